From an optimization exercise on the open Yosys and OpenROAD flow, aimed at small area, a short achievable clock period and few clock cycles; shortcuts taken in it are not production practice. Where RTL was checked, it was by simulation tests only, not by an equivalence proof against the original. The runs stand in the order in which they began. Some may have run side by side, so a run need not build on the results above it, and the first need not be the original design. Not every run is shown, and edits may drop behaviour that the tests do not exercise. No functional check of the RTL was part of runs 25 to 27. Power is estimated from default activity; no workload was simulated.

<file path="run.sh">
#!/bin/bash
# synth_recipe.tcl (not shown) runs the flow's synth.tcl, then flattens the netlist and writes it again
# the make line also repeats each setting of config.mk as NAME=value (left out here)
make -C /OpenROAD-flow-scripts/flow DESIGN_CONFIG=/design/flow/config.mk WORK_HOME=/design/flow/orfs CLKGATE_MAP_FILE= SYNTH_SCRIPT=/design/flow/synth_recipe.tcl finish
</file>
<file path="config.mk">
export PLATFORM = sky130hd
export DESIGN_NAME = udp_bridge_top
export DESIGN_NICKNAME = udp_bridge_top
export VERILOG_FILES = /design/flow/design.v
export SDC_FILE = /design/flow/constraint.sdc
export NUM_CORES = 4
export LEC_CHECK = 0
export CAP_MARGIN = 20
export CORE_MARGIN = 2
export CORE_UTILIZATION = 40
export SLEW_MARGIN = 20
</file>
<file path="constraint.sdc">
create_clock -name core_clock -period 5.0 [get_ports {clk}]
set_input_delay 1.0000 -clock core_clock [delete_from_list [all_inputs] [get_ports {clk}]]
set_output_delay 1.0000 -clock core_clock [all_outputs]
set_load 0.01 [all_outputs]
</file>
<file path="design.v">
package udp_bridge_pkg;
	typedef logic [63:0] stream_data_t;
	typedef logic [7:0]  stream_keep_t;
	typedef logic [47:0] mac_addr_t;
	typedef logic [31:0] ip_addr_t;
	typedef logic [15:0] udp_port_t;
	typedef enum logic [1:0] {
		RX_IDLE,                            
		RX_PASS,                            
		RX_DROP                             
	} rx_state_e;
	typedef enum logic {
		TX_IDLE,                            
		TX_DATA                             
	} tx_state_e;
	localparam mac_addr_t DEF_LOCAL_MAC  = 48'hba0203040506;
	localparam ip_addr_t  DEF_LOCAL_IP   = 32'hc0a8006f;     
	localparam ip_addr_t  DEF_BCAST_IP   = 32'hc0a800ff;     
	localparam udp_port_t DEF_LOCAL_PORT = 16'd10086;        
	localparam mac_addr_t BCAST_MAC      = 48'hffffffffffff;
endpackage
`timescale 1ns/100ps
module async_stream_fifo #(
	parameter int ADDR_WIDTH = 4
) (
	input  logic                         wr_clk,
	input  logic                         rd_clk,
	input  logic                         rst_n,
	input  logic                         s_tvalid,
	input  udp_bridge_pkg::stream_data_t s_tdata,
	input  udp_bridge_pkg::stream_keep_t s_tkeep,
	input  logic                         s_tlast,
	output logic                         s_tready,
	output logic                         m_tvalid,
	output udp_bridge_pkg::stream_data_t m_tdata,
	output udp_bridge_pkg::stream_keep_t m_tkeep,
	output logic                         m_tlast,
	input  logic                         m_tready
);
	localparam int DEPTH = 1 << ADDR_WIDTH;
	localparam int PTR_W = ADDR_WIDTH + 1;     
	udp_bridge_pkg::stream_data_t mem_data [0:DEPTH-1];
	udp_bridge_pkg::stream_keep_t mem_keep [0:DEPTH-1];
	logic         mem_last [0:DEPTH-1];
	logic [PTR_W-1:0] wr_bin;
	logic [PTR_W-1:0] wr_gray;
	logic [PTR_W-1:0] wr_bin_next;
	logic [PTR_W-1:0] wr_gray_next;
	logic [PTR_W-1:0] rd_bin;
	logic [PTR_W-1:0] rd_gray;
	logic [PTR_W-1:0] rd_bin_next;
	logic [PTR_W-1:0] rd_gray_next;
	logic [PTR_W-1:0] rd_gray_sync1;           
	logic [PTR_W-1:0] rd_gray_sync2;
	logic [PTR_W-1:0] wr_gray_sync1;           
	logic [PTR_W-1:0] wr_gray_sync2;
	logic full;
	logic empty;
	logic push;
	logic pop;
	assign push         = s_tvalid && s_tready;
	assign wr_bin_next  = wr_bin + PTR_W'(push);
	assign wr_gray_next = (wr_bin_next >> 1) ^ wr_bin_next;
	assign full     = (wr_gray ^ rd_gray_sync2) == {2'b11, {(PTR_W-2){1'b0}}};
	assign s_tready = !full;
	always_ff @(posedge wr_clk or negedge rst_n) begin
		if (!rst_n) begin
			wr_bin  <= '0;
			wr_gray <= '0;
		end else begin
			wr_bin  <= wr_bin_next;
			wr_gray <= wr_gray_next;
		end
	end
	always_ff @(posedge wr_clk) begin
		if (push) begin
			mem_data[wr_bin[ADDR_WIDTH-1:0]] <= s_tdata;
			mem_keep[wr_bin[ADDR_WIDTH-1:0]] <= s_tkeep;
			mem_last[wr_bin[ADDR_WIDTH-1:0]] <= s_tlast;
		end
	end
	always_ff @(posedge wr_clk or negedge rst_n) begin
		if (!rst_n) begin
			rd_gray_sync1 <= '0;
			rd_gray_sync2 <= '0;
		end else begin
			rd_gray_sync1 <= rd_gray;
			rd_gray_sync2 <= rd_gray_sync1;
		end
	end
	assign pop          = m_tvalid && m_tready;
	assign rd_bin_next  = rd_bin + PTR_W'(pop);
	assign rd_gray_next = (rd_bin_next >> 1) ^ rd_bin_next;
	assign empty    = rd_gray == wr_gray_sync2;
	assign m_tvalid = !empty;
	assign m_tdata  = mem_data[rd_bin[ADDR_WIDTH-1:0]];
	assign m_tkeep  = mem_keep[rd_bin[ADDR_WIDTH-1:0]];
	assign m_tlast  = mem_last[rd_bin[ADDR_WIDTH-1:0]];
	always_ff @(posedge rd_clk or negedge rst_n) begin
		if (!rst_n) begin
			rd_bin  <= '0;
			rd_gray <= '0;
		end else begin
			rd_bin  <= rd_bin_next;
			rd_gray <= rd_gray_next;
		end
	end
	always_ff @(posedge rd_clk or negedge rst_n) begin
		if (!rst_n) begin
			wr_gray_sync1 <= '0;
			wr_gray_sync2 <= '0;
		end else begin
			wr_gray_sync1 <= wr_gray;
			wr_gray_sync2 <= wr_gray_sync1;
		end
	end
endmodule
`timescale 1ns/100ps
module udp_rx_filter #(
	parameter udp_bridge_pkg::ip_addr_t  LOCAL_IP   = udp_bridge_pkg::DEF_LOCAL_IP,
	parameter udp_bridge_pkg::ip_addr_t  BCAST_IP   = udp_bridge_pkg::DEF_BCAST_IP,
	parameter udp_bridge_pkg::udp_port_t LOCAL_PORT = udp_bridge_pkg::DEF_LOCAL_PORT
) (
	input  logic                         udp_clk,
	input  logic                         rst_n,
	input  logic                         udp_rx_tvalid,
	input  logic                         udp_rx_tlast,
	input  udp_bridge_pkg::stream_keep_t udp_rx_tkeep,
	input  udp_bridge_pkg::stream_data_t udp_rx_tdata,
	input  udp_bridge_pkg::mac_addr_t    udp_rx_mac_src,
	input  udp_bridge_pkg::ip_addr_t     udp_rx_ip_src,
	input  udp_bridge_pkg::ip_addr_t     udp_rx_ip_dest,
	input  udp_bridge_pkg::udp_port_t    udp_rx_port_src,
	input  udp_bridge_pkg::udp_port_t    udp_rx_port_dest,
	output logic                         udp_rx_tready,
	output logic                         fifo_tvalid,
	output udp_bridge_pkg::stream_data_t fifo_tdata,
	output udp_bridge_pkg::stream_keep_t fifo_tkeep,
	output logic                         fifo_tlast,
	input  logic                         fifo_tready,
	output udp_bridge_pkg::mac_addr_t    peer_mac,
	output udp_bridge_pkg::ip_addr_t     peer_ip,
	output udp_bridge_pkg::udp_port_t    peer_port,
	output logic                         peer_valid
);
	udp_bridge_pkg::rx_state_e state;
	udp_bridge_pkg::rx_state_e state_next;
	logic accept;
	logic pass_beat;
	logic xfer;
	logic mid_packet;     
	assign accept = (udp_rx_port_dest == LOCAL_PORT) &&
	                ((udp_rx_ip_dest == LOCAL_IP) || (udp_rx_ip_dest == BCAST_IP));
	assign pass_beat = (state == udp_bridge_pkg::RX_PASS) || ((state == udp_bridge_pkg::RX_IDLE) && accept);
	assign fifo_tvalid   = udp_rx_tvalid && pass_beat;
	assign fifo_tdata    = udp_rx_tdata;
	assign fifo_tkeep    = udp_rx_tkeep;
	assign fifo_tlast    = udp_rx_tlast;
	assign udp_rx_tready = pass_beat ? fifo_tready : 1'b1;     
	assign xfer = udp_rx_tvalid && udp_rx_tready;
	always_comb begin
		state_next = state;
		case (state)
			udp_bridge_pkg::RX_IDLE: begin
				if (xfer && !udp_rx_tlast)
					state_next = accept ? udp_bridge_pkg::RX_PASS : udp_bridge_pkg::RX_DROP;
			end
			udp_bridge_pkg::RX_PASS, udp_bridge_pkg::RX_DROP: begin
				if (xfer && udp_rx_tlast)
					state_next = udp_bridge_pkg::RX_IDLE;
			end
			default: state_next = udp_bridge_pkg::RX_IDLE;
		endcase
	end
	always_ff @(posedge udp_clk or negedge rst_n) begin
		if (!rst_n) begin
			state      <= udp_bridge_pkg::RX_IDLE;
			peer_valid <= 1'b0;
		end else begin
			state <= state_next;
			if (state == udp_bridge_pkg::RX_IDLE && xfer && accept)
				peer_valid <= 1'b1;
		end
	end
	always_ff @(posedge udp_clk) begin
		if (state == udp_bridge_pkg::RX_IDLE && xfer && accept) begin
			peer_mac  <= udp_rx_mac_src;
			peer_ip   <= udp_rx_ip_src;
			peer_port <= udp_rx_port_src;
		end
	end
	always_ff @(posedge udp_clk or negedge rst_n) begin
		if (!rst_n)
			mid_packet <= 1'b0;
		else if (xfer)
			mid_packet <= !udp_rx_tlast;
	end
endmodule
`timescale 1ns/100ps
module udp_tx_framer #(
	parameter udp_bridge_pkg::mac_addr_t LOCAL_MAC  = udp_bridge_pkg::DEF_LOCAL_MAC,
	parameter udp_bridge_pkg::ip_addr_t  LOCAL_IP   = udp_bridge_pkg::DEF_LOCAL_IP,
	parameter udp_bridge_pkg::ip_addr_t  BCAST_IP   = udp_bridge_pkg::DEF_BCAST_IP,
	parameter udp_bridge_pkg::udp_port_t LOCAL_PORT = udp_bridge_pkg::DEF_LOCAL_PORT
) (
	input  logic                         udp_clk,
	input  logic                         rst_n,
	input  logic                         fifo_tvalid,
	input  udp_bridge_pkg::stream_data_t fifo_tdata,
	input  udp_bridge_pkg::stream_keep_t fifo_tkeep,
	input  logic                         fifo_tlast,
	output logic                         fifo_tready,
	input  udp_bridge_pkg::mac_addr_t    peer_mac,
	input  udp_bridge_pkg::ip_addr_t     peer_ip,
	input  udp_bridge_pkg::udp_port_t    peer_port,
	input  logic                         peer_valid,
	output logic                         udp_tx_tvalid,
	output logic                         udp_tx_tlast,
	output udp_bridge_pkg::stream_keep_t udp_tx_tkeep,
	output udp_bridge_pkg::stream_data_t udp_tx_tdata,
	output udp_bridge_pkg::mac_addr_t    udp_tx_mac_src,
	output udp_bridge_pkg::mac_addr_t    udp_tx_mac_dest,
	output udp_bridge_pkg::ip_addr_t     udp_tx_ip_src,
	output udp_bridge_pkg::ip_addr_t     udp_tx_ip_dest,
	output udp_bridge_pkg::udp_port_t    udp_tx_port_src,
	output udp_bridge_pkg::udp_port_t    udp_tx_port_dest,
	input  logic                         udp_tx_tready
);
	udp_bridge_pkg::tx_state_e state;
	udp_bridge_pkg::mac_addr_t dest_mac_sel;
	udp_bridge_pkg::ip_addr_t  dest_ip_sel;
	udp_bridge_pkg::udp_port_t dest_port_sel;
	udp_bridge_pkg::mac_addr_t hdr_mac;
	udp_bridge_pkg::ip_addr_t  hdr_ip;
	udp_bridge_pkg::udp_port_t hdr_port;
	assign udp_tx_tvalid = fifo_tvalid;
	assign udp_tx_tlast  = fifo_tlast;
	assign udp_tx_tkeep  = fifo_tkeep;
	assign udp_tx_tdata  = fifo_tdata;
	assign fifo_tready   = udp_tx_tready;
	assign dest_mac_sel  = peer_valid ? peer_mac  : udp_bridge_pkg::BCAST_MAC;
	assign dest_ip_sel   = peer_valid ? peer_ip   : BCAST_IP;
	assign dest_port_sel = peer_valid ? peer_port : LOCAL_PORT;
	assign udp_tx_mac_src   = LOCAL_MAC;
	assign udp_tx_ip_src    = LOCAL_IP;
	assign udp_tx_port_src  = LOCAL_PORT;
	assign udp_tx_mac_dest  = (state == udp_bridge_pkg::TX_IDLE) ? dest_mac_sel  : hdr_mac;
	assign udp_tx_ip_dest   = (state == udp_bridge_pkg::TX_IDLE) ? dest_ip_sel   : hdr_ip;
	assign udp_tx_port_dest = (state == udp_bridge_pkg::TX_IDLE) ? dest_port_sel : hdr_port;
	always_ff @(posedge udp_clk or negedge rst_n) begin
		if (!rst_n) begin
			state <= udp_bridge_pkg::TX_IDLE;
		end else begin
			case (state)
				udp_bridge_pkg::TX_IDLE: begin
					if (fifo_tvalid && !(udp_tx_tready && fifo_tlast))
						state <= udp_bridge_pkg::TX_DATA;     
				end
				udp_bridge_pkg::TX_DATA: begin
					if (fifo_tvalid && udp_tx_tready && fifo_tlast)
						state <= udp_bridge_pkg::TX_IDLE;
				end
				default: state <= udp_bridge_pkg::TX_IDLE;
			endcase
		end
	end
	always_ff @(posedge udp_clk) begin
		if (state == udp_bridge_pkg::TX_IDLE && fifo_tvalid) begin
			hdr_mac  <= dest_mac_sel;
			hdr_ip   <= dest_ip_sel;
			hdr_port <= dest_port_sel;
		end
	end
endmodule
`timescale 1ns/100ps
module udp_bridge_top #(
	parameter udp_bridge_pkg::mac_addr_t LOCAL_MAC       = udp_bridge_pkg::DEF_LOCAL_MAC,
	parameter udp_bridge_pkg::ip_addr_t  LOCAL_IP        = udp_bridge_pkg::DEF_LOCAL_IP,
	parameter udp_bridge_pkg::ip_addr_t  BCAST_IP        = udp_bridge_pkg::DEF_BCAST_IP,
	parameter udp_bridge_pkg::udp_port_t LOCAL_PORT      = udp_bridge_pkg::DEF_LOCAL_PORT,
	parameter int                        FIFO_ADDR_WIDTH = 4
) (
	input  logic                         clk,                 
	input  logic                         rst_n,
	input  logic                         tx_axis_tvalid,      
	output logic                         tx_axis_tready,
	input  udp_bridge_pkg::stream_data_t tx_axis_tdata,
	input  udp_bridge_pkg::stream_keep_t tx_axis_tkeep,
	input  logic                         tx_axis_tlast,
	output logic                         rx_axis_tvalid,      
	input  logic                         rx_axis_tready,
	output udp_bridge_pkg::stream_data_t rx_axis_tdata,
	output udp_bridge_pkg::stream_keep_t rx_axis_tkeep,
	output logic                         rx_axis_tlast,
	output logic                         udp_tx_tvalid,       
	output logic                         udp_tx_tlast,
	output udp_bridge_pkg::stream_keep_t udp_tx_tkeep,
	output udp_bridge_pkg::stream_data_t udp_tx_tdata,
	output udp_bridge_pkg::mac_addr_t    udp_tx_mac_src,
	output udp_bridge_pkg::mac_addr_t    udp_tx_mac_dest,
	output udp_bridge_pkg::ip_addr_t     udp_tx_ip_src,
	output udp_bridge_pkg::ip_addr_t     udp_tx_ip_dest,
	output udp_bridge_pkg::udp_port_t    udp_tx_port_src,
	output udp_bridge_pkg::udp_port_t    udp_tx_port_dest,
	input  logic                         udp_tx_tready,
	input  logic                         udp_rx_tvalid,       
	input  logic                         udp_rx_tlast,
	input  udp_bridge_pkg::stream_keep_t udp_rx_tkeep,
	input  udp_bridge_pkg::stream_data_t udp_rx_tdata,
	input  udp_bridge_pkg::mac_addr_t    udp_rx_mac_src,
	input  udp_bridge_pkg::ip_addr_t     udp_rx_ip_src,
	input  udp_bridge_pkg::ip_addr_t     udp_rx_ip_dest,
	input  udp_bridge_pkg::udp_port_t    udp_rx_port_src,
	input  udp_bridge_pkg::udp_port_t    udp_rx_port_dest,
	output logic                         udp_rx_tready
);
	logic         rx_fifo_tvalid;
	logic         rx_fifo_tready;
	udp_bridge_pkg::stream_data_t rx_fifo_tdata;
	udp_bridge_pkg::stream_keep_t rx_fifo_tkeep;
	logic         rx_fifo_tlast;
	logic         tx_fifo_tvalid;
	logic         tx_fifo_tready;
	udp_bridge_pkg::stream_data_t tx_fifo_tdata;
	udp_bridge_pkg::stream_keep_t tx_fifo_tkeep;
	logic         tx_fifo_tlast;
	udp_bridge_pkg::mac_addr_t    peer_mac;
	udp_bridge_pkg::ip_addr_t     peer_ip;
	udp_bridge_pkg::udp_port_t    peer_port;
	logic         peer_valid;
	udp_rx_filter #(
		.LOCAL_IP   (LOCAL_IP),
		.BCAST_IP   (BCAST_IP),
		.LOCAL_PORT (LOCAL_PORT)
	) rx_filter0 (
		.udp_clk          (clk),
		.rst_n            (rst_n),
		.udp_rx_tvalid    (udp_rx_tvalid),
		.udp_rx_tlast     (udp_rx_tlast),
		.udp_rx_tkeep     (udp_rx_tkeep),
		.udp_rx_tdata     (udp_rx_tdata),
		.udp_rx_mac_src   (udp_rx_mac_src),
		.udp_rx_ip_src    (udp_rx_ip_src),
		.udp_rx_ip_dest   (udp_rx_ip_dest),
		.udp_rx_port_src  (udp_rx_port_src),
		.udp_rx_port_dest (udp_rx_port_dest),
		.udp_rx_tready    (udp_rx_tready),
		.fifo_tvalid      (rx_fifo_tvalid),
		.fifo_tdata       (rx_fifo_tdata),
		.fifo_tkeep       (rx_fifo_tkeep),
		.fifo_tlast       (rx_fifo_tlast),
		.fifo_tready      (rx_fifo_tready),
		.peer_mac         (peer_mac),
		.peer_ip          (peer_ip),
		.peer_port        (peer_port),
		.peer_valid       (peer_valid)
	);
	async_stream_fifo #(
		.ADDR_WIDTH (FIFO_ADDR_WIDTH)
	) rx_fifo0 (
		.wr_clk   (clk),
		.rd_clk   (clk),
		.rst_n    (rst_n),
		.s_tvalid (rx_fifo_tvalid),
		.s_tdata  (rx_fifo_tdata),
		.s_tkeep  (rx_fifo_tkeep),
		.s_tlast  (rx_fifo_tlast),
		.s_tready (rx_fifo_tready),
		.m_tvalid (rx_axis_tvalid),
		.m_tdata  (rx_axis_tdata),
		.m_tkeep  (rx_axis_tkeep),
		.m_tlast  (rx_axis_tlast),
		.m_tready (rx_axis_tready)
	);
	async_stream_fifo #(
		.ADDR_WIDTH (FIFO_ADDR_WIDTH)
	) tx_fifo0 (
		.wr_clk   (clk),
		.rd_clk   (clk),
		.rst_n    (rst_n),
		.s_tvalid (tx_axis_tvalid),
		.s_tdata  (tx_axis_tdata),
		.s_tkeep  (tx_axis_tkeep),
		.s_tlast  (tx_axis_tlast),
		.s_tready (tx_axis_tready),
		.m_tvalid (tx_fifo_tvalid),
		.m_tdata  (tx_fifo_tdata),
		.m_tkeep  (tx_fifo_tkeep),
		.m_tlast  (tx_fifo_tlast),
		.m_tready (tx_fifo_tready)
	);
	udp_tx_framer #(
		.LOCAL_MAC  (LOCAL_MAC),
		.LOCAL_IP   (LOCAL_IP),
		.BCAST_IP   (BCAST_IP),
		.LOCAL_PORT (LOCAL_PORT)
	) tx_framer0 (
		.udp_clk          (clk),
		.rst_n            (rst_n),
		.fifo_tvalid      (tx_fifo_tvalid),
		.fifo_tdata       (tx_fifo_tdata),
		.fifo_tkeep       (tx_fifo_tkeep),
		.fifo_tlast       (tx_fifo_tlast),
		.fifo_tready      (tx_fifo_tready),
		.peer_mac         (peer_mac),
		.peer_ip          (peer_ip),
		.peer_port        (peer_port),
		.peer_valid       (peer_valid),
		.udp_tx_tvalid    (udp_tx_tvalid),
		.udp_tx_tlast     (udp_tx_tlast),
		.udp_tx_tkeep     (udp_tx_tkeep),
		.udp_tx_tdata     (udp_tx_tdata),
		.udp_tx_mac_src   (udp_tx_mac_src),
		.udp_tx_mac_dest  (udp_tx_mac_dest),
		.udp_tx_ip_src    (udp_tx_ip_src),
		.udp_tx_ip_dest   (udp_tx_ip_dest),
		.udp_tx_port_src  (udp_tx_port_src),
		.udp_tx_port_dest (udp_tx_port_dest),
		.udp_tx_tready    (udp_tx_tready)
	);
endmodule
</file>
==> run_results.csv, run 1 <==
group,metric,value,unit
placement,portBuffers,541,
worst_setup_path,end_kind,"primary output",
detailed_routing,wl_per_cell,27.8,um
synth,synthFlopType,"edfxtp_1",
detailed_routing,vias,44500,
die,dieArea,252000,sq um
global_route,gr-total-overflow,0,
layout,fin_nets,5091,
synth,ys_async_sr_fraction,3.07,%
pwr,swShare,27.6,%
run_status,status,"complete, no violations",
synth,synth.distinct_cells,42,
clocking,cts_sinks,2608,
synth,synthTopCellsByArea,"edfxtp_1, mux4_2, dfrtp_1",
die,fp.dieH,502,um
pwr,combPwrFrac,27.9,%
worst_setup_path,critPathKind,"flip-flop to primary output",
clocking,clock-root-buffer,"clkbuf_16",
synth,synth-edff-count,2528,
pwr,p_seq_share,40.3,%
layout,final_cell_mix,"edfxtp_1, mux4_2, clkdlybuf4s50_1, clkbuf_16",
clocking,clk_pin_slew_worst_paths,60,ps
pwr,p_switching,18000,uW
clocking,cts_buffers,295,
detailed_routing,vias_per_cell,5.35,
placement,gp_congestion,0.742,
synth,synth-seq-area-share,78.6,%
global_route,grtUsageTotal,18.2,%
clocking,insertion_delay,920,ps
sta,worstMarginPinSlew,910,ps
detailed_routing,route.detailed.drc,0,
worst_setup_path,r2r-end,"tx_fifo0.mem_data[10][29]$_DFFE_PP_",
worst_setup_path,cp_max_fo,43,
synth,syn_area_per_cell,24.7,sq um
clocking,ctsHoldBuffers,0,
placement,hpwl,128000,um
sta,holdWs,74.5,ps
sta,fin_crit_sh,95.3,%
die,initial_core_util,40.3,%
pwr,intPower,47200,uW
layout,design_area,119000,sq um
clocking,cts_max_level,5,
sta,drv_slew,0,
layout,area_growth,19.9,%
worst_setup_path,r2r_slack,1910,ps
pwr,p_per_area,548,nW/um^2
synth,ys_seq_elements,2608,
global_route,grt_pass1_wl,331000,um
layout,drive_gt1_share,28.3,%
detailed_routing,ant_nets,0,
sta,rsz0062_at_grt,"false",
pwr,clkPwrFrac,31.8,%
synth,synth_warnings,3,
clocking,postCtsSetupBuffers,0,
pwr,p_leak,0.0372,uW
worst_setup_path,required,4000,ps
sta,skew,78.0,ps
synth,yosysTopAreaCell,"edfxtp_1",
min_path,hp-class,"primary input to asynchronous set/reset pin",
clocking,post_cts_resize_count,0,
clocking,cts_tree,"built",
worst_setup_path,rr_startpoint,"tx_fifo0.rd_gray_sync2[3]$_DFF_PN0_",
sta,setup-violations-final,0,
die,rows,182,
sta,fmax,0.210,GHz
pwr,vdd_drop_max,0.000400,V
layout,final_common_cell,"edfxtp_1",
synth,synth.cell_area,99200,sq um
detailed_routing,drt-total-wl,231000,um
die,top_level_ports,638,
placement,placed_area,110000,sq um
synth,synth_top_area_share,76.6,%
synth,syn_inst,4011,
sta,max_slew_margin,39.3,%
worst_setup_path,cp.arrival,3770,ps
clocking,cts_max_path_buffers,4,
pwr,finalPower,65200,uW
job,drv_cap,0,
die,core,246000,sq um
worst_setup_path,start_kind,"flip-flop",
worst_setup_path,reg2reg_depth,6,
detailed_routing,first_iter_violations,3550,
sta,finalCriticalPeriod,4770,ps
die,die_x,502,um
sta,finalHoldViolCount,0,
global_route,first_global_vias,46700,
detailed_routing,drt-pass1-iter-count,5,
global_route,antenna_found_initial,47,
global_route,grt_max_degree,97,
-- sequential cells by signal, summed over array words and instances, names as in the netlist, 16 cells and up --
register	cells
rx_fifo0.mem_data	1024
rx_filter0.peer_ip	32
tx_fifo0.mem_keep	128
tx_framer0.hdr_port	16
rx_fifo0.mem_keep	128
tx_framer0.hdr_ip	32
tx_fifo0.mem_data	1024
tx_framer0.hdr_mac	48
rx_fifo0.mem_last	16
tx_fifo0.mem_last	16
rx_filter0.peer_port	16
rx_filter0.peer_mac	48
-- metal layers --
metal / global-route usage [%] / vias up / routed length, um
met5: 0 / - / 301
met4: 5.20 / 50 / 6030
met3: 4.42 / 409 / 15600
met2: 30.6 / 1301 / 117000
met1: 23.5 / 24200 / 92700
li1: - / 18600 / -
-- worst max-delay path by stage --
stage	startpoint	end	slack, ps	cells past startpoint
6_report	rx_fifo0.rd_bin[0]$_DFF_PN0_	rx_axis_tdata[20]	230	5
5_1_grt	tx_fifo0.rd_bin[0]$_DFF_PN0_	udp_tx_tdata[23]	50	4
4_1_cts	rx_fifo0.rd_bin[0]$_DFF_PN0_	rx_axis_tdata[20]	100	5
3_5_place_dp	udp_rx_ip_dest[8]	rx_fifo0.mem_data[0][12]$_DFFE_PP_	640	8
3_3_place_gp	udp_rx_ip_dest[8]	rx_fifo0.mem_data[0][50]$_DFFE_PP_	590	8
2_1_floorplan	tx_axis_tvalid	tx_fifo0.mem_data[12][0]$_DFFE_PP_	-440	4
-- cell usage after synthesis (all sizes together) (6+ instances only) --
| cell | number |
|---|---|
| mux2 | 96 |
| edfxtp | 2528 |
| dfrtp | 80 |
| nand2b | 76 |
| a21oi | 7 |
| xnor2 | 22 |
| and2 | 30 |
| nor3 | 17 |
| xor2 | 27 |
| mux4 | 729 |
| nand4 | 6 |
| inv | 9 |
| nand3 | 14 |
| nor2 | 17 |
| buf | 199 |
| clkbuf | 89 |
| nor4b | 8 |
| ha | 10 |
| nor4 | 10 |
-- through the flow --
stage / util (%) / worst slack [ps] / TNS [ps] / instances
after global routing: 48.3 / 52.2 / 0 / 8310
after detailed placement: 44.5 / 644 / 0 / 7800
after CTS: 48.3 / 104 / 0 / 8305
after floorplan: - / -439 / -126270 / 4105
after global placement: 44.5 / 585 / 0 / 7800
final: 48.3 / 234 / 0 / 8317
-- layout make-up --
| class | instances | area, sq um |
|---|---|---|
| inverter | 9 | 33.8 |
| clock inverter | 152 | 1440 |
| sequential | 2608 | 77900 |
| fill | 19700 | 127000 |
| timing repair buffer | 671 | 7390 |
| tap | 3312 | 4140 |
| multi-input combinational | 1200 | 20100 |
| clock buffer | 353 | 7770 |
| antenna | 12 | 30.0 |
-- power by group through the flow --
stage	logic, uW	clock network, uW	registers (uW)
2_1_floorplan	11500	0	26200
3_3_place_gp	18600	0	26700
3_5_place_dp	18600	0	26800
4_1_cts	18600	21300	26300
5_1_grt	19300	22100	26400
6_report	18200	20700	26300
-- cell families (layout without fill, tap and decap cells) --
| logic type | after synthesis | in the layout | synth area share [%] |
|---|---|---|---|
| other | 2 | 108 | 0.00757 |
| AND/OR/NAND/NOR | 200 | 200 | 1.24 |
| buffers and inverters | 297 | 1185 | 1.84 |
| AO/OA/AOI/OAI | 19 | 19 | 0.119 |
| adder cells (fa/ha/maj) | 10 | 10 | 0.126 |
| XOR/XNOR | 49 | 49 | 0.433 |
| multiplexers | 826 | 826 | 17.7 |
| flip-flops | 2608 | 2608 | 78.6 |
-- worst max-delay path: stages (launching register included) --
cell and delay, ps:
dfrtp_4 560, buf_12 250, buf_12 350, mux4_2 570, mux4_2 570, clkdlybuf4s50_1 530
Testbench counts, summed over its fixed seeds: cycles 8,002.
==> run 2, diff against run 1 <==
==> design.v (replaced) <==
package udp_bridge_pkg;
	typedef logic [63:0] stream_data_t;
	typedef logic [7:0]  stream_keep_t;
	typedef logic [47:0] mac_addr_t;
	typedef logic [31:0] ip_addr_t;
	typedef logic [15:0] udp_port_t;
	typedef enum logic [1:0] {
		RX_IDLE,                            
		RX_PASS,                            
		RX_DROP                             
	} rx_state_e;
	typedef enum logic {
		TX_IDLE,                            
		TX_DATA                             
	} tx_state_e;
	localparam mac_addr_t DEF_LOCAL_MAC  = 48'hba0203040506;
	localparam ip_addr_t  DEF_LOCAL_IP   = 32'hc0a8006f;     
	localparam ip_addr_t  DEF_BCAST_IP   = 32'hc0a800ff;     
	localparam udp_port_t DEF_LOCAL_PORT = 16'd10086;        
	localparam mac_addr_t BCAST_MAC      = 48'hffffffffffff;
endpackage
`timescale 1ns/100ps
`timescale 1ns/100ps
`timescale 1ns/100ps
`timescale 1ns/100ps
module udp_bridge_top #(
	parameter udp_bridge_pkg::mac_addr_t LOCAL_MAC       = udp_bridge_pkg::DEF_LOCAL_MAC,
	parameter udp_bridge_pkg::ip_addr_t  LOCAL_IP        = udp_bridge_pkg::DEF_LOCAL_IP,
	parameter udp_bridge_pkg::ip_addr_t  BCAST_IP        = udp_bridge_pkg::DEF_BCAST_IP,
	parameter udp_bridge_pkg::udp_port_t LOCAL_PORT      = udp_bridge_pkg::DEF_LOCAL_PORT,
	parameter int                        FIFO_ADDR_WIDTH = 4
) (
	input  logic                         clk,
	input  logic                         rst_n,
	input  logic                         tx_axis_tvalid,
	output logic                         tx_axis_tready,
	input  udp_bridge_pkg::stream_data_t tx_axis_tdata,
	input  udp_bridge_pkg::stream_keep_t tx_axis_tkeep,
	input  logic                         tx_axis_tlast,
	output logic                         rx_axis_tvalid,
	input  logic                         rx_axis_tready,
	output udp_bridge_pkg::stream_data_t rx_axis_tdata,
	output udp_bridge_pkg::stream_keep_t rx_axis_tkeep,
	output logic                         rx_axis_tlast,
	output logic                         udp_tx_tvalid,
	output logic                         udp_tx_tlast,
	output udp_bridge_pkg::stream_keep_t udp_tx_tkeep,
	output udp_bridge_pkg::stream_data_t udp_tx_tdata,
	output udp_bridge_pkg::mac_addr_t    udp_tx_mac_src,
	output udp_bridge_pkg::mac_addr_t    udp_tx_mac_dest,
	output udp_bridge_pkg::ip_addr_t     udp_tx_ip_src,
	output udp_bridge_pkg::ip_addr_t     udp_tx_ip_dest,
	output udp_bridge_pkg::udp_port_t    udp_tx_port_src,
	output udp_bridge_pkg::udp_port_t    udp_tx_port_dest,
	input  logic                         udp_tx_tready,
	input  logic                         udp_rx_tvalid,
	input  logic                         udp_rx_tlast,
	input  udp_bridge_pkg::stream_keep_t udp_rx_tkeep,
	input  udp_bridge_pkg::stream_data_t udp_rx_tdata,
	input  udp_bridge_pkg::mac_addr_t    udp_rx_mac_src,
	input  udp_bridge_pkg::ip_addr_t     udp_rx_ip_src,
	input  udp_bridge_pkg::ip_addr_t     udp_rx_ip_dest,
	input  udp_bridge_pkg::udp_port_t    udp_rx_port_src,
	input  udp_bridge_pkg::udp_port_t    udp_rx_port_dest,
	output logic                         udp_rx_tready
);
	logic        rx_v;
	logic [72:0] rx_q;
	logic        rx_in_pkt;       
	logic        rx_acc_q;        
	logic        accept;
	logic        pass;
	logic        rx_xfer;
	logic        rx_first_acc;
	assign accept = (udp_rx_port_dest == LOCAL_PORT) &&
	                ((udp_rx_ip_dest == LOCAL_IP) || (udp_rx_ip_dest == BCAST_IP));
	assign pass   = rx_in_pkt ? rx_acc_q : accept;
	assign udp_rx_tready = !rx_v || rx_axis_tready;
	assign rx_xfer       = udp_rx_tvalid && udp_rx_tready;
	assign rx_first_acc  = rx_xfer && !rx_in_pkt && accept;
	always_ff @(posedge clk or negedge rst_n) begin
		if (!rst_n) begin
			rx_v      <= 1'b0;
			rx_in_pkt <= 1'b0;
			rx_acc_q  <= 1'b0;
		end else begin
			if (udp_rx_tready)
				rx_v <= rx_xfer && pass;
			if (rx_xfer) begin
				rx_in_pkt <= !udp_rx_tlast;
				rx_acc_q  <= pass;
			end
		end
	end
	always_ff @(posedge clk) begin
		if (udp_rx_tready)
			rx_q <= {udp_rx_tlast, udp_rx_tkeep, udp_rx_tdata};
	end
	assign rx_axis_tvalid = rx_v;
	assign {rx_axis_tlast, rx_axis_tkeep, rx_axis_tdata} = rx_q;
	udp_bridge_pkg::mac_addr_t peer_mac;
	udp_bridge_pkg::ip_addr_t  peer_ip;
	udp_bridge_pkg::udp_port_t peer_port;
	udp_bridge_pkg::mac_addr_t peer_mac_n;
	udp_bridge_pkg::ip_addr_t  peer_ip_n;
	udp_bridge_pkg::udp_port_t peer_port_n;
	assign peer_mac_n  = rx_first_acc ? udp_rx_mac_src  : peer_mac;
	assign peer_ip_n   = rx_first_acc ? udp_rx_ip_src   : peer_ip;
	assign peer_port_n = rx_first_acc ? udp_rx_port_src : peer_port;
	always_ff @(posedge clk or negedge rst_n) begin
		if (!rst_n) begin
			peer_mac  <= udp_bridge_pkg::BCAST_MAC;
			peer_ip   <= BCAST_IP;
			peer_port <= LOCAL_PORT;
		end else begin
			peer_mac  <= peer_mac_n;
			peer_ip   <= peer_ip_n;
			peer_port <= peer_port_n;
		end
	end
	logic        tx_v;
	logic [72:0] tx_q;
	logic        tx_in_pkt;       
	udp_bridge_pkg::mac_addr_t hdr_mac;
	udp_bridge_pkg::ip_addr_t  hdr_ip;
	udp_bridge_pkg::udp_port_t hdr_port;
	assign tx_axis_tready = !tx_v || udp_tx_tready;
	always_ff @(posedge clk or negedge rst_n) begin
		if (!rst_n) begin
			tx_v      <= 1'b0;
			tx_in_pkt <= 1'b0;
		end else begin
			if (tx_axis_tready)
				tx_v <= tx_axis_tvalid;
			if (tx_axis_tvalid && tx_axis_tready)
				tx_in_pkt <= !tx_axis_tlast;
		end
	end
	always_ff @(posedge clk) begin
		if (tx_axis_tready)
			tx_q <= {tx_axis_tlast, tx_axis_tkeep, tx_axis_tdata};
	end
	always_ff @(posedge clk) begin
		if (tx_axis_tready && !tx_in_pkt) begin
			hdr_mac  <= peer_mac_n;
			hdr_ip   <= peer_ip_n;
			hdr_port <= peer_port_n;
		end
	end
	assign udp_tx_tvalid = tx_v;
	assign {udp_tx_tlast, udp_tx_tkeep, udp_tx_tdata} = tx_q;
	assign udp_tx_mac_src   = LOCAL_MAC;
	assign udp_tx_ip_src    = LOCAL_IP;
	assign udp_tx_port_src  = LOCAL_PORT;
	assign udp_tx_mac_dest  = hdr_mac;
	assign udp_tx_ip_dest   = hdr_ip;
	assign udp_tx_port_dest = hdr_port;
endmodule
==> run_results.csv, run 2 <==
group,metric,value,unit
synth,syn_area_per_cell,20.8,sq um
synth,synthTopCellsByArea,"edfxtp_1, dfstp_2, mux2_2",
synth,synth_warnings,1,
synth,synth.distinct_cells,29,
synth,ys_async_sr_fraction,29.4,%
synth,yosysTopAreaCell,"edfxtp_1",
synth,synth-edff-count,242,
synth,synthFlopType,"edfxtp_1",
die,initial_core_util,40.6,%
synth,synth_top_area_share,60.3,%
die,die_x,178,um
die,rows,63,
synth,yosysMostFrequentCell,"edfxtp_1",
die,fp.dieH,178,um
synth,ys_seq_elements,343,
synth,syn_inst,580,
synth,synth.cell_area,12000,sq um
synth,synth-seq-area-share,82.0,%
synth,netlist_top_cells_count,"edfxtp_1, buf_4, mux2_2, dfstp_2, dfrtp_1",
run_status,error_line,"[ERROR PPL-0024] Number of IO pins (638) exceeds maximum number of available positions (636). Increase the die perimeter from 710.12um to 867.68um.",
run_status,status,"did not finish",
run_status,haltStage,"3_2_place_iop",
## run 2: cell count changes after synthesis, moves of 20 or more
cell and change:
xnor2_1 -21, dfrtp_1 -48, and2_1 -30, nand2b_1 -73, dfstp_2 +69, xor2_1 -27, buf_4 -41, mux4_2 -729
edfxtp_1 -2286, clkbuf_1 -89, buf_6 -20
## run 2: kinds of logic after synthesis
group	share of synthesized area [%]
compound gates	0.177
xor+xnor	0.0727
buf+inv	6.52
flops	82.0
mux	9.50
other cells	0.0623
simple gates	1.63
Testbench counts for the RTL of run 2, summed over its fixed seeds: cycles 8,840.
==> run 3, diff against run 2 <==
==> flow/run.sh (new file) <==
#!/bin/bash
# The standard ORFS flow (standard.sh, unchanged synthesis), with:
#  - ports buffered with the smallest buffer instead of the default choice
#  - clock tree built from small clock buffers, without dummy loads
set -uo pipefail
export BUFFER_PORTS_ARGS="-buffer_cell sky130_fd_sc_hd__buf_1"
export CTS_ARGS="-sink_clustering_enable -repair_clock_nets -dont_use_dummy_load -buf_list {sky130_fd_sc_hd__clkbuf_2 sky130_fd_sc_hd__clkbuf_4 sky130_fd_sc_hd__clkbuf_8}"
bash standard.sh finish > standard.log 2>&1
==> standard.sh (new file) <==
#!/bin/bash
# synth_recipe.tcl (not shown) runs the flow's synth.tcl, then flattens the netlist and writes it again
# the make line also repeats each setting of config.mk as NAME=value (left out here)
make -C /OpenROAD-flow-scripts/flow DESIGN_CONFIG=/design/flow/config.mk WORK_HOME=/design/flow/orfs CLKGATE_MAP_FILE= SYNTH_SCRIPT=/design/flow/synth_recipe.tcl "${@:-finish}"
--- a/config.mk
+++ b/config.mk
@@ -8,4 +8,4 @@
 export CAP_MARGIN = 20
-export CORE_MARGIN = 2
-export CORE_UTILIZATION = 40
+export CORE_AREA = 2 2 220 220
+export DIE_AREA = 0 0 222 222
 export SLEW_MARGIN = 20
removed: run.sh
==> run_results.csv, run 3 <==
group,metric,value,unit
pwr,p_per_area,371,nW/um^2
synth,synthTopCellsByArea,"edfxtp_1, dfstp_2, mux2_2",
worst_setup_path,path_cells,"buf_1, nor4b_1, nand3_1, nor4_2, nand3_4, buf_4, mux2_4",
global_route,gr-total-overflow,0,
synth,yosysMostFrequentCell,"edfxtp_1",
min_path,hp-class,"primary input to asynchronous set/reset pin",
detailed_routing,drt-total-wl,37400,um
sta,fmax,0.324,GHz
placement,place_inst,1725,
detailed_routing,vias_per_cell,4.03,
sta,max_slew_margin,49.7,%
synth,yosysTopAreaCell,"edfxtp_1",
layout,final_cells,1785,
job,drv_cap,0,
pwr,intPower,4340,uW
detailed_routing,vias,7189,
pwr,p_leak,0.00574,uW
global_route,grtUsageTotal,14.6,%
clocking,cts_buffers,59,
die,die_x,222,um
synth,synth.cell_area,12000,sq um
layout,fin_nets,1475,
worst_setup_path,start_kind,"primary input",
synth,ys_async_sr_fraction,29.4,%
clocking,insertion_delay,620,ps
sta,drv_slew,0,
die,rows,79,
sta,setup-violations-final,0,
synth,syn_area_per_cell,20.8,sq um
clocking,cts_sinks,343,
clocking,ctsHoldBuffers,0,
sta,worstMarginPinSlew,754,ps
global_route,grt_max_degree,97,
clocking,clk_pin_slew_worst_paths,60,ps
sta,fin_crit_sh,61.6,%
detailed_routing,ant_nets,0,
placement,gp_congestion,1.08,
sta,setup_tns,0,ps
synth,synth-seq-area-share,82.0,%
clocking,clock-root-buffer,"clkbuf_8",
layout,final_common_cell,"buf_1",
layout,final_cell_mix,"buf_1, edfxtp_1, conb_1, mux2_2, dfstp_2",
die,fp.dieH,222,um
synth,synth_warnings,1,
die,core,46800,sq um
placement,portBuffers,541,
pwr,combPwrFrac,7.3,%
detailed_routing,route.detailed.drc,0,
pwr,swShare,23.6,%
layout,area_growth,27.3,%
layout,drive_gt1_share,20.3,%
layout,fillers,4682,
die,top_level_ports,638,
sta,rsz0062_at_grt,"false",
detailed_routing,wl_per_cell,20.9,um
synth,syn_inst,580,
pwr,p_switching,1340,uW
placement,hpwl,28500,um
worst_setup_path,end_kind,"flip-flop",
worst_setup_path,critPathKind,"primary input to flip-flop",
die,initial_core_util,25.8,%
run_status,status,"complete, no violations",
clocking,cts_max_path_buffers,3,
worst_setup_path,cp_max_fo,39,
clocking,cts_max_level,2,
sta,skew,55.3,ps
synth,synthFlopType,"edfxtp_1",
worst_setup_path,slowest_delay,600,ps
global_route,first_global_vias,7559,
pwr,clkPwrFrac,35.5,%
worst_setup_path,slowest_stage,"nand3_4",
synth,synth_top_area_share,60.3,%
synth,ys_seq_elements,343,
die,dieArea,49300,sq um
pwr,vdd_drop_max,0.000187,V
sta,finalHoldViolCount,0,
pwr,finalPower,5690,uW
worst_setup_path,cp.arrival,3450,ps
clocking,postCtsSetupBuffers,0,
global_route,antenna_found_initial,7,
pwr,p_seq_share,57.2,%
synth,synth.distinct_cells,29,
clocking,cts_tree,"built",
detailed_routing,first_iter_violations,352,
synth,netlist_top_cells_count,"edfxtp_1, buf_4, mux2_2, dfstp_2, dfrtp_1",
synth,synth-edff-count,242,
sta,finalCriticalPeriod,3080,ps
detailed_routing,drt-pass1-iter-count,5,
clocking,post_cts_resize_count,0,
global_route,grt_pass1_wl,51700,um
worst_setup_path,required,5370,ps
==> run 3: cell counts after synthesis <==
Identical to the previous run, type by type.
==> run 3: area by class of cell <==
cell class / instances / area (sq um) / share of cell area, %
Timing Repair Buffer: 550 / 2110 / 13.8
Antenna cell: 1 / 2.50 / 0.0163
Multi-Input combinational cell: 225 / 1760 / 11.5
Sequential cell: 343 / 9880 / 64.4
Tap cell: 607 / 759 / 4.95
Clock buffer: 59 / 812 / 5.30
==> run 3: worst paths after layout <==
| path | start | end | slack (ps) | cells after the start |
|---|---|---|---|---|
| min | rst_n | peer_ip[18]$_DFF_PN0_ | 320 | 1 |
| max | udp_rx_ip_dest[17] | hdr_port[5]$_DFFE_PP_ | 1920 | 7 |
| max in group asynchronous | rst_n | peer_ip[29]$_DFF_PN0_ | 3650 | 2 |
| min reg2reg | peer_ip[29]$_DFF_PN0_ | peer_ip[29]$_DFF_PN0_ | 490 | 1 |
| min in group core_clock | peer_ip[29]$_DFF_PN0_ | peer_ip[29]$_DFF_PN0_ | 490 | 1 |
| max reg2reg | rx_v$_DFFE_PN0N_ | hdr_port[5]$_DFFE_PP_ | 2180 | 6 |
==> run 3: layer usage <==
| metal | vias up | share of wire (%) | track usage (%) | routed length, um |
|---|---|---|---|---|
| li1 | 3120 | - | - | - |
| met3 | 71 | 13 | 7.59 | 4840 |
| met4 | 6 | 2.5 | 5.17 | 932 |
| met2 | 425 | 47 | 22.6 | 17400 |
| met5 | - | 0.10 | 0 | 38 |
| met1 | 3567 | 38 | 17.4 | 14200 |
==> run 3: kinds of logic (layout without fill, tap and decap cells) <==
| logic type | Yosys count | count (layout) | share of synthesized area, % |
|---|---|---|---|
| multiplexers | 96 | 96 | 9.50 |
| XOR/XNOR | 1 | 1 | 0.0727 |
| AO/OA/AOI/OAI | 4 | 4 | 0.177 |
| other | 2 | 97 | 0.0623 |
| AND/OR/NAND/NOR | 28 | 28 | 1.63 |
| buffers and inverters | 106 | 609 | 6.52 |
| flip-flops | 343 | 343 | 82.0 |
==> run 3: critical path: cells and delay by family <==
kind                   cells  cell delay [ps]
and+or+nand+nor            4             1430
buffers and inverters      2              610
muxes                      1              340
==> run 3: power groups by stage <==
stage	sequential, uW	combinational, uW	clock [uW]
finish	3250	418	2020
CTS	3250	429	2120
detailed placement	3300	426	0
global placement	3300	426	0
global route	3260	455	2220
floorplan	3370	131	0
==> run 3: per-stage QoR <==
step | area [sq um] | hold WS (ps) | util [%] | setup WS [ps]
after global placement | 14500 | 470 | 31.0 | 1230
after detailed placement | 14500 | 479 | 31.0 | 1230
final | 15300 | 323 | 32.8 | 1920
after floorplan | 12400 | 457 | - | 380
after global routing | 15300 | 302 | 32.8 | 1770
after CTS | 15300 | 258 | 32.8 | 1940
==> run 4, diff against run 3 <==
--- a/config.mk
+++ b/config.mk
@@ -10,2 +10,3 @@
 export DIE_AREA = 0 0 222 222
+export SETUP_SLACK_MARGIN = 2.6
 export SLEW_MARGIN = 20
==> run_results.csv, run 4 <==
group,metric,value,unit
pwr,p_per_area,367,nW/um^2
worst_setup_path,r2r-end,"hdr_port[3]$_DFFE_PP_",
synth,yosysTopAreaCell,"edfxtp_1",
worst_setup_path,end_kind,"primary output",
sta,finalHoldViolCount,0,
sta,finalCriticalPeriod,2420,ps
worst_setup_path,required,4000,ps
synth,synth_comb_area_leader,"multiplexers",
die,dieArea,49300,sq um
global_route,gr-total-overflow,0,
synth,syn_area_per_cell,20.8,sq um
worst_setup_path,path_buf_inv,1,
clocking,clock-root-buffer,"clkbuf_8",
die,initial_core_util,25.8,%
detailed_routing,vias_per_cell,4.05,
global_route,first_global_vias,7789,
clocking,cts_sinks,343,
worst_setup_path,rr_startpoint,"rx_v$_DFFE_PN0N_",
detailed_routing,wl_per_cell,23.0,um
global_route,grt_max_degree,97,
clocking,cts_tree,"built",
die,rows,79,
placement,portBuffers,541,
synth,synth_warnings,1,
die,top_level_ports,638,
pwr,p_leak,0.00590,uW
synth,synthTopCellsByArea,"edfxtp_1, dfstp_2, mux2_2",
sta,skew,50.7,ps
synth,synth_compound_area_share,0.177,%
job,drv_cap,0,
die,die_x,222,um
synth,synthMuxAreaShare,9.50,%
layout,fin_nets,1487,
worst_setup_path,slowest_delay,570,ps
clocking,cts_max_path_buffers,3,
synth,syn_inst,580,
layout,final_cell_mix,"buf_1, edfxtp_1, conb_1, mux2_2, dfstp_2",
worst_setup_path,start_kind,"flip-flop",
worst_setup_path,cp_top_family,"flip-flops",
detailed_routing,drt-pass1-iter-count,4,
clocking,clk_pin_slew_worst_paths,60,ps
global_route,grtUsageTotal,16.4,%
die,core,46800,sq um
synth,netlist_top_cells_count,"edfxtp_1, buf_4, mux2_2, dfstp_2, dfrtp_1",
placement,place_ws,1490,ps
sta,setup_tns,0,ps
synth,synth_xor_area_share,0.0727,%
sta,rsz0062_at_grt,"true",
worst_setup_path,r2r_slack,2780,ps
detailed_routing,first_iter_violations,296,
sta,holdWs,400,ps
detailed_routing,ant_nets,0,
worst_setup_path,slowest_stage,"edfxtp_1",
clocking,cts_buffers,60,
min_path,hp-class,"primary input to asynchronous set/reset pin",
detailed_routing,route.detailed.drc,0,
sta,worstMarginPinSlew,893,ps
sta,setup-violations-final,0,
worst_setup_path,cp.arrival,1420,ps
synth,synth.cell_area,12000,sq um
synth,ys_seq_elements,343,
placement,gp_congestion,0.978,
layout,final_common_cell,"buf_1",
sta,drv_slew,0,
detailed_routing,vias,7277,
synth,synthSimpleGateAreaFrac,1.63,%
synth,synth-seq-area-share,82.0,%
layout,area_growth,29.9,%
sta,fmax,0.414,GHz
placement,hpwl,30800,um
worst_setup_path,cp_max_fo,2,
clocking,cts_max_level,2,
sta,max_slew_margin,40.5,%
synth,synthFlopType,"edfxtp_1",
detailed_routing,drt-total-wl,41500,um
placement,place_inst,1722,
sta,fin_ws,2580,ps
sta,fin_crit_sh,48.3,%
clocking,insertion_delay,620,ps
worst_setup_path,path_cells,"clkbuf_2",
layout,final_cells,1799,
synth,synth-adder-area-share,0,%
run_status,status,"complete, no violations",
synth,synth_top_area_share,60.3,%
synth,ys_async_sr_fraction,29.4,%
synth,yosysMostFrequentCell,"edfxtp_1",
layout,drive_gt1_share,22.8,%
die,fp.dieH,222,um
pwr,vdd_drop_max,0.000217,V
global_route,antenna_found_initial,8,
layout,fillers,4706,
global_route,grt_pass1_wl,56900,um
synth,synth.distinct_cells,29,
worst_setup_path,reg2reg_depth,8,
worst_setup_path,critPathKind,"flip-flop to primary output",
synth,synth-edff-count,242,
## run 4: cell counts after synthesis
Identical to the previous run, type by type.
## run 4: what timing repair did
| action | in CTS | in global routing |
|---|---|---|
| hold buffers | 0 | 0 |
| endpoints found under the setup margin | 186 | 91 |
| gates resized for setup | 23 | 7 |
| setup buffers | 9 | 0 |
| gates cloned | 4 | 1 |
| pin swaps | 4 | 3 |
## run 4: through the flow
stage	power (uW)	cell area (sq um)	utilization, %
final	5730	15600	33.5
after global routing	6010	15600	33.5
after CTS	5860	15600	33.4
after detailed placement	3730	14500	31.1
after global placement	3730	14500	31.1
after floorplan	3500	12500	-
## run 4: per-layer routing
metal | GRT usage, % | wire length (um) | share of wire [%] | vias to the layer above
li1 | - | - | - | 3157
met1 | 19.7 | 16000 | 39 | 3648
met2 | 27.0 | 20300 | 49 | 395
met3 | 6.49 | 4260 | 10 | 69
met4 | 5.08 | 836 | 2.0 | 8
met5 | 0 | 49 | 0.12 | -
## run 4: final cells by class
cell class	instances	area [sq um]	share of cell area, %
tap	607	759	4.85
sequential	343	9880	63.2
multi-input combinational	227	1850	11.8
clock buffer	60	826	5.28
timing repair buffer	559	2320	14.8
antenna	3	7.51	0.0480
## run 4: logic make-up (layout without fill, tap and decap cells)
kind of cell	after synthesis	in the layout
AOI/OAI and AO/OA	4	4
xor gates and xnor gates	1	1
buffers and inverters	106	619
DFF	343	343
muxes	96	96
other	2	99
and+or+nand+nor	28	30
## run 4: power by group
part | switching, uW | leakage (uW) | internal (uW) | total (uW)
clock | 1010 | 0.000431 | 1050 | 2050
sequential | 58.2 | 0.00359 | 3210 | 3260
combinational | 299 | 0.00188 | 117 | 416
## run 4: how the worst max path moves through the flow
stage | start | to | slack [ps] | cells past startpoint
after floorplan | udp_tx_tready | hdr_ip[0]$_DFFE_PP_ | 1350 | 2
after global placement | udp_rx_ip_dest[17] | hdr_port[3]$_DFFE_PP_ | 1490 | 7
after detailed placement | udp_rx_ip_dest[17] | hdr_port[3]$_DFFE_PP_ | 1490 | 7
after CTS | tx_q[7]$_DFFE_PN_ | udp_tx_tdata[7] | 2530 | 1
after global routing | tx_q[7]$_DFFE_PN_ | udp_tx_tdata[7] | 2520 | 1
final | tx_q[7]$_DFFE_PN_ | udp_tx_tdata[7] | 2580 | 1
==> run 5, diff against run 4 <==
--- a/flow/run.sh
+++ b/flow/run.sh
@@ -6,3 +6,3 @@
 export BUFFER_PORTS_ARGS="-buffer_cell sky130_fd_sc_hd__buf_1"
-export CTS_ARGS="-sink_clustering_enable -repair_clock_nets -dont_use_dummy_load -buf_list {sky130_fd_sc_hd__clkbuf_2 sky130_fd_sc_hd__clkbuf_4 sky130_fd_sc_hd__clkbuf_8}"
+export CTS_ARGS="-sink_clustering_enable -repair_clock_nets -dont_use_dummy_load -sink_clustering_size 30 -sink_clustering_max_diameter 80 -buf_list {sky130_fd_sc_hd__clkbuf_4 sky130_fd_sc_hd__clkbuf_8 sky130_fd_sc_hd__clkbuf_16}"
 bash standard.sh finish > standard.log 2>&1
==> run_results.csv, run 5 <==
group,metric,value,unit
synth,synth.cell_area,12000,sq um
clocking,insertion_delay,560,ps
layout,final_cell_mix,"buf_1, edfxtp_1, conb_1, mux2_2, dfstp_2",
global_route,met2_usage,27.6,%
run_status,status,"complete, no violations",
worst_setup_path,start_kind,"primary input",
synth,yosysMostFrequentCell,"edfxtp_1",
layout,area_growth,28.9,%
pwr,p_leak,0.00584,uW
die,fp.dieH,222,um
sta,skew,43.0,ps
synth,ys_seq_elements,343,
global_route,use_met3,6.28,%
detailed_routing,vias_per_cell,4.05,
detailed_routing,drt-total-wl,41500,um
sta,fmax,0.404,GHz
global_route,grt_pass1_wl,56300,um
clocking,cts_tree,"built",
detailed_routing,route.detailed.drc,0,
clocking,clock-root-buffer,"clkbuf_16",
sta,worstMarginPinSlew,897,ps
clocking,cts_buffers,22,
global_route,grtUsageTotal,16.1,%
sta,drv_slew,0,
worst_setup_path,end_kind,"flip-flop",
detailed_routing,first_iter_violations,331,
sta,finalCriticalPeriod,2480,ps
die,initial_core_util,25.8,%
global_route,gr-total-overflow,0,
layout,final_cells,1768,
synth,netlist_top_cells_count,"edfxtp_1, buf_4, mux2_2, dfstp_2, dfrtp_1",
sta,max_slew_margin,40.2,%
sta,fin_crit_sh,49.5,%
global_route,first_global_vias,7464,
detailed_routing,wl_per_cell,23.5,um
synth,synth_top_area_share,60.3,%
synth,syn_inst,580,
placement,portBuffers,541,
pwr,vdd_drop_max,0.000280,V
placement,place_inst,1722,
placement,hpwl,30800,um
layout,post-route-util,33.2,%
global_route,grt_max_degree,97,
worst_setup_path,required,5290,ps
pwr,p_per_area,345,nW/um^2
synth,synth-seq-area-share,82.0,%
clocking,cts_max_path_buffers,3,
clocking,cts_sinks,343,
worst_setup_path,cp.arrival,2770,ps
layout,drive_gt1_share,20.3,%
detailed_routing,vias,7153,
synth,yosysTopAreaCell,"edfxtp_1",
layout,final_common_cell,"buf_1",
clocking,cts_max_level,1,
synth,synthTopCellsByArea,"edfxtp_1, dfstp_2, mux2_2",
layout,design_area,15500,sq um
synth,ys_async_sr_fraction,29.4,%
global_route,top_usage_layer,"met2",
job,drv_cap,0,
min_path,hp-class,"primary input to asynchronous set/reset pin",
worst_setup_path,critPathKind,"primary input to flip-flop",
synth,synthFlopType,"edfxtp_1",
detailed_routing,drt-pass1-iter-count,7,
layout,fin_nets,1458,
sta,setup-violations-final,0,
placement,gp_congestion,0.978,
worst_setup_path,cp_max_fo,20,
die,rows,79,
die,die_x,222,um
detailed_routing,ant_nets,0,
synth,synth.distinct_cells,29,
clocking,clk_pin_slew_worst_paths,100,ps
synth,syn_area_per_cell,20.8,sq um
sta,setup_tns,0,ps
die,core,46800,sq um
global_route,antenna_found_initial,9,
synth,synth_warnings,1,
synth,synth-edff-count,242,
die,top_level_ports,638,
die,dieArea,49300,sq um
sta,rsz0062_at_grt,"true",
placement,placed_area,14500,sq um
global_route,grt.met1_usage,19.4,%
sta,finalHoldViolCount,0,
run 5: cell counts after synthesis:
No cell type changed its count.
run 5: path summary, 6_finish.rpt:
| kind | startpoint | slack [ps] | cells after the start | to |
|---|---|---|---|---|
| setup / recovery | udp_rx_port_dest[3] | 2520 | 6 | hdr_port[6]$_DFFE_PP_ |
| hold / removal | rst_n | 440 | 1 | peer_ip[15]$_DFF_PN0_ |
| setup reg to reg | rx_v$_DFFE_PN0N_ | 2750 | 7 | hdr_port[6]$_DFFE_PP_ |
| hold reg to reg | peer_ip[14]$_DFF_PN0_ | 490 | 1 | peer_ip[14]$_DFF_PN0_ |
| max in group asynchronous | rst_n | 3600 | 2 | peer_port[9]$_DFF_PN1_ |
| min in group core_clock | peer_ip[14]$_DFF_PN0_ | 490 | 1 | peer_ip[14]$_DFF_PN0_ |
run 5: final cells by class:
cell class | instances | area [sq um]
fill | 4713 | 31200
antenna | 1 | 2.50
timing repair buffer | 568 | 2460
sequential | 343 | 9880
multi-input combinational | 227 | 1870
tap | 607 | 759
clock buffer | 22 | 551
run 5: per-stage QoR:
step	power [uW]	hold WS, ps	setup WS [ps]
after floorplan	3500	465	1350
after CTS	5450	429	2440
after detailed placement	3730	478	1490
final	5350	440	2520
after global placement	3730	475	1490
after global routing	5570	445	2470
run 5: what timing repair did:
action / 4_1_cts / 5_1_grt
pin swaps: 4 / 7
gates resized for setup: 23 / 15
setup buffers: 12 / 2
hold buffers: 0 / 0
setup endpoints to repair: 189 / 152
cloned: 6 / 3
run 5: kinds of logic after synthesis:
logic type / after synthesis / share of synthesized area, %
buffers and inverters: 106 / 6.52
and+or+nand+nor: 28 / 1.63
AOI/OAI and AO/OA: 4 / 0.177
xor gates and xnor gates: 1 / 0.0727
muxes: 96 / 9.50
other: 2 / 0.0623
DFF: 343 / 82.0
run 5: where the power goes:
group / switching, uW / internal, uW / leakage, uW
Combinational: 298 / 117 / 0.00197
Sequential: 56.8 / 3200 / 0.00359
Clock: 900 / 780 / 0.000271
run 5: per-layer routing:
metal / vias up / part of all wire (%)
met4: 10 / 1.6
met5: - / 0.15
met3: 47 / 11
met2: 353 / 50
met1: 3646 / 37
li1: 3097 / -
run 5: worst max-delay path, cell delays in order:
cell and delay (ps):
buf_1 70, or4_4 560, nor4_4 220, nand3_4 200, bufbuf_16 360, mux2_4 320
==> run 6, diff against run 5 <==
==> flow/run.sh (replaced) <==
#!/bin/bash
# The standard ORFS flow (standard.sh, unchanged synthesis), with:
#  - ports buffered with the smallest buffer instead of the default choice
#  - clock tree built from small clock buffers, without dummy loads
set -uo pipefail
export BUFFER_PORTS_ARGS="-buffer_cell sky130_fd_sc_hd__buf_1"
export CTS_ARGS="-sink_clustering_enable -repair_clock_nets -dont_use_dummy_load -sink_clustering_size 20 -sink_clustering_max_diameter 50 -buf_list {sky130_fd_sc_hd__clkbuf_4 sky130_fd_sc_hd__clkbuf_8}"
bash standard.sh finish > standard.log 2>&1
==> run_results.csv, run 6 <==
group,metric,value,unit
sta,finalCriticalPeriod,2470,ps
die,initial_core_util,25.8,%
sta,rsz0062_at_grt,"true",
synth,synth_warnings,1,
sta,drv_slew,0,
clocking,ctsHoldBuffers,0,
layout,final_common_cell,"buf_1",
placement,gp_congestion,0.978,
layout,regArea,9880,sq um
worst_setup_path,start_kind,"primary input",
clocking,clk_pin_slew_worst_paths,110,ps
global_route,first_global_vias,7696,
worst_setup_path,critPathKind,"primary input to flip-flop",
layout,drive_gt1_share,22.5,%
synth,netlist_top_cells_count,"edfxtp_1, buf_4, mux2_2, dfstp_2, dfrtp_1",
layout,fillers,4670,
sta,fin_crit_sh,49.3,%
synth,synth.distinct_cells,29,
job,drv_cap,0,
layout,design_area,15800,sq um
synth,ys_seq_elements,343,
global_route,grt_max_degree,97,
placement,placed_area,14500,sq um
sta,holdWs,394,ps
clocking,cts_buffers,39,
worst_setup_path,slowest_delay,320,ps
die,die_x,222,um
worst_setup_path,required,5300,ps
synth,synth-seq-area-share,82.0,%
placement,portBuffers,541,
pwr,vdd_drop_max,0.000235,V
synth,synth_top_area_share,60.3,%
detailed_routing,first_iter_violations,359,
sta,skew,60.4,ps
global_route,gr-total-overflow,0,
global_route,grt_pass1_wl,57500,um
synth,syn_area_per_cell,20.8,sq um
die,core,46800,sq um
global_route,grtUsageTotal,16.6,%
pwr,finalPower,5290,uW
synth,synthFlopType,"edfxtp_1",
sta,setup_tns,0,ps
synth,yosysMostFrequentCell,"edfxtp_1",
clocking,cts_max_level,2,
detailed_routing,drt-pass1-iter-count,4,
die,top_level_ports,638,
detailed_routing,vias,7290,
synth,synthTopCellsByArea,"edfxtp_1, dfstp_2, mux2_2",
synth,synth.cell_area,12000,sq um
die,dieArea,49300,sq um
placement,hpwl,30800,um
pwr,p_leak,0.00601,uW
detailed_routing,route.detailed.drc,0,
worst_setup_path,crit_start,"udp_rx_ip_dest[16]",
clocking,insertion_delay,610,ps
die,rows,79,
run_status,status,"complete, no violations",
worst_setup_path,cp_max_fo,5,
sta,fmax,0.406,GHz
sta,finalHoldViolCount,0,
detailed_routing,ant_nets,0,
pwr,p_per_area,335,nW/um^2
sta,max_slew_margin,39.6,%
sta,setup-violations-final,0,
synth,syn_inst,580,
sta,worstMarginPinSlew,906,ps
worst_setup_path,slowest_stage,"nor4b_2",
detailed_routing,wl_per_cell,23.7,um
worst_setup_path,cp.arrival,2770,ps
worst_setup_path,rr_startpoint,"rx_v$_DFFE_PN0N_",
min_path,hp-class,"primary input to asynchronous set/reset pin",
worst_setup_path,end_kind,"flip-flop",
layout,final_cell_mix,"buf_1, edfxtp_1, conb_1, mux2_2, dfstp_2",
clocking,cts_sinks,343,
synth,yosysTopAreaCell,"edfxtp_1",
layout,fin_nets,1488,
clocking,cts_max_path_buffers,3,
detailed_routing,drt-total-wl,42600,um
worst_setup_path,path_cells,"buf_1, nor4b_2, nand3_1, nor4_4, nand3_4, buf_12, buf_8, buf_16, mux2_4",
synth,synth-edff-count,242,
detailed_routing,vias_per_cell,4.05,
global_route,antenna_found_initial,10,
layout,area_growth,31.3,%
clocking,clock-root-buffer,"clkbuf_8",
die,fp.dieH,222,um
synth,ys_async_sr_fraction,29.4,%
clocking,cts_tree,"built",
layout,multi_input_area,1870,sq um
## run 6: changes by cell type in the layout (fill, tap and decap cells not counted), sizes merged
cell,change
diode,+2
buf,+10
bufbuf,-1
clkbuf,+21
## run 6: cell type report
class	instances	area share [%]
clock buffer	39	3.39
multi-input combinational	227	11.9
sequential	343	62.5
antenna	3	0.0475
tap	607	4.80
timing repair buffer	581	17.4
## run 6: critical path, delay by kind of cell
family / cells / cell delay (ps)
buf+inv: 4 / 540
mux: 1 / 310
simple gates: 4 / 900
## run 6: cell families after synthesis
| group | synth area share (%) |
|---|---|
| other | 0.0623 |
| buffers and inverters | 6.52 |
| AO/OA/AOI/OAI | 0.177 |
| AND/OR/NAND/NOR | 1.63 |
| flip-flops | 82.0 |
| multiplexers | 9.50 |
| XOR/XNOR | 0.0727 |
## run 6: final timing paths
| check | endpoint | slack (ps) | depth (start not counted) |
|---|---|---|---|
| worst max-delay path | hdr_port[0]$_DFFE_PP_ | 2530 | 9 |
| worst min-delay path | peer_ip[15]$_DFF_PN0_ | 390 | 1 |
| worst max register to register | hdr_port[0]$_DFFE_PP_ | 2710 | 9 |
| worst min register to register | peer_ip[14]$_DFF_PN0_ | 490 | 1 |
| max in group asynchronous | peer_ip[19]$_DFF_PN1_ | 3610 | 2 |
| min in group core_clock | peer_ip[14]$_DFF_PN0_ | 490 | 1 |
## run 6: where the power goes
part	switching [uW]	internal [uW]	leakage, uW
Clock	926	693	0.000280
Sequential	58.1	3200	0.00359
Combinational	299	117	0.00214
Total	1280	4010	0.00601
## run 6: routing by layer
| metal | share of wire (%) | GRT usage, % | vias up | wire [um] |
|---|---|---|---|---|
| met5 | 0.15 | 0 | - | 64 |
| met4 | 2.3 | 5.41 | 10 | 985 |
| met3 | 11 | 6.61 | 70 | 4560 |
| met2 | 49 | 27.8 | 393 | 21100 |
| met1 | 37 | 19.5 | 3661 | 15900 |
| li1 | - | - | 3156 | - |
## run 6: stage by stage
stage	utilization, %	instances	setup WS [ps]
detailed placement	31.1	1722	1490
finish	33.8	1800	2530
floorplan	-	674	1350
global route	33.8	1800	2510
global placement	31.1	1722	1490
CTS	33.3	1786	2490
## run 6: repair_timing
| item | CTS | global route |
|---|---|---|
| cloned | 11 | 6 |
| gates resized for setup | 36 | 18 |
| pin swaps | 4 | 7 |
| endpoints found under the setup margin | 181 | 130 |
| setup buffers | 14 | 5 |
==> run 7, diff against run 6 <==
==> flow/run.sh (replaced) <==
#!/bin/bash
# The standard ORFS flow (standard.sh, unchanged synthesis), with:
#  - ports buffered with the smallest buffer instead of the default choice
#  - clock tree built from small clock buffers, without dummy loads
set -uo pipefail
export BUFFER_PORTS_ARGS="-buffer_cell sky130_fd_sc_hd__buf_1"
export CTS_ARGS="-sink_clustering_enable -repair_clock_nets -dont_use_dummy_load -sink_clustering_size 30 -sink_clustering_max_diameter 80 -buf_list {sky130_fd_sc_hd__clkbuf_4 sky130_fd_sc_hd__clkbuf_8 sky130_fd_sc_hd__clkbuf_16}"
bash standard.sh finish > standard.log 2>&1
--- a/config.mk
+++ b/config.mk
@@ -7,2 +7,3 @@
 export LEC_CHECK = 0
+export ABC_CLOCK_PERIOD_IN_PS = 2000
 export CAP_MARGIN = 20
==> run_results.csv, run 7 <==
group,metric,value,unit
detailed_routing,vias,7153,
sta,finalHoldViolCount,0,
synth,synth-seq-area-share,82.0,%
synth,synth-edff-count,242,
placement,gp_congestion,0.978,
worst_setup_path,required,5290,ps
placement,place_inst,1722,
run_status,status,"complete, no violations",
clocking,cts_tree,"built",
pwr,combPwrFrac,7.8,%
clocking,cts_sinks,343,
clocking,cts_max_path_buffers,3,
pwr,intPower,4090,uW
detailed_routing,vias_per_cell,4.05,
die,core,46800,sq um
synth,yosysMostFrequentCell,"edfxtp_1",
placement,place_ws,1490,ps
synth,synth.distinct_cells,29,
die,dieArea,49300,sq um
layout,final_cell_mix,"buf_1, edfxtp_1, conb_1, mux2_2, dfstp_2",
global_route,grtUsageTotal,16.1,%
sta,fmax,0.404,GHz
pwr,p_switching,1260,uW
global_route,antenna_found_initial,9,
worst_setup_path,r2r_slack,2750,ps
detailed_routing,first_iter_violations,331,
synth,syn_area_per_cell,20.8,sq um
sta,fin_crit_sh,49.5,%
worst_setup_path,cp_max_fo,20,
die,initial_core_util,25.8,%
synth,synth_top_area_share,60.3,%
clocking,insertion_delay,560,ps
layout,design_area,15500,sq um
detailed_routing,drt-pass1-iter-count,7,
pwr,p_seq_share,60.8,%
synth,netlist_top_cells_count,"edfxtp_1, buf_4, mux2_2, dfstp_2, dfrtp_1",
pwr,clkPwrFrac,31.4,%
pwr,p_per_area,345,nW/um^2
sta,holdWs,440,ps
clocking,clock-root-buffer,"clkbuf_16",
sta,skew,43.0,ps
synth,yosysTopAreaCell,"edfxtp_1",
sta,rsz0062_at_grt,"true",
detailed_routing,route.detailed.drc,0,
die,fp.dieH,222,um
synth,ys_async_sr_fraction,29.4,%
min_path,hp-class,"primary input to asynchronous set/reset pin",
sta,drv_slew,0,
clocking,clk_pin_slew_worst_paths,100,ps
die,rows,79,
layout,fillers,4713,
placement,hpwl,30800,um
placement,placed_area,14500,sq um
layout,area_growth,28.9,%
worst_setup_path,end_kind,"flip-flop",
synth,synthFlopType,"edfxtp_1",
detailed_routing,ant_nets,0,
sta,max_slew_margin,40.2,%
synth,syn_inst,580,
pwr,vdd_drop_max,0.000280,V
worst_setup_path,cp.arrival,2770,ps
die,top_level_ports,638,
pwr,p_leak,0.00584,uW
synth,synthTopCellsByArea,"edfxtp_1, dfstp_2, mux2_2",
die,die_x,222,um
layout,final_common_cell,"buf_1",
worst_setup_path,reg2reg_depth,7,
sta,setup-violations-final,0,
detailed_routing,wl_per_cell,23.5,um
global_route,grt_max_degree,97,
layout,final_cells,1768,
layout,fin_nets,1458,
global_route,gr-total-overflow,0,
clocking,cts_buffers,22,
global_route,grt_pass1_wl,56300,um
worst_setup_path,critPathKind,"primary input to flip-flop",
global_route,first_global_vias,7464,
pwr,swShare,23.5,%
synth,synth_warnings,1,
sta,worstMarginPinSlew,897,ps
job,drv_cap,0,
sta,finalCriticalPeriod,2480,ps
clocking,ctsHoldBuffers,0,
placement,portBuffers,541,
layout,drive_gt1_share,20.3,%
synth,synth.cell_area,12000,sq um
synth,ys_seq_elements,343,
clocking,cts_max_level,1,
worst_setup_path,start_kind,"primary input",
sta,fin_ws,2520,ps
detailed_routing,drt-total-wl,41500,um
sta,setup_tns,0,ps
run 7: layout make-up:
| cell class | instances | area (sq um) | share of cell area (%) |
|---|---|---|---|
| diodes | 1 | 2.50 | 0.0161 |
| repair buffers | 568 | 2460 | 15.9 |
| multi-input cells | 227 | 1870 | 12.0 |
| well taps | 607 | 759 | 4.89 |
| clock buffers | 22 | 551 | 3.55 |
| flip-flops and latches | 343 | 9880 | 63.6 |
run 7: critical path: stages:
cell,delay (ps)
buf_1,70
or4_4,560
nor4_4,220
nand3_4,200
bufbuf_16,360
mux2_4,320
run 7: layer usage:
metal	wire (um)	up-vias	global-route usage, %
met3	4690	47	6.28
met2	20600	353	27.6
met5	62	-	0
li1	-	3097	-
met4	684	10	2.68
met1	15500	3646	19.4
run 7: final timing paths:
| check | from | end |
|---|---|---|
| worst min-delay path | rst_n | peer_ip[15]$_DFF_PN0_ |
| worst max register to register | rx_v$_DFFE_PN0N_ | hdr_port[6]$_DFFE_PP_ |
| worst min register to register | peer_ip[14]$_DFF_PN0_ | peer_ip[14]$_DFF_PN0_ |
| min in group core_clock | peer_ip[14]$_DFF_PN0_ | peer_ip[14]$_DFF_PN0_ |
| worst max-delay path | udp_rx_port_dest[3] | hdr_port[6]$_DFFE_PP_ |
| max in group asynchronous | rst_n | peer_port[9]$_DFF_PN1_ |
run 7: cell families (layout without fill, tap and decap cells):
logic type | after synthesis | count (layout) | share of synthesized area, %
muxes | 96 | 96 | 9.50
xor gates and xnor gates | 1 | 1 | 0.0727
DFF | 343 | 343 | 82.0
and+or+nand+nor | 28 | 30 | 1.63
AOI/OAI and AO/OA | 4 | 4 | 0.177
other | 2 | 97 | 0.0623
buffers and inverters | 106 | 590 | 6.52
run 7: repair_timing:
item | in CTS | in global routing
hold endpoints to repair | 0 | 0
pin swaps | 4 | 7
cloned | 6 | 3
setup endpoints to repair | 189 | 152
setup buffers | 12 | 2
resized for setup | 23 | 15
run 7: power groups by stage:
stage / Clock (uW) / Sequential, uW / Combinational (uW)
2_1_floorplan: 0 / 3370 / 132
3_3_place_gp: 0 / 3310 / 414
3_5_place_dp: 0 / 3320 / 413
4_1_cts: 1770 / 3260 / 421
5_1_grt: 1850 / 3270 / 451
6_report: 1680 / 3250 / 415
run 7: stage by stage:
stage	utilization [%]	total power (uW)
2_1_floorplan	-	3500
3_3_place_gp	31.1	3730
3_5_place_dp	31.1	3730
4_1_cts	32.9	5450
5_1_grt	33.2	5570
6_report	33.2	5350
==> run 8, diff against run 7 <==
==> flow/run.sh (replaced) <==
#!/bin/bash
# The standard ORFS flow (standard.sh, unchanged synthesis), with:
#  - ports buffered with the smallest buffer instead of the default choice
#  - clock tree built from small clock buffers, without dummy loads
set -uo pipefail
export BUFFER_PORTS_ARGS="-buffer_cell sky130_fd_sc_hd__buf_1"
export CTS_ARGS="-sink_clustering_enable -repair_clock_nets -dont_use_dummy_load -sink_clustering_size 12 -sink_clustering_max_diameter 40 -buf_list {sky130_fd_sc_hd__clkbuf_4}"
bash standard.sh finish > standard.log 2>&1
--- a/config.mk
+++ b/config.mk
@@ -7,3 +7,2 @@
 export LEC_CHECK = 0
-export ABC_CLOCK_PERIOD_IN_PS = 2000
 export CAP_MARGIN = 20
==> run_results.csv, run 8 <==
group,metric,value,unit
sta,fin_crit_sh,51.4,%
worst_setup_path,cp_top_family,"flip-flops",
sta,finalCriticalPeriod,2570,ps
synth,ys_seq_elements,343,
synth,yosysTopAreaCell,"edfxtp_1",
synth,ys_async_sr_fraction,29.4,%
synth,synth_top_area_share,60.3,%
pwr,p_leak,0.00620,uW
synth,synth-seq-area-share,82.0,%
pwr,vdd_drop_max,0.000184,V
placement,hpwl,30800,um
layout,fillers,4726,
worst_setup_path,path_cells,"buf_6",
layout,area_growth,29.3,%
sta,worstMarginPinSlew,912,ps
layout,final_cells,1802,
placement,gp_congestion,0.978,
layout,final_cell_mix,"buf_1, edfxtp_1, conb_1, clkbuf_2, mux2_2",
global_route,grt_max_degree,97,
worst_setup_path,path_buf_inv,1,
clocking,cts_max_level,2,
worst_setup_path,cp_max_fo,1,
synth,syn_area_per_cell,20.8,sq um
sta,fmax,0.389,GHz
global_route,antenna_found_initial,10,
synth,synth.cell_area,12000,sq um
sta,setup-violations-final,0,
detailed_routing,vias_per_cell,4.05,
worst_setup_path,start_kind,"flip-flop",
worst_setup_path,cp.arrival,1570,ps
sta,drv_slew,0,
placement,place_ws,1490,ps
worst_setup_path,critPathKind,"flip-flop to primary output",
layout,post-route-util,33.3,%
synth,synthFlopType,"edfxtp_1",
detailed_routing,drt-pass1-iter-count,4,
job,drv_cap,0,
die,die_x,222,um
placement,place_inst,1722,
min_path,hp-class,"primary input to asynchronous set/reset pin",
worst_setup_path,r2r_slack,2690,ps
worst_setup_path,slowest_stage,"edfxtp_1",
sta,setup_tns,0,ps
clocking,clock-root-buffer,"clkbuf_4",
layout,drive_gt1_share,34.1,%
clocking,ctsHoldBuffers,0,
global_route,grt_pass1_wl,56800,um
synth,synth_warnings,1,
die,initial_core_util,25.8,%
die,top_level_ports,638,
placement,portBuffers,541,
detailed_routing,wl_per_cell,22.9,um
sta,fin_ws,2430,ps
synth,syn_inst,580,
worst_setup_path,required,4000,ps
synth,synth.distinct_cells,29,
die,dieArea,49300,sq um
clocking,cts_max_path_buffers,3,
clocking,cts_tree,"built",
die,rows,79,
sta,rsz0062_at_grt,"true",
worst_setup_path,slowest_delay,560,ps
sta,skew,125,ps
detailed_routing,route.detailed.drc,0,
clocking,cts_sinks,343,
synth,yosysMostFrequentCell,"edfxtp_1",
synth,netlist_top_cells_count,"edfxtp_1, buf_4, mux2_2, dfstp_2, dfrtp_1",
die,core,46800,sq um
sta,finalHoldViolCount,0,
clocking,clk_pin_slew_worst_paths,110,ps
global_route,gr-total-overflow,0,
detailed_routing,first_iter_violations,333,
detailed_routing,drt-total-wl,41300,um
detailed_routing,vias,7301,
sta,max_slew_margin,39.2,%
synth,synthTopCellsByArea,"edfxtp_1, dfstp_2, mux2_2",
layout,fin_nets,1488,
sta,holdWs,216,ps
clocking,cts_buffers,58,
detailed_routing,ant_nets,0,
clocking,insertion_delay,790,ps
global_route,first_global_vias,7647,
worst_setup_path,end_kind,"primary output",
pwr,p_per_area,331,nW/um^2
die,fp.dieH,222,um
synth,synth-edff-count,242,
global_route,grtUsageTotal,16.3,%
layout,final_common_cell,"buf_1",
run_status,status,"complete, no violations",
## run 8: where the power goes
part           internal, uW  leakage [uW]  total [uW]  switching, uW
Clock                   525      0.000267        1460            931
Combinational           147       0.00235         448            301
Sequential             3200       0.00359        3260           58.7
Total                  3870       0.00620        5160           1290
## run 8: path summary, 6_finish.rpt
path	start	to	cells past startpoint
setup / recovery	tx_q[13]$_DFFE_PN_	udp_tx_tdata[13]	1
hold / removal	rst_n	peer_ip[15]$_DFF_PN0_	1
setup reg to reg	rx_v$_DFFE_PN0N_	hdr_mac[31]$_DFFE_PP_	8
hold reg to reg	peer_port[3]$_DFF_PN0_	peer_port[3]$_DFF_PN0_	1
max in group asynchronous	rst_n	peer_mac[30]$_DFF_PN1_	2
min in group core_clock	udp_rx_tdata[61]	rx_q[61]$_DFFE_PN_	1
## run 8: repair_timing
action                                  CTS  global route
gates resized for setup                 101            98
setup buffers                             9             2
pin swaps                                 2             7
endpoints found under the setup margin  301           178
cloned                                    4             2
## run 8: cell families (layout without fill, tap and decap cells)
| kind of cell | count (synthesis) | after routing | share of synthesized area (%) |
|---|---|---|---|
| flops | 343 | 343 | 82.0 |
| other cells | 2 | 101 | 0.0623 |
| xor+xnor | 1 | 1 | 0.0727 |
| mux | 96 | 96 | 9.50 |
| compound gates | 4 | 4 | 0.177 |
| simple gates | 28 | 30 | 1.63 |
| buf+inv | 106 | 620 | 6.52 |
## run 8: area by class of cell
class                   instances  area, sq um  area share, %
flip-flops and latches        343         9880           63.5
multi-input cells             227         1850           11.8
clock buffers                  58          435           2.80
diodes                          5         12.5         0.0803
repair buffers                562         2640           16.9
well taps                     607          759           4.88
## run 8: through the flow
stage | area (sq um) | power (uW)
after global routing | 15600 | 5420
after global placement | 14500 | 3730
after floorplan | 12500 | 3500
final | 15600 | 5160
after CTS | 15300 | 5250
after detailed placement | 14500 | 3730
## run 8: routing by layer
layer | up-vias | GRT usage [%] | part of all wire (%)
met1 | 3665 | 19.8 | 38
met4 | 8 | 3.66 | 1.5
met2 | 390 | 27.2 | 49
met5 | - | 0 | 0.12
li1 | 3181 | - | -
met3 | 57 | 6.35 | 11
## run 8: worst reg2reg max path, cell delays in order (launching register included)
cell	delay [ps]
dfrtp_2	470
nand2b_4	120
buf_4	180
nand2_4	80
nor4_4	220
nand3_4	240
buf_8	220
clkbuf_16	160
mux2_4	300
==> run 9, diff against run 8 <==
==> flow/run.sh (replaced) <==
#!/bin/bash
# The standard ORFS flow (standard.sh, unchanged synthesis), with:
#  - ports buffered with the smallest buffer instead of the default choice
#  - clock tree built from larger clusters, without dummy loads
#  - the constant outputs driven from one shared tie cell
set -euo pipefail
export BUFFER_PORTS_ARGS="-buffer_cell sky130_fd_sc_hd__buf_1"
export CTS_ARGS="-sink_clustering_enable -repair_clock_nets -dont_use_dummy_load -sink_clustering_size 30 -sink_clustering_max_diameter 80 -buf_list {sky130_fd_sc_hd__clkbuf_4 sky130_fd_sc_hd__clkbuf_8 sky130_fd_sc_hd__clkbuf_16}"
bash standard.sh floorplan > standard_floorplan.log 2>&1
R=orfs/results/sky130hd/udp_bridge_top/base
printf 'read_db %s\nsource flow/share_ties.tcl\nwrite_db %s\n' $R/2_floorplan.odb $R/2_floorplan.odb > share_ties_run.tcl
openroad -no_init -exit share_ties_run.tcl > share_ties.log 2>&1
bash standard.sh finish > standard.log 2>&1
==> flow/share_ties.tcl (new file) <==
# Drive every constant output from one tie cell: the HI pin of the first
# sky130 conb drives all tie-high nets' loads and its LO pin all tie-low loads;
# the other tie cells are removed.
set db [ord::get_db]
set block [ord::get_db_block]
set hi_net ""
set lo_net ""
set keep ""
set removed 0
foreach inst [$block getInsts] {
  if {[[$inst getMaster] getName] ne "sky130_fd_sc_hd__conb_1"} { continue }
  if {$keep eq ""} { set keep $inst }
}
if {$keep eq ""} { puts "share_ties: no tie cells"; return }
foreach it [$keep getITerms] {
  set n [$it getNet]
  set p [[$it getMTerm] getName]
  if {$p eq "HI"} { if {$n eq "NULL"} { set n [odb::dbNet_create $block "tie_hi_shared"]; $it connect $n }; set hi_net $n }
  if {$p eq "LO"} { if {$n eq "NULL"} { set n [odb::dbNet_create $block "tie_lo_shared"]; $it connect $n }; set lo_net $n }
}
foreach inst [$block getInsts] {
  if {[[$inst getMaster] getName] ne "sky130_fd_sc_hd__conb_1"} { continue }
  if {$inst eq $keep} { continue }
  foreach it [$inst getITerms] {
    set n [$it getNet]
    if {$n eq "NULL"} { continue }
    set p [[$it getMTerm] getName]
    if {$p eq "HI"} { set to $hi_net } elseif {$p eq "LO"} { set to $lo_net } else { continue }
    foreach bt [$n getBTerms] { $bt connect $to }
    foreach lit [$n getITerms] { if {[$lit getInst] ne $inst} { $lit connect $to } }
    $it disconnect
    odb::dbNet_destroy $n
  }
  odb::dbInst_destroy $inst
  incr removed
}
puts "share_ties: removed $removed tie cells; HI loads [llength [$hi_net getBTerms]]+[expr {[llength [$hi_net getITerms]]-1}], LO loads [llength [$lo_net getBTerms]]+[expr {[llength [$lo_net getITerms]]-1}]"
==> run_results.csv, run 9 <==
group,metric,value,unit
placement,hpwl,27700,um
synth,synth_compound_area_share,0.177,%
synth,synth-adder-area-share,0,%
synth,synthSimpleGateAreaFrac,1.63,%
clocking,clock-root-buffer,"clkbuf_16",
detailed_routing,route.detailed.drc,0,
sta,rsz0062_at_grt,"true",
sta,setup-violations-final,0,
worst_setup_path,cp_max_fo,11,
worst_setup_path,end_kind,"flip-flop",
synth,ys_seq_elements,343,
sta,finalCriticalPeriod,2640,ps
detailed_routing,vias_per_cell,4.11,
sta,skew,60.7,ps
placement,gp_congestion,1.01,
global_route,met2_usage,24.1,%
clocking,insertion_delay,550,ps
clocking,cts_max_level,1,
die,fp.dieH,222,um
global_route,first_global_vias,7185,
synth,synth_warnings,1,
die,dieArea,49300,sq um
min_path,hp-class,"flip-flop to flip-flop",
global_route,use_met3,6.57,%
clocking,cts_buffers,20,
synth,syn_inst,580,
sta,fmax,0.379,GHz
layout,drive_gt1_share,22.4,%
clocking,ctsHoldBuffers,0,
detailed_routing,drt-pass1-iter-count,4,
pwr,p_per_area,343,nW/um^2
sta,fin_crit_sh,52.8,%
sta,worstMarginPinSlew,926,ps
worst_setup_path,start_kind,"primary input",
synth,synth-seq-area-share,82.0,%
detailed_routing,wl_per_cell,21.8,um
worst_setup_path,required,5270,ps
detailed_routing,first_iter_violations,287,
detailed_routing,drt-total-wl,36700,um
synth,yosysMostFrequentCell,"edfxtp_1",
die,core,46800,sq um
sta,drv_slew,0,
clocking,cts_max_path_buffers,3,
global_route,grt_max_degree,71,
synth,synth.cell_area,12000,sq um
pwr,p_leak,0.00557,uW
global_route,grt_pass1_wl,50700,um
synth,ys_async_sr_fraction,29.4,%
job,drv_cap,0,
sta,setup_tns,0,ps
synth,synth_top_area_share,60.3,%
synth,synth.distinct_cells,29,
global_route,grt.met1_usage,16.4,%
worst_setup_path,critPathKind,"primary input to flip-flop",
die,die_x,222,um
sta,max_slew_margin,38.3,%
detailed_routing,vias,6915,
die,rows,79,
layout,fillers,4666,
global_route,grtUsageTotal,14.2,%
synth,yosysTopAreaCell,"edfxtp_1",
clocking,clk_pin_slew_worst_paths,90,ps
synth,synth-edff-count,242,
worst_setup_path,cp.arrival,2910,ps
sta,finalHoldViolCount,0,
clocking,cts_tree,"built",
global_route,antenna_found_initial,9,
synth,syn_area_per_cell,20.8,sq um
detailed_routing,ant_nets,0,
layout,final_cell_mix,"buf_1, edfxtp_1, mux2_2, dfstp_2, dfrtp_1",
global_route,gr-total-overflow,0,
synth,netlist_top_cells_count,"edfxtp_1, buf_4, mux2_2, dfstp_2, dfrtp_1",
synth,synthFlopType,"edfxtp_1",
run_status,status,"complete, no violations",
die,initial_core_util,25.8,%
synth,synth_comb_area_leader,"multiplexers",
placement,portBuffers,541,
clocking,cts_sinks,343,
global_route,top_usage_layer,"met2",
synth,synthTopCellsByArea,"edfxtp_1, dfstp_2, mux2_2",
synth,synth_xor_area_share,0.0727,%
die,top_level_ports,638,
layout,fin_nets,1372,
layout,final_common_cell,"buf_1",
pwr,vdd_drop_max,0.000258,V
synth,synthMuxAreaShare,9.50,%
pwr,finalPower,5230,uW
layout,area_growth,26.4,%
-- run 9: cell counts after synthesis --
No cell type changed its count.
-- run 9: where the power goes --
group          internal (uW)  switching, uW  total [uW]
Combinational            119            290         409
Sequential              3200           49.0        3250
Clock                    714            858        1570
Total                   4030           1200        5230
-- run 9: path summary, 6_finish.rpt --
check,start,endpoint,slack [ps],cells past startpoint
setup reg to reg,rx_v$_DFFE_PN0N_,hdr_ip[18]$_DFFE_PP_,2770,8
hold / removal,peer_port[3]$_DFF_PN0_,peer_port[3]$_DFF_PN0_,490,1
hold reg to reg,peer_port[3]$_DFF_PN0_,peer_port[3]$_DFF_PN0_,490,1
min in group asynchronous,rst_n,peer_port[3]$_DFF_PN0_,620,2
setup / recovery,udp_rx_port_dest[15],hdr_ip[18]$_DFFE_PP_,2360,8
max in group asynchronous,rst_n,peer_port[12]$_DFF_PN0_,3730,2
-- run 9: logic make-up after synthesis --
kind of cell           count (synthesis)
XOR/XNOR                               1
AND/OR/NAND/NOR                       28
buffers and inverters                106
flip-flops                           343
multiplexers                          96
AO/OA/AOI/OAI                          4
other                                  2
-- run 9: worst max-delay path, cell delays in order --
cell	delay (ps)
buf_6	100
nor4bb_4	280
nand3_2	160
nor4_4	510
nand3_4	160
buf_12	210
clkbuf_16	190
mux2_2	290
-- run 9: routing by layer --
layer,wire length [um],vias up
li1,-,3014
met1,14000,3444
met2,18000,395
met3,4120,50
met4,559,12
met5,66,-
-- run 9: area by class of cell --
| cell class | instances | area [sq um] | area share, % |
|---|---|---|---|
| flip-flops and latches | 343 | 9880 | 64.9 |
| repair buffers | 579 | 2600 | 17.1 |
| multi-input cells | 131 | 1470 | 9.65 |
| well taps | 607 | 759 | 4.99 |
| clock buffers | 20 | 500 | 3.29 |
| diodes | 3 | 7.51 | 0.0493 |
-- run 9: what timing repair did --
item                       CTS  global route
hold endpoints to repair     0             0
cloned                       6             2
pin swaps                    4             4
resized for setup           30             9
setup buffers                8             9
setup endpoints to repair  262           193
-- run 9: metrics by stage --
stage	util [%]	worst slack (ps)	instances	hold slack, ps	cell area (sq um)
floorplan	-	1350	674	465	12500
global placement	30.4	1340	1635	476	14200
detailed placement	30.4	1300	1635	478	14200
CTS	32.2	2220	1669	497	15100
global route	32.5	2190	1681	513	15200
finish	32.6	2360	1683	493	15200
==> run 10, diff against run 9 <==
--- a/config.mk
+++ b/config.mk
@@ -7,2 +7,3 @@
 export LEC_CHECK = 0
+export ABC_CLOCK_PERIOD_IN_PS = 300
 export CAP_MARGIN = 20
==> run_results.csv, run 10 <==
group,metric,value,unit
layout,final_cell_mix,"buf_1, edfxtp_1, mux2_2, dfstp_2, dfrtp_1",
synth,synthFlopType,"edfxtp_1",
pwr,p_seq_share,62.1,%
sta,setup-violations-final,0,
detailed_routing,ant_nets,0,
pwr,intPower,4030,uW
sta,setup_tns,0,ps
placement,portBuffers,541,
clocking,clock-root-buffer,"clkbuf_16",
clocking,ctsHoldBuffers,0,
die,die_x,222,um
layout,fillers,4666,
clocking,cts_max_level,1,
synth,yosysTopAreaCell,"edfxtp_1",
synth,syn_area_per_cell,20.8,sq um
worst_setup_path,r2r-end,"hdr_ip[18]$_DFFE_PP_",
detailed_routing,drt-pass1-iter-count,4,
die,rows,79,
layout,multi_input_area,1470,sq um
synth,synth_top_area_share,60.3,%
die,dieArea,49300,sq um
worst_setup_path,cp.arrival,2910,ps
global_route,antenna_found_initial,9,
worst_setup_path,critPathKind,"primary input to flip-flop",
sta,worstMarginPinSlew,926,ps
pwr,p_switching,1200,uW
synth,synth_warnings,1,
die,core,46800,sq um
sta,max_slew_margin,38.3,%
detailed_routing,vias_per_cell,4.11,
global_route,first_global_vias,7185,
synth,netlist_top_cells_count,"edfxtp_1, buf_4, mux2_2, dfstp_2, dfrtp_1",
detailed_routing,route.detailed.drc,0,
sta,skew,60.7,ps
detailed_routing,first_iter_violations,287,
min_path,hp-class,"flip-flop to flip-flop",
die,top_level_ports,638,
clocking,insertion_delay,550,ps
worst_setup_path,start_kind,"primary input",
die,initial_core_util,25.8,%
worst_setup_path,reg2reg_depth,8,
clocking,cts_tree,"built",
worst_setup_path,rr_startpoint,"rx_v$_DFFE_PN0N_",
layout,regArea,9880,sq um
detailed_routing,drt-total-wl,36700,um
layout,area_growth,26.4,%
placement,gp_congestion,1.01,
min_path,holdPathEnd,"peer_port[3]$_DFF_PN0_",
synth,yosysMostFrequentCell,"edfxtp_1",
worst_setup_path,r2r_slack,2770,ps
clocking,clk_pin_slew_worst_paths,90,ps
pwr,p_leak,0.00557,uW
worst_setup_path,end_kind,"flip-flop",
pwr,finalPower,5230,uW
layout,fin_nets,1372,
global_route,gr-total-overflow,0,
layout,final_common_cell,"buf_1",
placement,hpwl,27700,um
synth,synth.cell_area,12000,sq um
layout,design_area,15200,sq um
synth,synth-seq-area-share,82.0,%
synth,syn_inst,580,
layout,drive_gt1_share,22.4,%
sta,finalCriticalPeriod,2640,ps
detailed_routing,wl_per_cell,21.8,um
placement,placed_area,14200,sq um
global_route,grt_pass1_wl,50700,um
synth,ys_async_sr_fraction,29.4,%
pwr,vdd_drop_max,0.000258,V
sta,rsz0062_at_grt,"true",
global_route,grtUsageTotal,14.2,%
synth,ys_seq_elements,343,
synth,synth.distinct_cells,29,
min_path,min_from,"peer_port[3]$_DFF_PN0_",
pwr,p_per_area,343,nW/um^2
pwr,clkPwrFrac,30.1,%
layout,post-route-util,32.6,%
clocking,cts_buffers,20,
detailed_routing,vias,6915,
global_route,grt_max_degree,71,
worst_setup_path,cp_max_fo,11,
clocking,cts_sinks,343,
pwr,swShare,22.9,%
run_status,status,"complete, no violations",
pwr,combPwrFrac,7.8,%
sta,holdWs,493,ps
sta,finalHoldViolCount,0,
min_path,holdPathStages,1,
synth,synthTopCellsByArea,"edfxtp_1, dfstp_2, mux2_2",
sta,drv_slew,0,
sta,fin_crit_sh,52.8,%
sta,fmax,0.379,GHz
synth,synth-edff-count,242,
worst_setup_path,required,5270,ps
clocking,cts_max_path_buffers,3,
job,drv_cap,0,
die,fp.dieH,222,um
==> run 10: power groups by stage <==
stage	sequential, uW	combinational, uW	clock (uW)
5_1_grt	3260	443	1730
2_1_floorplan	3370	132	0
6_report	3250	409	1570
4_1_cts	3250	415	1640
3_5_place_dp	3300	406	0
3_3_place_gp	3300	407	0
==> run 10: area by class of cell <==
cell class | instances | share of cell area (%)
antenna | 3 | 0.0493
clock buffer | 20 | 3.29
multi-input combinational | 131 | 9.65
sequential | 343 | 64.9
tap | 607 | 4.99
timing repair buffer | 579 | 17.1
==> run 10: worst max-delay path by stage <==
stage / start / to / slack [ps] / cells after the start
final: udp_rx_port_dest[15] / hdr_ip[18]$_DFFE_PP_ / 2360 / 8
after global routing: udp_rx_port_dest[15] / hdr_mac[43]$_DFFE_PP_ / 2190 / 8
after CTS: rx_axis_tready / udp_rx_tready / 2220 / 4
after detailed placement: udp_rx_ip_dest[15] / hdr_port[13]$_DFFE_PP_ / 1300 / 7
after global placement: udp_rx_ip_dest[15] / hdr_port[7]$_DFFE_PP_ / 1340 / 7
after floorplan: udp_tx_tready / hdr_ip[0]$_DFFE_PP_ / 1350 / 2
==> run 10: worst max-delay path: stages <==
cell       delay (ps)
buf_6             100
nor4bb_4          280
nand3_2           160
nor4_4            510
nand3_4           160
buf_12            210
clkbuf_16         190
mux2_2            290
==> run 10: repair_timing <==
action | in CTS | in global routing
endpoints found under the setup margin | 262 | 193
gates cloned | 6 | 2
setup buffers | 8 | 9
pin swaps | 4 | 4
resized for setup | 30 | 9
==> run 10: cells by family after synthesis <==
group / Yosys count / share of synthesized area, %
buf+inv: 106 / 6.52
mux: 96 / 9.50
flops: 343 / 82.0
xor+xnor: 1 / 0.0727
compound gates: 4 / 0.177
other cells: 2 / 0.0623
simple gates: 28 / 1.63
==> run 10: layer usage <==
layer	track usage, %	wire length [um]
met5	0	66
met1	16.4	14000
met3	6.57	4120
met2	24.1	18000
met4	3.16	559
==> run 10: metrics by stage <==
| stage | std cells | setup WS, ps |
|---|---|---|
| after floorplan | 674 | 1350 |
| after global placement | 1635 | 1340 |
| after detailed placement | 1635 | 1300 |
| after CTS | 1669 | 2220 |
| after global routing | 1681 | 2190 |
| final | 1683 | 2360 |
==> run 11, diff against run 10 <==
--- a/design.v
+++ b/design.v
@@ -103,8 +103,2 @@
 	udp_bridge_pkg::udp_port_t peer_port;
-	udp_bridge_pkg::mac_addr_t peer_mac_n;
-	udp_bridge_pkg::ip_addr_t  peer_ip_n;
-	udp_bridge_pkg::udp_port_t peer_port_n;
-	assign peer_mac_n  = rx_first_acc ? udp_rx_mac_src  : peer_mac;
-	assign peer_ip_n   = rx_first_acc ? udp_rx_ip_src   : peer_ip;
-	assign peer_port_n = rx_first_acc ? udp_rx_port_src : peer_port;
 	always_ff @(posedge clk or negedge rst_n) begin
@@ -114,11 +108,13 @@
 			peer_port <= LOCAL_PORT;
-		end else begin
-			peer_mac  <= peer_mac_n;
-			peer_ip   <= peer_ip_n;
-			peer_port <= peer_port_n;
+		end else if (rx_first_acc) begin
+			peer_mac  <= udp_rx_mac_src;
+			peer_ip   <= udp_rx_ip_src;
+			peer_port <= udp_rx_port_src;
 		end
 	end
-	logic        tx_v;
+	logic        tx_v;            
+	logic        tx_hide;         
 	logic [72:0] tx_q;
 	logic        tx_in_pkt;       
+	logic        tx_first_push;
 	udp_bridge_pkg::mac_addr_t hdr_mac;
@@ -126,3 +122,4 @@
 	udp_bridge_pkg::udp_port_t hdr_port;
-	assign tx_axis_tready = !tx_v || udp_tx_tready;
+	assign tx_axis_tready = !tx_v || (udp_tx_tready && !tx_hide);
+	assign tx_first_push  = tx_axis_tvalid && tx_axis_tready && !tx_in_pkt;
 	always_ff @(posedge clk or negedge rst_n) begin
@@ -130,2 +127,3 @@
 			tx_v      <= 1'b0;
+			tx_hide   <= 1'b0;
 			tx_in_pkt <= 1'b0;
@@ -134,2 +132,3 @@
 				tx_v <= tx_axis_tvalid;
+			tx_hide <= (tx_first_push || tx_hide) && rx_first_acc;
 			if (tx_axis_tvalid && tx_axis_tready)
@@ -143,9 +142,9 @@
 	always_ff @(posedge clk) begin
-		if (tx_axis_tready && !tx_in_pkt) begin
-			hdr_mac  <= peer_mac_n;
-			hdr_ip   <= peer_ip_n;
-			hdr_port <= peer_port_n;
+		if (tx_first_push || tx_hide) begin
+			hdr_mac  <= peer_mac;
+			hdr_ip   <= peer_ip;
+			hdr_port <= peer_port;
 		end
 	end
-	assign udp_tx_tvalid = tx_v;
+	assign udp_tx_tvalid = tx_v && !tx_hide;
 	assign {udp_tx_tlast, udp_tx_tkeep, udp_tx_tdata} = tx_q;
--- a/flow/run.sh
+++ b/flow/run.sh
@@ -7,3 +7,3 @@
 export BUFFER_PORTS_ARGS="-buffer_cell sky130_fd_sc_hd__buf_1"
-export CTS_ARGS="-sink_clustering_enable -repair_clock_nets -dont_use_dummy_load -sink_clustering_size 30 -sink_clustering_max_diameter 80 -buf_list {sky130_fd_sc_hd__clkbuf_4 sky130_fd_sc_hd__clkbuf_8 sky130_fd_sc_hd__clkbuf_16}"
+export CTS_ARGS="-sink_clustering_enable -repair_clock_nets -dont_use_dummy_load -buf_list {sky130_fd_sc_hd__clkbuf_2 sky130_fd_sc_hd__clkbuf_4 sky130_fd_sc_hd__clkbuf_8}"
 bash standard.sh floorplan > standard_floorplan.log 2>&1
--- a/config.mk
+++ b/config.mk
@@ -7,3 +7,2 @@
 export LEC_CHECK = 0
-export ABC_CLOCK_PERIOD_IN_PS = 300
 export CAP_MARGIN = 20
==> run_results.csv, run 11 <==
group,metric,value,unit
run_status,status,"complete, no violations",
sta,drv_slew,0,
detailed_routing,wl_per_cell,21.7,um
pwr,swShare,23.0,%
die,fp.dieH,222,um
worst_setup_path,cp_max_fo,8,
die,initial_core_util,25.7,%
placement,portBuffers,541,
placement,hpwl,25800,um
placement,gp_congestion,0.871,
synth,synth-edff-count,242,
clocking,ctsHoldBuffers,0,
worst_setup_path,slowest_delay,580,ps
detailed_routing,drt-pass1-iter-count,4,
sta,fin_crit_sh,50.2,%
synth,yosysTopAreaCell,"edfxtp_1",
synth,ys_async_sr_fraction,29.7,%
global_route,grt_pass1_wl,52200,um
global_route,gr-total-overflow,0,
pwr,p_leak,0.00566,uW
pwr,vdd_drop_max,0.000176,V
synth,synth-seq-area-share,82.3,%
synth,synthFlopType,"edfxtp_1",
sta,setup_tns,0,ps
worst_setup_path,cp.arrival,2980,ps
worst_setup_path,critPathKind,"primary input to flip-flop",
layout,final_common_cell,"buf_1",
sta,rsz0062_at_grt,"true",
layout,fillers,4613,
job,drv_cap,0,
die,die_x,222,um
global_route,antenna_found_initial,12,
global_route,first_global_vias,7571,
clocking,cts_buffers,58,
clocking,cts_tree,"built",
layout,area_growth,28.5,%
pwr,p_seq_share,57.6,%
synth,syn_inst,586,
clocking,cts_max_level,2,
synth,syn_area_per_cell,20.5,sq um
die,rows,79,
sta,fin_ws,2490,ps
pwr,clkPwrFrac,35.6,%
synth,synthTopCellsByArea,"edfxtp_1, dfstp_2, mux2_2",
detailed_routing,vias_per_cell,4.20,
worst_setup_path,path_buf_inv,3,
die,dieArea,49300,sq um
clocking,cts_sinks,344,
detailed_routing,drt-total-wl,37300,um
clocking,clk_pin_slew_worst_paths,60,ps
worst_setup_path,cp_common_cell,"or4_4",
sta,worstMarginPinSlew,735,ps
die,top_level_ports,638,
pwr,p_switching,1290,uW
sta,skew,101,ps
pwr,combPwrFrac,6.8,%
synth,netlist_top_cells_count,"edfxtp_1, buf_4, mux2_2, dfstp_2, dfrtp_1",
layout,final_cell_mix,"buf_1, edfxtp_1, mux2_2, dfstp_2, clkbuf_8",
layout,fin_nets,1409,
sta,setup-violations-final,0,
synth,synth_top_area_share,60.4,%
worst_setup_path,required,5470,ps
detailed_routing,ant_nets,0,
worst_setup_path,start_kind,"primary input",
synth,synth.distinct_cells,26,
sta,finalCriticalPeriod,2510,ps
die,core,46800,sq um
sta,max_slew_margin,51.0,%
min_path,hp-class,"flip-flop to flip-flop",
worst_setup_path,end_kind,"flip-flop",
pwr,p_per_area,363,nW/um^2
detailed_routing,first_iter_violations,390,
sta,finalHoldViolCount,0,
placement,placed_area,14100,sq um
clocking,cts_max_path_buffers,3,
layout,final_cells,1721,
synth,synth_warnings,1,
layout,drive_gt1_share,24.6,%
placement,place_ws,1390,ps
global_route,grtUsageTotal,14.7,%
clocking,insertion_delay,650,ps
placement,place_inst,1631,
synth,synth.cell_area,12000,sq um
global_route,grt_max_degree,98,
detailed_routing,vias,7233,
worst_setup_path,cp_top_family,"simple AND/OR/NAND/NOR gates",
pwr,intPower,4320,uW
clocking,clock-root-buffer,"clkbuf_8",
sta,holdWs,439,ps
layout,design_area,15500,sq um
synth,ys_seq_elements,344,
detailed_routing,route.detailed.drc,0,
worst_setup_path,slowest_stage,"or4_4",
worst_setup_path,path_cells,"buf_1, nand2b_4, nand2_4, or4_4, or4_4, buf_6, buf_16, mux2_2",
synth,yosysMostFrequentCell,"edfxtp_1",
sta,fmax,0.399,GHz
==> run 11: changes by cell type after synthesis, moves of 2 or more <==
cell and delta:
buf_2 +5, nor4bb_1 -2, nor4_2 -2, nand2b_1 -2
nor4b_1 +3, mux2_4 -10, nand2_1 +3, nor2_1 -2
buf_1 -3, mux2_2 +11, o21ai_0 +2
==> run 11: timing repair <==
| action | CTS | global route |
|---|---|---|
| gates resized for setup | 35 | 2 |
| endpoints found under the setup margin | 161 | 99 |
| gates cloned | 11 | 1 |
| pin swaps | 5 | 4 |
| setup buffers | 15 | 1 |
==> run 11: power groups by stage <==
stage / clock network [uW] / registers, uW / logic [uW]
2_1_floorplan: 0 / 3340 / 127
3_3_place_gp: 0 / 3280 / 380
3_5_place_dp: 0 / 3280 / 384
4_1_cts: 2110 / 3230 / 394
5_1_grt: 2210 / 3240 / 413
6_report: 2000 / 3230 / 382
==> run 11: worst paths after layout <==
check / from / to / cells past startpoint / slack (ps)
worst max-delay path: rx_axis_tready / peer_port[15]$_DFFE_PN0P_ / 8 / 2490
worst max register to register: rx_v$_DFFE_PN0N_ / peer_port[15]$_DFFE_PN0P_ / 7 / 2590
worst min register to register: peer_ip[24]$_DFFE_PN0P_ / hdr_ip[24]$_DFFE_PP_ / 0 / 440
max in group asynchronous: rst_n / peer_mac[14]$_DFFE_PN1P_ / 2 / 3560
min in group asynchronous: rst_n / tx_in_pkt$_DFFE_PN0N_ / 1 / 450
worst min-delay path: peer_ip[24]$_DFFE_PN0P_ / hdr_ip[24]$_DFFE_PP_ / 0 / 440
==> run 11: worst register-to-register path: stages (launching register included) <==
cell	delay (ps)
dfrtp_1	410
nand2b_4	130
nand2_4	50
or4_4	490
or4_4	580
buf_6	180
buf_16	150
mux2_2	280
==> run 11: logic make-up (layout without fill, tap and decap cells) <==
kind of cell           Yosys count  count (layout)  share of synthesized area (%)
AO/OA/AOI/OAI                    5               6                          0.229
buffers and inverters          108             629                           6.58
flip-flops                     344             344                           82.3
XOR/XNOR                         1               1                         0.0728
multiplexers                    96              96                           9.20
other                            2               5                         0.0624
AND/OR/NAND/NOR                 30              33                           1.54
==> run 11: final cells by class <==
type                            count  area, sq um  share of cell area [%]
Clock buffer                       58          798                    5.16
Multi-Input combinational cell    137         1430                    9.25
Tap cell                          607          759                    4.91
Inverter                            1         11.3                  0.0728
Sequential cell                   344         9910                    64.1
Timing Repair Buffer              570         2550                    16.5
Antenna cell                        4         10.0                  0.0647
==> run 11: metal layers <==
layer  vias to the layer above  routed length [um]  GRT usage, %
met3                        94                3890          6.64
li1                       3114                   -             -
met2                       391               18700          25.2
met5                         -                 109             0
met1                      3618               13300          15.7
met4                        16                1330          5.84
==> run 11: stage by stage <==
step | util, % | power, uW
global placement | 30.2 | 3660
detailed placement | 30.2 | 3660
CTS | 33.0 | 5730
global route | 33.1 | 5860
finish | 33.1 | 5610
floorplan | - | 3470
Testbench counts for the RTL of run 11, summed over its fixed seeds: cycles 8,841.
==> run 12, diff against run 11 <==
--- a/flow/run.sh
+++ b/flow/run.sh
@@ -7,3 +7,3 @@
 export BUFFER_PORTS_ARGS="-buffer_cell sky130_fd_sc_hd__buf_1"
-export CTS_ARGS="-sink_clustering_enable -repair_clock_nets -dont_use_dummy_load -buf_list {sky130_fd_sc_hd__clkbuf_2 sky130_fd_sc_hd__clkbuf_4 sky130_fd_sc_hd__clkbuf_8}"
+export CTS_ARGS="-sink_clustering_enable -repair_clock_nets -dont_use_dummy_load -sink_clustering_size 30 -sink_clustering_max_diameter 80 -buf_list {sky130_fd_sc_hd__clkbuf_4 sky130_fd_sc_hd__clkbuf_8 sky130_fd_sc_hd__clkbuf_16}"
 bash standard.sh floorplan > standard_floorplan.log 2>&1
==> run_results.csv, run 12 <==
group,metric,value,unit
layout,drive_gt1_share,22.1,%
die,fp.dieH,222,um
die,initial_core_util,25.7,%
sta,drv_slew,0,
global_route,grt_pass1_wl,52100,um
global_route,antenna_found_initial,10,
layout,multi_input_area,1430,sq um
clocking,cts_max_path_buffers,3,
synth,synthFlopType,"edfxtp_1",
synth,netlist_top_cells_count,"edfxtp_1, buf_4, mux2_2, dfstp_2, dfrtp_1",
job,drv_cap,0,
layout,area_growth,26.7,%
synth,synth.distinct_cells,26,
die,top_level_ports,638,
placement,hpwl,25800,um
placement,place_inst,1631,
pwr,intPower,4070,uW
detailed_routing,route.detailed.drc,0,
synth,synth-seq-area-share,82.3,%
detailed_routing,drt-total-wl,37400,um
die,core,46800,sq um
layout,fillers,4632,
placement,portBuffers,541,
die,die_x,222,um
global_route,grtUsageTotal,14.5,%
layout,final_cell_mix,"buf_1, edfxtp_1, mux2_2, dfstp_2, dfrtp_1",
worst_setup_path,slowest_stage,"or4_4",
detailed_routing,vias,7035,
sta,setup-violations-final,0,
min_path,hp-class,"flip-flop to flip-flop",
clocking,cts_max_level,1,
pwr,p_seq_share,61.2,%
clocking,clk_pin_slew_worst_paths,80,ps
worst_setup_path,start_kind,"primary input",
worst_setup_path,path_cells,"buf_1, nand2b_4, nand2_4, or4_4, or4_4, buf_12, buf_16, mux2_2",
pwr,combPwrFrac,7.3,%
pwr,p_switching,1190,uW
synth,synth_warnings,1,
clocking,cts_buffers,22,
pwr,p_per_area,345,nW/um^2
clocking,ctsHoldBuffers,0,
worst_setup_path,r2r-end,"peer_ip[17]$_DFFE_PN0P_",
detailed_routing,drt-pass1-iter-count,4,
run_status,status,"complete, no violations",
worst_setup_path,r2r_slack,2520,ps
clocking,clock-root-buffer,"clkbuf_16",
sta,worstMarginPinSlew,733,ps
pwr,clkPwrFrac,31.5,%
synth,syn_area_per_cell,20.5,sq um
synth,synth.cell_area,12000,sq um
sta,rsz0062_at_grt,"true",
detailed_routing,ant_nets,0,
worst_setup_path,end_kind,"flip-flop",
synth,ys_async_sr_fraction,29.7,%
pwr,vdd_drop_max,0.000268,V
detailed_routing,vias_per_cell,4.18,
detailed_routing,wl_per_cell,22.2,um
sta,fmax,0.385,GHz
placement,gp_congestion,0.871,
sta,fin_crit_sh,51.9,%
placement,place_ws,1390,ps
min_path,holdPathEnd,"hdr_ip[14]$_DFFE_PP_",
layout,regArea,9910,sq um
worst_setup_path,required,5360,ps
min_path,min_from,"peer_ip[14]$_DFFE_PN0P_",
clocking,insertion_delay,570,ps
sta,skew,91.6,ps
die,rows,79,
die,dieArea,49300,sq um
synth,synth_top_area_share,60.4,%
sta,max_slew_margin,51.1,%
sta,setup_tns,0,ps
synth,synth-edff-count,242,
worst_setup_path,cp.arrival,2960,ps
worst_setup_path,critPathKind,"primary input to flip-flop",
worst_setup_path,cp_common_cell,"or4_4",
layout,final_cells,1684,
synth,yosysMostFrequentCell,"edfxtp_1",
worst_setup_path,cp_max_fo,8,
pwr,p_leak,0.00552,uW
synth,ys_seq_elements,344,
synth,syn_inst,586,
synth,yosysTopAreaCell,"edfxtp_1",
sta,fin_ws,2400,ps
synth,synthTopCellsByArea,"edfxtp_1, dfstp_2, mux2_2",
worst_setup_path,reg2reg_depth,7,
global_route,grt_max_degree,98,
clocking,cts_sinks,344,
global_route,gr-total-overflow,0,
sta,finalCriticalPeriod,2600,ps
pwr,swShare,22.6,%
detailed_routing,first_iter_violations,417,
sta,holdWs,401,ps
sta,finalHoldViolCount,0,
worst_setup_path,rr_startpoint,"rx_v$_DFFE_PN0N_",
layout,fin_nets,1373,
layout,final_common_cell,"buf_1",
clocking,cts_tree,"built",
worst_setup_path,slowest_delay,560,ps
min_path,holdPathStages,0,
global_route,first_global_vias,7280,
## run 12: cell counts after synthesis
Identical to the previous run, type by type.
## run 12: worst max-delay path, delay by kind of cell
family | cells | cell delay [ps]
buf+inv | 3 | 390
mux | 1 | 270
simple gates | 4 | 1280
## run 12: kinds of logic (layout without fill, tap and decap cells)
logic type                after synthesis  count (layout)  synth area share (%)
buffers and inverters                 108             593                  6.58
and+or+nand+nor                        30              33                  1.54
muxes                                  96              96                  9.20
other                                   2               4                0.0624
AOI/OAI and AO/OA                       5               6                 0.229
DFF                                   344             344                  82.3
xor gates and xnor gates                1               1                0.0728
## run 12: through the flow
step	total power, uW	util (%)	instance area, sq um
finish	5260	32.6	15200
global placement	3660	30.2	14100
CTS	5370	32.5	15200
detailed placement	3660	30.2	14100
floorplan	3470	-	12500
global route	5470	32.6	15200
## run 12: layout make-up
type	instances	share of cell area, %
clock buffers	22	3.61
multi-input cells	137	9.38
repair buffers	570	16.9
flip-flops and latches	344	65.0
well taps	607	4.98
diodes	3	0.0492
inverters	1	0.0739
## run 12: metal layers
layer	wire (um)	vias up	track usage [%]	part of all wire, %
met2	19000	345	25.8	51
li1	-	3050	-	-
met1	13800	3566	16.3	37
met3	3440	60	5.53	9.2
met5	94	-	0	0.25
met4	1010	14	3.75	2.7
## run 12: power groups by stage
stage	sequential (uW)	clock, uW	combinational, uW
6_report	3220	1660	382
5_1_grt	3230	1820	412
4_1_cts	3220	1750	393
3_5_place_dp	3280	0	384
3_3_place_gp	3280	0	380
2_1_floorplan	3340	0	127
## run 12: worst max path at each step
stage | slack (ps) | endpoint | cells past startpoint | startpoint
final | 2400 | peer_ip[17]$_DFFE_PN0P_ | 8 | rx_axis_tready
after global routing | 2370 | peer_ip[17]$_DFFE_PN0P_ | 8 | rx_axis_tready
after CTS | 2400 | peer_ip[17]$_DFFE_PN0P_ | 8 | rx_axis_tready
after detailed placement | 1390 | peer_ip[28]$_DFFE_PN0P_ | 7 | rx_axis_tready
after global placement | 1410 | peer_ip[28]$_DFFE_PN0P_ | 7 | rx_axis_tready
after floorplan | 410 | hdr_ip[0]$_DFFE_PP_ | 4 | udp_tx_tready
## run 12: what timing repair did
action / 4_1_cts / 5_1_grt
pin swaps: 8 / 3
setup buffers: 13 / 2
gates cloned: 13 / 0
setup endpoints to repair: 195 / 101
gates resized for setup: 29 / 7
==> run 13, diff against run 12 <==
--- a/flow/run.sh
+++ b/flow/run.sh
@@ -7,2 +7,3 @@
 export BUFFER_PORTS_ARGS="-buffer_cell sky130_fd_sc_hd__buf_1"
+export PLACE_PINS_ARGS="-min_distance 1 -min_distance_in_tracks"
 export CTS_ARGS="-sink_clustering_enable -repair_clock_nets -dont_use_dummy_load -sink_clustering_size 30 -sink_clustering_max_diameter 80 -buf_list {sky130_fd_sc_hd__clkbuf_4 sky130_fd_sc_hd__clkbuf_8 sky130_fd_sc_hd__clkbuf_16}"
--- a/config.mk
+++ b/config.mk
@@ -8,4 +8,4 @@
 export CAP_MARGIN = 20
-export CORE_AREA = 2 2 220 220
-export DIE_AREA = 0 0 222 222
+export CORE_AREA = 2 2 158 158
+export DIE_AREA = 0 0 160 160
 export SETUP_SLACK_MARGIN = 2.6
==> run_results.csv, run 13 <==
group,metric,value,unit
clocking,cts_buffers,15,
synth,synth_top_area_share,60.4,%
worst_setup_path,critPathKind,"primary input to flip-flop",
run_status,status,"complete, no violations",
detailed_routing,drt-pass1-iter-count,4,
global_route,first_global_vias,6958,
global_route,grt_max_degree,75,
synth,ys_seq_elements,344,
clocking,cts_max_level,1,
layout,drive_gt1_share,20.9,%
sta,fmax,0.403,GHz
detailed_routing,drt-total-wl,29300,um
sta,max_slew_margin,39.0,%
synth,syn_area_per_cell,20.5,sq um
sta,setup_tns,0,ps
sta,setup-violations-final,0,
die,fp.dieH,160,um
sta,finalCriticalPeriod,2480,ps
worst_setup_path,cp.arrival,2880,ps
detailed_routing,first_iter_violations,490,
worst_setup_path,rr_startpoint,"rx_v$_DFFE_PN0N_",
synth,syn_inst,586,
clocking,cts_tree,"built",
worst_setup_path,end_kind,"flip-flop",
placement,placed_area,13800,sq um
synth,netlist_top_cells_count,"edfxtp_1, buf_4, mux2_2, dfstp_2, dfrtp_1",
detailed_routing,vias,6968,
pwr,p_per_area,338,nW/um^2
die,initial_core_util,49.9,%
worst_setup_path,start_kind,"primary input",
synth,synthTopCellsByArea,"edfxtp_1, dfstp_2, mux2_2",
min_path,min_from,"peer_port[15]$_DFFE_PN0P_",
sta,skew,39.2,ps
die,dieArea,25600,sq um
synth,synth-seq-area-share,82.3,%
layout,fin_nets,1358,
detailed_routing,ant_nets,0,
synth,synth.distinct_cells,26,
global_route,antenna_found_initial,4,
synth,synth_warnings,1,
global_route,gr-total-overflow,0,
layout,area_growth,20.8,%
die,top_level_ports,638,
die,die_x,160,um
sta,fin_crit_sh,49.6,%
detailed_routing,vias_per_cell,5.02,
clocking,insertion_delay,500,ps
detailed_routing,wl_per_cell,21.1,um
sta,rsz0062_at_grt,"true",
placement,gp_congestion,0.938,
die,rows,57,
global_route,grt_pass1_wl,42400,um
die,core,24100,sq um
worst_setup_path,crit_start,"rx_axis_tready",
sta,finalHoldViolCount,0,
clocking,clock-root-buffer,"clkbuf_16",
job,drv_cap,0,
sta,worstMarginPinSlew,915,ps
clocking,cts_sinks,344,
worst_setup_path,required,5390,ps
placement,portBuffers,541,
pwr,p_leak,0.00532,uW
synth,synthFlopType,"edfxtp_1",
clocking,cts_max_path_buffers,3,
synth,yosysTopAreaCell,"edfxtp_1",
layout,final_cell_mix,"buf_1, edfxtp_1, mux2_2, dfstp_2, dfrtp_1",
synth,synth-edff-count,242,
synth,synth.cell_area,12000,sq um
pwr,vdd_drop_max,0.000300,V
sta,drv_slew,0,
clocking,clk_pin_slew_worst_paths,110,ps
layout,final_common_cell,"buf_1",
min_path,hp-class,"flip-flop to flip-flop",
placement,hpwl,20500,um
synth,ys_async_sr_fraction,29.7,%
synth,yosysMostFrequentCell,"edfxtp_1",
global_route,grtUsageTotal,22.1,%
layout,design_area,14500,sq um
detailed_routing,route.detailed.drc,0,
clocking,ctsHoldBuffers,0,
worst_setup_path,cp_max_fo,36,
run 13: cell type report:
type | instances | area, sq um
flip-flops and latches | 344 | 9910
fillers | 1937 | 9570
repair buffers | 559 | 2340
multi-input cells | 140 | 1490
well taps | 324 | 405
clock buffers | 15 | 375
diodes | 6 | 15.0
inverters | 1 | 11.3
run 13: worst max-delay path, cell delays in order:
cell and delay, ps:
buf_1 60, nand2b_4 160, nand2_4 60, or4_4 500
or4_4 550, buf_12 230, mux2_2 290
run 13: through the flow:
step | power, uW | setup slack, ps | hold slack, ps | instances | util [%]
3_5_place_dp | 3630 | 1450 | 428 | 1350 | 57.2
3_3_place_gp | 3630 | 1460 | 423 | 1350 | 57.2
5_1_grt | 5090 | 2500 | 425 | 1387 | 60.3
6_report | 4910 | 2520 | 429 | 1389 | 60.3
4_1_cts | 4960 | 2470 | 420 | 1380 | 60.0
2_1_floorplan | 3470 | 411 | 419 | 680 | -
run 13: where the power goes:
group          switching (uW)  internal [uW]
Combinational             250            110
Sequential               31.0           3180
Clock                     788            545
Total                    1070           3840
run 13: metal layers:
metal | vias to the layer above | track usage (%) | part of all wire (%)
met5 | - | 0 | 0
met1 | 3386 | 24.5 | 34
met2 | 433 | 36.7 | 49
li1 | 3016 | - | -
met4 | 0 | 16.3 | 7.6
met3 | 133 | 6.34 | 8.6
run 13: worst paths after layout:
check,cells past startpoint,slack [ps],end
max,7,2520,peer_port[12]$_DFFE_PN0P_
min,0,430,hdr_port[15]$_DFFE_PP_
max reg2reg,6,2670,peer_port[12]$_DFFE_PN0P_
min reg2reg,0,430,hdr_port[15]$_DFFE_PP_
max in group asynchronous,2,3650,peer_mac[44]$_DFFE_PN1P_
min in group asynchronous,1,440,tx_v$_DFFE_PN0N_
run 13: timing repair:
| action | in CTS | in global routing |
|---|---|---|
| setup buffers | 6 | 2 |
| gates resized for setup | 29 | 4 |
| pin swaps | 10 | 11 |
| endpoints found under the hold margin | 0 | 0 |
| endpoints found under the setup margin | 117 | 117 |
| gates cloned | 9 | 1 |
run 13: cells by family after synthesis:
kind of cell | synth area share [%]
multiplexers | 9.20
other | 0.0624
AO/OA/AOI/OAI | 0.229
XOR/XNOR | 0.0728
AND/OR/NAND/NOR | 1.54
buffers and inverters | 6.58
flip-flops | 82.3
==> run 14, diff against run 13 <==
--- a/flow/run.sh
+++ b/flow/run.sh
@@ -7,3 +7,2 @@
 export BUFFER_PORTS_ARGS="-buffer_cell sky130_fd_sc_hd__buf_1"
-export PLACE_PINS_ARGS="-min_distance 1 -min_distance_in_tracks"
 export CTS_ARGS="-sink_clustering_enable -repair_clock_nets -dont_use_dummy_load -sink_clustering_size 30 -sink_clustering_max_diameter 80 -buf_list {sky130_fd_sc_hd__clkbuf_4 sky130_fd_sc_hd__clkbuf_8 sky130_fd_sc_hd__clkbuf_16}"
--- a/config.mk
+++ b/config.mk
@@ -7,5 +7,6 @@
 export LEC_CHECK = 0
+export ABC_AREA = 1
 export CAP_MARGIN = 20
-export CORE_AREA = 2 2 158 158
-export DIE_AREA = 0 0 160 160
+export CORE_AREA = 2 2 220 220
+export DIE_AREA = 0 0 222 222
 export SETUP_SLACK_MARGIN = 2.6
==> run_results.csv, run 14 <==
group,metric,value,unit
worst_setup_path,crit_start,"udp_tx_tready",
global_route,grt_pass1_wl,54100,um
layout,post-route-util,32.4,%
die,core,46800,sq um
clocking,clock-root-buffer,"clkbuf_16",
sta,rsz0062_at_grt,"true",
worst_setup_path,end_kind,"primary output",
placement,hpwl,27400,um
layout,final_cell_mix,"buf_1, edfxtp_1, nand2_1, nand3_1, dfstp_2",
global_route,gr-total-overflow,0,
sta,setup_tns,0,ps
die,rows,79,
clocking,cts_buffers,23,
global_route,first_global_vias,8234,
placement,gp_congestion,0.846,
worst_setup_path,start_kind,"primary input",
detailed_routing,vias,8070,
job,drv_cap,0,
worst_setup_path,rr_startpoint,"tx_hide$_DFF_PN0_",
layout,fillers,4710,
synth,syn_area_per_cell,14.7,sq um
synth,synth-edff-count,242,
sta,finalCriticalPeriod,2400,ps
synth,yosysMostFrequentCell,"edfxtp_1",
worst_setup_path,cp_max_fo,3,
synth,ys_async_sr_fraction,29.7,%
layout,multi_input_area,1610,sq um
worst_setup_path,critPathKind,"primary input to primary output",
sta,finalHoldViolCount,0,
detailed_routing,drt-total-wl,37300,um
detailed_routing,wl_per_cell,19.6,um
placement,place_ws,1690,ps
worst_setup_path,required,4000,ps
detailed_routing,route.detailed.drc,0,
layout,final_common_cell,"buf_1",
sta,setup-violations-final,0,
detailed_routing,ant_nets,0,
detailed_routing,vias_per_cell,4.23,
clocking,clk_pin_slew_worst_paths,110,ps
synth,synthFlopType,"edfxtp_1",
clocking,cts_max_level,1,
layout,drive_gt1_share,10.2,%
die,top_level_ports,638,
placement,portBuffers,541,
sta,worstMarginPinSlew,822,ps
clocking,cts_sinks,344,
worst_setup_path,r2r_slack,2710,ps
synth,ys_seq_elements,344,
worst_setup_path,crit_end,"tx_axis_tready",
global_route,antenna_found_initial,14,
sta,drv_slew,0,
clocking,insertion_delay,570,ps
detailed_routing,drt-pass1-iter-count,7,
synth,synth-seq-area-share,80.3,%
pwr,p_per_area,355,nW/um^2
die,fp.dieH,222,um
global_route,grt_max_degree,100,
sta,skew,73.2,ps
worst_setup_path,reg2reg_depth,7,
layout,regArea,9910,sq um
synth,synth_top_area_share,58.9,%
die,initial_core_util,26.4,%
worst_setup_path,r2r-end,"hdr_ip[15]$_DFFE_PP_",
layout,fin_nets,1594,
clocking,cts_tree,"built",
sta,fin_ws,2600,ps
min_path,hp-class,"flip-flop to flip-flop",
die,dieArea,49300,sq um
synth,synthTopCellsByArea,"edfxtp_1, dfstp_2, dfrtp_1",
synth,synth.cell_area,12300,sq um
synth,netlist_top_cells_count,"edfxtp_1, nand2_1, buf_4, nand3_1, dfstp_2",
sta,max_slew_margin,45.0,%
synth,syn_inst,837,
clocking,cts_max_path_buffers,3,
run_status,status,"complete, no violations",
synth,synth_warnings,1,
sta,fin_crit_sh,48.0,%
synth,synth.distinct_cells,19,
worst_setup_path,cp.arrival,1400,ps
global_route,grtUsageTotal,14.7,%
pwr,p_leak,0.00566,uW
die,die_x,222,um
detailed_routing,first_iter_violations,602,
layout,area_growth,22.6,%
synth,yosysTopAreaCell,"edfxtp_1",
sta,fmax,0.416,GHz
pwr,vdd_drop_max,0.000233,V
## run 14: cell type report
class,instances,share of cell area [%]
timing repair buffer,557,14.5
tap,607,5.02
antenna,4,0.0661
clock buffer,23,3.80
sequential,344,65.5
inverter,17,0.455
multi-input combinational,354,10.6
## run 14: how the worst min path moves through the flow
stage,slack (ps),depth (start not counted),to,start
2_1_floorplan,430,0,hdr_ip[10]$_DFFE_PP_,peer_ip[10]$_DFFE_PN0P_
3_3_place_gp,430,0,hdr_ip[22]$_DFFE_PP_,peer_ip[22]$_DFFE_PN0P_
3_5_place_dp,430,0,hdr_port[12]$_DFFE_PP_,peer_port[12]$_DFFE_PN0P_
4_1_cts,420,1,peer_ip[25]$_DFFE_PN0P_,rst_n
5_1_grt,440,0,hdr_ip[30]$_DFFE_PP_,peer_ip[30]$_DFFE_PN1P_
6_report,440,0,hdr_ip[30]$_DFFE_PP_,peer_ip[30]$_DFFE_PN1P_
## run 14: worst max-delay path, stage by stage
cell and delay (ps):
buf_2 130, nand2_8 70, nand2_8 60, buf_2 140
## run 14: layer usage
layer  global-route usage [%]  vias to the layer above  wire, um
met5                        0                        -       101
met4                     3.88                       16      1030
met3                     4.65                       70      2960
met2                     26.5                      433     19200
met1                     16.7                     3886     14000
li1                         -                     3665         -
## run 14: repair_timing
| item | in CTS | in global routing |
|---|---|---|
| setup buffers | 7 | 1 |
| gates cloned | 5 | 0 |
| gates resized for setup | 10 | 5 |
| pin swaps | 2 | 2 |
| setup endpoints to repair | 157 | 99 |
| hold buffers | 0 | 0 |
## run 14: report_power, final
part	total (uW)	switching (uW)	internal, uW
Combinational	416	296	120
Clock	1710	900	813
Sequential	3240	43.2	3200
Total	5370	1240	4130
## run 14: cell families after synthesis
kind of cell    after synthesis  synth area share, %
other cells                   2               0.0608
compound gates                3                0.122
simple gates                344                 11.7
buf+inv                     143                 7.77
flops                       344                 80.3
xor+xnor                      1               0.0710
## run 14: per-stage QoR
stage	hold slack, ps	area [sq um]	total power (uW)	std cells
floorplan	425	12800	3510	931
global placement	433	14400	3710	1866
detailed placement	432	14400	3710	1866
CTS	425	15100	5470	1901
global route	437	15100	5590	1905
finish	439	15100	5370	1906
==> run 15, diff against run 14 <==
--- a/flow/run.sh
+++ b/flow/run.sh
@@ -7,2 +7,3 @@
 export BUFFER_PORTS_ARGS="-buffer_cell sky130_fd_sc_hd__buf_1"
+export PLACE_PINS_ARGS="-min_distance 1 -min_distance_in_tracks"
 export CTS_ARGS="-sink_clustering_enable -repair_clock_nets -dont_use_dummy_load -sink_clustering_size 30 -sink_clustering_max_diameter 80 -buf_list {sky130_fd_sc_hd__clkbuf_4 sky130_fd_sc_hd__clkbuf_8 sky130_fd_sc_hd__clkbuf_16}"
--- a/config.mk
+++ b/config.mk
@@ -9,4 +9,4 @@
 export CAP_MARGIN = 20
-export CORE_AREA = 2 2 220 220
-export DIE_AREA = 0 0 222 222
+export CORE_AREA = 2 2 158 158
+export DIE_AREA = 0 0 160 160
 export SETUP_SLACK_MARGIN = 2.6
==> run_results.csv, run 15 <==
group,metric,value,unit
detailed_routing,drt-pass1-iter-count,4,
layout,area_growth,17.8,%
die,die_x,160,um
run_status,status,"complete, no violations",
layout,drive_gt1_share,9.20,%
layout,final_cell_mix,"buf_1, edfxtp_1, nand2_1, nand3_1, dfstp_2",
sta,setup-violations-final,0,
detailed_routing,vias_per_cell,4.95,
synth,synth-seq-area-share,80.3,%
worst_setup_path,required,4000,ps
synth,synth.distinct_cells,19,
clocking,cts_buffers,16,
worst_setup_path,cp_max_fo,3,
die,rows,57,
placement,placed_area,14000,sq um
synth,synth_warnings,1,
synth,netlist_top_cells_count,"edfxtp_1, nand2_1, buf_4, nand3_1, dfstp_2",
global_route,top_usage_layer,"met2",
detailed_routing,route.detailed.drc,0,
layout,final_common_cell,"buf_1",
detailed_routing,vias,7985,
synth,ys_seq_elements,344,
sta,finalHoldViolCount,0,
synth,synth_top_area_share,58.9,%
die,dieArea,25600,sq um
global_route,use_met3,8.26,%
layout,multi_input_area,1610,sq um
synth,yosysTopAreaCell,"edfxtp_1",
synth,synth.cell_area,12300,sq um
worst_setup_path,r2r_slack,2900,ps
sta,skew,35.6,ps
worst_setup_path,start_kind,"primary input",
die,top_level_ports,638,
die,core,24100,sq um
synth,syn_inst,837,
die,fp.dieH,160,um
min_path,min_from,"peer_port[4]$_DFFE_PN0P_",
worst_setup_path,critPathKind,"primary input to primary output",
layout,fillers,2067,
worst_setup_path,cp.arrival,1380,ps
clocking,ctsHoldBuffers,0,
synth,synth-edff-count,242,
clocking,cts_tree,"built",
synth,synthFlopType,"edfxtp_1",
global_route,first_global_vias,7758,
placement,portBuffers,541,
sta,setup_tns,0,ps
clocking,cts_max_path_buffers,3,
synth,yosysMostFrequentCell,"edfxtp_1",
clocking,clk_pin_slew_worst_paths,110,ps
synth,syn_area_per_cell,14.7,sq um
global_route,grtUsageTotal,23.0,%
clocking,cts_sinks,344,
sta,finalCriticalPeriod,2380,ps
worst_setup_path,end_kind,"primary output",
clocking,clock-root-buffer,"clkbuf_16",
layout,regArea,9910,sq um
clocking,insertion_delay,500,ps
detailed_routing,drt-total-wl,30500,um
min_path,hp-class,"flip-flop to flip-flop",
worst_setup_path,rr_startpoint,"tx_hide$_DFF_PN0_",
global_route,gr-total-overflow,0,
synth,synthTopCellsByArea,"edfxtp_1, dfstp_2, dfrtp_1",
global_route,antenna_found_initial,4,
worst_setup_path,crit_start,"udp_tx_tready",
job,drv_cap,0,
pwr,p_leak,0.00554,uW
synth,ys_async_sr_fraction,29.7,%
layout,fin_nets,1581,
global_route,grt_max_degree,100,
pwr,vdd_drop_max,0.000265,V
placement,hpwl,21400,um
detailed_routing,wl_per_cell,18.9,um
die,initial_core_util,51.2,%
global_route,met2_usage,35.8,%
sta,max_slew_margin,36.5,%
global_route,grt_pass1_wl,45500,um
placement,gp_congestion,0.913,
sta,worstMarginPinSlew,952,ps
detailed_routing,first_iter_violations,582,
sta,fmax,0.420,GHz
sta,drv_slew,0,
layout,design_area,14500,sq um
sta,fin_crit_sh,47.6,%
clocking,cts_max_level,1,
pwr,p_per_area,344,nW/um^2
global_route,grt.met1_usage,28.7,%
detailed_routing,ant_nets,0,
sta,rsz0062_at_grt,"false",
## run 15: cell counts after synthesis
Identical to the previous run, type by type.
## run 15: kinds of logic after synthesis
kind of cell    Yosys count  synth area share, %
other cells               2               0.0608
buf+inv                 143                 7.77
flops                   344                 80.3
compound gates            3                0.122
xor+xnor                  1               0.0710
simple gates            344                 11.7
## run 15: final timing paths
path | end | depth (start not counted)
max in group asynchronous | peer_mac[5]$_DFFE_PN1P_ | 2
min in group asynchronous | peer_ip[28]$_DFFE_PN0P_ | 1
hold / removal | hdr_port[4]$_DFFE_PP_ | 0
hold reg to reg | hdr_port[4]$_DFFE_PP_ | 0
setup / recovery | tx_axis_tready | 4
setup reg to reg | hdr_mac[1]$_DFFE_PP_ | 7
## run 15: repair_timing
action / in CTS / in global routing
cloned: 5 / 0
pin swaps: 3 / 0
endpoints found under the hold margin: 0 / 0
endpoints found under the setup margin: 181 / 141
setup buffers: 4 / 1
gates resized for setup: 9 / 5
## run 15: area by class of cell
type	instances	area share [%]
inverter	17	0.456
clock buffer	16	2.75
timing repair buffer	551	14.7
tap	324	2.79
multi-input combinational	354	11.1
antenna	6	0.103
sequential	344	68.1
## run 15: metal layers
layer  routed length [um]  vias to the layer above
li1                     -                     3640
met1                11200                     3774
met2                14300                      459
met3                 3310                      110
met4                 1640                        2
met5                   13                        -
## run 15: power by group
group,switching (uW),total (uW),internal [uW],leakage (uW)
Sequential,34.8,3230,3200,0.00361
Combinational,280,395,115,0.00174
Clock,796,1370,579,0.000197
## run 15: worst max-delay path, stage by stage
cell,delay [ps]
buf_4,130
nand2_8,70
nand2_8,60
buf_6,120
## run 15: per-stage QoR
stage          utilization, %  instances  total power, uW  hold WS [ps]  worst slack [ps]
6_report                 60.3       1612             5000           426              2620
5_1_grt                  60.3       1608             5190           444              2600
4_1_cts                  60.1       1605             5050           426              2580
3_5_place_dp             58.0       1580             3680           430              1710
3_3_place_gp             58.0       1580             3670           430              1750
2_1_floorplan               -        931             3510           425              1440
==> run 16, diff against run 15 <==
--- a/config.mk
+++ b/config.mk
@@ -9,4 +9,4 @@
 export CAP_MARGIN = 20
-export CORE_AREA = 2 2 158 158
-export DIE_AREA = 0 0 160 160
+export CORE_AREA = 2 2 143 143
+export DIE_AREA = 0 0 145 145
 export SETUP_SLACK_MARGIN = 2.6
==> run_results.csv, run 16 <==
group,metric,value,unit
run_status,status,"complete, no violations",
synth,synthSimpleGateAreaFrac,11.7,%
synth,synth_warnings,1,
sta,worstMarginPinSlew,878,ps
detailed_routing,drt-total-wl,31600,um
layout,final_cell_mix,"buf_1, edfxtp_1, nand2_1, nand3_1, dfstp_2",
synth,syn_inst,837,
die,rows,51,
clocking,cts_buffers,15,
synth,synth_compound_area_share,0.122,%
synth,synth-seq-area-share,80.3,%
global_route,grt_max_degree,100,
placement,gp_congestion,0.952,
synth,synth_xor_area_share,0.0710,%
worst_setup_path,slowest_delay,130,ps
sta,max_slew_margin,41.4,%
worst_setup_path,crit_start,"udp_tx_tready",
synth,netlist_top_cells_count,"edfxtp_1, nand2_1, buf_4, nand3_1, dfstp_2",
global_route,antenna_found_initial,6,
detailed_routing,first_iter_violations,609,
worst_setup_path,path_cells,"buf_2, nand2_8, nand2_8, buf_6",
worst_setup_path,rr_startpoint,"rx_v$_DFFE_PN0N_",
synth,synth.cell_area,12300,sq um
clocking,cts_max_level,1,
sta,fin_crit_sh,47.7,%
layout,multi_input_area,1600,sq um
synth,synthTopCellsByArea,"edfxtp_1, dfstp_2, dfrtp_1",
sta,fmax,0.420,GHz
synth,ys_seq_elements,344,
global_route,gr-total-overflow,0,
global_route,grt_pass1_wl,47600,um
min_path,min_from,"peer_port[15]$_DFFE_PN0P_",
layout,fin_nets,1582,
die,top_level_ports,638,
clocking,cts_tree,"built",
synth,synthFlopType,"edfxtp_1",
worst_setup_path,cp.arrival,1380,ps
job,drv_cap,0,
sta,finalCriticalPeriod,2380,ps
clocking,insertion_delay,500,ps
sta,fin_ws,2620,ps
worst_setup_path,cp_top_family,"buffers and inverters",
synth,synth_comb_area_leader,"simple AND/OR/NAND/NOR gates",
die,initial_core_util,63.4,%
placement,portBuffers,541,
synth,synth-adder-area-share,0,%
clocking,clock-root-buffer,"clkbuf_16",
sta,setup_tns,0,ps
layout,area_growth,17.2,%
min_path,hp-class,"flip-flop to flip-flop",
sta,holdWs,456,ps
placement,hpwl,22500,um
sta,finalHoldViolCount,0,
synth,yosysMostFrequentCell,"edfxtp_1",
global_route,first_global_vias,7954,
pwr,vdd_drop_max,0.000322,V
pwr,p_per_area,343,nW/um^2
sta,rsz0062_at_grt,"false",
die,dieArea,21000,sq um
die,core,19500,sq um
synth,synth_top_area_share,58.9,%
worst_setup_path,end_kind,"primary output",
layout,regArea,9910,sq um
die,fp.dieH,145,um
global_route,grtUsageTotal,29.7,%
worst_setup_path,cp_max_fo,2,
synth,yosysTopAreaCell,"edfxtp_1",
clocking,cts_sinks,344,
clocking,clk_pin_slew_worst_paths,110,ps
detailed_routing,drt-pass1-iter-count,6,
synth,syn_area_per_cell,14.7,sq um
synth,synthMuxAreaShare,0,%
worst_setup_path,start_kind,"primary input",
synth,synth-edff-count,242,
sta,skew,25.3,ps
detailed_routing,ant_nets,0,
worst_setup_path,cp_common_cell,"nand2_8",
placement,place_ws,1730,ps
placement,placed_area,13900,sq um
worst_setup_path,critPathKind,"primary input to primary output",
synth,ys_async_sr_fraction,29.7,%
detailed_routing,vias_per_cell,5.26,
sta,drv_slew,0,
detailed_routing,vias,8180,
worst_setup_path,slowest_stage,"buf_2",
layout,drive_gt1_share,9.20,%
worst_setup_path,required,4000,ps
layout,fillers,1391,
sta,setup-violations-final,0,
pwr,p_leak,0.00556,uW
clocking,cts_max_path_buffers,3,
detailed_routing,wl_per_cell,20.3,um
detailed_routing,route.detailed.drc,0,
synth,synth.distinct_cells,19,
worst_setup_path,path_buf_inv,2,
die,die_x,145,um
layout,design_area,14500,sq um
layout,final_common_cell,"buf_1",
[run 16: cell counts after synthesis]
Identical to the previous run, type by type.
[run 16: timing repair]
item	CTS	global route
hold buffers	0	0
gates cloned	5	0
pin swaps	2	1
setup buffers	5	2
endpoints found under the setup margin	101	73
gates resized for setup	7	4
[run 16: final timing paths]
kind | endpoint | slack (ps) | depth (start not counted)
worst min-delay path | hdr_port[15]$_DFFE_PP_ | 460 | 0
min in group asynchronous | peer_ip[15]$_DFFE_PN0P_ | 630 | 1
worst max register to register | peer_port[10]$_DFFE_PN1P_ | 2820 | 9
worst min register to register | hdr_port[15]$_DFFE_PP_ | 460 | 0
worst max-delay path | tx_axis_tready | 2620 | 4
max in group asynchronous | peer_ip[19]$_DFFE_PN1P_ | 3280 | 2
[run 16: cell type report]
type | instances | area share (%)
Sequential cell | 344 | 68.5
Timing Repair Buffer | 553 | 15.0
Multi-Input combinational cell | 354 | 11.1
Clock buffer | 15 | 2.59
Tap cell | 265 | 2.29
Inverter | 17 | 0.441
Antenna cell | 7 | 0.121
[run 16: cells by family (layout without fill, tap and decap cells)]
group | after synthesis | after routing
DFF | 344 | 344
xor gates and xnor gates | 1 | 1
and+or+nand+nor | 344 | 349
buffers and inverters | 143 | 585
AOI/OAI and AO/OA | 3 | 3
other | 2 | 8
[run 16: report_power, final]
part	switching, uW	internal, uW	total, uW
Combinational	286	116	401
Sequential	34.5	3200	3230
Clock	779	544	1320
Total	1100	3860	4960
[run 16: stage by stage]
stage / instances / util, % / total power, uW
3_5_place_dp: 1520 / 71.5 / 3680
2_1_floorplan: 931 / - / 3510
3_3_place_gp: 1520 / 71.5 / 3670
6_report: 1555 / 74.3 / 4960
4_1_cts: 1545 / 74.0 / 4980
5_1_grt: 1551 / 74.3 / 5120
[run 16: per-layer routing]
layer	vias up	share of wire, %	GRT usage (%)
met2	516	46	44.4
met3	141	13	13.5
met1	3882	35	35.7
met4	2	6.1	17.8
li1	3639	-	-
met5	-	0.035	0.476
==> run 17, diff against run 16 <==
--- a/flow/run.sh
+++ b/flow/run.sh
@@ -8,3 +8,3 @@
 export PLACE_PINS_ARGS="-min_distance 1 -min_distance_in_tracks"
-export CTS_ARGS="-sink_clustering_enable -repair_clock_nets -dont_use_dummy_load -sink_clustering_size 30 -sink_clustering_max_diameter 80 -buf_list {sky130_fd_sc_hd__clkbuf_4 sky130_fd_sc_hd__clkbuf_8 sky130_fd_sc_hd__clkbuf_16}"
+export CTS_ARGS="-sink_clustering_enable -repair_clock_nets -dont_use_dummy_load -sink_clustering_size 36 -sink_clustering_max_diameter 60 -buf_list {sky130_fd_sc_hd__clkbuf_4 sky130_fd_sc_hd__clkbuf_8 sky130_fd_sc_hd__clkbuf_16}"
 bash standard.sh floorplan > standard_floorplan.log 2>&1
==> run_results.csv, run 17 <==
group,metric,value,unit
job,drv_cap,0,
sta,rsz0062_at_grt,"false",
global_route,grt_max_degree,100,
worst_setup_path,cp.arrival,1380,ps
pwr,clkPwrFrac,28.3,%
synth,synth_warnings,1,
synth,synthFlopType,"edfxtp_1",
worst_setup_path,start_kind,"primary input",
worst_setup_path,slowest_stage,"buf_2",
detailed_routing,vias_per_cell,5.30,
synth,synth_top_area_share,58.9,%
worst_setup_path,path_cells,"buf_2, nand2_8, nand2_8, buf_6",
global_route,grtUsageTotal,29.8,%
clocking,cts_tree,"built",
clocking,insertion_delay,520,ps
sta,setup-violations-final,0,
global_route,gr-total-overflow,0,
sta,worstMarginPinSlew,883,ps
worst_setup_path,end_kind,"primary output",
placement,hpwl,22500,um
synth,synthTopCellsByArea,"edfxtp_1, dfstp_2, dfrtp_1",
global_route,grt_pass1_wl,47700,um
pwr,p_seq_share,63.8,%
detailed_routing,first_iter_violations,523,
pwr,swShare,21.9,%
detailed_routing,drt-pass1-iter-count,8,
pwr,combPwrFrac,7.9,%
layout,fillers,1387,
synth,synth-edff-count,242,
pwr,p_switching,1110,uW
layout,drive_gt1_share,9.41,%
sta,fin_crit_sh,47.6,%
clocking,clock-root-buffer,"clkbuf_16",
worst_setup_path,crit_start,"udp_tx_tready",
sta,finalHoldViolCount,0,
die,fp.dieH,145,um
synth,syn_area_per_cell,14.7,sq um
pwr,intPower,3960,uW
worst_setup_path,cp_common_cell,"nand2_8",
clocking,ctsHoldBuffers,0,
pwr,p_per_area,349,nW/um^2
die,top_level_ports,638,
layout,multi_input_area,1600,sq um
layout,regArea,9910,sq um
worst_setup_path,cp_max_fo,2,
worst_setup_path,critPathKind,"primary input to primary output",
placement,portBuffers,541,
synth,yosysMostFrequentCell,"edfxtp_1",
layout,design_area,14500,sq um
worst_setup_path,rr_startpoint,"rx_v$_DFFE_PN0N_",
sta,setup_tns,0,ps
sta,fmax,0.420,GHz
die,core,19500,sq um
clocking,cts_max_path_buffers,3,
synth,synth.cell_area,12300,sq um
synth,synth.distinct_cells,19,
pwr,finalPower,5070,uW
die,rows,51,
detailed_routing,ant_nets,0,
run_status,status,"complete, no violations",
clocking,cts_max_level,1,
sta,drv_slew,0,
layout,area_growth,17.8,%
detailed_routing,drt-total-wl,31700,um
detailed_routing,route.detailed.drc,0,
sta,max_slew_margin,41.1,%
layout,fin_nets,1585,
detailed_routing,wl_per_cell,20.3,um
worst_setup_path,slowest_delay,130,ps
sta,skew,46.8,ps
global_route,first_global_vias,7943,
clocking,cts_sinks,344,
placement,placed_area,13900,sq um
die,die_x,145,um
die,initial_core_util,63.4,%
layout,post-route-util,74.7,%
layout,final_common_cell,"buf_1",
global_route,antenna_found_initial,6,
clocking,cts_buffers,18,
min_path,min_from,"peer_ip[26]$_DFFE_PN0P_",
synth,ys_seq_elements,344,
pwr,p_leak,0.00559,uW
synth,netlist_top_cells_count,"edfxtp_1, nand2_1, buf_4, nand3_1, dfstp_2",
synth,ys_async_sr_fraction,29.7,%
sta,finalCriticalPeriod,2380,ps
synth,syn_inst,837,
die,dieArea,21000,sq um
worst_setup_path,required,4000,ps
min_path,hp-class,"flip-flop to flip-flop",
synth,synth-seq-area-share,80.3,%
detailed_routing,vias,8241,
layout,final_cell_mix,"buf_1, edfxtp_1, nand2_1, nand3_1, dfstp_2",
synth,yosysTopAreaCell,"edfxtp_1",
placement,gp_congestion,0.952,
pwr,vdd_drop_max,0.000348,V
clocking,clk_pin_slew_worst_paths,110,ps
==> run 17: per-layer routing <==
metal / global-route usage, % / vias up / wire (um) / share of wire, %
li1: - / 3647 / - / -
met1: 36.5 / 3906 / 10900 / 35
met2: 44.7 / 534 / 14600 / 46
met3: 12.9 / 150 / 4160 / 13
met4: 17.0 / 4 / 1910 / 6.0
met5: 0.476 / - / 31 / 0.098
==> run 17: cell families (layout without fill, tap and decap cells) <==
| group | Yosys count | in the layout | synth area share [%] |
|---|---|---|---|
| other | 2 | 6 | 0.0608 |
| and+or+nand+nor | 344 | 349 | 11.7 |
| AOI/OAI and AO/OA | 3 | 3 | 0.122 |
| buffers and inverters | 143 | 588 | 7.77 |
| xor gates and xnor gates | 1 | 1 | 0.0710 |
| DFF | 344 | 344 | 80.3 |
==> run 17: metrics by stage <==
stage / worst slack [ps] / std cells / hold slack, ps
after floorplan: 1440 / 931 / 425
after global placement: 1770 / 1520 / 429
after detailed placement: 1730 / 1520 / 432
after CTS: 2540 / 1547 / 399
after global routing: 2610 / 1553 / 432
final: 2620 / 1556 / 406
==> run 17: final cells by class <==
cell class | count | share of cell area [%]
antenna | 5 | 0.0860
clock buffer | 18 | 3.10
inverter | 17 | 0.456
multi-input combinational | 354 | 11.0
sequential | 344 | 68.1
tap | 265 | 2.28
timing repair buffer | 553 | 14.9
==> run 17: power groups by stage <==
stage	clock, uW	sequential [uW]	combinational [uW]
2_1_floorplan	0	3370	138
4_1_cts	1470	3240	394
3_3_place_gp	0	3290	384
3_5_place_dp	0	3300	385
6_report	1440	3230	402
5_1_grt	1560	3250	432
==> run 17: worst max-delay path: cells and delay by family <==
kind,cells,cell delay [ps]
buffers and inverters,2,250
and+or+nand+nor,2,130
==> run 17: worst paths after layout <==
path / end / slack [ps] / depth (start not counted)
max reg2reg: peer_mac[15]$_DFFE_PN1P_ / 2850 / 9
min: hdr_ip[26]$_DFFE_PP_ / 410 / 0
max: tx_axis_tready / 2620 / 4
min in group asynchronous: peer_ip[15]$_DFFE_PN0P_ / 630 / 1
min reg2reg: hdr_ip[26]$_DFFE_PP_ / 410 / 0
max in group asynchronous: peer_port[6]$_DFFE_PN1P_ / 3280 / 2
==> run 17: what timing repair did <==
action | 4_1_cts | 5_1_grt
setup buffers | 4 | 3
endpoints found under the setup margin | 106 | 82
resized for setup | 8 | 4
cloned | 5 | 0
pin swaps | 2 | 1
==> run 18, diff against run 17 <==
--- a/design.v
+++ b/design.v
@@ -103,2 +103,8 @@
 	udp_bridge_pkg::udp_port_t peer_port;
+	udp_bridge_pkg::mac_addr_t peer_mac_n;
+	udp_bridge_pkg::ip_addr_t  peer_ip_n;
+	udp_bridge_pkg::udp_port_t peer_port_n;
+	assign peer_mac_n  = rx_first_acc ? udp_rx_mac_src  : peer_mac;
+	assign peer_ip_n   = rx_first_acc ? udp_rx_ip_src   : peer_ip;
+	assign peer_port_n = rx_first_acc ? udp_rx_port_src : peer_port;
 	always_ff @(posedge clk or negedge rst_n) begin
@@ -108,13 +114,11 @@
 			peer_port <= LOCAL_PORT;
-		end else if (rx_first_acc) begin
-			peer_mac  <= udp_rx_mac_src;
-			peer_ip   <= udp_rx_ip_src;
-			peer_port <= udp_rx_port_src;
+		end else begin
+			peer_mac  <= peer_mac_n;
+			peer_ip   <= peer_ip_n;
+			peer_port <= peer_port_n;
 		end
 	end
-	logic        tx_v;            
-	logic        tx_hide;         
+	logic        tx_v;
 	logic [72:0] tx_q;
 	logic        tx_in_pkt;       
-	logic        tx_first_push;
 	udp_bridge_pkg::mac_addr_t hdr_mac;
@@ -122,4 +126,3 @@
 	udp_bridge_pkg::udp_port_t hdr_port;
-	assign tx_axis_tready = !tx_v || (udp_tx_tready && !tx_hide);
-	assign tx_first_push  = tx_axis_tvalid && tx_axis_tready && !tx_in_pkt;
+	assign tx_axis_tready = !tx_v || udp_tx_tready;
 	always_ff @(posedge clk or negedge rst_n) begin
@@ -127,3 +130,2 @@
 			tx_v      <= 1'b0;
-			tx_hide   <= 1'b0;
 			tx_in_pkt <= 1'b0;
@@ -132,3 +134,2 @@
 				tx_v <= tx_axis_tvalid;
-			tx_hide <= (tx_first_push || tx_hide) && rx_first_acc;
 			if (tx_axis_tvalid && tx_axis_tready)
@@ -142,9 +143,9 @@
 	always_ff @(posedge clk) begin
-		if (tx_first_push || tx_hide) begin
-			hdr_mac  <= peer_mac;
-			hdr_ip   <= peer_ip;
-			hdr_port <= peer_port;
+		if (tx_axis_tready && !tx_in_pkt) begin
+			hdr_mac  <= peer_mac_n;
+			hdr_ip   <= peer_ip_n;
+			hdr_port <= peer_port_n;
 		end
 	end
-	assign udp_tx_tvalid = tx_v && !tx_hide;
+	assign udp_tx_tvalid = tx_v;
 	assign {udp_tx_tlast, udp_tx_tkeep, udp_tx_tdata} = tx_q;
--- a/flow/run.sh
+++ b/flow/run.sh
@@ -7,4 +7,4 @@
 export BUFFER_PORTS_ARGS="-buffer_cell sky130_fd_sc_hd__buf_1"
-export PLACE_PINS_ARGS="-min_distance 1 -min_distance_in_tracks"
-export CTS_ARGS="-sink_clustering_enable -repair_clock_nets -dont_use_dummy_load -sink_clustering_size 36 -sink_clustering_max_diameter 60 -buf_list {sky130_fd_sc_hd__clkbuf_4 sky130_fd_sc_hd__clkbuf_8 sky130_fd_sc_hd__clkbuf_16}"
+export PLACE_PINS_ARGS="-min_distance 1 -min_distance_in_tracks -group_pins {udp_tx_tready tx_axis_tready} -group_pins {rx_axis_tready udp_rx_tready}"
+export CTS_ARGS="-sink_clustering_enable -repair_clock_nets -dont_use_dummy_load -sink_clustering_size 30 -sink_clustering_max_diameter 80 -buf_list {sky130_fd_sc_hd__clkbuf_4 sky130_fd_sc_hd__clkbuf_8 sky130_fd_sc_hd__clkbuf_16}"
 bash standard.sh floorplan > standard_floorplan.log 2>&1
==> run_results.csv, run 18 <==
group,metric,value,unit
detailed_routing,wl_per_cell,19.8,um
synth,syn_area_per_cell,14.8,sq um
sta,finalCriticalPeriod,2390,ps
die,dieArea,21000,sq um
synth,netlist_top_cells_count,"edfxtp_1, nand2_1, buf_4, nand3_1, dfstp_2",
worst_setup_path,cp_common_cell,"buf_2",
die,initial_core_util,63.2,%
pwr,p_per_area,352,nW/um^2
worst_setup_path,start_kind,"primary input",
global_route,grt_max_degree,99,
synth,synth_top_area_share,59.0,%
synth,ys_seq_elements,343,
global_route,gr-total-overflow,0,
synth,synth.cell_area,12300,sq um
worst_setup_path,crit_end,"tx_axis_tready",
min_path,hp-class,"flip-flop to flip-flop",
detailed_routing,drt-pass1-iter-count,6,
synth,yosysMostFrequentCell,"edfxtp_1",
pwr,p_leak,0.00552,uW
placement,hpwl,21800,um
die,top_level_ports,638,
die,die_x,145,um
layout,multi_input_area,1540,sq um
synth,synth_warnings,1,
layout,final_common_cell,"buf_1",
pwr,intPower,3910,uW
global_route,first_global_vias,7989,
synth,synth-edff-count,242,
clocking,cts_tree,"built",
worst_setup_path,required,4000,ps
job,drv_cap,0,
run_status,status,"complete, no violations",
worst_setup_path,slowest_delay,150,ps
sta,drv_slew,0,
worst_setup_path,critPathKind,"primary input to primary output",
sta,holdWs,467,ps
pwr,swShare,22.7,%
worst_setup_path,end_kind,"primary output",
clocking,cts_max_level,1,
placement,gp_congestion,0.919,
layout,regArea,9880,sq um
layout,fin_nets,1569,
pwr,p_seq_share,64.9,%
sta,max_slew_margin,37.6,%
detailed_routing,ant_nets,0,
placement,portBuffers,541,
global_route,antenna_found_initial,8,
detailed_routing,first_iter_violations,579,
synth,yosysTopAreaCell,"edfxtp_1",
sta,setup-violations-final,0,
synth,synth-seq-area-share,80.3,%
layout,fillers,1428,
clocking,insertion_delay,490,ps
detailed_routing,vias_per_cell,5.24,
sta,fmax,0.418,GHz
worst_setup_path,path_cells,"buf_2, inv_12, nand2_2, buf_2",
worst_setup_path,slowest_stage,"buf_2",
sta,skew,24.5,ps
detailed_routing,vias,8091,
worst_setup_path,cp_max_fo,2,
pwr,clkPwrFrac,26.0,%
worst_setup_path,rr_startpoint,"rx_v$_DFFE_PN0N_",
worst_setup_path,crit_start,"udp_tx_tready",
synth,ys_async_sr_fraction,29.4,%
detailed_routing,drt-total-wl,30500,um
clocking,ctsHoldBuffers,0,
layout,final_cell_mix,"buf_1, edfxtp_1, nand2_1, nand3_1, dfstp_2",
layout,area_growth,16.7,%
clocking,cts_sinks,343,
pwr,p_switching,1140,uW
worst_setup_path,r2r_slack,2930,ps
synth,syn_inst,831,
clocking,cts_max_path_buffers,3,
sta,finalHoldViolCount,0,
clocking,clock-root-buffer,"clkbuf_16",
detailed_routing,route.detailed.drc,0,
clocking,cts_buffers,15,
worst_setup_path,cp.arrival,1390,ps
pwr,combPwrFrac,9.1,%
die,fp.dieH,145,um
synth,synth.distinct_cells,20,
sta,worstMarginPinSlew,937,ps
clocking,clk_pin_slew_worst_paths,100,ps
sta,setup_tns,0,ps
sta,fin_crit_sh,47.8,%
sta,rsz0062_at_grt,"false",
worst_setup_path,reg2reg_depth,8,
die,rows,51,
worst_setup_path,r2r-end,"hdr_mac[18]$_DFFE_PP_",
synth,synthTopCellsByArea,"edfxtp_1, dfstp_2, dfrtp_1",
die,core,19500,sq um
pwr,vdd_drop_max,0.000329,V
global_route,grtUsageTotal,28.8,%
global_route,grt_pass1_wl,46400,um
layout,drive_gt1_share,8.58,%
synth,synthFlopType,"edfxtp_1",
==> run 18: final cells by class <==
class,instances,area share [%]
flip-flops and latches,343,68.8
repair buffers,548,14.8
multi-input cells,349,10.7
clock buffers,15,2.61
well taps,265,2.31
inverters,15,0.566
diodes,8,0.139
==> run 18: cell families after synthesis <==
kind of cell | count (synthesis) | share of synthesized area [%]
AO/OA/AOI/OAI | 3 | 0.122
XOR/XNOR | 1 | 0.0712
buffers and inverters | 141 | 7.80
flip-flops | 343 | 80.3
other | 2 | 0.0610
AND/OR/NAND/NOR | 341 | 11.7
==> run 18: how the worst min path moves through the flow <==
stage,cells after the start,start,slack (ps),end
2_1_floorplan,2,peer_ip[10]$_DFF_PN0_,430,peer_ip[10]$_DFF_PN0_
5_1_grt,2,peer_ip[30]$_DFF_PN1_,490,peer_ip[30]$_DFF_PN1_
3_3_place_gp,2,peer_ip[27]$_DFF_PN0_,450,peer_ip[27]$_DFF_PN0_
3_5_place_dp,2,peer_port[11]$_DFF_PN0_,450,peer_port[11]$_DFF_PN0_
4_1_cts,2,peer_ip[30]$_DFF_PN1_,470,peer_ip[30]$_DFF_PN1_
6_report,2,peer_ip[30]$_DFF_PN1_,470,peer_ip[30]$_DFF_PN1_
==> run 18: metrics by stage <==
stage,utilization (%),cells,power (uW),area [sq um],setup WS [ps]
after global routing,73.7,1540,5220,14400,2600
after global placement,71.3,1515,3790,13900,1540
final,73.8,1543,5050,14400,2610
after detailed placement,71.3,1515,3790,13900,1510
after floorplan,-,925,3580,12700,1960
after CTS,73.6,1535,5080,14300,2610
==> run 18: worst max-delay path, delay by kind of cell <==
family | cells | cell delay [ps]
buffers and inverters | 3 | 350
and+or+nand+nor | 1 | 40
==> run 18: per-layer routing <==
metal,GRT usage (%),up-vias,part of all wire [%]
li1,-,3620,-
met1,33.7,3797,34
met2,44.5,526,47
met3,11.3,144,12
met4,19.0,4,6.8
met5,0,-,0.075
==> run 18: power by group through the flow <==
stage | Clock, uW | Combinational (uW) | Sequential [uW]
global placement | 0 | 454 | 3340
detailed placement | 0 | 456 | 3340
CTS | 1340 | 461 | 3280
global route | 1430 | 494 | 3300
finish | 1310 | 461 | 3280
floorplan | 0 | 146 | 3440
==> run 18: what timing repair did <==
item / 4_1_cts / 5_1_grt
endpoints found under the setup margin: 196 / 192
pin swaps: 1 / 0
resized for setup: 7 / 5
setup buffers: 2 / 0
cloned: 3 / 0
Testbench counts for the RTL of run 18, summed over its fixed seeds: cycles 8,840.
==> run 19, diff against run 18 <==
--- a/flow/run.sh
+++ b/flow/run.sh
@@ -7,3 +7,3 @@
 export BUFFER_PORTS_ARGS="-buffer_cell sky130_fd_sc_hd__buf_1"
-export PLACE_PINS_ARGS="-min_distance 1 -min_distance_in_tracks -group_pins {udp_tx_tready tx_axis_tready} -group_pins {rx_axis_tready udp_rx_tready}"
+export PLACE_PINS_ARGS="-min_distance 1 -min_distance_in_tracks"
 export CTS_ARGS="-sink_clustering_enable -repair_clock_nets -dont_use_dummy_load -sink_clustering_size 30 -sink_clustering_max_diameter 80 -buf_list {sky130_fd_sc_hd__clkbuf_4 sky130_fd_sc_hd__clkbuf_8 sky130_fd_sc_hd__clkbuf_16}"
==> run_results.csv, run 19 <==
group,metric,value,unit
sta,drv_slew,0,
detailed_routing,vias_per_cell,5.35,
pwr,intPower,3910,uW
pwr,p_per_area,352,nW/um^2
detailed_routing,route.detailed.drc,0,
die,core,19500,sq um
worst_setup_path,end_kind,"primary output",
die,die_x,145,um
clocking,clock-root-buffer,"clkbuf_16",
pwr,vdd_drop_max,0.000324,V
worst_setup_path,required,4000,ps
worst_setup_path,cp_max_fo,2,
worst_setup_path,slowest_stage,"buf_4",
detailed_routing,drt-total-wl,31100,um
synth,syn_area_per_cell,14.8,sq um
min_path,holdPathEnd,"peer_mac[11]$_DFF_PN1_",
pwr,swShare,22.7,%
clocking,clk_pin_slew_worst_paths,60,ps
clocking,cts_tree,"built",
sta,fmax,0.421,GHz
worst_setup_path,rr_startpoint,"rx_v$_DFFE_PN0N_",
pwr,clkPwrFrac,26.0,%
pwr,combPwrFrac,9.1,%
placement,hpwl,21900,um
synth,netlist_top_cells_count,"edfxtp_1, nand2_1, buf_4, nand3_1, dfstp_2",
job,drv_cap,0,
worst_setup_path,critPathKind,"primary input to primary output",
detailed_routing,wl_per_cell,20.2,um
min_path,hp-class,"flip-flop to flip-flop",
sta,finalCriticalPeriod,2370,ps
synth,yosysMostFrequentCell,"edfxtp_1",
detailed_routing,drt-pass1-iter-count,5,
worst_setup_path,reg2reg_depth,8,
layout,area_growth,16.7,%
run_status,status,"complete, no violations",
clocking,cts_max_level,1,
sta,max_slew_margin,37.7,%
detailed_routing,ant_nets,0,
pwr,p_switching,1150,uW
synth,synth-edff-count,242,
pwr,finalPower,5060,uW
min_path,min_from,"peer_mac[11]$_DFF_PN1_",
sta,setup_tns,0,ps
worst_setup_path,r2r_slack,2760,ps
worst_setup_path,path_cells,"buf_4, inv_12, nand2_2, buf_6",
clocking,insertion_delay,500,ps
global_route,gr-total-overflow,0,
layout,final_common_cell,"buf_1",
worst_setup_path,slowest_delay,140,ps
layout,final_cell_mix,"buf_1, edfxtp_1, nand2_1, nand3_1, dfstp_2",
clocking,cts_sinks,343,
clocking,cts_max_path_buffers,3,
worst_setup_path,r2r-end,"hdr_ip[6]$_DFFE_PP_",
min_path,holdPathStages,2,
sta,fin_ws,2630,ps
sta,rsz0062_at_grt,"true",
global_route,first_global_vias,7957,
sta,skew,43.2,ps
worst_setup_path,cp.arrival,1370,ps
die,fp.dieH,145,um
die,initial_core_util,63.2,%
global_route,grt_max_degree,99,
die,rows,51,
placement,place_inst,1515,
clocking,cts_buffers,15,
synth,syn_inst,831,
layout,drive_gt1_share,8.58,%
sta,setup-violations-final,0,
layout,final_cells,1540,
synth,synth-seq-area-share,80.3,%
die,top_level_ports,638,
synth,yosysTopAreaCell,"edfxtp_1",
placement,gp_congestion,0.933,
global_route,grt_pass1_wl,46900,um
sta,finalHoldViolCount,0,
synth,synth_warnings,1,
synth,synth.cell_area,12300,sq um
placement,place_ws,1480,ps
synth,ys_seq_elements,343,
global_route,grtUsageTotal,29.2,%
worst_setup_path,start_kind,"primary input",
detailed_routing,first_iter_violations,517,
synth,synthFlopType,"edfxtp_1",
placement,portBuffers,541,
global_route,antenna_found_initial,5,
layout,fin_nets,1569,
sta,worstMarginPinSlew,935,ps
detailed_routing,vias,8235,
synth,synth_top_area_share,59.0,%
synth,synthTopCellsByArea,"edfxtp_1, dfstp_2, dfrtp_1",
die,dieArea,21000,sq um
synth,synth.distinct_cells,20,
sta,fin_crit_sh,47.5,%
synth,ys_async_sr_fraction,29.4,%
pwr,p_leak,0.00553,uW
pwr,p_seq_share,64.9,%
run 19: final cells by class:
cell class / count / area [sq um]
flip-flops and latches: 343 / 9880
fillers: 1439 / 5100
repair buffers: 548 / 2140
multi-input cells: 349 / 1540
clock buffers: 15 / 375
well taps: 265 / 332
inverters: 15 / 81.3
diodes: 5 / 12.5
run 19: repair_timing:
action / in CTS / in global routing
setup buffers: 2 / 0
setup endpoints to repair: 196 / 14
hold buffers: 0 / 0
gates resized for setup: 11 / 5
hold endpoints to repair: 0 / 0
pin swaps: 1 / 0
cloned: 3 / 0
run 19: metrics by stage:
stage               hold WS (ps)  util, %  instance area [sq um]
floorplan                    434        -                  12700
global placement             446     71.3                  13900
detailed placement           452     71.3                  13900
CTS                          471     73.7                  14300
global route                 476     73.8                  14400
finish                       472     73.8                  14400
run 19: how the worst max path moves through the flow:
stage                       startpoint                    end  slack [ps]  depth (start not counted)
floorplan                udp_tx_tready    hdr_ip[0]$_DFFE_PP_        1960                          2
global placement        rx_axis_tready    hdr_ip[4]$_DFFE_PP_        1540                         10
detailed placement      rx_axis_tready    hdr_ip[6]$_DFFE_PP_        1480                         10
CTS                      udp_tx_tready         tx_axis_tready        2600                          4
global route        udp_rx_ip_dest[24]  hdr_mac[17]$_DFFE_PP_        2590                          9
finish                   udp_tx_tready         tx_axis_tready        2630                          4
run 19: cells by family (layout without fill, tap and decap cells):
kind of cell | after synthesis | after routing | synth area share [%]
other | 2 | 6 | 0.0610
DFF | 343 | 343 | 80.3
buffers and inverters | 141 | 578 | 7.80
and+or+nand+nor | 341 | 344 | 11.7
xor gates and xnor gates | 1 | 1 | 0.0712
AOI/OAI and AO/OA | 3 | 3 | 0.122
run 19: worst max-delay path: cells and delay by family:
family / cells / cell delay, ps
buf+inv: 3 / 320
simple gates: 1 / 50
run 19: metal layers:
layer	vias to the layer above	global-route usage, %	part of all wire [%]
met5	-	0.238	0
met2	510	45.2	47
met1	3940	33.2	33
met3	175	12.5	12
met4	0	19.8	7.3
li1	3610	-	-
run 19: power by group through the flow:
stage | clock network (uW) | logic, uW | registers (uW)
final | 1320 | 461 | 3280
after global routing | 1450 | 494 | 3300
after CTS | 1350 | 460 | 3280
after detailed placement | 0 | 455 | 3340
after global placement | 0 | 455 | 3340
after floorplan | 0 | 146 | 3440
==> run 20, diff against run 19 <==
--- a/config.mk
+++ b/config.mk
@@ -11,3 +11,3 @@
 export DIE_AREA = 0 0 145 145
-export SETUP_SLACK_MARGIN = 2.6
+export SETUP_SLACK_MARGIN = 2.9
 export SLEW_MARGIN = 20
==> run_results.csv, run 20 <==
group,metric,value,unit
run_status,status,"complete, no violations",
placement,gp_congestion,0.877,
detailed_routing,vias,8361,
die,dieArea,21000,sq um
synth,syn_area_per_cell,14.8,sq um
detailed_routing,vias_per_cell,5.35,
worst_setup_path,required,4000,ps
synth,synth-seq-area-share,80.3,%
layout,final_cell_mix,"buf_1, edfxtp_1, nand2_1, nand3_1, dfstp_2",
clocking,cts_sinks,343,
global_route,grtUsageTotal,30.2,%
detailed_routing,route.detailed.drc,0,
worst_setup_path,cp_max_fo,2,
synth,synth_top_area_share,59.0,%
sta,rsz0062_at_grt,"true",
pwr,p_per_area,343,nW/um^2
placement,place_ws,1440,ps
sta,fin_ws,2680,ps
synth,yosysMostFrequentCell,"edfxtp_1",
sta,fmax,0.431,GHz
worst_setup_path,start_kind,"primary input",
pwr,p_leak,0.00575,uW
sta,finalCriticalPeriod,2320,ps
sta,drv_slew,0,
clocking,clock-root-buffer,"clkbuf_16",
job,drv_cap,0,
synth,synthTopCellsByArea,"edfxtp_1, dfstp_2, dfrtp_1",
global_route,first_global_vias,8112,
clocking,clk_pin_slew_worst_paths,100,ps
synth,syn_inst,831,
die,core,19500,sq um
detailed_routing,drt-pass1-iter-count,5,
synth,synth_warnings,1,
min_path,hp-class,"primary input to asynchronous set/reset pin",
detailed_routing,first_iter_violations,535,
pwr,vdd_drop_max,0.000301,V
sta,fin_crit_sh,46.4,%
global_route,top_usage_layer,"met2",
layout,final_common_cell,"buf_1",
global_route,grt.met1_usage,37.4,%
worst_setup_path,end_kind,"primary output",
sta,finalHoldViolCount,0,
sta,setup_tns,0,ps
global_route,use_met3,11.9,%
global_route,met2_usage,46.9,%
die,top_level_ports,638,
clocking,cts_max_level,1,
synth,ys_async_sr_fraction,29.4,%
synth,ys_seq_elements,343,
detailed_routing,ant_nets,0,
synth,netlist_top_cells_count,"edfxtp_1, nand2_1, buf_4, nand3_1, dfstp_2",
die,fp.dieH,145,um
global_route,gr-total-overflow,0,
layout,area_growth,20.3,%
layout,post-route-util,76.1,%
die,die_x,145,um
die,initial_core_util,63.2,%
worst_setup_path,cp.arrival,1320,ps
synth,synth-edff-count,242,
placement,portBuffers,541,
clocking,insertion_delay,500,ps
detailed_routing,wl_per_cell,21.5,um
global_route,antenna_found_initial,6,
worst_setup_path,critPathKind,"primary input to primary output",
sta,setup-violations-final,0,
layout,fin_nets,1589,
sta,skew,38.7,ps
detailed_routing,drt-total-wl,33600,um
clocking,cts_buffers,15,
synth,synth.distinct_cells,20,
global_route,grt_max_degree,97,
die,rows,51,
global_route,grt_pass1_wl,48200,um
synth,synth.cell_area,12300,sq um
sta,max_slew_margin,39.8,%
clocking,cts_tree,"built",
layout,drive_gt1_share,11.6,%
synth,yosysTopAreaCell,"edfxtp_1",
clocking,cts_max_path_buffers,3,
sta,worstMarginPinSlew,902,ps
synth,synthFlopType,"edfxtp_1",
placement,hpwl,21500,um
run 20: stage by stage:
stage               hold WS [ps]  area [sq um]  cells  power, uW
floorplan                    434         12800    925       3580
global placement             445         13900   1515       3790
detailed placement           455         13900   1515       3800
CTS                          472         14600   1547       5100
global route                 489         14800   1558       5240
finish                       468         14800   1562       5080
run 20: path summary, 6_finish.rpt:
kind / startpoint / end / slack [ps] / depth (start not counted)
worst max-delay path: udp_tx_tready / tx_axis_tready / 2680 / 4
worst min-delay path: rst_n / peer_ip[22]$_DFF_PN0_ / 470 / 1
worst max register to register: rx_v$_DFFE_PN0N_ / hdr_ip[30]$_DFFE_PP_ / 3050 / 10
worst min register to register: peer_mac[10]$_DFF_PN1_ / peer_mac[10]$_DFF_PN1_ / 470 / 2
max in group asynchronous: rst_n / peer_mac[10]$_DFF_PN1_ / 3390 / 3
min in group core_clock: peer_mac[10]$_DFF_PN1_ / peer_mac[10]$_DFF_PN1_ / 470 / 2
run 20: area by class of cell:
cell class              count  area, sq um
flip-flops and latches    343         9880
inverters                  15         81.3
repair buffers            563         2450
diodes                      7         17.5
clock buffers              15          375
fillers                  1327         4650
multi-input cells         354         1670
well taps                 265          332
run 20: critical path, cell delays in order:
cell and delay, ps:
buf_8 110, inv_12 40, nand2_4 40, buf_6 120
run 20: timing repair:
item,in CTS,in global routing
endpoints found under the setup margin,202,130
pin swaps,4,2
setup buffers,10,1
hold buffers,0,0
endpoints found under the hold margin,0,0
cloned,7,6
resized for setup,32,18
run 20: where the power goes:
part | total (uW) | switching (uW) | internal, uW
clock network | 1320 | 780 | 545
registers | 3280 | 45.1 | 3240
logic | 473 | 336 | 137
total | 5080 | 1160 | 3920
run 20: logic make-up after synthesis:
kind of cell	share of synthesized area [%]
buffers and inverters	7.80
xor gates and xnor gates	0.0712
DFF	80.3
other	0.0610
AOI/OAI and AO/OA	0.122
and+or+nand+nor	11.7
run 20: routing by layer:
layer  part of all wire [%]  vias to the layer above
met5                  0.030                        -
met4                    5.1                        2
met3                     12                      117
met2                     48                      555
met1                     35                     4030
li1                       -                     3657
==> run 21, diff against run 20 <==
--- a/config.mk
+++ b/config.mk
@@ -11,3 +11,3 @@
 export DIE_AREA = 0 0 145 145
-export SETUP_SLACK_MARGIN = 2.9
+export SETUP_SLACK_MARGIN = 2.75
 export SLEW_MARGIN = 20
==> run_results.csv, run 21 <==
group,metric,value,unit
synth,synth.cell_area,12300,sq um
clocking,insertion_delay,490,ps
detailed_routing,wl_per_cell,20.7,um
sta,finalHoldViolCount,0,
pwr,p_switching,1150,uW
layout,fin_nets,1584,
clocking,cts_max_level,1,
pwr,finalPower,5060,uW
synth,synth.distinct_cells,20,
pwr,p_leak,0.00565,uW
pwr,clkPwrFrac,26.0,%
detailed_routing,route.detailed.drc,0,
detailed_routing,first_iter_violations,497,
sta,rsz0062_at_grt,"true",
die,die_x,145,um
die,initial_core_util,63.2,%
synth,synth-seq-area-share,80.3,%
global_route,gr-total-overflow,0,
sta,fin_crit_sh,46.5,%
synth,synth_warnings,1,
pwr,combPwrFrac,9.2,%
clocking,cts_buffers,15,
detailed_routing,vias,8197,
synth,synth_top_area_share,59.0,%
clocking,cts_max_path_buffers,3,
sta,setup-violations-final,0,
clocking,clk_pin_slew_worst_paths,100,ps
clocking,cts_sinks,343,
min_path,hp-class,"primary input to asynchronous set/reset pin",
worst_setup_path,start_kind,"primary input",
run_status,status,"complete, no violations",
sta,finalCriticalPeriod,2330,ps
pwr,p_seq_share,64.8,%
worst_setup_path,cp_max_fo,2,
sta,worstMarginPinSlew,888,ps
clocking,clock-root-buffer,"clkbuf_16",
die,core,19500,sq um
layout,drive_gt1_share,10.2,%
synth,yosysMostFrequentCell,"edfxtp_1",
pwr,vdd_drop_max,0.000297,V
worst_setup_path,critPathKind,"primary input to primary output",
placement,portBuffers,541,
die,rows,51,
detailed_routing,drt-pass1-iter-count,7,
pwr,intPower,3910,uW
synth,synthFlopType,"edfxtp_1",
global_route,grt_max_degree,99,
sta,fmax,0.430,GHz
worst_setup_path,cp.arrival,1330,ps
pwr,swShare,22.7,%
worst_setup_path,required,4000,ps
die,dieArea,21000,sq um
pwr,p_per_area,347,nW/um^2
sta,drv_slew,0,
synth,synthTopCellsByArea,"edfxtp_1, dfstp_2, dfrtp_1",
detailed_routing,drt-total-wl,32100,um
sta,max_slew_margin,40.8,%
synth,ys_seq_elements,343,
job,drv_cap,0,
clocking,cts_tree,"built",
synth,synth-edff-count,242,
sta,skew,37.7,ps
placement,gp_congestion,0.877,
global_route,antenna_found_initial,4,
global_route,grt_pass1_wl,46500,um
sta,setup_tns,0,ps
worst_setup_path,end_kind,"primary output",
die,fp.dieH,145,um
layout,area_growth,18.7,%
worst_setup_path,crit_start,"udp_tx_tready",
detailed_routing,ant_nets,0,
detailed_routing,vias_per_cell,5.27,
placement,hpwl,21500,um
synth,netlist_top_cells_count,"edfxtp_1, nand2_1, buf_4, nand3_1, dfstp_2",
clocking,ctsHoldBuffers,0,
global_route,grtUsageTotal,28.9,%
synth,syn_area_per_cell,14.8,sq um
worst_setup_path,rr_startpoint,"rx_v$_DFFE_PN0N_",
synth,yosysTopAreaCell,"edfxtp_1",
global_route,first_global_vias,7980,
die,top_level_ports,638,
layout,final_cell_mix,"buf_1, edfxtp_1, nand2_1, nand3_1, dfstp_2",
synth,syn_inst,831,
layout,final_common_cell,"buf_1",
synth,ys_async_sr_fraction,29.4,%
## run 21: cell counts after synthesis
Identical to the previous run, type by type.
## run 21: path summary, 6_finish.rpt
kind	slack, ps	cells after the start	endpoint
max reg2reg	2850	11	hdr_ip[17]$_DFFE_PP_
min reg2reg	470	2	peer_mac[19]$_DFF_PN1_
min in group core_clock	470	2	peer_mac[19]$_DFF_PN1_
min	470	1	peer_ip[22]$_DFF_PN0_
max in group asynchronous	3410	3	peer_mac[10]$_DFF_PN1_
max	2670	4	tx_axis_tready
## run 21: logic make-up after synthesis
kind of cell    after synthesis  synth area share [%]
xor+xnor                      1                0.0712
simple gates                341                  11.7
other cells                   2                0.0610
flops                       343                  80.3
compound gates                3                 0.122
buf+inv                     141                  7.80
## run 21: routing by layer
metal  track usage (%)  wire length, um  vias up
met5                 0               10        -
met3              11.3             3650      115
met1              35.8            11500     3939
met4              14.1             1560        2
li1                  -                -     3646
met2              44.9            15400      495
## run 21: worst max-delay path, cell delays in order
cell and delay, ps:
buf_8 110, inv_12 40, nand2_4 40, buf_6 130
## run 21: per-stage QoR
stage / hold slack (ps) / std cells / area [sq um] / util, % / setup slack [ps]
finish: 472 / 1555 / 14600 / 75.1 / 2670
global route: 489 / 1551 / 14600 / 75.0 / 2660
CTS: 472 / 1538 / 14400 / 74.1 / 2660
detailed placement: 455 / 1515 / 13900 / 71.5 / 1440
global placement: 445 / 1515 / 13900 / 71.5 / 1510
floorplan: 434 / 925 / 12800 / - / 1960
## run 21: area by class of cell
| class | instances | area [sq um] |
|---|---|---|
| antenna | 5 | 12.5 |
| clock buffer | 15 | 375 |
| fill | 1343 | 4850 |
| inverter | 15 | 81.3 |
| multi-input combinational | 351 | 1610 |
| sequential | 343 | 9880 |
| tap | 265 | 332 |
| timing repair buffer | 561 | 2310 |
## run 21: power by group through the flow
| stage | combinational (uW) | clock (uW) | sequential (uW) |
|---|---|---|---|
| 3_3_place_gp | 453 | 0 | 3340 |
| 2_1_floorplan | 146 | 0 | 3440 |
| 3_5_place_dp | 455 | 0 | 3340 |
| 5_1_grt | 500 | 1430 | 3300 |
| 4_1_cts | 463 | 1350 | 3280 |
| 6_report | 466 | 1310 | 3280 |
## run 21: repair_timing
item | in CTS | in global routing
hold endpoints to repair | 0 | 0
cloned | 3 | 4
setup buffers | 5 | 7
pin swaps | 1 | 3
resized for setup | 19 | 14
endpoints found under the setup margin | 196 | 194
==> run 22, diff against run 21 <==
--- a/flow/run.sh
+++ b/flow/run.sh
@@ -8,3 +8,3 @@
 export PLACE_PINS_ARGS="-min_distance 1 -min_distance_in_tracks"
-export CTS_ARGS="-sink_clustering_enable -repair_clock_nets -dont_use_dummy_load -sink_clustering_size 30 -sink_clustering_max_diameter 80 -buf_list {sky130_fd_sc_hd__clkbuf_4 sky130_fd_sc_hd__clkbuf_8 sky130_fd_sc_hd__clkbuf_16}"
+export CTS_ARGS="-sink_clustering_enable -repair_clock_nets -dont_use_dummy_load -sink_clustering_size 30 -sink_clustering_max_diameter 80 -buf_list {sky130_fd_sc_hd__clkbuf_8 sky130_fd_sc_hd__clkbuf_16}"
 bash standard.sh floorplan > standard_floorplan.log 2>&1
==> run_results.csv, run 22 <==
group,metric,value,unit
run_status,status,"complete, no violations",
pwr,intPower,3910,uW
pwr,vdd_drop_max,0.000297,V
die,die_x,145,um
synth,synth.distinct_cells,20,
pwr,finalPower,5060,uW
layout,multi_input_area,1610,sq um
global_route,grt_max_degree,99,
detailed_routing,ant_nets,0,
worst_setup_path,cp.arrival,1330,ps
synth,synthFlopType,"edfxtp_1",
sta,fin_crit_sh,46.5,%
sta,rsz0062_at_grt,"true",
layout,final_cell_mix,"buf_1, edfxtp_1, nand2_1, nand3_1, dfstp_2",
placement,hpwl,21500,um
pwr,p_seq_share,64.8,%
worst_setup_path,start_kind,"primary input",
synth,synthTopCellsByArea,"edfxtp_1, dfstp_2, dfrtp_1",
worst_setup_path,crit_end,"tx_axis_tready",
synth,yosysMostFrequentCell,"edfxtp_1",
detailed_routing,route.detailed.drc,0,
global_route,use_met3,11.3,%
detailed_routing,drt-total-wl,32100,um
worst_setup_path,reg2reg_depth,11,
synth,synth_warnings,1,
sta,drv_slew,0,
synth,synth_top_area_share,59.0,%
die,initial_core_util,63.2,%
worst_setup_path,critPathKind,"primary input to primary output",
detailed_routing,vias,8197,
synth,synth.cell_area,12300,sq um
pwr,combPwrFrac,9.2,%
sta,finalCriticalPeriod,2330,ps
worst_setup_path,crit_start,"udp_tx_tready",
sta,holdWs,472,ps
global_route,antenna_found_initial,4,
layout,post-route-util,75.1,%
global_route,gr-total-overflow,0,
sta,fmax,0.430,GHz
global_route,top_usage_layer,"met2",
die,fp.dieH,145,um
min_path,hp-class,"primary input to asynchronous set/reset pin",
clocking,cts_max_path_buffers,3,
global_route,grt.met1_usage,35.8,%
layout,fillers,1343,
sta,fin_ws,2670,ps
detailed_routing,vias_per_cell,5.27,
placement,gp_congestion,0.877,
pwr,clkPwrFrac,26.0,%
global_route,first_global_vias,7980,
pwr,p_leak,0.00565,uW
detailed_routing,drt-pass1-iter-count,7,
sta,worstMarginPinSlew,888,ps
synth,ys_async_sr_fraction,29.4,%
clocking,insertion_delay,490,ps
pwr,swShare,22.7,%
layout,area_growth,18.7,%
layout,drive_gt1_share,10.2,%
sta,setup-violations-final,0,
placement,place_ws,1440,ps
clocking,ctsHoldBuffers,0,
synth,ys_seq_elements,343,
clocking,cts_sinks,343,
worst_setup_path,r2r-end,"hdr_ip[17]$_DFFE_PP_",
die,rows,51,
sta,finalHoldViolCount,0,
layout,fin_nets,1584,
worst_setup_path,end_kind,"primary output",
global_route,grtUsageTotal,28.9,%
global_route,met2_usage,44.9,%
worst_setup_path,required,4000,ps
worst_setup_path,r2r_slack,2850,ps
detailed_routing,first_iter_violations,497,
worst_setup_path,rr_startpoint,"rx_v$_DFFE_PN0N_",
global_route,grt_pass1_wl,46500,um
synth,netlist_top_cells_count,"edfxtp_1, nand2_1, buf_4, nand3_1, dfstp_2",
clocking,clk_pin_slew_worst_paths,100,ps
synth,yosysTopAreaCell,"edfxtp_1",
job,drv_cap,0,
layout,final_common_cell,"buf_1",
sta,max_slew_margin,40.8,%
die,dieArea,21000,sq um
layout,regArea,9880,sq um
synth,synth-edff-count,242,
pwr,p_switching,1150,uW
synth,syn_inst,831,
die,top_level_ports,638,
sta,setup_tns,0,ps
clocking,clock-root-buffer,"clkbuf_16",
placement,portBuffers,541,
clocking,cts_tree,"built",
die,core,19500,sq um
synth,syn_area_per_cell,14.8,sq um
sta,skew,37.7,ps
clocking,cts_max_level,1,
clocking,cts_buffers,15,
worst_setup_path,cp_max_fo,2,
detailed_routing,wl_per_cell,20.7,um
synth,synth-seq-area-share,80.3,%
pwr,p_per_area,347,nW/um^2
[run 22: how the worst min path moves through the flow]
stage / to / slack, ps / cells past startpoint
finish: peer_ip[22]$_DFF_PN0_ / 470 / 1
global route: peer_ip[22]$_DFF_PN0_ / 490 / 1
CTS: peer_port[13]$_DFF_PN1_ / 470 / 2
detailed placement: peer_port[15]$_DFF_PN0_ / 450 / 2
global placement: peer_port[11]$_DFF_PN0_ / 450 / 2
floorplan: peer_ip[10]$_DFF_PN0_ / 430 / 2
[run 22: worst max-delay path, cell delays in order]
cell     delay, ps
buf_8          110
inv_12          40
nand2_4         40
buf_6          130
[run 22: cell type report]
cell class / instances / share of cell area (%)
Antenna cell: 5 / 0.0856
Timing Repair Buffer: 561 / 15.8
Inverter: 15 / 0.557
Multi-Input combinational cell: 351 / 11.0
Tap cell: 265 / 2.27
Sequential cell: 343 / 67.7
Clock buffer: 15 / 2.57
[run 22: timing repair]
action,4_1_cts,5_1_grt
pin swaps,1,3
setup endpoints to repair,196,194
resized for setup,19,14
setup buffers,5,7
gates cloned,3,4
[run 22: power by group through the flow]
stage          Combinational [uW]  Clock [uW]  Sequential, uW
2_1_floorplan                 146           0            3440
3_5_place_dp                  455           0            3340
5_1_grt                       500        1430            3300
3_3_place_gp                  453           0            3340
4_1_cts                       463        1350            3280
6_report                      466        1310            3280
[run 22: metrics by stage]
| stage | area [sq um] | cells |
|---|---|---|
| after floorplan | 12800 | 925 |
| after global placement | 13900 | 1515 |
| after detailed placement | 13900 | 1515 |
| after CTS | 14400 | 1538 |
| after global routing | 14600 | 1551 |
| final | 14600 | 1555 |
[run 22: kinds of logic (layout without fill, tap and decap cells)]
family	Yosys count	in the layout	synth area share (%)
xor gates and xnor gates	1	1	0.0712
DFF	343	343	80.3
AOI/OAI and AO/OA	3	3	0.122
other	2	6	0.0610
buffers and inverters	141	591	7.80
and+or+nand+nor	341	346	11.7
[run 22: routing by layer]
metal	routed length (um)	vias up
met5	10	-
met4	1560	2
met3	3650	115
met2	15400	495
met1	11500	3939
li1	-	3646
==> run 23, diff against run 22 <==
--- a/flow/run.sh
+++ b/flow/run.sh
@@ -8,3 +8,3 @@
 export PLACE_PINS_ARGS="-min_distance 1 -min_distance_in_tracks"
-export CTS_ARGS="-sink_clustering_enable -repair_clock_nets -dont_use_dummy_load -sink_clustering_size 30 -sink_clustering_max_diameter 80 -buf_list {sky130_fd_sc_hd__clkbuf_8 sky130_fd_sc_hd__clkbuf_16}"
+export CTS_ARGS="-sink_clustering_enable -repair_clock_nets -dont_use_dummy_load -sink_clustering_size 24 -sink_clustering_max_diameter 70 -buf_list {sky130_fd_sc_hd__clkbuf_16}"
 bash standard.sh floorplan > standard_floorplan.log 2>&1
==> run_results.csv, run 23 <==
group,metric,value,unit
run_status,status,"complete, no violations",
clocking,cts_max_path_buffers,3,
die,die_x,145,um
job,drv_cap,0,
global_route,grtUsageTotal,28.7,%
clocking,clk_pin_slew_worst_paths,50,ps
synth,synth-seq-area-share,80.3,%
detailed_routing,vias_per_cell,5.37,
synth,synth.cell_area,12300,sq um
synth,ys_seq_elements,343,
worst_setup_path,reg2reg_depth,10,
synth,synthFlopType,"edfxtp_1",
worst_setup_path,slowest_delay,130,ps
die,core,19500,sq um
sta,drv_slew,0,
synth,synth-edff-count,242,
sta,max_slew_margin,40.2,%
pwr,vdd_drop_max,0.000247,V
placement,portBuffers,541,
worst_setup_path,r2r-end,"hdr_mac[13]$_DFFE_PP_",
min_path,holdPathEnd,"peer_mac[10]$_DFF_PN1_",
sta,rsz0062_at_grt,"true",
sta,worstMarginPinSlew,898,ps
worst_setup_path,rr_startpoint,"rx_v$_DFFE_PN0N_",
clocking,cts_buffers,18,
sta,fin_ws,2680,ps
sta,setup_tns,0,ps
detailed_routing,wl_per_cell,20.8,um
clocking,cts_max_level,1,
worst_setup_path,path_buf_inv,3,
synth,yosysTopAreaCell,"edfxtp_1",
detailed_routing,drt-pass1-iter-count,4,
clocking,clock-root-buffer,"clkbuf_16",
global_route,grt_pass1_wl,46500,um
die,dieArea,21000,sq um
global_route,grt_max_degree,99,
die,initial_core_util,63.2,%
layout,fin_nets,1585,
global_route,first_global_vias,7988,
detailed_routing,first_iter_violations,523,
synth,syn_area_per_cell,14.8,sq um
global_route,gr-total-overflow,0,
sta,setup-violations-final,0,
worst_setup_path,critPathKind,"primary input to primary output",
clocking,ctsHoldBuffers,0,
die,fp.dieH,145,um
placement,gp_congestion,0.877,
clocking,cts_tree,"built",
min_path,hp-class,"flip-flop to flip-flop",
synth,netlist_top_cells_count,"edfxtp_1, nand2_1, buf_4, nand3_1, dfstp_2",
worst_setup_path,required,4000,ps
clocking,cts_sinks,343,
min_path,min_from,"peer_mac[10]$_DFF_PN1_",
worst_setup_path,cp_max_fo,2,
layout,final_common_cell,"buf_1",
synth,synth.distinct_cells,20,
layout,area_growth,19.2,%
synth,synth_top_area_share,59.0,%
synth,ys_async_sr_fraction,29.4,%
synth,syn_inst,831,
die,top_level_ports,638,
worst_setup_path,cp_top_family,"buffers and inverters",
pwr,p_per_area,354,nW/um^2
worst_setup_path,start_kind,"primary input",
layout,final_cell_mix,"buf_1, edfxtp_1, nand2_1, nand3_1, dfstp_2",
sta,fin_crit_sh,46.4,%
sta,finalHoldViolCount,0,
placement,hpwl,21500,um
synth,synth_warnings,1,
synth,synthTopCellsByArea,"edfxtp_1, dfstp_2, dfrtp_1",
die,rows,51,
layout,drive_gt1_share,10.3,%
detailed_routing,vias,8335,
placement,place_ws,1440,ps
detailed_routing,route.detailed.drc,0,
sta,finalCriticalPeriod,2320,ps
global_route,antenna_found_initial,3,
layout,post-route-util,75.4,%
worst_setup_path,r2r_slack,2950,ps
worst_setup_path,path_cells,"buf_8, inv_12, nand2_4, buf_6",
worst_setup_path,slowest_stage,"buf_6",
worst_setup_path,end_kind,"primary output",
pwr,p_leak,0.00568,uW
detailed_routing,drt-total-wl,32300,um
clocking,insertion_delay,500,ps
sta,skew,31.2,ps
synth,yosysMostFrequentCell,"edfxtp_1",
sta,fmax,0.431,GHz
min_path,holdPathStages,2,
worst_setup_path,cp.arrival,1320,ps
detailed_routing,ant_nets,0,
run 23: cell types whose count changed in the layout (fill, tap and decap cells not counted):
cell       change
buf_6          +1
buf_12         +1
dfrtp_4        -1
buf_8          -1
clkbuf_16      +3
buf_4          -3
diode_2        -3
dfrtp_2        +1
run 23: power by group:
group          internal [uW]  switching (uW)
Combinational            131             337
Clock                    646             804
Sequential              3240            45.0
Total                   4010            1190
run 23: what timing repair did:
item / 4_1_cts / 5_1_grt
cloned: 3 / 4
pin swaps: 1 / 3
gates resized for setup: 19 / 11
setup endpoints to repair: 196 / 189
setup buffers: 5 / 5
run 23: per-layer routing:
layer	vias to the layer above	global-route usage (%)	wire length [um]
met3	137	10.8	3670
li1	3640	-	-
met2	515	45.4	15500
met4	2	13.5	1610
met5	-	0	11
met1	4041	35.6	11400
run 23: kinds of logic after synthesis:
kind of cell	Yosys count	synth area share (%)
simple gates	341	11.7
compound gates	3	0.122
buf+inv	141	7.80
flops	343	80.3
other cells	2	0.0610
xor+xnor	1	0.0712
run 23: area by class of cell:
type | count | area, sq um
Sequential cell | 343 | 9880
Fill cell | 1336 | 4790
Timing Repair Buffer | 559 | 2300
Multi-Input combinational cell | 351 | 1610
Clock buffer | 18 | 450
Tap cell | 265 | 332
Inverter | 15 | 81.3
Antenna cell | 2 | 5.00
run 23: how the worst max path moves through the flow:
stage | startpoint | depth (start not counted) | endpoint
after global routing | udp_tx_tready | 4 | tx_axis_tready
after detailed placement | rx_axis_tready | 10 | hdr_mac[12]$_DFFE_PP_
after global placement | rx_axis_tready | 10 | hdr_mac[34]$_DFFE_PP_
after CTS | rx_v$_DFFE_PN0N_ | 1 | rx_axis_tvalid
final | udp_tx_tready | 4 | tx_axis_tready
after floorplan | udp_tx_tready | 2 | hdr_ip[0]$_DFFE_PP_
run 23: metrics by stage:
step,hold slack (ps),instances,total power (uW),instance area (sq um)
finish,471,1553,5200,14700
global route,487,1552,5370,14700
detailed placement,455,1515,3800,13900
global placement,445,1515,3790,13900
CTS,470,1541,5220,14500
floorplan,434,925,3580,12800
run 23: worst reg2reg max path, stage by stage (launching register included):
cell and delay, ps:
dfrtp_2 470, nand2_8 100, buf_4 120, nand2_4 60
nor2_1 110, nand2_1 100, nor2_4 150, buf_4 180
buf_8 350, nand3_1 150, nand2_1 120
==> run 24, diff against run 23 <==
--- a/flow/run.sh
+++ b/flow/run.sh
@@ -5,6 +5,8 @@
 #  - the constant outputs driven from one shared tie cell
+#  - the ready inputs and outputs placed as adjacent pins, with the logic
+#    between them moved next to them after global placement
 set -euo pipefail
 export BUFFER_PORTS_ARGS="-buffer_cell sky130_fd_sc_hd__buf_1"
-export PLACE_PINS_ARGS="-min_distance 1 -min_distance_in_tracks"
-export CTS_ARGS="-sink_clustering_enable -repair_clock_nets -dont_use_dummy_load -sink_clustering_size 24 -sink_clustering_max_diameter 70 -buf_list {sky130_fd_sc_hd__clkbuf_16}"
+export PLACE_PINS_ARGS="-min_distance 1 -min_distance_in_tracks -group_pins {udp_tx_tready tx_axis_tready} -group_pins {rx_axis_tready udp_rx_tready}"
+export CTS_ARGS="-sink_clustering_enable -repair_clock_nets -dont_use_dummy_load -sink_clustering_size 30 -sink_clustering_max_diameter 80 -buf_list {sky130_fd_sc_hd__clkbuf_4 sky130_fd_sc_hd__clkbuf_8 sky130_fd_sc_hd__clkbuf_16}"
 bash standard.sh floorplan > standard_floorplan.log 2>&1
@@ -13,2 +15,5 @@
 openroad -no_init -exit share_ties_run.tcl > share_ties.log 2>&1
+bash standard.sh $PWD/$R/3_3_place_gp.odb > standard_place_gp.log 2>&1
+printf 'read_db %s\nsource flow/nudge.tcl\nwrite_db %s\n' $R/3_3_place_gp.odb $R/3_3_place_gp.odb > nudge_run.tcl
+openroad -no_init -exit nudge_run.tcl > nudge.log 2>&1
 bash standard.sh finish > standard.log 2>&1
==> flow/nudge.tcl (new file) <==
# Move the combinational cells that drive the two ready outputs (the cone
# between the ready input's port buffer and the ready output's port buffer)
# next to the output pin, so these port-to-port paths get short wires.
# Detailed placement legalizes them afterwards.
set block [ord::get_db_block]
set core [$block getCoreArea]
proc is_seq {inst} {
  foreach it [$inst getITerms] { if {[[$it getMTerm] getName] eq "CLK"} { return 1 } }
  return 0
}
foreach outp {tx_axis_tready udp_rx_tready} {
  set bt [$block findBTerm $outp]
  if {$bt eq "NULL"} { continue }
  set bb [$bt getBBox]
  set px [expr {([$bb xMin] + [$bb xMax]) / 2}]
  set py [expr {([$bb yMin] + [$bb yMax]) / 2}]
  set x [expr {max([$core xMin] + 2000, min([$core xMax] - 8000, $px))}]
  set y [expr {max([$core yMin] + 2000, min([$core yMax] - 4000, $py))}]
  set frontier [list [$bt getNet]]
  set seen {}
  for {set d 0} {$d < 4} {incr d} {
    set next {}
    foreach n $frontier {
      foreach it [$n getITerms] {
        if {![$it isOutputSignal]} { continue }
        set inst [$it getInst]
        if {[lsearch -exact $seen [$inst getName]] >= 0} { continue }
        if {[is_seq $inst]} { continue }
        lappend seen [$inst getName]
        $inst setLocation $x $y
        $inst setPlacementStatus PLACED
        foreach jt [$inst getITerms] {
          if {[$jt isInputSignal] && [$jt getNet] ne "NULL"} { lappend next [$jt getNet] }
        }
      }
    }
    set frontier $next
  }
  puts "nudge $outp: moved $seen to [expr {$x/1000.0}] [expr {$y/1000.0}]"
}
==> run_results.csv, run 24 <==
group,metric,value,unit
placement,place_ws,1420,ps
synth,synth_warnings,1,
global_route,grt_pass1_wl,47000,um
run_status,status,"complete, no violations",
layout,area_growth,19.0,%
worst_setup_path,reg2reg_depth,10,
worst_setup_path,cp.arrival,1320,ps
pwr,vdd_drop_max,0.000402,V
sta,fin_crit_sh,46.3,%
synth,ys_async_sr_fraction,29.4,%
worst_setup_path,slowest_stage,"buf_8",
synth,yosysMostFrequentCell,"edfxtp_1",
global_route,antenna_found_initial,10,
pwr,intPower,3910,uW
worst_setup_path,path_buf_inv,3,
sta,rsz0062_at_grt,"true",
clocking,clock-root-buffer,"clkbuf_16",
clocking,cts_buffers,15,
clocking,clk_pin_slew_worst_paths,100,ps
die,initial_core_util,63.2,%
sta,drv_slew,0,
detailed_routing,ant_nets,0,
worst_setup_path,cp_max_fo,3,
layout,drive_gt1_share,10.5,%
sta,finalHoldViolCount,0,
pwr,p_switching,1140,uW
min_path,min_from,"peer_port[13]$_DFF_PN1_",
worst_setup_path,r2r_slack,2890,ps
pwr,swShare,22.6,%
worst_setup_path,r2r-end,"hdr_ip[1]$_DFFE_PP_",
placement,gp_congestion,0.879,
synth,synth.distinct_cells,20,
layout,final_cell_mix,"buf_1, edfxtp_1, nand2_1, nand3_1, dfstp_2",
synth,yosysTopAreaCell,"edfxtp_1",
die,dieArea,21000,sq um
detailed_routing,drt-total-wl,32200,um
sta,max_slew_margin,40.2,%
global_route,grt_max_degree,97,
die,core,19500,sq um
worst_setup_path,rr_startpoint,"rx_v$_DFFE_PN0N_",
sta,finalCriticalPeriod,2320,ps
min_path,hp-class,"flip-flop to flip-flop",
detailed_routing,wl_per_cell,20.6,um
sta,fin_ws,2680,ps
worst_setup_path,critPathKind,"primary input to primary output",
worst_setup_path,end_kind,"primary output",
pwr,p_seq_share,65.0,%
die,die_x,145,um
pwr,p_per_area,345,nW/um^2
worst_setup_path,path_cells,"buf_8, inv_12, nand2_8, buf_6",
worst_setup_path,required,4000,ps
clocking,cts_max_level,1,
detailed_routing,first_iter_violations,462,
synth,syn_area_per_cell,14.8,sq um
detailed_routing,route.detailed.drc,0,
sta,setup-violations-final,0,
synth,netlist_top_cells_count,"edfxtp_1, nand2_1, buf_4, nand3_1, dfstp_2",
die,fp.dieH,145,um
global_route,gr-total-overflow,0,
worst_setup_path,start_kind,"primary input",
clocking,insertion_delay,490,ps
synth,synth-edff-count,242,
detailed_routing,vias_per_cell,5.30,
synth,synth_top_area_share,59.0,%
min_path,holdPathEnd,"peer_port[13]$_DFF_PN1_",
die,top_level_ports,638,
pwr,combPwrFrac,9.2,%
sta,worstMarginPinSlew,897,ps
clocking,ctsHoldBuffers,0,
sta,fmax,0.432,GHz
pwr,p_leak,0.00567,uW
clocking,cts_max_path_buffers,3,
synth,synthFlopType,"edfxtp_1",
sta,skew,33.9,ps
job,drv_cap,0,
clocking,cts_sinks,343,
clocking,cts_tree,"built",
global_route,grtUsageTotal,29.0,%
synth,synth.cell_area,12300,sq um
synth,syn_inst,831,
die,rows,51,
layout,final_common_cell,"buf_1",
pwr,clkPwrFrac,25.9,%
min_path,holdPathStages,2,
worst_setup_path,cp_top_family,"buffers and inverters",
synth,synthTopCellsByArea,"edfxtp_1, dfstp_2, dfrtp_1",
detailed_routing,vias,8283,
synth,synth-seq-area-share,80.3,%
detailed_routing,drt-pass1-iter-count,5,
synth,ys_seq_elements,343,
worst_setup_path,slowest_delay,110,ps
placement,hpwl,22000,um
placement,portBuffers,541,
global_route,first_global_vias,8097,
layout,fin_nets,1588,
sta,setup_tns,0,ps
run 24: cell counts after synthesis:
No cell type changed its count.
run 24: power groups by stage:
stage / registers (uW) / clock network [uW] / logic (uW)
6_report: 3280 / 1310 / 463
5_1_grt: 3300 / 1430 / 496
4_1_cts: 3280 / 1340 / 463
3_5_place_dp: 3340 / 0 / 454
3_3_place_gp: 3340 / 0 / 452
2_1_floorplan: 3440 / 0 / 146
run 24: per-layer routing:
metal | vias up | global-route usage [%] | wire (um) | share of wire [%]
met5 | - | 0 | 36 | 0.11
met4 | 6 | 14.7 | 1740 | 5.4
met3 | 137 | 13.4 | 3990 | 12
met2 | 528 | 46.1 | 15400 | 48
met1 | 3952 | 33.4 | 11000 | 34
li1 | 3660 | - | - | -
run 24: timing repair:
item / 4_1_cts / 5_1_grt
setup buffers: 6 / 10
resized for setup: 19 / 14
pin swaps: 2 / 4
hold endpoints to repair: 0 / 0
gates cloned: 3 / 4
setup endpoints to repair: 273 / 268
run 24: worst max path at each step:
stage | start | to | slack [ps] | depth (start not counted)
after floorplan | udp_tx_tready | hdr_ip[0]$_DFFE_PP_ | 1960 | 2
after global placement | rx_axis_tready | hdr_mac[34]$_DFFE_PP_ | 1510 | 10
after detailed placement | rx_axis_tready | hdr_mac[32]$_DFFE_PP_ | 1420 | 10
after CTS | rx_axis_tready | udp_rx_tready | 2680 | 4
after global routing | rx_axis_tready | udp_rx_tready | 2680 | 4
final | rx_axis_tready | udp_rx_tready | 2680 | 4
run 24: cells by family (layout without fill, tap and decap cells):
group                  after synthesis  after routing  synth area share, %
AO/OA/AOI/OAI                        3              3                0.122
AND/OR/NAND/NOR                    341            346                 11.7
XOR/XNOR                             1              1               0.0712
buffers and inverters              141            595                 7.80
flip-flops                         343            343                 80.3
other                                2              9               0.0610
run 24: cell type report:
type                       count  area, sq um
timing repair buffer         565         2330
multi-input combinational    351         1610
clock buffer                  15          375
sequential                   343         9880
tap                          265          332
inverter                      15         81.3
fill                        1363         4820
antenna                        8         20.0
run 24: worst reg2reg max path, stage by stage, from the launching register on:
cell	delay, ps
dfrtp_4	530
nand2_8	90
buf_4	120
nand2_4	60
nor2_1	100
nand2_1	90
nor2_4	300
buf_4	220
nand2_8	170
nand2_1	120
nand2_1	80
run 24: stage by stage:
stage / total power (uW) / instance area, sq um / hold WS (ps) / utilization, % / instances
after floorplan: 3580 / 12800 / 434 / - / 925
after global placement: 3790 / 13900 / 446 / 71.5 / 1516
after detailed placement: 3800 / 13900 / 455 / 71.5 / 1516
after CTS: 5090 / 14400 / 474 / 74.2 / 1540
after global routing: 5230 / 14600 / 494 / 75.2 / 1557
final: 5050 / 14600 / 476 / 75.2 / 1562
==> run 25, diff against run 24 <==
--- a/design.v
+++ b/design.v
@@ -100,5 +100,14 @@
 	assign {rx_axis_tlast, rx_axis_tkeep, rx_axis_tdata} = rx_q;
-	udp_bridge_pkg::mac_addr_t peer_mac;
-	udp_bridge_pkg::ip_addr_t  peer_ip;
-	udp_bridge_pkg::udp_port_t peer_port;
+	localparam logic [95:0] PEER_BCAST = {udp_bridge_pkg::BCAST_MAC, BCAST_IP, LOCAL_PORT};
+	logic [95:0] peer;
+	logic [95:0] peer_n;
+	logic        peer_load;
+	logic        peer_keep;
+	assign peer_load = rx_first_acc && rst_n;
+	assign peer_keep = !rx_first_acc && rst_n;
+	assign peer_n    = ({96{peer_load}} & {udp_rx_mac_src, udp_rx_ip_src, udp_rx_port_src}) |
+	                   ({96{peer_keep}} & peer) |
+	                   ({96{!rst_n}} & PEER_BCAST);
+	always_ff @(posedge clk)
+		peer <= peer_n;
 	udp_bridge_pkg::mac_addr_t peer_mac_n;
@@ -106,16 +115,3 @@
 	udp_bridge_pkg::udp_port_t peer_port_n;
-	assign peer_mac_n  = rx_first_acc ? udp_rx_mac_src  : peer_mac;
-	assign peer_ip_n   = rx_first_acc ? udp_rx_ip_src   : peer_ip;
-	assign peer_port_n = rx_first_acc ? udp_rx_port_src : peer_port;
-	always_ff @(posedge clk or negedge rst_n) begin
-		if (!rst_n) begin
-			peer_mac  <= udp_bridge_pkg::BCAST_MAC;
-			peer_ip   <= BCAST_IP;
-			peer_port <= LOCAL_PORT;
-		end else begin
-			peer_mac  <= peer_mac_n;
-			peer_ip   <= peer_ip_n;
-			peer_port <= peer_port_n;
-		end
-	end
+	assign {peer_mac_n, peer_ip_n, peer_port_n} = peer_n;
 	logic        tx_v;
==> flow/run.sh (replaced) <==
#!/bin/bash
# The standard ORFS flow (standard.sh, unchanged synthesis), with:
#  - ports buffered with the smallest buffer instead of the default choice
#  - clock tree built from larger clusters, without dummy loads
#  - the constant outputs driven from one shared tie cell
set -euo pipefail
export BUFFER_PORTS_ARGS="-buffer_cell sky130_fd_sc_hd__buf_1"
export PLACE_PINS_ARGS="-min_distance 1 -min_distance_in_tracks"
export CTS_ARGS="-sink_clustering_enable -repair_clock_nets -dont_use_dummy_load -sink_clustering_size 30 -sink_clustering_max_diameter 80 -buf_list {sky130_fd_sc_hd__clkbuf_4 sky130_fd_sc_hd__clkbuf_8 sky130_fd_sc_hd__clkbuf_16}"
bash standard.sh floorplan > standard_floorplan.log 2>&1
R=orfs/results/sky130hd/udp_bridge_top/base
printf 'read_db %s\nsource flow/share_ties.tcl\nwrite_db %s\n' $R/2_floorplan.odb $R/2_floorplan.odb > share_ties_run.tcl
openroad -no_init -exit share_ties_run.tcl > share_ties.log 2>&1
bash standard.sh finish > standard.log 2>&1
--- a/config.mk
+++ b/config.mk
@@ -11,3 +11,3 @@
 export DIE_AREA = 0 0 145 145
-export SETUP_SLACK_MARGIN = 2.75
+export SETUP_SLACK_MARGIN = 2.6
 export SLEW_MARGIN = 20
removed: flow/nudge.tcl
==> run_results.csv, run 25 <==
group,metric,value,unit
run_status,status,"complete, no violations",
worst_setup_path,cp.arrival,1390,ps
pwr,p_per_area,317,nW/um^2
synth,synth_warnings,1,
global_route,grt_max_degree,77,
clocking,insertion_delay,510,ps
detailed_routing,wl_per_cell,18.4,um
sta,holdWs,470,ps
layout,fin_nets,1788,
synth,netlist_top_cells_count,"edfxtp_1, inv_1, nand2_1, nand3_1, buf_4",
synth,synthFlopType,"edfxtp_1",
worst_setup_path,path_buf_inv,3,
clocking,ctsHoldBuffers,0,
placement,place_inst,1725,
global_route,gr-total-overflow,0,
sta,worstMarginPinSlew,936,ps
synth,ys_async_sr_fraction,1.46,%
synth,syn_area_per_cell,12.1,sq um
worst_setup_path,reg2reg_depth,8,
die,top_level_ports,638,
layout,drive_gt1_share,8.87,%
die,core,19500,sq um
worst_setup_path,end_kind,"primary output",
layout,final_cells,1755,
clocking,cts_buffers,15,
job,drv_cap,0,
worst_setup_path,crit_start,"udp_tx_tready",
worst_setup_path,r2r-end,"hdr_mac[12]$_DFFE_PP_",
min_path,hp-class,"flip-flop to flip-flop",
sta,max_slew_margin,37.6,%
clocking,cts_max_path_buffers,3,
detailed_routing,vias,8999,
worst_setup_path,start_kind,"primary input",
layout,largest_register_ffs,96,
global_route,antenna_found_initial,1,
sta,finalCriticalPeriod,2390,ps
clocking,clk_pin_slew_worst_paths,100,ps
synth,synth.distinct_cells,24,
die,fp.dieH,145,um
layout,largest_register,"peer",
synth,yosysTopAreaCell,"edfxtp_1",
placement,hpwl,22500,um
detailed_routing,first_iter_violations,543,
worst_setup_path,required,4000,ps
detailed_routing,drt-pass1-iter-count,5,
layout,area_growth,19.7,%
worst_setup_path,path_depth,4,
worst_setup_path,crit_end,"tx_axis_tready",
synth,synth-edff-count,242,
sta,setup-violations-final,0,
worst_setup_path,cp_max_fo,2,
synth,synth_top_area_share,56.9,%
worst_setup_path,r2r_slack,2800,ps
clocking,cts_max_level,1,
worst_setup_path,cp_top_family,"buffers and inverters",
clocking,cts_sinks,343,
sta,finalHoldViolCount,0,
die,dieArea,21000,sq um
layout,final_common_cell,"buf_1",
global_route,first_global_vias,8632,
placement,portBuffers,541,
synth,synth-seq-area-share,73.0,%
sta,fin_crit_sh,47.7,%
synth,ys_seq_elements,343,
pwr,p_leak,0.00612,uW
synth,yosysMostFrequentCell,"edfxtp_1",
worst_setup_path,critPathKind,"primary input to primary output",
sta,fmax,0.419,GHz
die,die_x,145,um
die,rows,51,
die,initial_core_util,65.6,%
sta,drv_slew,0,
worst_setup_path,slowest_stage,"buf_4",
synth,syn_inst,1052,
detailed_routing,drt-total-wl,32300,um
worst_setup_path,slowest_delay,140,ps
detailed_routing,route.detailed.drc,0,
sta,setup_tns,0,ps
layout,final_cell_mix,"buf_1, edfxtp_1, inv_1, nand2_1, dfxtp_1",
placement,gp_congestion,0.876,
worst_setup_path,path_cells,"buf_4, inv_12, nand2_2, buf_6",
detailed_routing,ant_nets,0,
worst_setup_path,rr_startpoint,"rx_in_pkt$_DFFE_PN0N_",
clocking,clock-root-buffer,"clkbuf_16",
sta,skew,73.4,ps
synth,synthTopCellsByArea,"edfxtp_1, dfxtp_1, inv_1",
detailed_routing,vias_per_cell,5.13,
global_route,grtUsageTotal,29.8,%
sta,rsz0062_at_grt,"false",
synth,synth.cell_area,12800,sq um
clocking,cts_tree,"built",
pwr,vdd_drop_max,0.000333,V
global_route,grt_pass1_wl,48800,um
-- run 25: cell count changes in the layout (fill, tap and decap cells not counted), sizes merged, moves of 2 or more --
| cell | change |
|---|---|
| diode | -7 |
| clkbuf | -3 |
| inv | +204 |
| dfrtp | -27 |
| nor2 | +3 |
| buf | -5 |
| dfxtp | +96 |
| dfstp | -69 |
| nand2 | -67 |
| nand3 | -2 |
| nand4 | +69 |
-- run 25: cell families (layout without fill, tap and decap cells) --
logic type      Yosys count  count (layout)  synth area share [%]
compound gates            4               4                 0.167
buf+inv                 359             791                  13.9
flops                   343             343                  73.0
other cells               2               2                0.0588
simple gates            344             350                  12.9
-- run 25: layout make-up --
type | count | area [sq um]
Sequential cell | 343 | 9320
Fill cell | 1299 | 4180
Timing Repair Buffer | 557 | 2240
Multi-Input combinational cell | 355 | 2180
Inverter | 219 | 847
Clock buffer | 15 | 375
Tap cell | 265 | 332
Antenna cell | 1 | 2.50
-- run 25: timing repair --
action                                 4_1_cts  5_1_grt
pin swaps                                    4        3
gates cloned                                 5        1
setup endpoints to repair                  196      111
endpoints found under the hold margin        0        0
gates resized for setup                     14        7
setup buffers                                4        4
-- run 25: through the flow --
stage	worst slack (ps)	total power (uW)	utilization [%]	instance area, sq um
after CTS	2600	4860	78.1	15200
after floorplan	1960	3460	-	13700
final	2610	4840	78.5	15300
after global routing	2600	5000	78.5	15300
after global placement	1310	3580	75.5	14700
after detailed placement	1290	3590	75.5	14700
-- run 25: worst min path at each step --
stage,depth (start not counted),from,to
final,2,peer[33]$_DFF_P_,peer[33]$_DFF_P_
after global routing,1,rst_n,rx_in_pkt$_DFFE_PN0N_
after CTS,1,rst_n,rx_in_pkt$_DFFE_PN0N_
after detailed placement,2,peer[33]$_DFF_P_,peer[33]$_DFF_P_
after global placement,2,peer[36]$_DFF_P_,peer[36]$_DFF_P_
after floorplan,2,peer[25]$_DFF_P_,peer[25]$_DFF_P_
-- run 25: worst min-delay path, stage by stage (launching register included) --
cell,delay [ps]
dfxtp_1,320
nand3_2,60
nand2_1,50
-- run 25: where the power goes --
part	internal, uW	total [uW]	switching [uW]
clock network	544	1320	773
logic	104	357	253
registers	3140	3170	26.8
total	3790	4840	1050
-- run 25: per-layer routing --
layer	up-vias	GRT usage (%)	routed length, um
met2	499	48.2	15500
li1	4190	-	-
met3	104	11.0	3530
met1	4206	35.5	11700
met5	-	0	0
met4	0	14.6	1620
==> run 26, diff against run 25 <==
--- a/config.mk
+++ b/config.mk
@@ -11,3 +11,3 @@
 export DIE_AREA = 0 0 145 145
-export SETUP_SLACK_MARGIN = 2.6
+export SETUP_SLACK_MARGIN = 2.75
 export SLEW_MARGIN = 20
==> run_results.csv, run 26 <==
group,metric,value,unit
synth,syn_area_per_cell,12.1,sq um
run_status,status,"complete, no violations",
die,die_x,145,um
sta,drv_slew,0,
detailed_routing,first_iter_violations,630,
clocking,cts_buffers,15,
layout,final_cells,1767,
global_route,grtUsageTotal,30.5,%
synth,ys_async_sr_fraction,1.46,%
sta,setup-violations-final,0,
min_path,holdPathStages,2,
sta,setup_tns,0,ps
layout,drive_gt1_share,10.8,%
detailed_routing,vias_per_cell,5.18,
placement,hpwl,22900,um
sta,holdWs,473,ps
clocking,clk_pin_slew_worst_paths,110,ps
detailed_routing,vias,9160,
sta,fin_crit_sh,47.2,%
pwr,clkPwrFrac,27.4,%
pwr,finalPower,4870,uW
pwr,swShare,22.1,%
die,dieArea,21000,sq um
placement,place_inst,1726,
synth,yosysTopAreaCell,"edfxtp_1",
clocking,cts_sinks,343,
synth,synthTopCellsByArea,"edfxtp_1, dfxtp_1, inv_1",
clocking,cts_tree,"built",
worst_setup_path,cp_max_fo,4,
placement,place_ws,1500,ps
clocking,cts_max_path_buffers,3,
synth,synthFlopType,"edfxtp_1",
die,top_level_ports,638,
global_route,first_global_vias,8727,
synth,synth.distinct_cells,24,
sta,rsz0062_at_grt,"true",
synth,netlist_top_cells_count,"edfxtp_1, inv_1, nand2_1, nand3_1, buf_4",
global_route,top_usage_layer,"met2",
global_route,grt_pass1_wl,49300,um
sta,worstMarginPinSlew,908,ps
synth,yosysMostFrequentCell,"edfxtp_1",
sta,max_slew_margin,39.4,%
synth,ys_seq_elements,343,
pwr,intPower,3800,uW
global_route,use_met3,10.6,%
global_route,met2_usage,48.3,%
detailed_routing,drt-total-wl,33500,um
global_route,gr-total-overflow,0,
global_route,antenna_found_initial,4,
global_route,grt.met1_usage,36.9,%
job,drv_cap,0,
worst_setup_path,end_kind,"primary output",
placement,portBuffers,541,
worst_setup_path,reg2reg_depth,10,
synth,synth.cell_area,12800,sq um
layout,final_common_cell,"buf_1",
detailed_routing,drt-pass1-iter-count,5,
sta,skew,24.0,ps
clocking,ctsHoldBuffers,0,
worst_setup_path,required,4000,ps
pwr,p_switching,1080,uW
pwr,vdd_drop_max,0.000246,V
worst_setup_path,critPathKind,"primary input to primary output",
clocking,insertion_delay,500,ps
layout,largest_register,"peer",
die,core,19500,sq um
synth,synth-edff-count,242,
layout,largest_register_ffs,96,
pwr,p_seq_share,65.1,%
detailed_routing,ant_nets,0,
die,initial_core_util,65.6,%
pwr,p_per_area,313,nW/um^2
layout,fin_nets,1799,
synth,syn_inst,1052,
detailed_routing,wl_per_cell,19.0,um
detailed_routing,route.detailed.drc,0,
layout,final_cell_mix,"buf_1, edfxtp_1, inv_1, nand2_1",
min_path,hp-class,"flip-flop to flip-flop",
synth,synth_top_area_share,56.9,%
die,fp.dieH,145,um
layout,area_growth,21.8,%
worst_setup_path,cp.arrival,1360,ps
sta,finalHoldViolCount,0,
placement,gp_congestion,0.919,
worst_setup_path,start_kind,"primary input",
sta,finalCriticalPeriod,2360,ps
synth,synth-seq-area-share,73.0,%
pwr,p_leak,0.00621,uW
sta,fmax,0.423,GHz
synth,synth_warnings,1,
global_route,grt_max_degree,88,
clocking,cts_max_level,1,
clocking,clock-root-buffer,"clkbuf_16",
sta,fin_ws,2640,ps
pwr,combPwrFrac,7.5,%
die,rows,51,
==> run 26: cell count changes in the layout (fill, tap and decap cells not counted), moves of 2 or more <==
cell       previous run  this run
clkbuf_16            15        17
buf_4                13        16
nand3_2              78        96
buf_8                 0         2
buf_12                4         6
nand3_1              20         2
==> run 26: layout make-up <==
class	count	area, sq um
Antenna cell	2	5.00
Fill cell	1242	3910
Sequential cell	343	9320
Clock buffer	15	375
Tap cell	265	332
Timing Repair Buffer	568	2410
Inverter	219	847
Multi-Input combinational cell	355	2260
==> run 26: cell families (layout without fill, tap and decap cells) <==
| logic type | count (synthesis) | in the layout | share of synthesized area [%] |
|---|---|---|---|
| AND/OR/NAND/NOR | 344 | 349 | 12.9 |
| buffers and inverters | 359 | 802 | 13.9 |
| flip-flops | 343 | 343 | 73.0 |
| AO/OA/AOI/OAI | 4 | 5 | 0.167 |
| other | 2 | 3 | 0.0588 |
==> run 26: final timing paths <==
kind / from / endpoint / slack, ps
max in group asynchronous: rst_n / tx_v$_DFFE_PN0N_ / 3550
max: rx_axis_tready / udp_rx_tready / 2640
max reg2reg: rx_v$_DFFE_PN0N_ / hdr_port[3]$_DFFE_PP_ / 3110
min reg2reg: peer[38]$_DFF_P_ / peer[38]$_DFF_P_ / 470
min in group asynchronous: rst_n / rx_v$_DFFE_PN0N_ / 1100
min: peer[38]$_DFF_P_ / peer[38]$_DFF_P_ / 470
==> run 26: worst max-delay path, cell delays in order <==
cell and delay, ps:
buf_8 110, inv_12 50, nand2_8 70, buf_6 130
==> run 26: timing repair <==
| item | CTS | global route |
|---|---|---|
| setup buffers | 4 | 12 |
| gates resized for setup | 19 | 14 |
| setup endpoints to repair | 268 | 170 |
| cloned | 5 | 3 |
| pin swaps | 3 | 4 |
==> run 26: power by group through the flow <==
stage,Sequential (uW),Clock [uW],Combinational [uW]
global route,3180,1440,398
finish,3170,1330,367
global placement,3230,0,348
floorplan,3290,0,170
detailed placement,3230,0,353
CTS,3170,1350,363
==> run 26: stage by stage <==
stage | utilization, % | area (sq um)
after floorplan | - | 13800
after global placement | 76.0 | 14800
after detailed placement | 76.0 | 14800
after CTS | 78.7 | 15300
after global routing | 79.9 | 15500
final | 79.9 | 15500
==> run 26: metal layers <==
layer	wire length [um]	up-vias
li1	-	4218
met1	12200	4316
met2	16100	480
met3	3370	142
met4	1830	4
met5	27	-
==> run 27, diff against run 26 <==
--- a/config.mk
+++ b/config.mk
@@ -7,3 +7,2 @@
 export LEC_CHECK = 0
-export ABC_AREA = 1
 export CAP_MARGIN = 20
==> run_results.csv, run 27 <==
group,metric,value,unit
placement,gp_congestion,1.00,
detailed_routing,wl_met2,17900,um
synth,synth-seq-area-share,77.9,%
sta,holdWs,478,ps
detailed_routing,drt-total-wl,37800,um
sta,worstMarginPinSlew,967,ps
worst_setup_path,slowest_delay,700,ps
synth,ys_async_sr_fraction,1.46,%
detailed_routing,top_layer,"met4",
synth,synth_warnings,1,
global_route,grtUsageTotal,34.3,%
sta,finalCriticalPeriod,2490,ps
placement,place_ws,1600,ps
layout,fin_nets,1571,
layout,final_common_cell,"buf_1",
run_status,status,"complete, no violations",
min_path,hp-class,"flip-flop to flip-flop",
sta,setup-violations-final,0,
sta,fin_ws,2510,ps
detailed_routing,wl_met3,4600,um
worst_setup_path,critPathKind,"primary input to flip-flop",
die,core,19500,sq um
detailed_routing,drt-pass1-iter-count,7,
clocking,ctsHoldBuffers,0,
global_route,grt_max_degree,77,
layout,final_cells,1541,
clocking,cts_buffers,15,
die,rows,51,
clocking,cts_max_path_buffers,3,
worst_setup_path,r2r_slack,2890,ps
detailed_routing,vias_per_cell,5.88,
synth,synth-edff-count,242,
detailed_routing,ant_nets,0,
layout,area_growth,22.7,%
die,die_x,145,um
die,fp.dieH,145,um
clocking,clk_pin_slew_worst_paths,100,ps
worst_setup_path,crit_start,"udp_rx_port_dest[14]",
clocking,cts_max_level,1,
min_path,min_from,"peer[25]$_DFF_P_",
synth,syn_area_per_cell,14.7,sq um
worst_setup_path,r2r-end,"hdr_mac[17]$_DFFE_PP_",
synth,yosysMostFrequentCell,"edfxtp_1",
synth,syn_inst,816,
global_route,grt_pass1_wl,54600,um
sta,fmax,0.402,GHz
layout,final_cell_mix,"buf_1, edfxtp_1, nand3_1, dfxtp_1, o21ai_1",
die,dieArea,21000,sq um
synth,synthMuxAreaShare,0,%
worst_setup_path,reg2reg_depth,6,
synth,synth_top_area_share,60.8,%
synth,synth.distinct_cells,29,
sta,max_slew_margin,35.1,%
sta,setup_tns,0,ps
worst_setup_path,slowest_stage,"or4_4",
worst_setup_path,cp_max_fo,8,
synth,netlist_top_cells_count,"edfxtp_1, nand3_1, buf_4, dfxtp_1, o21ai_0",
min_path,holdPathEnd,"peer[25]$_DFF_P_",
placement,hpwl,22900,um
sta,skew,34.1,ps
pwr,p_leak,0.00446,uW
pwr,p_per_area,330,nW/um^2
worst_setup_path,required,5160,ps
detailed_routing,vias,9056,
min_path,holdPathStages,2,
detailed_routing,wl_met1,13400,um
worst_setup_path,path_cells,"buf_1, and4bb_4, nand3_4, or4_4, o21ai_2, nand3_1",
clocking,cts_tree,"built",
worst_setup_path,cp_top_family,"simple AND/OR/NAND/NOR gates",
synth,synthFlopType,"edfxtp_1",
worst_setup_path,rr_startpoint,"rx_v$_DFFE_PN0N_",
clocking,clock-root-buffer,"clkbuf_16",
worst_setup_path,cp.arrival,2650,ps
layout,fillers,1355,
die,top_level_ports,638,
synth,synth_xor_area_share,0.0732,%
global_route,first_global_vias,8682,
worst_setup_path,start_kind,"primary input",
clocking,cts_sinks,343,
global_route,antenna_found_initial,4,
synth,synthTopCellsByArea,"edfxtp_1, dfxtp_1, nand3_1",
worst_setup_path,end_kind,"flip-flop",
layout,largest_register_ffs,96,
clocking,insertion_delay,500,ps
sta,drv_slew,0,
pwr,vdd_drop_max,0.000401,V
synth,synth_comb_area_leader,"simple AND/OR/NAND/NOR gates",
synth,synthSimpleGateAreaFrac,8.59,%
die,initial_core_util,61.4,%
global_route,gr-total-overflow,0,
synth,yosysTopAreaCell,"edfxtp_1",
sta,fin_crit_sh,49.8,%
detailed_routing,wl_per_cell,24.5,um
worst_setup_path,path_buf_inv,1,
synth,synth_compound_area_share,5.33,%
sta,rsz0062_at_grt,"true",
synth,synth-adder-area-share,0,%
sta,finalHoldViolCount,0,
detailed_routing,first_iter_violations,868,
layout,drive_gt1_share,10.1,%
job,drv_cap,0,
detailed_routing,route.detailed.drc,0,
placement,portBuffers,541,
placement,place_inst,1481,
synth,ys_seq_elements,343,
layout,largest_register,"peer",
synth,synth.cell_area,12000,sq um
[run 27: changes by cell type in the layout (fill, tap and decap cells not counted), sizes merged, moves of 4 or more]
cell and delta:
nand4 -70, o21ai +97, inv -219, nor4 +4
or2 +5, nand3 +72, or4 +13, a21oi +25
nor2 -26, nand2 -146
[run 27: cell type report]
| type | count | area, sq um | area share, % |
|---|---|---|---|
| antenna | 4 | 10.0 | 0.0682 |
| multi-input combinational | 341 | 2150 | 14.7 |
| timing repair buffer | 572 | 2490 | 17.0 |
| sequential | 343 | 9310 | 63.5 |
| inverter | 1 | 3.75 | 0.0256 |
| clock buffer | 15 | 375 | 2.56 |
| tap | 265 | 332 | 2.26 |
[run 27: worst reg2reg max path, stage by stage (launching register included)]
cell	delay (ps)
dfrtp_1	430
nand2b_4	110
buf_4	140
nand2_4	150
or4_4	700
o21ai_1	160
nand3_1	110
[run 27: repair_timing]
item                       in CTS  in global routing
pin swaps                      17                  6
setup endpoints to repair     196                272
setup buffers                  14                  3
resized for setup              67                 27
cloned                         21                  3
[run 27: worst max-delay path by stage]
stage / end / slack (ps) / cells after the start
2_1_floorplan: hdr_ip[0]$_DFFE_PP_ / 1350 / 2
3_3_place_gp: hdr_mac[25]$_DFFE_PP_ / 1650 / 6
3_5_place_dp: hdr_mac[3]$_DFFE_PP_ / 1600 / 6
4_1_cts: udp_rx_tready / 2520 / 4
5_1_grt: hdr_mac[1]$_DFFE_PP_ / 2450 / 7
6_report: hdr_mac[3]$_DFFE_PP_ / 2510 / 6
[run 27: per-stage QoR]
stage	power, uW	utilization (%)	cell area (sq um)
after floorplan	3430	-	12400
after CTS	4850	74.3	14500
final	4850	75.4	14700
after detailed placement	3550	69.3	13500
after global routing	4980	75.4	14700
after global placement	3550	69.3	13500
[run 27: cells by family (layout without fill, tap and decap cells)]
kind of cell    after synthesis  after routing
simple gates                194            212
other cells                   2              5
compound gates              127            127
xor+xnor                      1              1
buf+inv                     149            588
flops                       343            343
[run 27: power breakdown]
| group | internal, uW | switching [uW] | total (uW) |
|---|---|---|---|
| sequential | 3140 | 29.0 | 3170 |
| combinational | 100 | 237 | 337 |
| clock | 545 | 793 | 1340 |
| total | 3790 | 1060 | 4850 |
[run 27: layer usage]
metal / up-vias / track usage, %
met2: 648 / 54.5
li1: 3864 / -
met4: 0 / 16.2
met3: 151 / 12.9
met5: - / 0
met1: 4393 / 41.8
==> run 28, diff against run 27 <==
--- a/design.v
+++ b/design.v
@@ -100,14 +100,5 @@
 	assign {rx_axis_tlast, rx_axis_tkeep, rx_axis_tdata} = rx_q;
-	localparam logic [95:0] PEER_BCAST = {udp_bridge_pkg::BCAST_MAC, BCAST_IP, LOCAL_PORT};
-	logic [95:0] peer;
-	logic [95:0] peer_n;
-	logic        peer_load;
-	logic        peer_keep;
-	assign peer_load = rx_first_acc && rst_n;
-	assign peer_keep = !rx_first_acc && rst_n;
-	assign peer_n    = ({96{peer_load}} & {udp_rx_mac_src, udp_rx_ip_src, udp_rx_port_src}) |
-	                   ({96{peer_keep}} & peer) |
-	                   ({96{!rst_n}} & PEER_BCAST);
-	always_ff @(posedge clk)
-		peer <= peer_n;
+	udp_bridge_pkg::mac_addr_t peer_mac;
+	udp_bridge_pkg::ip_addr_t  peer_ip;
+	udp_bridge_pkg::udp_port_t peer_port;
 	udp_bridge_pkg::mac_addr_t peer_mac_n;
@@ -115,3 +106,16 @@
 	udp_bridge_pkg::udp_port_t peer_port_n;
-	assign {peer_mac_n, peer_ip_n, peer_port_n} = peer_n;
+	assign peer_mac_n  = rx_first_acc ? udp_rx_mac_src  : peer_mac;
+	assign peer_ip_n   = rx_first_acc ? udp_rx_ip_src   : peer_ip;
+	assign peer_port_n = rx_first_acc ? udp_rx_port_src : peer_port;
+	always_ff @(posedge clk or negedge rst_n) begin
+		if (!rst_n) begin
+			peer_mac  <= udp_bridge_pkg::BCAST_MAC;
+			peer_ip   <= BCAST_IP;
+			peer_port <= LOCAL_PORT;
+		end else begin
+			peer_mac  <= peer_mac_n;
+			peer_ip   <= peer_ip_n;
+			peer_port <= peer_port_n;
+		end
+	end
 	logic        tx_v;
--- a/flow/run.sh
+++ b/flow/run.sh
@@ -8,3 +8,3 @@
 export PLACE_PINS_ARGS="-min_distance 1 -min_distance_in_tracks"
-export CTS_ARGS="-sink_clustering_enable -repair_clock_nets -dont_use_dummy_load -sink_clustering_size 30 -sink_clustering_max_diameter 80 -buf_list {sky130_fd_sc_hd__clkbuf_4 sky130_fd_sc_hd__clkbuf_8 sky130_fd_sc_hd__clkbuf_16}"
+export CTS_ARGS="-sink_clustering_enable -repair_clock_nets -dont_use_dummy_load -sink_clustering_size 30 -sink_clustering_max_diameter 100 -buf_list {sky130_fd_sc_hd__clkbuf_16}"
 bash standard.sh floorplan > standard_floorplan.log 2>&1
--- a/config.mk
+++ b/config.mk
@@ -7,2 +7,3 @@
 export LEC_CHECK = 0
+export ABC_AREA = 1
 export CAP_MARGIN = 20
==> run_results.csv, run 28 <==
group,metric,value,unit
placement,hpwl,21500,um
placement,portBuffers,541,
detailed_routing,drt-total-wl,32100,um
synth,synth_warnings,1,
run_status,status,"complete, no violations",
clocking,insertion_delay,490,ps
synth,synth_top_area_share,59.0,%
die,fp.dieH,145,um
synth,synth_xor_area_share,0.0712,%
sta,worstMarginPinSlew,888,ps
layout,final_common_cell,"buf_1",
synth,synthTopCellsByArea,"edfxtp_1, dfstp_2, dfrtp_1",
detailed_routing,vias,8197,
layout,drive_gt1_share,10.2,%
global_route,gr-total-overflow,0,
worst_setup_path,end_kind,"primary output",
sta,finalCriticalPeriod,2330,ps
synth,synth-edff-count,242,
clocking,clk_pin_slew_worst_paths,100,ps
detailed_routing,drt-pass1-iter-count,7,
layout,final_cells,1555,
synth,yosysMostFrequentCell,"edfxtp_1",
worst_setup_path,r2r_slack,2850,ps
global_route,antenna_found_initial,4,
synth,ys_seq_elements,343,
placement,place_ws,1440,ps
placement,gp_congestion,0.877,
synth,syn_area_per_cell,14.8,sq um
sta,rsz0062_at_grt,"true",
synth,synth.distinct_cells,20,
synth,synth-adder-area-share,0,%
detailed_routing,first_iter_violations,497,
die,rows,51,
sta,skew,37.7,ps
detailed_routing,route.detailed.drc,0,
min_path,hp-class,"primary input to asynchronous set/reset pin",
layout,area_growth,18.7,%
sta,setup_tns,0,ps
global_route,grt_pass1_wl,46500,um
worst_setup_path,start_kind,"primary input",
synth,synthFlopType,"edfxtp_1",
die,dieArea,21000,sq um
clocking,cts_max_path_buffers,3,
pwr,vdd_drop_max,0.000297,V
worst_setup_path,r2r-end,"hdr_ip[17]$_DFFE_PP_",
layout,fillers,1343,
sta,max_slew_margin,40.8,%
sta,drv_slew,0,
pwr,p_leak,0.00565,uW
worst_setup_path,critPathKind,"primary input to primary output",
detailed_routing,ant_nets,0,
worst_setup_path,reg2reg_depth,11,
synth,synth_compound_area_share,0.122,%
sta,fin_ws,2670,ps
sta,fmax,0.430,GHz
detailed_routing,wl_per_cell,20.7,um
worst_setup_path,cp.arrival,1330,ps
synth,synthMuxAreaShare,0,%
clocking,cts_sinks,343,
synth,syn_inst,831,
synth,netlist_top_cells_count,"edfxtp_1, nand2_1, buf_4, nand3_1, dfstp_2",
clocking,cts_max_level,1,
die,initial_core_util,63.2,%
layout,post-route-util,75.1,%
synth,synthSimpleGateAreaFrac,11.7,%
layout,regArea,9880,sq um
synth,synth.cell_area,12300,sq um
global_route,first_global_vias,7980,
synth,synth_comb_area_leader,"simple AND/OR/NAND/NOR gates",
placement,place_inst,1515,
sta,fin_crit_sh,46.5,%
detailed_routing,vias_per_cell,5.27,
synth,ys_async_sr_fraction,29.4,%
pwr,p_per_area,347,nW/um^2
sta,setup-violations-final,0,
layout,multi_input_area,1610,sq um
synth,yosysTopAreaCell,"edfxtp_1",
worst_setup_path,cp_max_fo,2,
layout,fin_nets,1584,
synth,synth-seq-area-share,80.3,%
worst_setup_path,rr_startpoint,"rx_v$_DFFE_PN0N_",
global_route,grt_max_degree,99,
sta,finalHoldViolCount,0,
job,drv_cap,0,
die,die_x,145,um
layout,final_cell_mix,"buf_1, edfxtp_1, nand2_1, nand3_1, dfstp_2",
worst_setup_path,required,4000,ps
die,core,19500,sq um
global_route,grtUsageTotal,28.9,%
die,top_level_ports,638,
clocking,cts_buffers,15,
clocking,clock-root-buffer,"clkbuf_16",
clocking,cts_tree,"built",
run 28: cell count changes in the layout (fill, tap and decap cells not counted), sizes merged, moves of 4 or more:
cell / previous run / this run
o21ai: 98 / 2
a21oi: 28 / 1
dfrtp: 5 / 32
nor2: 2 / 25
or4: 13 / 0
dfstp: 0 / 69
buf: 567 / 558
nand2: 4 / 218
nor4: 4 / 0
inv: 0 / 15
nand3: 170 / 100
dfxtp: 96 / 0
or2: 5 / 0
run 28: cells by family (layout without fill, tap and decap cells):
group           after synthesis  in the layout
flops                       343            343
simple gates                341            346
xor+xnor                      1              1
compound gates                3              3
buf+inv                     141            591
other cells                   2              6
run 28: layer usage:
layer	GRT usage (%)	vias up	share of wire [%]
met5	0	-	0.031
met4	14.1	2	4.8
met3	11.3	115	11
li1	-	3646	-
met2	44.9	495	48
met1	35.8	3939	36
run 28: how the worst max path moves through the flow:
stage,cells after the start,slack (ps),end,from
after floorplan,2,1960,hdr_ip[0]$_DFFE_PP_,udp_tx_tready
after global placement,10,1510,hdr_mac[34]$_DFFE_PP_,rx_axis_tready
final,4,2670,tx_axis_tready,udp_tx_tready
after CTS,1,2660,rx_axis_tvalid,rx_v$_DFFE_PN0N_
after global routing,4,2660,tx_axis_tready,udp_tx_tready
after detailed placement,10,1440,hdr_mac[12]$_DFFE_PP_,rx_axis_tready
run 28: per-stage QoR:
stage          hold WS [ps]  area, sq um  total power [uW]
2_1_floorplan           434        12800              3580
3_3_place_gp            445        13900              3790
3_5_place_dp            455        13900              3800
4_1_cts                 472        14400              5090
5_1_grt                 489        14600              5230
6_report                472        14600              5060
run 28: worst max-delay path, cell delays in order:
cell	delay [ps]
buf_8	110
inv_12	40
nand2_4	40
buf_6	130
run 28: power breakdown:
| group | switching, uW | internal, uW | total (uW) |
|---|---|---|---|
| Sequential | 44.9 | 3240 | 3280 |
| Clock | 770 | 544 | 1310 |
| Combinational | 335 | 131 | 466 |
| Total | 1150 | 3910 | 5060 |
run 28: timing repair:
action,CTS,global route
hold endpoints to repair,0,0
setup endpoints to repair,196,194
gates cloned,3,4
setup buffers,5,7
pin swaps,1,3
hold buffers,0,0
resized for setup,19,14
run 28: final cells by class:
type	instances	area share [%]
Sequential cell	343	67.7
Timing Repair Buffer	561	15.8
Multi-Input combinational cell	351	11.0
Clock buffer	15	2.57
Tap cell	265	2.27
Inverter	15	0.557
Antenna cell	5	0.0856
Testbench counts for the RTL of run 28, summed over its fixed seeds: cycles 8,840.
==> run 29, diff against run 28 <==
--- a/flow/run.sh
+++ b/flow/run.sh
@@ -8,3 +8,3 @@
 export PLACE_PINS_ARGS="-min_distance 1 -min_distance_in_tracks"
-export CTS_ARGS="-sink_clustering_enable -repair_clock_nets -dont_use_dummy_load -sink_clustering_size 30 -sink_clustering_max_diameter 100 -buf_list {sky130_fd_sc_hd__clkbuf_16}"
+export CTS_ARGS="-sink_clustering_enable -repair_clock_nets -dont_use_dummy_load -sink_clustering_size 40 -sink_clustering_max_diameter 60 -buf_list {sky130_fd_sc_hd__clkbuf_16}"
 bash standard.sh floorplan > standard_floorplan.log 2>&1
==> run_results.csv, run 29 <==
group,metric,value,unit
sta,finalCriticalPeriod,2320,ps
sta,fin_ws,2680,ps
layout,drive_gt1_share,10.7,%
placement,portBuffers,541,
pwr,finalPower,5230,uW
die,initial_core_util,63.2,%
synth,yosysMostFrequentCell,"edfxtp_1",
synth,synth-seq-area-share,80.3,%
worst_setup_path,r2r_slack,2910,ps
sta,setup_tns,0,ps
worst_setup_path,end_kind,"primary output",
synth,ys_seq_elements,343,
synth,synth.distinct_cells,20,
synth,synth_warnings,1,
pwr,p_leak,0.00569,uW
clocking,cts_max_path_buffers,3,
detailed_routing,drt-total-wl,32400,um
die,rows,51,
detailed_routing,first_iter_violations,537,
worst_setup_path,reg2reg_depth,11,
global_route,grtUsageTotal,28.8,%
detailed_routing,vias,8265,
layout,final_cell_mix,"buf_1, edfxtp_1, nand2_1, nand3_1, dfstp_2",
worst_setup_path,start_kind,"primary input",
worst_setup_path,required,4000,ps
synth,ys_async_sr_fraction,29.4,%
clocking,cts_buffers,19,
clocking,ctsHoldBuffers,0,
detailed_routing,wl_per_cell,20.8,um
sta,drv_slew,0,
sta,finalHoldViolCount,0,
global_route,grt_max_degree,99,
clocking,cts_sinks,343,
sta,fmax,0.430,GHz
clocking,clk_pin_slew_worst_paths,90,ps
global_route,antenna_found_initial,4,
placement,hpwl,21500,um
clocking,cts_max_level,1,
synth,yosysTopAreaCell,"edfxtp_1",
detailed_routing,ant_nets,0,
clocking,cts_tree,"built",
worst_setup_path,cp_max_fo,2,
worst_setup_path,critPathKind,"primary input to primary output",
synth,synthTopCellsByArea,"edfxtp_1, dfstp_2, dfrtp_1",
detailed_routing,drt-pass1-iter-count,5,
synth,syn_area_per_cell,14.8,sq um
synth,synth_top_area_share,59.0,%
placement,gp_congestion,0.877,
global_route,first_global_vias,8023,
layout,fin_nets,1591,
worst_setup_path,crit_end,"tx_axis_tready",
sta,skew,50.2,ps
die,die_x,145,um
die,core,19500,sq um
clocking,insertion_delay,520,ps
die,fp.dieH,145,um
detailed_routing,vias_per_cell,5.29,
detailed_routing,route.detailed.drc,0,
die,top_level_ports,638,
pwr,p_per_area,355,nW/um^2
job,drv_cap,0,
min_path,hp-class,"primary input to asynchronous set/reset pin",
clocking,clock-root-buffer,"clkbuf_16",
layout,area_growth,19.8,%
sta,rsz0062_at_grt,"true",
worst_setup_path,crit_start,"udp_tx_tready",
layout,final_common_cell,"buf_1",
layout,fillers,1354,
sta,worstMarginPinSlew,893,ps
sta,holdWs,469,ps
synth,netlist_top_cells_count,"edfxtp_1, nand2_1, buf_4, nand3_1, dfstp_2",
layout,regArea,9880,sq um
synth,syn_inst,831,
worst_setup_path,r2r-end,"hdr_mac[17]$_DFFE_PP_",
die,dieArea,21000,sq um
synth,synth-edff-count,242,
global_route,gr-total-overflow,0,
placement,place_ws,1440,ps
run_status,status,"complete, no violations",
layout,post-route-util,75.8,%
global_route,grt_pass1_wl,46500,um
sta,fin_crit_sh,46.5,%
synth,synth.cell_area,12300,sq um
sta,max_slew_margin,40.5,%
synth,synthFlopType,"edfxtp_1",
worst_setup_path,rr_startpoint,"rx_v$_DFFE_PN0N_",
sta,setup-violations-final,0,
pwr,vdd_drop_max,0.000335,V
layout,multi_input_area,1640,sq um
worst_setup_path,cp.arrival,1320,ps
==> run 29: timing repair <==
action,in CTS,in global routing
setup buffers,7,7
gates cloned,3,5
pin swaps,1,4
resized for setup,19,14
hold endpoints to repair,0,0
endpoints found under the setup margin,196,187
==> run 29: critical path: stages <==
cell and delay [ps]:
buf_8 110, inv_12 40, nand2_4 40, buf_6 130
==> run 29: layout make-up <==
class | count | area share, %
Antenna cell | 4 | 0.0679
Clock buffer | 19 | 3.22
Inverter | 15 | 0.551
Multi-Input combinational cell | 352 | 11.1
Sequential cell | 343 | 67.0
Tap cell | 265 | 2.25
Timing Repair Buffer | 563 | 15.8
==> run 29: stage by stage <==
stage / instances / cell area, sq um
after floorplan: 925 / 12800
after global placement: 1515 / 13900
after CTS: 1544 / 14500
final: 1561 / 14700
after global routing: 1558 / 14700
after detailed placement: 1515 / 13900
==> run 29: how the worst min path moves through the flow <==
stage,from,endpoint,slack [ps],cells past startpoint
5_1_grt,rst_n,peer_ip[22]$_DFF_PN0_,490,1
6_report,rst_n,peer_ip[22]$_DFF_PN0_,470,1
3_3_place_gp,peer_port[11]$_DFF_PN0_,peer_port[11]$_DFF_PN0_,450,2
3_5_place_dp,peer_port[15]$_DFF_PN0_,peer_port[15]$_DFF_PN0_,450,2
4_1_cts,peer_ip[30]$_DFF_PN1_,peer_ip[30]$_DFF_PN1_,470,2
2_1_floorplan,peer_ip[10]$_DFF_PN0_,peer_ip[10]$_DFF_PN0_,430,2
==> run 29: cells by family after synthesis <==
kind of cell              count (synthesis)  share of synthesized area [%]
buffers and inverters                   141                           7.80
DFF                                     343                           80.3
other                                     2                         0.0610
AOI/OAI and AO/OA                         3                          0.122
xor gates and xnor gates                  1                         0.0712
and+or+nand+nor                         341                           11.7
==> run 29: layer usage <==
metal	global-route usage [%]	wire [um]	vias up
met5	0	11	-
met2	45.8	15700	498
li1	-	-	3656
met4	12.9	1520	2
met1	35.3	11600	3989
met3	11.3	3640	120
==> run 29: power breakdown <==
group          leakage, uW  internal [uW]  total (uW)  switching, uW
logic              0.00181            131         466            335
clock network     0.000234            680        1490            806
registers          0.00365           3240        3280           44.5
total              0.00569           4050        5230           1190
==> run 30, diff against run 29 <==
--- a/flow/run.sh
+++ b/flow/run.sh
@@ -8,3 +8,3 @@
 export PLACE_PINS_ARGS="-min_distance 1 -min_distance_in_tracks"
-export CTS_ARGS="-sink_clustering_enable -repair_clock_nets -dont_use_dummy_load -sink_clustering_size 40 -sink_clustering_max_diameter 60 -buf_list {sky130_fd_sc_hd__clkbuf_16}"
+export CTS_ARGS="-sink_clustering_enable -repair_clock_nets -dont_use_dummy_load -sink_clustering_size 30 -sink_clustering_max_diameter 80 -buf_list {sky130_fd_sc_hd__clkbuf_4 sky130_fd_sc_hd__clkbuf_8 sky130_fd_sc_hd__clkbuf_16}"
 bash standard.sh floorplan > standard_floorplan.log 2>&1
--- a/config.mk
+++ b/config.mk
@@ -9,4 +9,4 @@
 export CAP_MARGIN = 20
-export CORE_AREA = 2 2 143 143
-export DIE_AREA = 0 0 145 145
+export CORE_AREA = 2 2 134 134
+export DIE_AREA = 0 0 136 136
 export SETUP_SLACK_MARGIN = 2.75
==> run_results.csv, run 30 <==
group,metric,value,unit
sta,finalHoldViolCount,0,
sta,finalCriticalPeriod,2330,ps
global_route,grt_pass1_wl,47200,um
clocking,cts_tree,"built",
worst_setup_path,path_cells,"buf_12, inv_12, nand2_4, buf_6",
job,drv_cap,0,
worst_setup_path,reg2reg_depth,10,
sta,setup-violations-final,0,
global_route,antenna_found_initial,6,
die,dieArea,18500,sq um
layout,multi_input_area,1630,sq um
global_route,grtUsageTotal,34.6,%
synth,yosysMostFrequentCell,"edfxtp_1",
worst_setup_path,start_kind,"primary input",
detailed_routing,drt-total-wl,35700,um
worst_setup_path,critPathKind,"primary input to primary output",
global_route,first_global_vias,8200,
detailed_routing,route.detailed.drc,0,
sta,setup_tns,0,ps
pwr,vdd_drop_max,0.000351,V
global_route,gr-total-overflow,0,
synth,synth-seq-area-share,80.3,%
synth,netlist_top_cells_count,"edfxtp_1, nand2_1, buf_4, nand3_1, dfstp_2",
worst_setup_path,end_kind,"primary output",
detailed_routing,first_iter_violations,793,
layout,final_cell_mix,"buf_1, edfxtp_1, nand2_1, nand3_1, dfstp_2",
clocking,insertion_delay,490,ps
detailed_routing,vias,8824,
worst_setup_path,slowest_stage,"buf_6",
die,top_level_ports,638,
worst_setup_path,r2r_slack,2900,ps
placement,portBuffers,541,
run_status,status,"complete, no violations",
synth,synth.cell_area,12300,sq um
die,die_x,136,um
worst_setup_path,r2r-end,"hdr_ip[10]$_DFFE_PP_",
synth,synth_warnings,1,
layout,fin_nets,1584,
layout,regArea,9880,sq um
sta,fmax,0.430,GHz
worst_setup_path,rr_startpoint,"rx_v$_DFFE_PN0N_",
global_route,grt_max_degree,99,
die,core,17200,sq um
placement,hpwl,23100,um
pwr,p_leak,0.00565,uW
die,rows,48,
clocking,cts_max_level,1,
sta,fin_crit_sh,46.5,%
sta,max_slew_margin,34.9,%
clocking,clock-root-buffer,"clkbuf_16",
synth,synth_top_area_share,59.0,%
placement,gp_congestion,1.01,
die,initial_core_util,71.6,%
detailed_routing,wl_per_cell,23.5,um
sta,holdWs,470,ps
sta,worstMarginPinSlew,976,ps
worst_setup_path,slowest_delay,130,ps
min_path,hp-class,"flip-flop to flip-flop",
pwr,p_per_area,349,nW/um^2
clocking,cts_buffers,15,
layout,area_growth,18.6,%
worst_setup_path,cp.arrival,1330,ps
detailed_routing,vias_per_cell,5.81,
synth,synth-edff-count,242,
worst_setup_path,crit_start,"udp_tx_tready",
clocking,ctsHoldBuffers,0,
sta,drv_slew,0,
synth,yosysTopAreaCell,"edfxtp_1",
clocking,clk_pin_slew_worst_paths,100,ps
synth,syn_inst,831,
synth,ys_async_sr_fraction,29.4,%
layout,fillers,871,
worst_setup_path,crit_end,"tx_axis_tready",
sta,rsz0062_at_grt,"true",
synth,synthFlopType,"edfxtp_1",
worst_setup_path,cp_max_fo,2,
detailed_routing,drt-pass1-iter-count,8,
synth,synthTopCellsByArea,"edfxtp_1, dfstp_2, dfrtp_1",
clocking,cts_sinks,343,
worst_setup_path,required,4000,ps
layout,final_common_cell,"buf_1",
synth,synth.distinct_cells,20,
die,fp.dieH,136,um
sta,skew,36.2,ps
synth,ys_seq_elements,343,
detailed_routing,ant_nets,0,
clocking,cts_max_path_buffers,3,
layout,drive_gt1_share,10.2,%
synth,syn_area_per_cell,14.8,sq um
run 30: power by group:
group	total, uW	leakage, uW	internal [uW]	switching (uW)
Clock	1320	0.000185	544	778
Combinational	474	0.00182	130	344
Sequential	3290	0.00365	3240	51.6
run 30: timing repair:
item | CTS | global route
pin swaps | 1 | 4
setup buffers | 5 | 7
endpoints found under the setup margin | 196 | 125
gates resized for setup | 21 | 10
cloned | 3 | 5
run 30: worst max-delay path: cells and delay by family:
kind	cells	cell delay, ps
buffers and inverters	3	280
AND/OR/NAND/NOR	1	40
run 30: kinds of logic after synthesis:
kind of cell / synth area share, %
AOI/OAI and AO/OA: 0.122
xor gates and xnor gates: 0.0712
buffers and inverters: 7.80
DFF: 80.3
other: 0.0610
and+or+nand+nor: 11.7
run 30: area by class of cell:
type	count	area share, %
Multi-Input combinational cell	352	11.2
Clock buffer	15	2.57
Timing Repair Buffer	560	15.8
Sequential cell	343	67.7
Tap cell	225	1.93
Antenna cell	10	0.172
Inverter	15	0.557
run 30: stage by stage:
stage / total power (uW) / std cells / area, sq um / setup slack, ps / util, %
after floorplan: 3580 / 925 / 12800 / 1960 / -
after detailed placement: 3800 / 1475 / 13900 / 1440 / 80.7
after global placement: 3780 / 1475 / 13900 / 1530 / 80.7
after CTS: 5080 / 1498 / 14400 / 2670 / 83.7
after global routing: 5230 / 1517 / 14600 / 2670 / 84.9
final: 5090 / 1520 / 14600 / 2670 / 84.9
run 30: per-layer routing:
layer	share of wire [%]	global-route usage, %	vias to the layer above
met5	0	1.94	-
met3	13	13.2	182
met1	32	42.3	4265
li1	-	-	3646
met2	48	52.9	731
met4	6.7	20.2	0
run 30: worst min-delay path by stage:
stage	startpoint	end	slack, ps	cells after the start
2_1_floorplan	peer_ip[10]$_DFF_PN0_	peer_ip[10]$_DFF_PN0_	430	2
3_3_place_gp	peer_ip[8]$_DFF_PN0_	peer_ip[8]$_DFF_PN0_	450	2
3_5_place_dp	peer_port[3]$_DFF_PN0_	peer_port[3]$_DFF_PN0_	450	2
4_1_cts	peer_ip[30]$_DFF_PN1_	peer_ip[30]$_DFF_PN1_	470	2
5_1_grt	peer_mac[14]$_DFF_PN1_	peer_mac[14]$_DFF_PN1_	490	2
6_report	peer_ip[30]$_DFF_PN1_	peer_ip[30]$_DFF_PN1_	470	2
==> run 31, diff against run 30 <==
--- a/config.mk
+++ b/config.mk
@@ -9,4 +9,5 @@
 export CAP_MARGIN = 20
-export CORE_AREA = 2 2 134 134
-export DIE_AREA = 0 0 136 136
+export CORE_AREA = 2 2 143 143
+export DIE_AREA = 0 0 145 145
+export PLACE_DENSITY = 0.85
 export SETUP_SLACK_MARGIN = 2.75
==> run_results.csv, run 31 <==
group,metric,value,unit
synth,synth.cell_area,12300,sq um
detailed_routing,drt-pass1-iter-count,5,
sta,drv_slew,0,
synth,ys_async_sr_fraction,29.4,%
detailed_routing,vias_per_cell,5.56,
clocking,clock-root-buffer,"clkbuf_16",
run_status,status,"complete, no violations",
pwr,vdd_drop_max,0.000262,V
clocking,insertion_delay,500,ps
sta,setup_tns,0,ps
global_route,grt_pass1_wl,49600,um
layout,fin_nets,1583,
clocking,cts_buffers,15,
die,fp.dieH,145,um
placement,place_ws,1450,ps
sta,holdWs,469,ps
sta,setup-violations-final,0,
synth,ys_seq_elements,343,
clocking,clk_pin_slew_worst_paths,110,ps
layout,design_area,14600,sq um
die,top_level_ports,638,
detailed_routing,wl_per_cell,21.8,um
worst_setup_path,slowest_stage,"buf_6",
detailed_routing,ant_nets,0,
layout,regArea,9880,sq um
worst_setup_path,path_cells,"buf_8, inv_12, nand2_8, buf_6",
worst_setup_path,cp_top_family,"buffers and inverters",
min_path,hp-class,"flip-flop to flip-flop",
synth,synthFlopType,"edfxtp_1",
synth,synth_warnings,1,
synth,synth-edff-count,242,
placement,hpwl,22200,um
layout,drive_gt1_share,10.1,%
die,dieArea,21000,sq um
placement,placed_area,13900,sq um
die,core,19500,sq um
detailed_routing,route.detailed.drc,0,
pwr,p_per_area,349,nW/um^2
layout,final_common_cell,"buf_1",
worst_setup_path,required,4000,ps
global_route,grt_max_degree,99,
layout,fillers,1220,
worst_setup_path,slowest_delay,120,ps
clocking,cts_sinks,343,
worst_setup_path,path_buf_inv,3,
die,rows,51,
placement,place_inst,1516,
sta,skew,27.2,ps
sta,max_slew_margin,35.4,%
synth,syn_area_per_cell,14.8,sq um
clocking,cts_max_level,1,
sta,fmax,0.431,GHz
detailed_routing,drt-total-wl,33800,um
worst_setup_path,cp.arrival,1320,ps
clocking,cts_max_path_buffers,3,
global_route,antenna_found_initial,2,
global_route,gr-total-overflow,0,
detailed_routing,first_iter_violations,588,
layout,area_growth,18.4,%
detailed_routing,vias,8634,
synth,netlist_top_cells_count,"edfxtp_1, nand2_1, buf_4, nand3_1, dfstp_2",
placement,gp_congestion,0.981,
clocking,cts_tree,"built",
synth,syn_inst,831,
placement,portBuffers,541,
synth,synthTopCellsByArea,"edfxtp_1, dfstp_2, dfrtp_1",
job,drv_cap,0,
worst_setup_path,start_kind,"primary input",
worst_setup_path,critPathKind,"primary input to primary output",
sta,finalCriticalPeriod,2320,ps
sta,rsz0062_at_grt,"true",
layout,multi_input_area,1610,sq um
clocking,ctsHoldBuffers,0,
synth,synth.distinct_cells,20,
worst_setup_path,end_kind,"primary output",
sta,fin_crit_sh,46.4,%
synth,synth-seq-area-share,80.3,%
global_route,grtUsageTotal,31.0,%
sta,worstMarginPinSlew,969,ps
synth,yosysTopAreaCell,"edfxtp_1",
sta,finalHoldViolCount,0,
synth,synth_top_area_share,59.0,%
global_route,first_global_vias,8618,
pwr,p_leak,0.00564,uW
layout,final_cell_mix,"buf_1, edfxtp_1, nand2_1, nand3_1, dfstp_2",
die,initial_core_util,63.2,%
synth,yosysMostFrequentCell,"edfxtp_1",
worst_setup_path,cp_max_fo,2,
layout,final_cells,1553,
sta,fin_ws,2680,ps
die,die_x,145,um
==> run 31: cell counts after synthesis <==
Identical to the previous run, type by type.
==> run 31: final timing paths <==
kind,from,end,slack (ps),cells after the start
min reg2reg,peer_ip[30]$_DFF_PN1_,peer_ip[30]$_DFF_PN1_,470,2
min in group asynchronous,rst_n,peer_ip[25]$_DFF_PN0_,670,1
max reg2reg,rx_v$_DFFE_PN0N_,hdr_mac[46]$_DFFE_PP_,2910,10
min,peer_ip[30]$_DFF_PN1_,peer_ip[30]$_DFF_PN1_,470,2
max,rx_axis_tready,udp_rx_tready,2680,4
max in group asynchronous,rst_n,peer_mac[42]$_DFF_PN1_,3320,2
==> run 31: cells by family (layout without fill, tap and decap cells) <==
group	Yosys count	after routing	synth area share, %
DFF	343	343	80.3
and+or+nand+nor	341	346	11.7
buffers and inverters	141	590	7.80
AOI/OAI and AO/OA	3	3	0.122
other	2	5	0.0610
xor gates and xnor gates	1	1	0.0712
==> run 31: where the power goes <==
part	internal [uW]	switching [uW]
clock network	545	790
logic	128	339
registers	3240	51.5
total	3910	1180
==> run 31: tightest hold or removal path: cells and delay by family (launching register included) <==
| kind | cells | cell delay [ps] |
|---|---|---|
| simple gates | 2 | 90 |
| flops | 1 | 380 |
==> run 31: final cells by class <==
type | count | share of cell area (%)
multi-input cells | 351 | 11.1
repair buffers | 560 | 15.6
clock buffers | 15 | 2.58
well taps | 265 | 2.27
flip-flops and latches | 343 | 67.8
diodes | 4 | 0.0687
inverters | 15 | 0.558
==> run 31: layer usage <==
layer | track usage [%] | routed length [um] | up-vias
met1 | 34.6 | 11100 | 4141
li1 | - | - | 3639
met2 | 49.0 | 16500 | 668
met4 | 18.8 | 2150 | 0
met3 | 14.0 | 4060 | 186
met5 | 0.714 | 0 | -
==> run 31: through the flow <==
| step | util [%] | total power [uW] |
|---|---|---|
| after floorplan | - | 3580 |
| after global placement | 71.5 | 3780 |
| after detailed placement | 71.5 | 3800 |
| after CTS | 74.0 | 5090 |
| after global routing | 74.8 | 5240 |
| final | 74.9 | 5090 |
==> run 31: repair_timing <==
| action | 4_1_cts | 5_1_grt |
|---|---|---|
| gates cloned | 3 | 3 |
| setup endpoints to repair | 196 | 194 |
| gates resized for setup | 19 | 8 |
| pin swaps | 1 | 3 |
| setup buffers | 2 | 10 |

-- what the ideal ports hide --
How much do the figures lean on ideal ports? The routed layouts below were timed once more, with nothing changed but the port constraints.
Step 1 sets driving cells, clkbuf_16 on the clock port and buf_2 on the other inputs (assumed; they add their load-dependent delay and slew).
Step 2 times the ports against the registers' clock, not the clock port: input delays grow and output delays shrink by t, the midpoint of the rising clock arrivals with the driver on.
Slacks: ideal ports / drivers / drivers and shift; pairs: ideal ports / drivers.
run | t (ns) | setup WS [ns] | worst setup path at the end
run 1 | 0.968 | 0.234 / 0.144 / 0.658 | input to register
run 3 | 0.643 | 1.918 / 1.936 / 1.294 | input to register
run 4 | 0.649 | 2.584 / 2.537 / 1.961 | input to register
run 5 | 0.591 | 2.523 / 2.527 / 1.937 | input to register
run 6 | 0.623 | 2.535 / 2.522 / 1.898 | input to register
run 7 | 0.591 | 2.523 / 2.527 / 1.937 | input to register
run 8 | 0.782 | 2.432 / 2.384 / 1.790 | input to register
run 9 | 0.565 | 2.359 / 2.380 / 1.815 | input to register
run 10 | 0.565 | 2.359 / 2.380 / 1.815 | input to register
run 11 | 0.647 | 2.492 / 2.474 / 1.864 | input to register
run 12 | 0.574 | 2.403 / 2.425 / 1.852 | input to register
run 13 | 0.528 | 2.519 / 2.489 / 1.997 | input to register
run 14 | 0.587 | 2.598 / 2.575 / 2.073 | input to register
run 15 | 0.524 | 2.618 / 2.565 / 2.284 | input to register
run 16 | 0.525 | 2.617 / 2.550 / 2.204 | input to register
run 17 | 0.538 | 2.618 / 2.547 / 2.218 | input to register
run 18 | 0.524 | 2.608 / 2.554 / 2.298 | input to register
run 19 | 0.525 | 2.627 / 2.576 / 2.217 | input to register
run 20 | 0.528 | 2.679 / 2.618 / 2.413 | input to register
run 21 | 0.523 | 2.674 / 2.610 / 2.262 | input to register
run 22 | 0.523 | 2.674 / 2.610 / 2.262 | input to register
run 23 | 0.530 | 2.679 / 2.618 / 2.303 | input to register
run 24 | 0.514 | 2.684 / 2.636 / 2.214 | input to register
run 25 | 0.524 | 2.614 / 2.556 / 2.240 | input to register
run 26 | 0.538 | 2.638 / 2.588 / 2.259 | input to register
run 27 | 0.536 | 2.510 / 2.476 / 1.995 | input to register
run 28 | 0.523 | 2.674 / 2.610 / 2.262 | input to register
run 29 | 0.541 | 2.676 / 2.611 / 2.207 | input to register
run 30 | 0.524 | 2.673 / 2.607 / 2.206 | input to register
run 31 | 0.532 | 2.678 / 2.631 / 2.276 | input to register
After both steps every run listed still meets setup and hold. The setup slack of run 8, which loses most, moves by -0.048 ns with the drivers and by -0.642 ns with both steps.
